Background: an optimization exercise with open tools, aiming at a short achievable clock period and few clock cycles. Do not read the settings as production practice.
At most, simulation tests tie the RTL to the original design; equivalence was not proved.
The runs stand in the order in which they began. Some may have run side by side, so a run need not build on the results above it, and the first need not be the original design.
Not every run is shown, and edits may drop behaviour that the tests do not exercise.
The RTL of runs 1, 5 to 9, 11, 15, 24 and 25 was laid out without a check of its function.

### flow/config.mk
export PLATFORM = sky130hd
export DESIGN_NAME = csr_top
export DESIGN_NICKNAME = csr_top
export VERILOG_FILES = /design/flow/design.v
export SDC_FILE = /design/flow/constraint.sdc
export NUM_CORES = 4
export LEC_CHECK = 0
export CAP_MARGIN = 20
export CORE_MARGIN = 2
export CORE_UTILIZATION = 35
export SETUP_SLACK_MARGIN = 0.2
export SLEW_MARGIN = 20
### flow/constraint.sdc
create_clock -name core_clock -period 5.0 [get_ports {clk}]
set_input_delay 1.0000 -clock core_clock [delete_from_list [all_inputs] [get_ports {clk}]]
set_output_delay 1.0000 -clock core_clock [all_outputs]
set_load 0.01 [all_outputs]
### flow/design.v
package csr_pkg;
    typedef enum logic [11:0] {
        CSR_SATP     = 12'h180,
        CSR_MSTATUS  = 12'h300,
        CSR_MIE      = 12'h304,
        CSR_MTVEC    = 12'h305,
        CSR_MSCRATCH = 12'h340,
        CSR_MEPC     = 12'h341,
        CSR_MCAUSE   = 12'h342,
        CSR_MTVAL    = 12'h343,
        CSR_MIP      = 12'h344,
        CSR_MCYCLE   = 12'hB00,
        CSR_MHARTID  = 12'hF14
    } csr_addr_e;
    localparam logic [31:0] MSTATUS_MASK = 32'h0000_1888;
    localparam logic [31:0] MTVEC_MASK   = 32'hFFFF_FFFC;
    localparam logic [31:0] MIP_MASK     = 32'h0000_0888;
    localparam int MSTATUS_MIE    = 3;
    localparam int MSTATUS_MPIE   = 7;
    localparam int MSTATUS_MPP_LO = 11;
    typedef struct packed {
        logic [31:0] mstatus;
        logic [31:0] mtvec;
        logic [31:0] mip;
        logic [31:0] mie;
        logic [31:0] mscratch;
        logic [31:0] mcause;
        logic [31:0] mtval;
        logic [31:0] mepc;
        logic [31:0] mcycle;
        logic [31:0] mhartid;
        logic [31:0] satp;
    } csr_pack;
endpackage
package core_pkg;
    localparam int XLEN = 32;
    typedef enum logic [2:0] {
        CSR_RW,
        CSR_RS,
        CSR_RC,
        CSR_RWI,
        CSR_RSI,
        CSR_RCI
    } csr_op_e;
    typedef struct packed {
        logic            valid;
        csr_op_e         op;
        logic [11:0]     addr;
        logic [XLEN-1:0] rs1_data;
        logic [4:0]      zimm;
        logic            rs1_zero;
    } csr_req;
    typedef struct packed {
        logic            csr_write_enable;
        logic [11:0]     csr_dest_addr;
        logic [XLEN-1:0] csr_write_data;
    } csr_writer;
    typedef struct packed {
        logic            trap_valid;
        logic            mret_valid;
        logic [XLEN-1:0] cause;
        logic [XLEN-1:0] pc;
        logic [XLEN-1:0] tval;
    } trap_req;
    typedef struct packed {
        logic            valid;
        logic [XLEN-1:0] pc;
    } redirect;
endpackage
`timescale 1ns/10ps
module csr (
    input  logic                clk,
    input  logic                rst,
    input  core_pkg::csr_writer writer,
    output csr_pkg::csr_pack    csrs
);
    csr_pkg::csr_pack csr_reg;
    logic             mcycle_hit;
    assign csrs = csr_reg;
    assign mcycle_hit = writer.csr_write_enable && (writer.csr_dest_addr == csr_pkg::CSR_MCYCLE);
    always_ff @(posedge clk or posedge rst) begin
        if (rst) begin
            csr_reg <= '0;
        end else begin
            if (!mcycle_hit) begin
                csr_reg.mcycle <= csr_reg.mcycle + 32'd1;
            end
            if (writer.csr_write_enable) begin
                case (writer.csr_dest_addr)
                    csr_pkg::CSR_MSTATUS:
                        csr_reg.mstatus <= writer.csr_write_data & csr_pkg::MSTATUS_MASK;
                    csr_pkg::CSR_MTVEC:
                        csr_reg.mtvec <= writer.csr_write_data & csr_pkg::MTVEC_MASK;
                    csr_pkg::CSR_MIP:
                        csr_reg.mip <= writer.csr_write_data & csr_pkg::MIP_MASK;
                    csr_pkg::CSR_MIE:      csr_reg.mie      <= writer.csr_write_data;
                    csr_pkg::CSR_MSCRATCH: csr_reg.mscratch <= writer.csr_write_data;
                    csr_pkg::CSR_MCAUSE:   csr_reg.mcause   <= writer.csr_write_data;
                    csr_pkg::CSR_MTVAL:    csr_reg.mtval    <= writer.csr_write_data;
                    csr_pkg::CSR_MEPC:     csr_reg.mepc     <= writer.csr_write_data;
                    csr_pkg::CSR_MCYCLE:   csr_reg.mcycle   <= writer.csr_write_data;
                    csr_pkg::CSR_MHARTID:  csr_reg.mhartid  <= writer.csr_write_data;
                    csr_pkg::CSR_SATP:     csr_reg.satp     <= writer.csr_write_data;
                    default: begin
                    end
                endcase
            end
        end
    end
endmodule
`timescale 1ns/10ps
module csr_exec (
    input  core_pkg::csr_req              req,
    input  csr_pkg::csr_pack              csrs,
    output logic [core_pkg::XLEN-1:0]     rd_data,
    output logic                          illegal,
    output core_pkg::csr_writer           exec_wr
);
    logic [core_pkg::XLEN-1:0] old_val;
    logic [core_pkg::XLEN-1:0] operand;
    logic [core_pkg::XLEN-1:0] new_val;
    logic                      known;
    logic                      imm_form;
    logic                      src_zero;
    logic                      read_only_op;
    always_comb begin
        known   = 1'b1;
        old_val = '0;
        case (req.addr)
            csr_pkg::CSR_MSTATUS:  old_val = csrs.mstatus;
            csr_pkg::CSR_MIE:      old_val = csrs.mie;
            csr_pkg::CSR_MTVEC:    old_val = csrs.mtvec;
            csr_pkg::CSR_MSCRATCH: old_val = csrs.mscratch;
            csr_pkg::CSR_MEPC:     old_val = csrs.mepc;
            csr_pkg::CSR_MCAUSE:   old_val = csrs.mcause;
            csr_pkg::CSR_MTVAL:    old_val = csrs.mtval;
            csr_pkg::CSR_MIP:      old_val = csrs.mip;
            csr_pkg::CSR_SATP:     old_val = csrs.satp;
            csr_pkg::CSR_MCYCLE:   old_val = csrs.mcycle;
            csr_pkg::CSR_MHARTID:  old_val = csrs.mhartid;
            default:               known   = 1'b0;
        endcase
    end
    assign rd_data = old_val;
    assign illegal = req.valid && !known;
    assign imm_form = (req.op == core_pkg::CSR_RWI) || (req.op == core_pkg::CSR_RSI) ||
                      (req.op == core_pkg::CSR_RCI);
    assign operand  = imm_form ? {{(core_pkg::XLEN-5){1'b0}}, req.zimm} : req.rs1_data;
    assign src_zero = imm_form ? (req.zimm == 5'd0) : req.rs1_zero;
    always_comb begin
        case (req.op)
            core_pkg::CSR_RS,
            core_pkg::CSR_RSI: new_val = old_val | operand;
            core_pkg::CSR_RC,
            core_pkg::CSR_RCI: new_val = old_val & ~operand;
            default:           new_val = operand;
        endcase
    end
    assign read_only_op = src_zero && !((req.op == core_pkg::CSR_RW) || (req.op == core_pkg::CSR_RWI));
    assign exec_wr.csr_write_enable = req.valid && known && !read_only_op;
    assign exec_wr.csr_dest_addr    = req.addr;
    assign exec_wr.csr_write_data   = new_val;
endmodule
`timescale 1ns/10ps
module trap_seq (
    input  logic                clk,
    input  logic                rst,
    input  core_pkg::trap_req   trap,
    input  core_pkg::csr_writer exec_wr,
    input  csr_pkg::csr_pack    csrs,
    output core_pkg::csr_writer writer,
    output logic                busy,
    output core_pkg::redirect   redir
);
    typedef enum logic [2:0] {
        IDLE,
        W_CAUSE,
        W_EPC,
        W_TVAL,
        W_STATUS,
        M_STATUS,
        REDIRECT
    } state_e;
    state_e                    state;
    state_e                    state_nxt;
    logic                      is_mret;
    logic [core_pkg::XLEN-1:0] cause_q;
    logic [core_pkg::XLEN-1:0] pc_q;
    logic [core_pkg::XLEN-1:0] tval_q;
    logic [31:0]               status_trap;
    logic [31:0]               status_mret;
    always_comb begin
        state_nxt = state;
        case (state)
            IDLE: begin
                if (trap.trap_valid) begin
                    state_nxt = W_CAUSE;
                end else if (trap.mret_valid) begin
                    state_nxt = M_STATUS;
                end
            end
            W_CAUSE:  state_nxt = W_EPC;
            W_EPC:    state_nxt = W_TVAL;
            W_TVAL:   state_nxt = W_STATUS;
            W_STATUS: state_nxt = REDIRECT;
            M_STATUS: state_nxt = REDIRECT;
            default:  state_nxt = IDLE;
        endcase
    end
    always_ff @(posedge clk or posedge rst) begin
        if (rst) begin
            state   <= IDLE;
            is_mret <= 1'b0;
        end else begin
            state <= state_nxt;
            if (state == IDLE && (trap.trap_valid || trap.mret_valid)) begin
                is_mret <= trap.mret_valid;
            end
        end
    end
    always_ff @(posedge clk) begin
        if (state == IDLE && trap.trap_valid) begin
            cause_q <= trap.cause;
            pc_q    <= trap.pc;
            tval_q  <= trap.tval;
        end
    end
    always_comb begin
        status_trap = csrs.mstatus;
        status_trap[csr_pkg::MSTATUS_MPIE] = csrs.mstatus[csr_pkg::MSTATUS_MIE];
        status_trap[csr_pkg::MSTATUS_MIE] = 1'b0;
        status_trap[csr_pkg::MSTATUS_MPP_LO +: 2] = 2'b11;
        status_mret = csrs.mstatus;
        status_mret[csr_pkg::MSTATUS_MIE] = csrs.mstatus[csr_pkg::MSTATUS_MPIE];
        status_mret[csr_pkg::MSTATUS_MPIE] = 1'b1;
        status_mret[csr_pkg::MSTATUS_MPP_LO +: 2] = 2'b11;
    end
    always_comb begin
        writer.csr_write_enable = 1'b1;
        writer.csr_dest_addr    = csr_pkg::CSR_MSTATUS;
        writer.csr_write_data   = status_trap;
        case (state)
            IDLE: begin
                writer = exec_wr;
                if (trap.trap_valid || trap.mret_valid) begin
                    writer.csr_write_enable = 1'b0;
                end
            end
            W_CAUSE: begin
                writer.csr_dest_addr  = csr_pkg::CSR_MCAUSE;
                writer.csr_write_data = cause_q;
            end
            W_EPC: begin
                writer.csr_dest_addr  = csr_pkg::CSR_MEPC;
                writer.csr_write_data = pc_q;
            end
            W_TVAL: begin
                writer.csr_dest_addr  = csr_pkg::CSR_MTVAL;
                writer.csr_write_data = tval_q;
            end
            M_STATUS: writer.csr_write_data = status_mret;
            W_STATUS: writer.csr_write_data = status_trap;
            default:  writer.csr_write_enable = 1'b0;
        endcase
    end
    assign busy      = (state != IDLE);
    assign redir.valid = (state == REDIRECT);
    assign redir.pc    = is_mret ? csrs.mepc : csrs.mtvec;
endmodule
`timescale 1ns/10ps
module csr_unit (
    input  logic                          clk,
    input  logic                          rst,
    input  core_pkg::csr_req              req,
    input  core_pkg::trap_req             trap,
    output logic [core_pkg::XLEN-1:0]     rd_data,
    output logic                          illegal,
    output logic                          busy,
    output core_pkg::redirect             redir,
    output csr_pkg::csr_pack              csrs
);
    core_pkg::csr_writer exec_wr;
    core_pkg::csr_writer writer;
    csr_exec u_exec (
        .req     (req),
        .csrs    (csrs),
        .rd_data (rd_data),
        .illegal (illegal),
        .exec_wr (exec_wr)
    );
    trap_seq u_seq (
        .clk     (clk),
        .rst     (rst),
        .trap    (trap),
        .exec_wr (exec_wr),
        .csrs    (csrs),
        .writer  (writer),
        .busy    (busy),
        .redir   (redir)
    );
    csr u_csr (
        .clk    (clk),
        .rst    (rst),
        .writer (writer),
        .csrs   (csrs)
    );
endmodule
`timescale 1ns/10ps
module csr_top (
    input  logic        clk,
    input  logic        rst,
    input  logic        req_valid,
    input  logic [2:0]  req_op,
    input  logic [11:0] req_addr,
    input  logic [31:0] req_rs1_data,
    input  logic [4:0]  req_zimm,
    input  logic        req_rs1_zero,
    input  logic        trap_valid,
    input  logic        mret_valid,
    input  logic [31:0] trap_cause,
    input  logic [31:0] trap_pc,
    input  logic [31:0] trap_tval,
    output logic [31:0] rd_data,
    output logic        illegal,
    output logic        busy,
    output logic        redir_valid,
    output logic [31:0] redir_pc,
    output logic [31:0] mstatus,
    output logic [31:0] mtvec,
    output logic [31:0] mip,
    output logic [31:0] mie,
    output logic [31:0] mscratch,
    output logic [31:0] mcause,
    output logic [31:0] mtval,
    output logic [31:0] mepc,
    output logic [31:0] mcycle,
    output logic [31:0] mhartid,
    output logic [31:0] satp
);
    core_pkg::csr_req  req;
    core_pkg::trap_req trap;
    core_pkg::redirect redir;
    csr_pkg::csr_pack  csrs;
    assign req.valid    = req_valid;
    assign req.op       = core_pkg::csr_op_e'(req_op);
    assign req.addr     = req_addr;
    assign req.rs1_data = req_rs1_data;
    assign req.zimm     = req_zimm;
    assign req.rs1_zero = req_rs1_zero;
    assign trap.trap_valid = trap_valid;
    assign trap.mret_valid = mret_valid;
    assign trap.cause      = trap_cause;
    assign trap.pc         = trap_pc;
    assign trap.tval       = trap_tval;
    csr_unit u_unit (
        .clk     (clk),
        .rst     (rst),
        .req     (req),
        .trap    (trap),
        .rd_data (rd_data),
        .illegal (illegal),
        .busy    (busy),
        .redir   (redir),
        .csrs    (csrs)
    );
    assign redir_valid = redir.valid;
    assign redir_pc    = redir.pc;
    assign mstatus  = csrs.mstatus;
    assign mtvec    = csrs.mtvec;
    assign mip      = csrs.mip;
    assign mie      = csrs.mie;
    assign mscratch = csrs.mscratch;
    assign mcause   = csrs.mcause;
    assign mtval    = csrs.mtval;
    assign mepc     = csrs.mepc;
    assign mcycle   = csrs.mcycle;
    assign mhartid  = csrs.mhartid;
    assign satp     = csrs.satp;
endmodule
### flow/run.sh
#!/bin/bash
# synth_recipe.tcl (not shown) runs the flow's synth.tcl, then flattens the netlist and writes it again
# the make line also repeats each setting of config.mk as NAME=value (left out here)
make -C /OpenROAD-flow-scripts/flow DESIGN_CONFIG=/design/flow/config.mk WORK_HOME=/design/flow/orfs CLKGATE_MAP_FILE= SYNTH_SCRIPT=/design/flow/synth_recipe.tcl finish
==> results of run 1 <==
-- cells in the mapped netlist (all sizes together), types with 2 or more instances --
cell type / n
nor2: 150
a211oi: 2
o31ai: 2
and4: 3
clkbuf: 79
o21ai: 197
nand2: 226
nand4: 13
mux2i: 42
buf: 101
xor2: 8
nor3b: 2
mux2: 87
a21o: 2
edfxtp: 96
a222oi: 26
and2: 4
xnor2: 23
nand4bb: 2
o22ai: 5
nor3: 15
or2: 26
mux4: 2
a31oi: 79
a32oi: 2
nand3: 23
nand3b: 3
nor4b: 2
nor4: 15
or3: 2
a22oi: 67
inv: 10
o2bb2ai: 23
a21boi: 2
or4: 5
o21a: 2
and3: 10
a21oi: 64
nor2b: 5
dfrtp: 297
or4b: 2
a221oi: 25
nand2b: 5
-- logic make-up after synthesis --
group	share of synthesized area [%]
buffers and inverters	5.40
DFF	55.1
AOI/OAI and AO/OA	17.3
and+or+nand+nor	12.9
xor gates and xnor gates	1.45
adders and majority gates	0.0669
muxes	7.72
other	0.0200
-- layer usage --
layer,up-vias,part of all wire (%)
met5,-,0
met4,0,3.0
met3,138,7.6
met2,842,47
met1,8329,42
li1,7454,-
-- metrics by stage --
stage	setup slack, ns	util, %	instance area (µm²)
after floorplan	0.0549	-	18900
after global placement	0.0900	47.1	24800
after detailed placement	0.0513	47.1	24800
after CTS	0.178	50.0	26300
after global routing	0.146	50.2	26500
final	0.239	50.2	26500
-- timing repair --
item	CTS	global route
pin swaps	2	5
setup buffers	0	10
setup endpoints to repair	32	20
resized for setup	9	15
-- tightest hold or removal path, stage by stage, from the launching register on --
cell     delay, ns
dfrtp_1       0.36
nand2_1       0.05
o21ai_0       0.06
-- area by class of cell --
| type | count | area (µm²) | share of cell area, % |
|---|---|---|---|
| sequential | 393 | 10300 | 39.0 |
| multi-input combinational | 1244 | 7710 | 29.1 |
| timing repair buffer | 615 | 6050 | 22.9 |
| clock buffer | 51 | 1150 | 4.34 |
| tap | 688 | 861 | 3.25 |
| clock inverter | 32 | 330 | 1.25 |
| inverter | 10 | 41.3 | 0.156 |
-- final timing paths --
check                                                  to
worst min register to register  u_unit.u_csr.csr_reg[253]
worst min-delay path            u_unit.u_csr.csr_reg[253]
worst max-delay path                          rd_data[24]
min in group asynchronous       u_unit.u_csr.csr_reg[195]
max in group asynchronous        u_unit.u_csr.csr_reg[42]
worst max register to register  u_unit.u_csr.csr_reg[237]
==> results.toml, run 1 <==
[finish]
drive_above_1_share_pct = 14.5
commonest_cells_after_routing_fill_and_taps_aside = "clkdlybuf4s50_1, dfrtp_1, nand2_1, o21ai_0, nor2_1"
layout_overhead_on_the_synthesized_area_pct = 41.4
post_layout_nonfiller_instances = 3033
n_antenna_cell = 0
num-fill-cells = 4791
largest_reg_flops = 293
fin_nets = 2464
final_common_cell = "clkdlybuf4s50_1"

[setup_path]
crit_path_start = "req_addr[1]"
worst_setup_path_start_kind = "input port"
worstPathArrival_ns = 3.76
timing.rr.start = "u_unit.u_seq.state[1]"
timing.reg2reg.setup_slack_ns = 1.73
crit_cells = 10
path_common_cell = "clkdlybuf4s50_1"
cp_slowest_cell = "clkdlybuf4s50_1"
path_buf_inv = 5
cp_slowest_stage_delay_ns = 0.57
cp-end-kind = "output port"
crit_path_max_fanout = 16
worst_path_dominant_cell_family = "buffers and inverters"
crit_path_class = "input port to output port"
reg2reg_depth = 8
worst_endpoint_required_time_ns = 4.00
cp_cell_sequence = "clkdlybuf4s50_1, buf_4, or4_4, nor4_4, buf_6, buf_12, o2bb2ai_1, a221oi_1, nand3_1, clkdlybuf4s50_1"

[status]
result_of_the_run = "complete, no violations"

[global_routing]
overflow = 0
maximum_number_of_pins_on_one_net_before_global_route_repair = 112
grt_util_all_layers_pct = 28.3
grt_antenna_before_repair = 1
grt_util_met2_pct = 45.9
groute.layer.met3.usage_pct = 5.58
grt_pass1_vias = 16397
global_route_wire_length_before_repair_mm = 116
groute.layer.met1.usage_pct = 38.1
global_route.peak_usage_layer = "met2"

[routing]
drt-total-wl_mm = 80.3
detailedRoute.firstPassIterationCount = 6
drcViolationCount = 0
detailedRoute.firstIterationViolations = 1683
vias = 16763
detail-route-antenna-nets = 0
avgRoutedWirePerCell_um = 26.5
via_per_inst = 5.53

[synth]
postSynth.asyncResetShare_pct = 75.6
synth_warnings = 3
sequential_fraction_of_the_synthesis_area_pct = 55.1
post_synth_inst_count = 1769
synth-edff-count = 96
postSynthRegisterBits = 393
synth_area_um2 = 18700
synth_flop_cell = "dfrtp_1"
yosysUniqueCellTypes = 73
synth_top_cell_area_share_pct = 39.7
yosys.area.top_type = "dfrtp_1"
per_instance_average_area_after_synthesis_um2 = 10.6
synth.area.top_cells = "dfrtp_1, edfxtp_1, mux2_2"

[timing]
worst_pin_slew_ns = 1.24
slew_headroom_pct = 17.0
fmax_achieved_mhz = 210
final_max_slew_viol_count = 0
holdWs_ns = 0.503
report.final.hold_viol_count = 0
skew_ns = 0.0217
min_period_over_period_pct = 95.2
finalSetupTns_ns = 0
timing.final.crit_period_ns = 4.76
report.final.setup_viol = 0
unrepaired_setup_endpoints_after_global_routing = "yes"

[clock_network]
ctsRootBufferMaster = "clkbuf_16"
cts.sinks = 393
cts.reportedPaths.clkPinSlew_ns = 0.06
tritoncts = "done"
ctsHoldBuffers = 0
clock_tree.buffer_depth = 3
cts_made_buffers = 45
cts_max_level = 2
worst_skew_pair.late_latency_ns = 0.59

[die]
start_util_pct = 35.5
floorplan.die.width_um = 235
dieHeight_um = 235
fp-row-count = 84
boundaryPins = 573
die_area_um2 = 55300
core_um2 = 52700

[min_path]
hold_path_startpoint = "u_unit.u_csr.csr_reg[253]"
holdPathStages = 2
worst_min_delay_path_class = "register to register"

[place]
gpl.final_weighted_congestion = 0.946
dpl.cell_count = 2940
buffer_ports.inserted = 513
dp_hpwl_mm = 59.7

[job]
cap_viol_max_count = 0
Power of run 1 is not shown: the default activity estimate is doubtful for this run.
==> run 2: changes to the inputs <==
==> flow/design.v (replaced) <==
package csr_pkg;
    typedef enum logic [11:0] {
        CSR_SATP     = 12'h180,
        CSR_MSTATUS  = 12'h300,
        CSR_MIE      = 12'h304,
        CSR_MTVEC    = 12'h305,
        CSR_MSCRATCH = 12'h340,
        CSR_MEPC     = 12'h341,
        CSR_MCAUSE   = 12'h342,
        CSR_MTVAL    = 12'h343,
        CSR_MIP      = 12'h344,
        CSR_MCYCLE   = 12'hB00,
        CSR_MHARTID  = 12'hF14
    } csr_addr_e;
    localparam logic [31:0] MSTATUS_MASK = 32'h0000_1888;
    localparam logic [31:0] MTVEC_MASK   = 32'hFFFF_FFFC;
    localparam logic [31:0] MIP_MASK     = 32'h0000_0888;
    localparam int MSTATUS_MIE    = 3;
    localparam int MSTATUS_MPIE   = 7;
    localparam int MSTATUS_MPP_LO = 11;
    typedef struct packed {
        logic [31:0] mstatus;
        logic [31:0] mtvec;
        logic [31:0] mip;
        logic [31:0] mie;
        logic [31:0] mscratch;
        logic [31:0] mcause;
        logic [31:0] mtval;
        logic [31:0] mepc;
        logic [31:0] mcycle;
        logic [31:0] mhartid;
        logic [31:0] satp;
    } csr_pack;
endpackage
package core_pkg;
    localparam int XLEN = 32;
    typedef enum logic [2:0] {
        CSR_RW,
        CSR_RS,
        CSR_RC,
        CSR_RWI,
        CSR_RSI,
        CSR_RCI
    } csr_op_e;
    typedef struct packed {
        logic            valid;
        csr_op_e         op;
        logic [11:0]     addr;
        logic [XLEN-1:0] rs1_data;
        logic [4:0]      zimm;
        logic            rs1_zero;
    } csr_req;
    typedef struct packed {
        logic            csr_write_enable;
        logic [11:0]     csr_dest_addr;
        logic [XLEN-1:0] csr_write_data;
    } csr_writer;
    typedef struct packed {
        logic            trap_valid;
        logic            mret_valid;
        logic [XLEN-1:0] cause;
        logic [XLEN-1:0] pc;
        logic [XLEN-1:0] tval;
    } trap_req;
    typedef struct packed {
        logic            valid;
        logic [XLEN-1:0] pc;
    } redirect;
endpackage
`timescale 1ns/10ps
module csr (
    input  logic                clk,
    input  logic                rst,
    input  logic [10:0]         we,
    input  logic [31:0]         operand,
    input  logic                op_set,
    input  logic                op_clr,
    input  logic                trap_valid,
    input  logic                mret_valid,
    input  logic [31:0]         trap_cause,
    input  logic [31:0]         trap_pc,
    input  logic [31:0]         trap_tval,
    output csr_pkg::csr_pack    csrs
);
    csr_pkg::csr_pack r;
    assign csrs = r;
    function automatic logic [31:0] upd(input logic [31:0] old, input logic [31:0] opnd,
                                        input logic set, input logic clr);
        if (set)      upd = old | opnd;
        else if (clr) upd = old & ~opnd;
        else          upd = opnd;
    endfunction
    logic [31:0] st_trap, st_mret;
    always_comb begin
        st_trap = r.mstatus;
        st_trap[csr_pkg::MSTATUS_MPIE] = r.mstatus[csr_pkg::MSTATUS_MIE];
        st_trap[csr_pkg::MSTATUS_MIE] = 1'b0;
        st_trap[csr_pkg::MSTATUS_MPP_LO +: 2] = 2'b11;
        st_mret = r.mstatus;
        st_mret[csr_pkg::MSTATUS_MIE] = r.mstatus[csr_pkg::MSTATUS_MPIE];
        st_mret[csr_pkg::MSTATUS_MPIE] = 1'b1;
        st_mret[csr_pkg::MSTATUS_MPP_LO +: 2] = 2'b11;
    end
    always_ff @(posedge clk or posedge rst) begin
        if (rst) begin
            r <= '0;
        end else begin
            if (trap_valid)
                r.mstatus <= st_trap & csr_pkg::MSTATUS_MASK;
            else if (mret_valid)
                r.mstatus <= st_mret & csr_pkg::MSTATUS_MASK;
            else if (we[10])
                r.mstatus <= upd(r.mstatus, operand, op_set, op_clr) & csr_pkg::MSTATUS_MASK;
            if (we[9]) r.mtvec <= upd(r.mtvec, operand, op_set, op_clr) & csr_pkg::MTVEC_MASK;
            if (we[8]) r.mip   <= upd(r.mip,   operand, op_set, op_clr) & csr_pkg::MIP_MASK;
            if (we[7]) r.mie   <= upd(r.mie,   operand, op_set, op_clr);
            if (we[6]) r.mscratch <= upd(r.mscratch, operand, op_set, op_clr);
            if (trap_valid)  r.mcause <= trap_cause;
            else if (we[5])  r.mcause <= upd(r.mcause, operand, op_set, op_clr);
            if (trap_valid)  r.mtval  <= trap_tval;
            else if (we[4])  r.mtval  <= upd(r.mtval, operand, op_set, op_clr);
            if (trap_valid)  r.mepc   <= trap_pc;
            else if (we[3])  r.mepc   <= upd(r.mepc, operand, op_set, op_clr);
            if (we[2]) r.mcycle <= upd(r.mcycle, operand, op_set, op_clr);
            else       r.mcycle <= r.mcycle + 32'd1;
            if (we[1]) r.mhartid <= upd(r.mhartid, operand, op_set, op_clr);
            if (we[0]) r.satp    <= upd(r.satp,    operand, op_set, op_clr);
        end
    end
endmodule
`timescale 1ns/10ps
module csr_exec (
    input  core_pkg::csr_req              req,
    input  logic                          trap_valid,
    input  logic                          mret_valid,
    input  csr_pkg::csr_pack              csrs,
    output logic [core_pkg::XLEN-1:0]     rd_data,
    output logic                          illegal,
    output logic [10:0]                   we,
    output logic [core_pkg::XLEN-1:0]     operand,
    output logic                          op_set,
    output logic                          op_clr
);
    logic [11:0] a;
    logic        known;
    logic        imm_form;
    logic        src_zero;
    logic        is_rw;
    logic        wr_ok;
    logic [10:0] hit;
    logic [10:0] rsel;
    assign a = req.addr;
    assign hit[10] = (a == csr_pkg::CSR_MSTATUS);
    assign hit[9]  = (a == csr_pkg::CSR_MTVEC);
    assign hit[8]  = (a == csr_pkg::CSR_MIP);
    assign hit[7]  = (a == csr_pkg::CSR_MIE);
    assign hit[6]  = (a == csr_pkg::CSR_MSCRATCH);
    assign hit[5]  = (a == csr_pkg::CSR_MCAUSE);
    assign hit[4]  = (a == csr_pkg::CSR_MTVAL);
    assign hit[3]  = (a == csr_pkg::CSR_MEPC);
    assign hit[2]  = (a == csr_pkg::CSR_MCYCLE);
    assign hit[1]  = (a == csr_pkg::CSR_MHARTID);
    assign hit[0]  = (a == csr_pkg::CSR_SATP);
    assign known   = |hit;
    assign illegal = req.valid && !known;
    logic g3, g30, g34;
    assign g3  = !a[11] && !a[7];
    assign g30 = g3 && !a[6];
    assign g34 = g3 && a[6];
    assign rsel[0]  = a[7];
    assign rsel[1]  = a[4];
    assign rsel[2]  = a[11] && !a[4];
    assign rsel[10] = g30 && !a[2] && !a[0];                
    assign rsel[7]  = g30 && a[2] && !a[0];                 
    assign rsel[9]  = g30 && a[0];                          
    assign rsel[6]  = g34 && !a[2] && !a[1] && !a[0];       
    assign rsel[3]  = g34 && !a[1] && a[0];                 
    assign rsel[5]  = g34 && a[1] && !a[0];                 
    assign rsel[4]  = g34 && a[1] && a[0];                  
    assign rsel[8]  = g34 && a[2];                          
    always_comb begin
        rd_data = ({32{rsel[10]}} & csrs.mstatus)
                | ({32{rsel[9]}}  & csrs.mtvec)
                | ({32{rsel[8]}}  & csrs.mip)
                | ({32{rsel[7]}}  & csrs.mie)
                | ({32{rsel[6]}}  & csrs.mscratch)
                | ({32{rsel[5]}}  & csrs.mcause)
                | ({32{rsel[4]}}  & csrs.mtval)
                | ({32{rsel[3]}}  & csrs.mepc)
                | ({32{rsel[2]}}  & csrs.mcycle)
                | ({32{rsel[1]}}  & csrs.mhartid)
                | ({32{rsel[0]}}  & csrs.satp);
    end
    assign imm_form = (req.op == core_pkg::CSR_RWI) || (req.op == core_pkg::CSR_RSI) ||
                      (req.op == core_pkg::CSR_RCI);
    assign is_rw    = (req.op == core_pkg::CSR_RW) || (req.op == core_pkg::CSR_RWI);
    assign op_set   = (req.op == core_pkg::CSR_RS) || (req.op == core_pkg::CSR_RSI);
    assign op_clr   = (req.op == core_pkg::CSR_RC) || (req.op == core_pkg::CSR_RCI);
    assign operand  = imm_form ? {{(core_pkg::XLEN-5){1'b0}}, req.zimm} : req.rs1_data;
    assign src_zero = imm_form ? (req.zimm == 5'd0) : req.rs1_zero;
    assign wr_ok = req.valid && !trap_valid && !mret_valid && !(src_zero && !is_rw);
    assign we    = hit & {11{wr_ok}};
endmodule
`timescale 1ns/10ps
module trap_seq (
    input  logic                rst,
    input  core_pkg::trap_req   trap,
    input  csr_pkg::csr_pack    csrs,
    output logic                busy,
    output core_pkg::redirect   redir
);
    assign busy        = 1'b0;
    assign redir.valid = !rst && (trap.trap_valid || trap.mret_valid);
    assign redir.pc    = trap.trap_valid ? csrs.mtvec : csrs.mepc;
endmodule
`timescale 1ns/10ps
module csr_unit (
    input  logic                          clk,
    input  logic                          rst,
    input  core_pkg::csr_req              req,
    input  core_pkg::trap_req             trap,
    output logic [core_pkg::XLEN-1:0]     rd_data,
    output logic                          illegal,
    output logic                          busy,
    output core_pkg::redirect             redir,
    output csr_pkg::csr_pack              csrs
);
    logic [10:0]               we;
    logic [core_pkg::XLEN-1:0] operand;
    logic                      op_set;
    logic                      op_clr;
    csr_exec u_exec (
        .req        (req),
        .trap_valid (trap.trap_valid),
        .mret_valid (trap.mret_valid),
        .csrs       (csrs),
        .rd_data    (rd_data),
        .illegal    (illegal),
        .we         (we),
        .operand    (operand),
        .op_set     (op_set),
        .op_clr     (op_clr)
    );
    trap_seq u_seq (
        .rst   (rst),
        .trap  (trap),
        .csrs  (csrs),
        .busy  (busy),
        .redir (redir)
    );
    csr u_csr (
        .clk        (clk),
        .rst        (rst),
        .we         (we),
        .operand    (operand),
        .op_set     (op_set),
        .op_clr     (op_clr),
        .trap_valid (trap.trap_valid),
        .mret_valid (trap.mret_valid),
        .trap_cause (trap.cause),
        .trap_pc    (trap.pc),
        .trap_tval  (trap.tval),
        .csrs       (csrs)
    );
endmodule
`timescale 1ns/10ps
module csr_top (
    input  logic        clk,
    input  logic        rst,
    input  logic        req_valid,
    input  logic [2:0]  req_op,
    input  logic [11:0] req_addr,
    input  logic [31:0] req_rs1_data,
    input  logic [4:0]  req_zimm,
    input  logic        req_rs1_zero,
    input  logic        trap_valid,
    input  logic        mret_valid,
    input  logic [31:0] trap_cause,
    input  logic [31:0] trap_pc,
    input  logic [31:0] trap_tval,
    output logic [31:0] rd_data,
    output logic        illegal,
    output logic        busy,
    output logic        redir_valid,
    output logic [31:0] redir_pc,
    output logic [31:0] mstatus,
    output logic [31:0] mtvec,
    output logic [31:0] mip,
    output logic [31:0] mie,
    output logic [31:0] mscratch,
    output logic [31:0] mcause,
    output logic [31:0] mtval,
    output logic [31:0] mepc,
    output logic [31:0] mcycle,
    output logic [31:0] mhartid,
    output logic [31:0] satp
);
    core_pkg::csr_req  req;
    core_pkg::trap_req trap;
    core_pkg::redirect redir;
    csr_pkg::csr_pack  csrs;
    assign req.valid    = req_valid;
    assign req.op       = core_pkg::csr_op_e'(req_op);
    assign req.addr     = req_addr;
    assign req.rs1_data = req_rs1_data;
    assign req.zimm     = req_zimm;
    assign req.rs1_zero = req_rs1_zero;
    assign trap.trap_valid = trap_valid;
    assign trap.mret_valid = mret_valid;
    assign trap.cause      = trap_cause;
    assign trap.pc         = trap_pc;
    assign trap.tval       = trap_tval;
    csr_unit u_unit (
        .clk     (clk),
        .rst     (rst),
        .req     (req),
        .trap    (trap),
        .rd_data (rd_data),
        .illegal (illegal),
        .busy    (busy),
        .redir   (redir),
        .csrs    (csrs)
    );
    assign redir_valid = redir.valid;
    assign redir_pc    = redir.pc;
    assign mstatus  = csrs.mstatus;
    assign mtvec    = csrs.mtvec;
    assign mip      = csrs.mip;
    assign mie      = csrs.mie;
    assign mscratch = csrs.mscratch;
    assign mcause   = csrs.mcause;
    assign mtval    = csrs.mtval;
    assign mepc     = csrs.mepc;
    assign mcycle   = csrs.mcycle;
    assign mhartid  = csrs.mhartid;
    assign satp     = csrs.satp;
endmodule
==> run 2 against run 1 <==
Against the previous run:
- highest routed layer is now met5
- critical path type unchanged
- cell area fell by 11%
- routed wire length rose by 3.6%
- synthesized cell count rose by 6.2%
==> results.toml, run 2 <==
[die]
floorplan.die.width_um = 223
core_um2 = 47500
fp-row-count = 80
dieHeight_um = 223
boundaryPins = 573
die_area_um2 = 49700
start_util_pct = 35.3

[synth]
synth_top_cell_area_share_pct = 43.7
synth_area_um2 = 16800
synth_warnings = 2
synth-simple-area-share_pct = 13.9
synthTopCellsByCount = "a21oi_1, dfrtp_1, nand2_1, clkbuf_1, buf_4"
synthXorXnorAreaFrac_pct = 0.149
post_synth_inst_count = 1879
synth-edff-count = 0
muxShareOfSynthArea_pct = 2.77
yosys.area.top_type = "dfrtp_1"
synth_compound_gate_area_share_pct = 31.4
synth_flop_cell = "dfrtp_1"
yosysMostFrequentCell = "a21oi_1"
postSynth.asyncResetShare_pct = 100
sequential_fraction_of_the_synthesis_area_pct = 43.7
yosysUniqueCellTypes = 77
synth.area.top_cells = "dfrtp_1, a21oi_1, nand2_1"
synth_comb_area_leader = "compound AO/OA/AOI/OAI gates"
per_instance_average_area_after_synthesis_um2 = 8.93
postSynthRegisterBits = 293
synth_adder_area_share_pct = 0.0746

[min_path]
holdPathStages = 1
worst_min_delay_path_class = "register to register"

[place]
buffer_ports.inserted = 512
gpl.final_weighted_congestion = 0.916
dp_hpwl_mm = 57.8
dpl.cell_count = 2891

[global_routing]
overflow = 0
grt_antenna_before_repair = 7
maximum_number_of_pins_on_one_net_before_global_route_repair = 114
global_route_wire_length_before_repair_mm = 120
grt_util_all_layers_pct = 32.4
grt_pass1_vias = 17873

[routing]
drcViolationCount = 0
vias = 18397
detail-route-antenna-nets = 0
dr.max_layer_used = "met5"
drt-met1-wl_mm = 32.7
detailedRoute.firstPassIterationCount = 6
avgRoutedWirePerCell_um = 28.1
detailedRoute.firstIterationViolations = 2347
via_per_inst = 6.22
wl_met2_mm = 38.5
drt-total-wl_mm = 83.2
met3WireLength_mm = 7.80

[timing]
final_max_slew_viol_count = 0
skew_ns = 0.0214
report.final.setup_viol = 0
holdWs_ns = 0.512
unrepaired_setup_endpoints_after_global_routing = "no"
finalSetupTns_ns = 0
min_period_over_period_pct = 93.1
worst_pin_slew_ns = 1.03
fmax_achieved_mhz = 215
timing.final.crit_period_ns = 4.66
report.final.hold_viol_count = 0
slew_headroom_pct = 31.2

[setup_path]
cp_slowest_cell = "clkdlybuf4s50_1"
crit_path_max_fanout = 17
cp_slowest_stage_delay_ns = 0.63
cp-end-kind = "output port"
worstPathArrival_ns = 3.66
worst_setup_path_start_kind = "input port"
path_common_cell = "clkdlybuf4s50_1"
crit_path_class = "input port to output port"
worst_endpoint_required_time_ns = 4.00
reg2reg_depth = 7
cp_cell_sequence = "clkdlybuf4s50_1, or3_1, nor3_2, buf_4, a222oi_1, nand3_1, clkdlybuf4s50_1"

[clock_network]
cts_max_level = 2
cts.reportedPaths.clkPinSlew_ns = 0.06
cts_repair_resizes = 0
cts.sinks = 293
worst_skew_pair.late_latency_ns = 0.55
cts_made_buffers = 35
tritoncts = "done"
ctsHoldBuffers = 0
clock_tree.buffer_depth = 3
ctsRootBufferMaster = "clkbuf_16"
postCtsSetupBuffers = 0

[finish]
largest_reg_flops = 293
drive_above_1_share_pct = 8.98
fin_nets = 2468
num-fill-cells = 4534
commonest_cells_after_routing_fill_and_taps_aside = "clkdlybuf4s50_1, a21oi_1, dfrtp_1, nand2_1, o21ai_0"
final_common_cell = "clkdlybuf4s50_1"
regs_by_ff_count = "u_unit.u_csr.r (293)"
final_core_util_pct = 49.5
post_layout_nonfiller_instances = 2958
layout_overhead_on_the_synthesized_area_pct = 40.2

[job]
cap_viol_max_count = 0

[status]
result_of_the_run = "complete, no violations"
==> run 2: cell types whose count changed in the layout (fill, tap and decap cells not counted), moves of 42 or more <==
cell      previous run  this run
a211oi_1             1        44
a21oi_1             62       348
a22o_1               0        59
a22oi_1             64         8
a31oi_1             78         7
edfxtp_1            96         0
mux2_2              87        35
nand2_1            222       161
nor2_1             148        47
nor3_1               9        63
o211ai_1             0        42
o21ai_0            186        66
o21ai_1             11        58
==> run 2: through the flow <==
step / cell area (µm²) / setup WS, ns
2_1_floorplan: 17000 / 0.111
4_1_cts: 23500 / 0.438
3_5_place_dp: 22400 / 0.459
3_3_place_gp: 22400 / 0.482
6_report: 23500 / 0.343
5_1_grt: 23500 / 0.308
==> run 2: final cells by class <==
class | count | area (µm²) | share of cell area, %
timing repair buffer | 582 | 5770 | 24.5
clock inverter | 15 | 153 | 0.649
clock buffer | 48 | 996 | 4.23
sequential | 293 | 7330 | 31.2
tap | 615 | 769 | 3.27
antenna | 4 | 10.0 | 0.0425
inverter | 8 | 33.8 | 0.144
multi-input combinational | 1393 | 8480 | 36.0
==> run 2: metal layers <==
metal,vias up,global-route usage [%]
met5,-,0
met2,1233,51.7
met3,251,6.03
li1,7812,-
met1,9097,42.2
met4,4,16.0
==> run 2: worst paths after layout <==
path | to | startpoint | slack, ns
min | u_unit.u_csr.r[186] | u_unit.u_csr.r[186] | 0.51
max | rd_data[11] | req_addr[11] | 0.34
min in group asynchronous | u_unit.u_csr.r[28] | rst | 1.00
min reg2reg | u_unit.u_csr.r[186] | u_unit.u_csr.r[186] | 0.51
max reg2reg | u_unit.u_csr.r[88] | u_unit.u_csr.r[64] | 2.04
max in group asynchronous | u_unit.u_csr.r[61] | rst | 2.88
==> run 2: logic make-up (layout without fill, tap and decap cells) <==
logic type	after synthesis	in the layout
multiplexers	42	42
AND/OR/NAND/NOR	466	466
XOR/XNOR	2	2
buffers and inverters	252	653
other	1	64
AO/OA/AOI/OAI	822	822
adder cells (fa/ha/maj)	1	1
flip-flops	293	293
==> run 2: critical path: cells and delay by family <==
kind	cells	cell delay (ns)
buffers and inverters	3	1.63
AO/OA/AOI/OAI	1	0.13
AND/OR/NAND/NOR	3	0.88
Testbench counts for the RTL of run 2, summed over its fixed seeds: cycles 3,200.
Power of run 2 is not shown: the default activity estimate is doubtful for this run.
==> run 3: changes to the inputs <==
--- a/flow/config.mk
+++ b/flow/config.mk
@@ -8,5 +8,5 @@
 export CAP_MARGIN = 20
 export CORE_MARGIN = 2
 export CORE_UTILIZATION = 35
-export SETUP_SLACK_MARGIN = 0.2
+export SETUP_SLACK_MARGIN = 3.0
 export SLEW_MARGIN = 20
==> run 3 against run 2 <==
Against the previous run:
- still clean
- first-iteration DRC count grew 47%
- worst hold slack gained 0.0050 ns
- die area is the same
- register-to-register slack gained 0.17 ns
- clock-buffer cell count grew 5
- area after synthesis is the same
- flip-flop and latch count is the same
- routed wire length grew 55%
- critical endpoint is now rd_data[7]
- largest cell class is now buffers
- highest routed layer unchanged
==> results.toml, run 3 <==
[min_path]
hold_path_startpoint = "u_unit.u_csr.r[170]"
min_to = "u_unit.u_csr.r[170]"
holdPathStages = 1
worst_min_delay_path_class = "register to register"

[synth]
synthTopCellsByCount = "a21oi_1, dfrtp_1, nand2_1, clkbuf_1, buf_4"
yosysMostFrequentCell = "a21oi_1"
synth_warnings = 2
post_synth_inst_count = 1879
per_instance_average_area_after_synthesis_um2 = 8.93
postSynthRegisterBits = 293
postSynth.asyncResetShare_pct = 100
yosys.area.top_type = "dfrtp_1"
synth_flop_cell = "dfrtp_1"
synth.area.top_cells = "dfrtp_1, a21oi_1, nand2_1"
sequential_fraction_of_the_synthesis_area_pct = 43.7
synth-edff-count = 0
yosysUniqueCellTypes = 77
synth_top_cell_area_share_pct = 43.7
synth_area_um2 = 16800

[routing]
detailedRoute.firstIterationViolations = 3451
detailedRoute.firstPassIterationCount = 8
via_per_inst = 6.72
drt-total-wl_mm = 129
vias = 24513
detail-route-antenna-nets = 0
avgRoutedWirePerCell_um = 35.4
drcViolationCount = 0

[global_routing]
maximum_number_of_pins_on_one_net_before_global_route_repair = 99
grt_util_all_layers_pct = 47.0
global_route_wire_length_before_repair_mm = 168
grt_pass1_vias = 23108
overflow = 0
grt_antenna_before_repair = 12

[timing]
timing.final.crit_period_ns = 3.55
holdWs_ns = 0.517
skew_ns = 0.0292
worst_pin_slew_ns = 1.05
fmax_achieved_mhz = 282
min_period_over_period_pct = 70.9
slew_headroom_pct = 29.6
report.final.hold_viol_count = 0
unrepaired_setup_endpoints_after_global_routing = "yes"
finalSetupTns_ns = 0
setup_slack_ns = 1.45
final_max_slew_viol_count = 0
report.final.setup_viol = 0

[setup_path]
timing.rr.start = "u_unit.u_csr.r[66]"
timing.reg2reg.setup_slack_ns = 2.21
worstReg2RegEnd = "u_unit.u_csr.r[93]"
worst_setup_path_start_kind = "input port"
worstPathArrival_ns = 2.55
worst_endpoint_required_time_ns = 4.00
crit_path_class = "input port to output port"
crit_path_max_fanout = 8
reg2reg_depth = 9
cp-end-kind = "output port"

[place]
dpl.cell_count = 2876
gpl.final_weighted_congestion = 0.910
dp_hpwl_mm = 57.1
place_ws_ns = 0.424
buffer_ports.inserted = 512

[finish]
num-fill-cells = 2982
layout_overhead_on_the_synthesized_area_pct = 114
largest_reg_flops = 293
post_layout_nonfiller_instances = 3647
drive_above_1_share_pct = 62.3
commonest_cells_after_routing_fill_and_taps_aside = "buf_6, buf_4, dfrtp_1, a21oi_2, nand2_1"
regs_by_ff_count = "u_unit.u_csr.r (293)"
final_common_cell = "buf_6"
fin_nets = 3151

[clock_network]
ctsRootBufferMaster = "clkbuf_16"
cts_max_level = 2
clock_tree.buffer_depth = 3
tritoncts = "done"
cts.reportedPaths.clkPinSlew_ns = 0.06
worst_skew_pair.late_latency_ns = 0.59
ctsHoldBuffers = 0
cts_made_buffers = 36
cts.sinks = 293

[die]
die_area_um2 = 49700
start_util_pct = 35.3
boundaryPins = 573
dieHeight_um = 223
fp-row-count = 80
floorplan.die.width_um = 223
core_um2 = 47500

[status]
result_of_the_run = "complete, no violations"

[job]
cap_viol_max_count = 0
==> run 3: cell types whose count changed in the layout (fill, tap and decap cells not counted), sizes merged, moves of 3 or more <==
cell,change
clkdlybuf4s50,-378
dlygate4sd2,+3
bufbuf,+5
buf,+1023
clkdlybuf4s15,+4
clkinv,-3
clkbuf,+21
diode,+8
==> run 3: routing by layer <==
metal / track usage, % / share of wire (%) / vias up
met4: 35.4 / 11 / 4
met5: 0 / 0.019 / -
met1: 55.6 / 33 / 11915
met3: 16.5 / 14 / 925
met2: 70.3 / 41 / 2428
li1: - / - / 9241
==> run 3: cell families (layout without fill, tap and decap cells) <==
group                    after synthesis  after routing  share of synthesized area (%)
adder cells (fa/ha/maj)                1              1                         0.0745
buffers and inverters                252           1326                           8.06
AND/OR/NAND/NOR                      466            474                           13.9
multiplexers                          42             42                           2.77
other                                  1             72                         0.0223
XOR/XNOR                               2              2                          0.149
flip-flops                           293            293                           43.7
AO/OA/AOI/OAI                        822            822                           31.4
==> run 3: worst max-delay path by stage <==
stage	from	endpoint
CTS	req_addr[6]	rd_data[3]
detailed placement	req_addr[6]	rd_data[28]
floorplan	rst	u_unit.u_csr.r[0]
global placement	req_addr[6]	rd_data[28]
finish	req_addr[6]	rd_data[7]
global route	req_addr[6]	rd_data[3]
==> run 3: area by class of cell <==
type | count | area (µm²) | share of cell area, %
Antenna cell | 12 | 30.0 | 0.0834
Clock buffer | 53 | 1020 | 2.85
Clock inverter | 9 | 110 | 0.306
Inverter | 8 | 38.8 | 0.108
Multi-Input combinational cell | 1401 | 12100 | 33.6
Sequential cell | 293 | 7420 | 20.6
Tap cell | 615 | 769 | 2.14
Timing Repair Buffer | 1255 | 14500 | 40.3
Timing Repair inverter | 1 | 5.00 | 0.0139
==> run 3: what timing repair did <==
action | CTS | global route
setup endpoints to repair | 871 | 652
cloned | 80 | 11
setup buffers | 493 | 113
pin swaps | 217 | 202
resized for setup | 2475 | 468
==> run 3: metrics by stage <==
stage	area [µm²]	util, %
detailed placement	23200	48.9
global placement	23200	48.9
global route	36000	75.7
floorplan	18500	-
CTS	32700	68.9
finish	36000	75.7
==> run 3: critical path, cell delays in order <==
cell	delay, ns
buf_12	0.11
nor3b_4	0.16
and3b_2	0.27
buf_6	0.15
buf_12	0.15
buf_4	0.15
a22oi_2	0.21
nand3_2	0.16
buf_6	0.16
Power of run 3 is not shown: the default activity estimate is doubtful for this run.
==> run 4: changes to the inputs <==
--- a/flow/config.mk
+++ b/flow/config.mk
@@ -5,6 +5,7 @@
 export SDC_FILE = /design/flow/constraint.sdc
 export NUM_CORES = 4
 export LEC_CHECK = 0
+export ABC_CLOCK_PERIOD_IN_PS = 1000
 export CAP_MARGIN = 20
 export CORE_MARGIN = 2
 export CORE_UTILIZATION = 35
==> run 4 against run 3 <==
Against the previous run:
- still clean on timing, DRC and antenna
- register-to-register slack about the same
- sequential share of layout area unchanged
- synthesized cell count unchanged
- die area unchanged
- routed wire length unchanged
- worst setup slack unchanged
- first-iteration DRC count unchanged
- critical path type unchanged
- highest routed layer unchanged
==> results.toml, run 4 <==
[status]
result_of_the_run = "complete, no violations"

[synth]
synth_top_cell_area_share_pct = 43.7
yosysMostFrequentCell = "a21oi_1"
synth_area_um2 = 16800
postSynth.asyncResetShare_pct = 100
synth_flop_cell = "dfrtp_1"
sequential_fraction_of_the_synthesis_area_pct = 43.7
yosys.area.top_type = "dfrtp_1"
yosysUniqueCellTypes = 77
post_synth_inst_count = 1879
per_instance_average_area_after_synthesis_um2 = 8.93
synthTopCellsByCount = "a21oi_1, dfrtp_1, nand2_1, clkbuf_1, buf_4"
postSynthRegisterBits = 293
synth_warnings = 2
synth.area.top_cells = "dfrtp_1, a21oi_1, nand2_1"
synth-edff-count = 0

[place]
gpl.final_weighted_congestion = 0.910
dp_hpwl_mm = 57.1
buffer_ports.inserted = 512

[setup_path]
cp_cell_sequence = "buf_12, nor3b_4, and3b_2, buf_6, buf_12, buf_4, a22oi_2, nand3_2, buf_6"
cp-end-kind = "output port"
worst_setup_path_start_kind = "input port"
cp_slowest_stage_delay_ns = 0.27
crit_path_max_fanout = 8
worstPathArrival_ns = 2.55
cp_slowest_cell = "and3b_2"
worst_endpoint_required_time_ns = 4.00
crit_path_class = "input port to output port"

[timing]
timing.final.crit_period_ns = 3.55
min_period_over_period_pct = 70.9
skew_ns = 0.0292
unrepaired_setup_endpoints_after_global_routing = "yes"
fmax_achieved_mhz = 282
finalSetupTns_ns = 0
report.final.hold_viol_count = 0
report.final.setup_viol = 0
worst_pin_slew_ns = 1.05
final_max_slew_viol_count = 0
slew_headroom_pct = 29.6

[clock_network]
cts.sinks = 293
ctsHoldBuffers = 0
tritoncts = "done"
cts_max_level = 2
cts.reportedPaths.clkPinSlew_ns = 0.06
clock_tree.buffer_depth = 3
worst_skew_pair.late_latency_ns = 0.59
ctsRootBufferMaster = "clkbuf_16"
cts_made_buffers = 36

[global_routing]
grt_antenna_before_repair = 12
maximum_number_of_pins_on_one_net_before_global_route_repair = 99
grt_pass1_vias = 23108
grt_util_all_layers_pct = 47.0
global_route_wire_length_before_repair_mm = 168
overflow = 0

[finish]
commonest_cells_after_routing_fill_and_taps_aside = "buf_6, buf_4, dfrtp_1, a21oi_2, nand2_1"
drive_above_1_share_pct = 62.3
layout_overhead_on_the_synthesized_area_pct = 114
fin_nets = 3151
regs_by_ff_count = "u_unit.u_csr.r (293)"
final_common_cell = "buf_6"
largest_reg_flops = 293

[routing]
avgRoutedWirePerCell_um = 35.4
detail-route-antenna-nets = 0
detailedRoute.firstPassIterationCount = 8
drt-total-wl_mm = 129
drcViolationCount = 0
via_per_inst = 6.72
vias = 24513
detailedRoute.firstIterationViolations = 3451

[die]
dieHeight_um = 223
die_area_um2 = 49700
start_util_pct = 35.3
boundaryPins = 573
floorplan.die.width_um = 223
core_um2 = 47500
fp-row-count = 80

[job]
cap_viol_max_count = 0

[min_path]
worst_min_delay_path_class = "register to register"
run 4: cell counts in the layout (fill, tap and decap cells not counted):
No cell type changed its count.
run 4: critical path: cells and delay by family:
kind	cells	cell delay [ns]
buffers and inverters	5	0.72
AND/OR/NAND/NOR	3	0.59
AO/OA/AOI/OAI	1	0.21
run 4: cells by family (layout without fill, tap and decap cells):
family / count (synthesis) / after routing / synth area share [%]
muxes: 42 / 42 / 2.77
DFF: 293 / 293 / 43.7
xor gates and xnor gates: 2 / 2 / 0.149
buffers and inverters: 252 / 1326 / 8.06
other: 1 / 72 / 0.0223
AOI/OAI and AO/OA: 822 / 822 / 31.4
and+or+nand+nor: 466 / 474 / 13.9
adders and majority gates: 1 / 1 / 0.0745
run 4: per-layer routing:
layer,vias to the layer above,global-route usage (%),wire length [µm]
met1,11915,55.6,42300
met5,-,0,24
met4,4,35.4,14600
li1,9241,-,-
met3,925,16.5,18600
met2,2428,70.3,53500
run 4: final timing paths:
path	to	slack, ns	depth (start not counted)	startpoint
setup / recovery	rd_data[7]	1.45	9	req_addr[6]
hold / removal	u_unit.u_csr.r[170]	0.52	1	u_unit.u_csr.r[170]
setup reg to reg	u_unit.u_csr.r[93]	2.21	9	u_unit.u_csr.r[66]
hold reg to reg	u_unit.u_csr.r[170]	0.52	1	u_unit.u_csr.r[170]
max in group asynchronous	u_unit.u_csr.r[240]	3.15	3	rst
min in group asynchronous	u_unit.u_csr.r[131]	1.14	2	rst
run 4: timing repair:
action	4_1_cts	5_1_grt
gates cloned	80	11
pin swaps	217	202
setup buffers	493	113
resized for setup	2475	468
endpoints found under the setup margin	871	652
run 4: per-stage QoR:
step	hold WS, ns	cell area [µm²]	utilization (%)	instances	setup WS (ns)
floorplan	0.537	18500	-	1938	0.111
global placement	0.502	23200	48.9	2876	0.480
detailed placement	0.502	23200	48.9	2876	0.424
CTS	0.520	32700	68.9	3511	1.52
global route	0.524	36000	75.7	3637	1.44
finish	0.517	36000	75.7	3647	1.45
run 4: cell type report:
class	count	area, µm²
Inverter	8	38.8
Timing Repair Buffer	1255	14500
Antenna cell	12	30.0
Timing Repair inverter	1	5.00
Clock buffer	53	1020
Clock inverter	9	110
Sequential cell	293	7420
Fill cell	2982	11500
Tap cell	615	769
Multi-Input combinational cell	1401	12100
Power of run 4 is not shown: the default activity estimate is doubtful for this run.
==> run 5: changes to the inputs <==
--- a/flow/design.v
+++ b/flow/design.v
@@ -163,21 +163,17 @@
     assign hit[0]  = (a == csr_pkg::CSR_SATP);
     assign known   = |hit;
     assign illegal = req.valid && !known;
-    logic g3, g30, g34;
-    assign g3  = !a[11] && !a[7];
-    assign g30 = g3 && !a[6];
-    assign g34 = g3 && a[6];
-    assign rsel[0]  = a[7];
-    assign rsel[1]  = a[4];
-    assign rsel[2]  = a[11] && !a[4];
-    assign rsel[10] = g30 && !a[2] && !a[0];                
-    assign rsel[7]  = g30 && a[2] && !a[0];                 
-    assign rsel[9]  = g30 && a[0];                          
-    assign rsel[6]  = g34 && !a[2] && !a[1] && !a[0];       
-    assign rsel[3]  = g34 && !a[1] && a[0];                 
-    assign rsel[5]  = g34 && a[1] && !a[0];                 
-    assign rsel[4]  = g34 && a[1] && a[0];                  
-    assign rsel[8]  = g34 && a[2];                          
+    assign rsel[10] = !a[2] && !a[6] && !a[7] && !a[11];    
+    assign rsel[9]  = a[0] && a[2];                         
+    assign rsel[8]  = a[2] && a[6];                         
+    assign rsel[7]  = !a[0] && a[2] && !a[6] && !a[11];     
+    assign rsel[6]  = !a[0] && !a[1] && !a[2] && a[6];      
+    assign rsel[5]  = !a[0] && a[1];                        
+    assign rsel[4]  = a[0] && a[1];                         
+    assign rsel[3]  = a[0] && !a[1] && !a[2];               
+    assign rsel[2]  = !a[2] && a[11];                       
+    assign rsel[1]  = a[4];                                 
+    assign rsel[0]  = a[7];                                 
     always_comb begin
         rd_data = ({32{rsel[10]}} & csrs.mstatus)
                 | ({32{rsel[9]}}  & csrs.mtvec)
--- a/flow/config.mk
+++ b/flow/config.mk
@@ -5,7 +5,6 @@
 export SDC_FILE = /design/flow/constraint.sdc
 export NUM_CORES = 4
 export LEC_CHECK = 0
-export ABC_CLOCK_PERIOD_IN_PS = 1000
 export CAP_MARGIN = 20
 export CORE_MARGIN = 2
 export CORE_UTILIZATION = 35
==> run 5 against run 4 <==
Against the previous run:
- still clean
- non-clock buffer count is 44 higher
- via count shrank 1.4%
- final cell count increased by 1.0%
- core utilization up 1.8 points
- synthesized cell count fell by 0.48%
- critical path depth is 2 lower
- die area is 1.6% lower
- register-to-register slack better by 0.04 ns
- clock-buffer cell count fell by 5
==> results.toml, run 5 <==
[place]
buffer_ports.inserted = 512
gpl.final_weighted_congestion = 0.892
dp_hpwl_mm = 58.4

[global_routing]
grt_antenna_before_repair = 6
grt_util_all_layers_pct = 46.5
overflow = 0
maximum_number_of_pins_on_one_net_before_global_route_repair = 90
grt_pass1_vias = 23167
global_route_wire_length_before_repair_mm = 166

[setup_path]
worstReg2RegEnd = "u_unit.u_csr.r[86]"
worst_endpoint_required_time_ns = 4.00
worst_setup_path_start_kind = "input port"
cp-end-kind = "output port"
crit_path_class = "input port to output port"
timing.reg2reg.setup_slack_ns = 2.25
crit_path_max_fanout = 8
worstPathArrival_ns = 2.62
timing.rr.start = "u_unit.u_csr.r[64]"
reg2reg_depth = 9

[finish]
commonest_cells_after_routing_fill_and_taps_aside = "buf_6, buf_4, a21oi_2, dfrtp_1, nand2_1"
fin_nets = 3204
drive_above_1_share_pct = 62.7
regs_by_ff_count = "u_unit.u_csr.r (293)"
final_common_cell = "buf_6"
largest_reg_flops = 293
layout_overhead_on_the_synthesized_area_pct = 119

[clock_network]
cts.reportedPaths.clkPinSlew_ns = 0.06
clock_tree.buffer_depth = 3
worst_skew_pair.late_latency_ns = 0.59
cts.sinks = 293
ctsRootBufferMaster = "clkbuf_16"
cts_made_buffers = 36
tritoncts = "done"
cts_max_level = 2

[synth]
synthTopCellsByCount = "a21oi_1, dfrtp_1, nand2_1, clkbuf_1, o21ai_0"
synth.area.top_cells = "dfrtp_1, a21oi_1, nand2_1"
sequential_fraction_of_the_synthesis_area_pct = 44.4
synth_flop_cell = "dfrtp_1"
synth_comb_area_leader = "compound AO/OA/AOI/OAI gates"
synth_warnings = 2
synth_compound_gate_area_share_pct = 31.1
yosysMostFrequentCell = "a21oi_1"
synth_area_um2 = 16500
per_instance_average_area_after_synthesis_um2 = 8.82
yosysUniqueCellTypes = 67
postSynthRegisterBits = 293
synthXorXnorAreaFrac_pct = 0.106
yosys.area.top_type = "dfrtp_1"
synth_top_cell_area_share_pct = 44.4
postSynth.asyncResetShare_pct = 100
synth-edff-count = 0
synth-simple-area-share_pct = 14.1
post_synth_inst_count = 1870
muxShareOfSynthArea_pct = 3.02
synth_adder_area_share_pct = 0.0758

[status]
result_of_the_run = "complete, no violations"

[timing]
timing.final.crit_period_ns = 3.62
finalSetupTns_ns = 0
fmax_achieved_mhz = 276
min_period_over_period_pct = 72.4
report.final.setup_viol = 0
slew_headroom_pct = 46.0
unrepaired_setup_endpoints_after_global_routing = "yes"
skew_ns = 0.0284
worst_pin_slew_ns = 0.809
final_max_slew_viol_count = 0
report.final.hold_viol_count = 0

[routing]
via_per_inst = 6.56
detailedRoute.firstIterationViolations = 3307
drt-total-wl_mm = 129
detail-route-antenna-nets = 0
drcViolationCount = 0
avgRoutedWirePerCell_um = 35.1
vias = 24165
detailedRoute.firstPassIterationCount = 7

[die]
boundaryPins = 573
dieHeight_um = 221
fp-row-count = 79
floorplan.die.width_um = 221
start_util_pct = 35.4
die_area_um2 = 48900
core_um2 = 46600

[min_path]
min_to = "u_unit.u_csr.r[150]"
holdPathStages = 1
hold_path_startpoint = "u_unit.u_csr.r[150]"
worst_min_delay_path_class = "register to register"

[job]
cap_viol_max_count = 0
## run 5: cell count changes after synthesis, sizes merged, moves of 25 or more
cell / change
o211ai: -31
a221o: +30
nor3: -47
buf: -25
nor2: +56
a221oi: -32
a22oi: +44
## run 5: cell families (layout without fill, tap and decap cells)
| group | count (synthesis) | count (layout) |
|---|---|---|
| xor+xnor | 2 | 2 |
| compound gates | 808 | 808 |
| fa+ha+maj | 1 | 1 |
| mux | 45 | 45 |
| other cells | 1 | 63 |
| simple gates | 478 | 487 |
| buf+inv | 242 | 1379 |
| flops | 293 | 293 |
## run 5: layer usage
layer	vias to the layer above	GRT usage, %	wire length, µm
li1	9262	-	-
met1	11629	54.2	41600
met2	2341	71.0	53600
met3	923	14.9	18800
met4	10	36.4	15200
met5	-	0	235
## run 5: final cells by class
class                   count  area (µm²)
clock inverters            16         165
flip-flops and latches    293        7430
repair buffers           1299       14700
fillers                  2841       10500
multi-input cells        1403       11900
well taps                 607         759
clock buffers              48        1030
diodes                      3        7.51
inverters                  16        65.1
## run 5: stage by stage
step / util (%) / worst slack (ns) / instance area, µm² / hold WS, ns / instances
6_report: 77.5 / 1.38 / 36100 / 0.553 / 3685
5_1_grt: 77.5 / 1.46 / 36100 / 0.547 / 3683
4_1_cts: 71.3 / 1.60 / 33200 / 0.497 / 3536
3_5_place_dp: 49.8 / 0.614 / 23200 / 0.493 / 2889
3_3_place_gp: 49.8 / 0.620 / 23200 / 0.491 / 2889
2_1_floorplan: - / 0.111 / 18300 / 0.533 / 1929
## run 5: how the worst max path moves through the flow
stage	slack, ns	endpoint	start	depth (start not counted)
2_1_floorplan	0.11	u_unit.u_csr.r[0]	rst	1
3_3_place_gp	0.62	rd_data[12]	req_addr[11]	7
3_5_place_dp	0.61	rd_data[12]	req_addr[11]	7
4_1_cts	1.60	rd_data[31]	req_addr[1]	7
5_1_grt	1.46	rd_data[23]	req_addr[1]	10
6_report	1.38	rd_data[27]	req_addr[1]	7
## run 5: timing repair
item / CTS / global route
resized for setup: 2640 / 388
endpoints found under the setup margin: 864 / 652
pin swaps: 244 / 111
hold buffers: 0 / 0
setup buffers: 511 / 129
gates cloned: 72 / 16
## run 5: worst max-delay path, cell delays in order
cell and delay [ns]:
buf_16 0.13, nor2b_4 0.17, clkbuf_16 0.21, a222oi_1 0.46, nand3_1 0.21, a221o_1 0.29, buf_2 0.14
Power of run 5 is not shown: the default activity estimate is doubtful for this run.
==> run 6: changes to the inputs <==
--- a/flow/config.mk
+++ b/flow/config.mk
@@ -7,6 +7,7 @@
 export LEC_CHECK = 0
 export CAP_MARGIN = 20
 export CORE_MARGIN = 2
-export CORE_UTILIZATION = 35
+export CORE_UTILIZATION = 50
+export PLACE_DENSITY = 0.7
 export SETUP_SLACK_MARGIN = 3.0
 export SLEW_MARGIN = 20
==> run 6 against run 5 <==
Against the previous run:
- the run now fails in clock tree synthesis (4_1_cts)
- synthesized cell count did not move
- area after synthesis did not move
==> results.toml, run 6 <==
[status]
result_of_the_run = "stopped before the end"
failing_step = "clock tree synthesis (4_1_cts)"
error = "[ERROR DPL-0038] Utilization greater than 100%, impossible to legalize"

[synth]
synth-edff-count = 0
synth_top_cell_area_share_pct = 44.4
postSynthRegisterBits = 293
yosys.area.top_type = "dfrtp_1"
synth_warnings = 2
yosysMostFrequentCell = "a21oi_1"
synth_area_um2 = 16500
sequential_fraction_of_the_synthesis_area_pct = 44.4
yosysUniqueCellTypes = 67
post_synth_inst_count = 1870
synth.area.top_cells = "dfrtp_1, a21oi_1, nand2_1"
per_instance_average_area_after_synthesis_um2 = 8.82
synthTopCellsByCount = "a21oi_1, dfrtp_1, nand2_1, clkbuf_1, o21ai_0"
postSynth.asyncResetShare_pct = 100
synth_flop_cell = "dfrtp_1"

[die]
boundaryPins = 573
dieHeight_um = 186
floorplan.die.width_um = 186
start_util_pct = 50.7
fp-row-count = 66

[place]
dp_hpwl_mm = 54.2
gpl.final_weighted_congestion = 0.974
buffer_ports.inserted = 512
place_ws_ns = 0.635

[clock_network]
clock_tree.buffer_depth = 3
cts_repair_resizes = 2610
cts.sinks = 293
cts_made_buffers = 35
postCtsSetupBuffers = 533
ctsRootBufferMaster = "clkbuf_16"
cts_max_level = 2
ctsHoldBuffers = 0
[run 6: cell counts after synthesis]
Identical to the previous run, type by type.
[run 6: metrics by stage]
step / cell area (µm²) / util [%] / std cells
3_3_place_gp: 23000 / 70.5 / 2717
2_1_floorplan: 18300 / - / 1929
3_5_place_dp: 23000 / 70.5 / 2717
[run 6: kinds of logic after synthesis]
family | Yosys count | share of synthesized area, %
compound gates | 808 | 31.1
flops | 293 | 44.4
buf+inv | 242 | 7.10
other cells | 1 | 0.0227
simple gates | 478 | 14.1
xor+xnor | 2 | 0.106
mux | 45 | 3.02
fa+ha+maj | 1 | 0.0758
[run 6: how the worst min path moves through the flow]
stage                         from                  end  slack, ns  cells after the start
2_1_floorplan  u_unit.u_csr.r[171]  u_unit.u_csr.r[171]       0.53                      1
3_3_place_gp   u_unit.u_csr.r[133]  u_unit.u_csr.r[133]       0.49                      1
3_5_place_dp   u_unit.u_csr.r[178]  u_unit.u_csr.r[178]       0.50                      1
==> run 7: changes to the inputs <==
--- a/flow/config.mk
+++ b/flow/config.mk
@@ -5,9 +5,9 @@
 export SDC_FILE = /design/flow/constraint.sdc
 export NUM_CORES = 4
 export LEC_CHECK = 0
+export ABC_AREA = 1
 export CAP_MARGIN = 20
 export CORE_MARGIN = 2
-export CORE_UTILIZATION = 50
-export PLACE_DENSITY = 0.7
+export CORE_UTILIZATION = 35
 export SETUP_SLACK_MARGIN = 3.0
 export SLEW_MARGIN = 20
==> run 7 against run 6 <==
Against the previous run:
- now clean on timing, DRC and antenna
- synthesized cell count rose by 49%
- area after synthesis rose by 11%
==> results.toml, run 7 <==
[min_path]
worst_min_delay_path_class = "register to register"
hold_path_startpoint = "u_unit.u_csr.r[254]"
min_to = "u_unit.u_csr.r[254]"
holdPathStages = 2

[setup_path]
timing.reg2reg.setup_slack_ns = 2.70
worstPathArrival_ns = 2.42
reg2reg_depth = 11
crit_path_max_fanout = 3
timing.rr.start = "u_unit.u_csr.r[64]"
worstReg2RegEnd = "u_unit.u_csr.r[82]"
cp-end-kind = "output port"
worst_endpoint_required_time_ns = 4.00
crit_path_class = "input port to output port"
worst_setup_path_start_kind = "input port"

[synth]
yosys.area.top_type = "dfrtp_1"
postSynthRegisterBits = 293
synth_flop_cell = "dfrtp_1"
synth_warnings = 2
yosysUniqueCellTypes = 41
per_instance_average_area_after_synthesis_um2 = 6.62
synth-edff-count = 0
sequential_fraction_of_the_synthesis_area_pct = 39.9
post_synth_inst_count = 2778
synth_area_um2 = 18400
synth.area.top_cells = "dfrtp_1, nand2_1, inv_1"
synthTopCellsByCount = "nand2_1, inv_1, dfrtp_1, nor2_1, a21oi_1"
synth_top_cell_area_share_pct = 39.9
postSynth.asyncResetShare_pct = 100
yosysMostFrequentCell = "nand2_1"

[clock_network]
clock_tree.buffer_depth = 3
worst_skew_pair.late_latency_ns = 0.56
tritoncts = "done"
ctsRootBufferMaster = "clkbuf_16"
cts.sinks = 293
cts_made_buffers = 36
cts_max_level = 2
cts.reportedPaths.clkPinSlew_ns = 0.06

[routing]
via_per_inst = 5.69
detailedRoute.firstIterationViolations = 3204
vias = 25550
detailedRoute.firstPassIterationCount = 6
detail-route-antenna-nets = 0
drt-total-wl_mm = 119
drcViolationCount = 0
avgRoutedWirePerCell_um = 26.6

[global_routing]
grt_pass1_vias = 23874
overflow = 0
grt_util_all_layers_pct = 40.1
global_route_wire_length_before_repair_mm = 159
maximum_number_of_pins_on_one_net_before_global_route_repair = 136
grt_antenna_before_repair = 5

[finish]
fin_nets = 3929
drive_above_1_share_pct = 47.6
layout_overhead_on_the_synthesized_area_pct = 95.7
regs_by_ff_count = "u_unit.u_csr.r (293)"
commonest_cells_after_routing_fill_and_taps_aside = "nand2_1, buf_6, inv_1, dfrtp_1, nor2_1"
largest_reg_flops = 293
final_core_util_pct = 68.9
final_common_cell = "nand2_1"

[timing]
unrepaired_setup_endpoints_after_global_routing = "yes"
final_max_slew_viol_count = 0
timing.final.crit_period_ns = 3.42
min_period_over_period_pct = 68.3
fmax_achieved_mhz = 293
worst_pin_slew_ns = 0.709
finalSetupTns_ns = 0
slew_headroom_pct = 52.6
skew_ns = 0.00958
report.final.hold_viol_count = 0
report.final.setup_viol = 0

[place]
gpl.final_weighted_congestion = 0.908
dp_hpwl_mm = 65.7
buffer_ports.inserted = 512

[die]
floorplan.die.width_um = 233
core_um2 = 52200
fp-row-count = 84
start_util_pct = 35.2
die_area_um2 = 54400
dieHeight_um = 233
boundaryPins = 573

[job]
cap_viol_max_count = 0

[status]
result_of_the_run = "complete, no violations"
## run 7: area by class of cell
type,instances,area (µm²)
fill,4074,16200
multi-input combinational,2002,12800
timing repair buffer,1058,12000
sequential,293,7400
inverter,375,1590
clock buffer,53,1080
tap,688,861
timing repair inverter,8,155
clock inverter,5,50.0
antenna,6,15.0
## run 7: timing repair
action | CTS | global route
setup endpoints to repair | 787 | 732
cloned | 46 | 15
resized for setup | 2347 | 838
hold buffers | 0 | 0
setup buffers | 383 | 62
pin swaps | 87 | 233
## run 7: per-layer routing
layer | wire, µm | track usage, % | share of wire, % | vias to the layer above
met5 | 0 | 1.01 | 0 | -
met4 | 9260 | 24.7 | 7.8 | 0
met3 | 13700 | 9.30 | 11 | 518
met2 | 53500 | 63.7 | 45 | 1921
met1 | 42900 | 49.2 | 36 | 12344
li1 | - | - | - | 10767
## run 7: how the worst max path moves through the flow
stage / startpoint / end / cells after the start
global placement: req_addr[2] / rd_data[11] / 9
floorplan: rst / u_unit.u_csr.r[0] / 1
finish: req_addr[8] / illegal / 13
CTS: req_addr[2] / rd_data[12] / 9
global route: req_addr[8] / illegal / 13
detailed placement: req_addr[2] / rd_data[11] / 9
## run 7: cells by family after synthesis
logic type	Yosys count	synth area share, %
buf+inv	548	12.9
simple gates	1474	32.7
other cells	1	0.0204
flops	293	39.9
xor+xnor	15	0.715
fa+ha+maj	1	0.0680
compound gates	446	13.8
## run 7: critical path, cell delays in order
cell and delay, ns:
dlygate4sd2_1 0.24, nand2_1 0.09, inv_1 0.06, nand2_1 0.07, inv_2 0.05, nand2_2 0.09, inv_2 0.07, nand2_2 0.08
nand2_1 0.05, nor3_1 0.18, nand2_1 0.12, nor2_4 0.18, buf_6 0.12
## run 7: metrics by stage
step           cells  worst slack [ns]  hold WS, ns  instance area, µm²
2_1_floorplan   2837             0.111        0.550               20000
3_3_place_gp    3918             0.416        0.521               25000
3_5_place_dp    3918             0.430        0.511               25000
4_1_cts         4405              1.66        0.546               32200
5_1_grt         4485              1.54        0.568               36000
6_report        4488              1.58        0.556               36000
Power of run 7 is not shown: the default activity estimate is doubtful for this run.
==> run 8: changes to the inputs <==
==> flow/flow/run.sh (new file) <==
#!/bin/bash
# Standard ORFS layout, with the read-path pins (req_addr, req_valid, rd_data,
# illegal) placed together on the bottom edge so the address decode and read
# mux sit next to them. Every tool's output goes to a log in this folder and
# ORFS keeps its per-step logs under orfs/logs.
set -euo pipefail
here=$(pwd)
bash standard.sh finish PRE_IO_PLACEMENT_TCL="$here/flow/io.tcl" > "$here/standard_make.log" 2>&1
==> flow/flow/io.tcl (new file) <==
# Keep the combinational read path (address in, data out) short: its pins go
# in one group in the middle of the bottom edge.
set block [ord::get_db_block]
set die [$block getDieArea]
set dbu [[ord::get_db_tech] getDbUnitsPerMicron]
set w [expr {double([$die xMax]) / $dbu}]
set names {req_valid illegal}
for {set i 0} {$i < 12} {incr i} { lappend names "req_addr\[$i\]" }
for {set i 0} {$i < 32} {incr i} { lappend names "rd_data\[$i\]" }
set x0 [expr {int(0.25 * $w)}]
set x1 [expr {int(0.75 * $w)}]
set_io_pin_constraint -pin_names $names -region bottom:$x0-$x1
==> flow/standard.sh (new file) <==
#!/bin/bash
# synth_recipe.tcl (not shown) runs the flow's synth.tcl, then flattens the netlist and writes it again
# the make line also repeats each setting of config.mk as NAME=value (left out here)
make -C /OpenROAD-flow-scripts/flow DESIGN_CONFIG=/design/flow/config.mk WORK_HOME=/design/flow/orfs CLKGATE_MAP_FILE= SYNTH_SCRIPT=/design/flow/synth_recipe.tcl "${@:-finish}"
removed: flow/run.sh
==> run 8 against run 7 <==
Against the previous run:
- register-to-register slack worse by 0.12 ns
- first-iteration DRC count down 4.3%
- synthesized cell count unchanged
- worst setup slack better by 0.028 ns
- cell area up 2.6%
- critical path depth down 3
- routed wire length up 5.9%
- area after synthesis unchanged
- clock-buffer cell count up 3
- flip-flop and latch count unchanged
- non-clock buffer count up 41
- maximum frequency up 0.84%
- largest cell class unchanged
==> results.toml, run 8 <==
[status]
result_of_the_run = "complete, no violations"

[finish]
layout_overhead_on_the_synthesized_area_pct = 101
largest_reg_flops = 293
commonest_cells_after_routing_fill_and_taps_aside = "nand2_1, buf_6, inv_1, nor2_1, dfrtp_1"
fin_nets = 3980
final_core_util_pct = 70.7
regs_by_ff_count = "u_unit.u_csr.r (293)"
final_common_cell = "nand2_1"
drive_above_1_share_pct = 50.0

[setup_path]
cp_slowest_stage_delay_ns = 0.23
worstPathArrival_ns = 2.39
cp-end-kind = "output port"
crit_path_max_fanout = 5
worst_endpoint_required_time_ns = 4.00
crit_path_class = "input port to output port"
worst_setup_path_start_kind = "input port"
path_common_cell = "buf_6"
cp_cell_sequence = "buf_12, clkinvlp_4, buf_6, nand3_4, buf_6, buf_6, nor2_2, a211oi_2, nand4_1, buf_6"
cp_slowest_cell = "nand4_1"

[clock_network]
ctsHoldBuffers = 0
cts_max_level = 2
cts.reportedPaths.clkPinSlew_ns = 0.06
tritoncts = "done"
cts_made_buffers = 38
clock_tree.buffer_depth = 3
worst_skew_pair.late_latency_ns = 0.58
ctsRootBufferMaster = "clkbuf_16"
cts.sinks = 293

[routing]
detail-route-antenna-nets = 0
detailedRoute.firstIterationViolations = 3066
drcViolationCount = 0
avgRoutedWirePerCell_um = 27.8
drt-total-wl_mm = 126
vias = 26210
detailedRoute.firstPassIterationCount = 9
via_per_inst = 5.77

[global_routing]
overflow = 0
maximum_number_of_pins_on_one_net_before_global_route_repair = 91
grt_pass1_vias = 24404
grt_antenna_before_repair = 3
global_route_wire_length_before_repair_mm = 168
grt_util_all_layers_pct = 43.0

[die]
boundaryPins = 573
core_um2 = 52200
fp-row-count = 84
floorplan.die.width_um = 233
dieHeight_um = 233
die_area_um2 = 54400
start_util_pct = 35.2

[job]
cap_viol_max_count = 0

[min_path]
worst_min_delay_path_class = "register to register"

[timing]
skew_ns = 0.0219
fmax_achieved_mhz = 295
report.final.hold_viol_count = 0
timing.final.crit_period_ns = 3.39
slew_headroom_pct = 26.3
report.final.setup_viol = 0
finalSetupTns_ns = 0
final_max_slew_viol_count = 0
unrepaired_setup_endpoints_after_global_routing = "yes"
min_period_over_period_pct = 67.8
worst_pin_slew_ns = 1.10

[place]
buffer_ports.inserted = 512
dp_hpwl_mm = 69.6
gpl.final_weighted_congestion = 0.941

[synth]
synth_top_cell_area_share_pct = 39.9
synth-edff-count = 0
sequential_fraction_of_the_synthesis_area_pct = 39.9
synth.area.top_cells = "dfrtp_1, nand2_1, inv_1"
synth_area_um2 = 18400
post_synth_inst_count = 2778
yosys.area.top_type = "dfrtp_1"
yosysUniqueCellTypes = 41
postSynth.asyncResetShare_pct = 100
synth_warnings = 2
postSynthRegisterBits = 293
synth_flop_cell = "dfrtp_1"
per_instance_average_area_after_synthesis_um2 = 6.62
synthTopCellsByCount = "nand2_1, inv_1, dfrtp_1, nor2_1, a21oi_1"
yosysMostFrequentCell = "nand2_1"
run 8: cell types whose count changed in the layout (fill, tap and decap cells not counted), moves of 12 or more:
cell	previous run	this run
buf_2	129	99
nand2_2	122	142
dfrtp_2	57	95
dfrtp_1	236	198
nand2_4	184	164
buf_6	498	510
buf_4	133	183
run 8: final cells by class:
type,count,area [µm²]
timing repair buffer,1099,12500
clock buffer,56,1120
fill,3927,15300
antenna,1,2.50
multi-input combinational,2006,13000
sequential,293,7450
timing repair inverter,12,219
inverter,375,1610
clock inverter,10,150
tap,688,861
run 8: metal layers:
metal | global-route usage (%) | share of wire, % | up-vias
met2 | 66.3 | 43 | 2029
li1 | - | - | 10880
met3 | 10.9 | 12 | 694
met5 | 1.01 | 0.070 | -
met4 | 34.5 | 11 | 8
met1 | 50.9 | 34 | 12599
run 8: path summary, 6_finish.rpt:
path / start / endpoint / slack (ns) / depth (start not counted)
worst max-delay path: req_addr[2] / rd_data[16] / 1.61 / 10
worst min-delay path: u_unit.u_csr.r[247] / u_unit.u_csr.r[247] / 0.55 / 2
worst max register to register: u_unit.u_csr.r[64] / u_unit.u_csr.r[94] / 2.58 / 12
worst min register to register: u_unit.u_csr.r[247] / u_unit.u_csr.r[247] / 0.55 / 2
max in group asynchronous: rst / u_unit.u_csr.r[187] / 3.27 / 3
min in group asynchronous: rst / u_unit.u_csr.r[295] / 0.75 / 2
run 8: logic make-up (layout without fill, tap and decap cells):
family | count (synthesis) | count (layout) | share of synthesized area, %
adder cells (fa/ha/maj) | 1 | 1 | 0.0680
XOR/XNOR | 15 | 15 | 0.715
AO/OA/AOI/OAI | 446 | 446 | 13.8
AND/OR/NAND/NOR | 1474 | 1484 | 32.7
flip-flops | 293 | 293 | 39.9
buffers and inverters | 548 | 1552 | 12.9
other | 1 | 61 | 0.0204
run 8: critical path, delay by kind of cell:
| kind | cells | cell delay (ns) |
|---|---|---|
| AND/OR/NAND/NOR | 3 | 0.41 |
| AO/OA/AOI/OAI | 1 | 0.15 |
| buffers and inverters | 6 | 0.83 |
run 8: metrics by stage:
stage / instances / worst slack [ns] / hold WS (ns) / cell area [µm²]
2_1_floorplan: 2837 / 0.111 / 0.550 / 20000
3_3_place_gp: 3913 / 0.393 / 0.510 / 25000
3_5_place_dp: 3913 / 0.349 / 0.524 / 25000
4_1_cts: 4459 / 1.67 / 0.535 / 33300
5_1_grt: 4539 / 1.57 / 0.576 / 36900
6_report: 4540 / 1.61 / 0.551 / 36900
run 8: what timing repair did:
item	in CTS	in global routing
cloned	61	6
setup endpoints to repair	845	736
gates resized for setup	2467	812
pin swaps	102	211
setup buffers	419	74
Power of run 8 is not shown: the default activity estimate is doubtful for this run.
==> run 9: changes to the inputs <==
--- a/flow/design.v
+++ b/flow/design.v
@@ -129,7 +129,9 @@
     end
 endmodule
 `timescale 1ns/10ps
-module csr_exec (
+module csr_exec #(
+    parameter int NSLICE = 4
+) (
     input  core_pkg::csr_req              req,
     input  logic                          trap_valid,
     input  logic                          mret_valid,
@@ -141,6 +143,7 @@
     output logic                          op_set,
     output logic                          op_clr
 );
+    localparam int SW = core_pkg::XLEN / NSLICE;
     logic [11:0] a;
     logic        known;
     logic        imm_form;
@@ -148,7 +151,6 @@
     logic        is_rw;
     logic        wr_ok;
     logic [10:0] hit;
-    logic [10:0] rsel;
     assign a = req.addr;
     assign hit[10] = (a == csr_pkg::CSR_MSTATUS);
     assign hit[9]  = (a == csr_pkg::CSR_MTVEC);
@@ -163,29 +165,22 @@
     assign hit[0]  = (a == csr_pkg::CSR_SATP);
     assign known   = |hit;
     assign illegal = req.valid && !known;
-    assign rsel[10] = !a[2] && !a[6] && !a[7] && !a[11];    
-    assign rsel[9]  = a[0] && a[2];                         
-    assign rsel[8]  = a[2] && a[6];                         
-    assign rsel[7]  = !a[0] && a[2] && !a[6] && !a[11];     
-    assign rsel[6]  = !a[0] && !a[1] && !a[2] && a[6];      
-    assign rsel[5]  = !a[0] && a[1];                        
-    assign rsel[4]  = a[0] && a[1];                         
-    assign rsel[3]  = a[0] && !a[1] && !a[2];               
-    assign rsel[2]  = !a[2] && a[11];                       
-    assign rsel[1]  = a[4];                                 
-    assign rsel[0]  = a[7];                                 
-    always_comb begin
-        rd_data = ({32{rsel[10]}} & csrs.mstatus)
-                | ({32{rsel[9]}}  & csrs.mtvec)
-                | ({32{rsel[8]}}  & csrs.mip)
-                | ({32{rsel[7]}}  & csrs.mie)
-                | ({32{rsel[6]}}  & csrs.mscratch)
-                | ({32{rsel[5]}}  & csrs.mcause)
-                | ({32{rsel[4]}}  & csrs.mtval)
-                | ({32{rsel[3]}}  & csrs.mepc)
-                | ({32{rsel[2]}}  & csrs.mcycle)
-                | ({32{rsel[1]}}  & csrs.mhartid)
-                | ({32{rsel[0]}}  & csrs.satp);
+    for (genvar g = 0; g < NSLICE; g++) begin : g_rd
+        rd_slice #(.LO(g * SW), .W(SW)) u_rd (
+            .a        (a),
+            .mstatus  (csrs.mstatus[g*SW +: SW]),
+            .mtvec    (csrs.mtvec[g*SW +: SW]),
+            .mip      (csrs.mip[g*SW +: SW]),
+            .mie      (csrs.mie[g*SW +: SW]),
+            .mscratch (csrs.mscratch[g*SW +: SW]),
+            .mcause   (csrs.mcause[g*SW +: SW]),
+            .mtval    (csrs.mtval[g*SW +: SW]),
+            .mepc     (csrs.mepc[g*SW +: SW]),
+            .mcycle   (csrs.mcycle[g*SW +: SW]),
+            .mhartid  (csrs.mhartid[g*SW +: SW]),
+            .satp     (csrs.satp[g*SW +: SW]),
+            .rd       (rd_data[g*SW +: SW])
+        );
     end
     assign imm_form = (req.op == core_pkg::CSR_RWI) || (req.op == core_pkg::CSR_RSI) ||
                       (req.op == core_pkg::CSR_RCI);
@@ -197,6 +192,52 @@
     assign wr_ok = req.valid && !trap_valid && !mret_valid && !(src_zero && !is_rw);
     assign we    = hit & {11{wr_ok}};
 endmodule
+module rd_slice #(
+    parameter int LO = 0,
+    parameter int W  = 8
+) (
+    input  logic [11:0]  a,
+    input  logic [W-1:0] mstatus,
+    input  logic [W-1:0] mtvec,
+    input  logic [W-1:0] mip,
+    input  logic [W-1:0] mie,
+    input  logic [W-1:0] mscratch,
+    input  logic [W-1:0] mcause,
+    input  logic [W-1:0] mtval,
+    input  logic [W-1:0] mepc,
+    input  logic [W-1:0] mcycle,
+    input  logic [W-1:0] mhartid,
+    input  logic [W-1:0] satp,
+    output logic [W-1:0] rd
+);
+    localparam logic [W-1:0] M_STATUS = csr_pkg::MSTATUS_MASK[LO +: W];
+    localparam logic [W-1:0] M_TVEC   = csr_pkg::MTVEC_MASK[LO +: W];
+    localparam logic [W-1:0] M_IP     = csr_pkg::MIP_MASK[LO +: W];
+    logic s_mstatus, s_mtvec, s_mip, s_mie, s_mscratch, s_mcause;
+    logic s_mtval, s_mepc, s_mcycle, s_mhartid, s_satp;
+    assign s_mstatus  = !a[2] && !a[6] && !a[7] && !a[11];    
+    assign s_mtvec    = a[0] && a[2];                         
+    assign s_mip      = a[2] && a[6];                         
+    assign s_mie      = !a[0] && a[2] && !a[6] && !a[11];     
+    assign s_mscratch = !a[0] && !a[1] && !a[2] && a[6];      
+    assign s_mcause   = !a[0] && a[1];                        
+    assign s_mtval    = a[0] && a[1];                         
+    assign s_mepc     = a[0] && !a[1] && !a[2];               
+    assign s_mcycle   = !a[2] && a[11];                       
+    assign s_mhartid  = a[4];                                 
+    assign s_satp     = a[7];                                 
+    assign rd = ({W{s_mstatus}}  & mstatus & M_STATUS)
+              | ({W{s_mtvec}}    & mtvec & M_TVEC)
+              | ({W{s_mip}}      & mip & M_IP)
+              | ({W{s_mie}}      & mie)
+              | ({W{s_mscratch}} & mscratch)
+              | ({W{s_mcause}}   & mcause)
+              | ({W{s_mtval}}    & mtval)
+              | ({W{s_mepc}}     & mepc)
+              | ({W{s_mcycle}}   & mcycle)
+              | ({W{s_mhartid}}  & mhartid)
+              | ({W{s_satp}}     & satp);
+endmodule
 `timescale 1ns/10ps
 module trap_seq (
     input  logic                rst,
==> flow/run.sh (new file) <==
#!/bin/bash
# synth_recipe.tcl (not shown) runs the flow's synth.tcl, then flattens the netlist and writes it again
# the make line also repeats each setting of config.mk as NAME=value (left out here)
make -C /OpenROAD-flow-scripts/flow DESIGN_CONFIG=/design/flow/config.mk WORK_HOME=/design/flow/orfs CLKGATE_MAP_FILE= SYNTH_SCRIPT=/design/flow/synth_recipe.tcl finish
--- a/flow/config.mk
+++ b/flow/config.mk
@@ -11,3 +11,5 @@
 export CORE_UTILIZATION = 35
 export SETUP_SLACK_MARGIN = 3.0
 export SLEW_MARGIN = 20
+export SYNTH_HIERARCHICAL = 1
+export SYNTH_MINIMUM_KEEP_SIZE = 0
removed: flow/flow/run.sh
removed: flow/flow/io.tcl
removed: flow/standard.sh
==> run 9 against run 8 <==
Against the previous run:
- still clean
- clock-buffer cell count grew 1
- critical path depth is the same
- maximum frequency grew 6.5%
- non-clock buffer count grew 344
- routed wire length grew 4.3%
- first-iteration DRC count grew 15%
- register-to-register slack gained 0.50 ns
- critical path type unchanged
- highest routed layer unchanged
==> results.toml, run 9 <==
[synth]
post_synth_inst_count = 2632
synth_warnings = 7
synth_top_cell_area_share_pct = 39.4
yosysMostFrequentCell = "nand2_1"
yosys.area.top_type = "dfrtp_1"
synth_flop_cell = "dfrtp_1"
postSynthRegisterBits = 293
sequential_fraction_of_the_synthesis_area_pct = 39.4
synth.area.top_cells = "dfrtp_1, nand2_1, a21oi_1"
per_instance_average_area_after_synthesis_um2 = 7.07
yosysUniqueCellTypes = 42
synthTopCellsByCount = "nand2_1, nor2_1, a21oi_1, dfrtp_1, nand3_1"
synth_area_um2 = 18600
synth-edff-count = 0
postSynth.asyncResetShare_pct = 100

[finish]
final_core_util_pct = 75.4
fin_nets = 4119
layout_overhead_on_the_synthesized_area_pct = 113
largest_reg_flops = 293
num-fill-cells = 3406
drive_above_1_share_pct = 56.5
regs_by_ff_count = "u_unit.u_csr.r (293)"
final_common_cell = "buf_6"
commonest_cells_after_routing_fill_and_taps_aside = "buf_6, nand2_1, buf_4, nor2_1, dfrtp_1"
post_layout_nonfiller_instances = 4681

[setup_path]
timing.rr.start = "u_unit.u_csr.r[65]"
cp_slowest_cell = "buf_16"
worstPathArrival_ns = 2.18
timing.reg2reg.setup_slack_ns = 3.08
crit_path_max_fanout = 6
worst_setup_path_start_kind = "input port"
worstReg2RegEnd = "u_unit.u_csr.r[94]"
cp-end-kind = "output port"
path_common_cell = "nor2_4"
reg2reg_depth = 11
cp_slowest_stage_delay_ns = 0.17
crit_path_class = "input port to output port"
worst_endpoint_required_time_ns = 4.00
cp_cell_sequence = "buf_12, buf_16, buf_6, nor2_4, nand2_4, nor2_4, o21ai_2, nand4_1, nor2_2, buf_2"

[timing]
slew_headroom_pct = 46.4
timing.final.crit_period_ns = 3.18
final_max_slew_viol_count = 0
worst_pin_slew_ns = 0.804
report.final.setup_viol = 0
report.final.hold_viol_count = 0
unrepaired_setup_endpoints_after_global_routing = "yes"
min_period_over_period_pct = 63.6
skew_ns = 0.0207
finalSetupTns_ns = 0
fmax_achieved_mhz = 314

[routing]
drcViolationCount = 0
detail-route-antenna-nets = 0
detailedRoute.firstIterationViolations = 3521
drt-total-wl_mm = 132
detailedRoute.firstPassIterationCount = 9
via_per_inst = 5.94
vias = 27782
avgRoutedWirePerCell_um = 28.2

[global_routing]
grt_antenna_before_repair = 7
grt_pass1_vias = 25848
global_route_wire_length_before_repair_mm = 172
grt_util_all_layers_pct = 43.0
maximum_number_of_pins_on_one_net_before_global_route_repair = 119
overflow = 0

[min_path]
hold_path_startpoint = "u_unit.u_csr.r[44]"
worst_min_delay_path_class = "register to register"
min_to = "u_unit.u_csr.r[44]"
holdPathStages = 2

[die]
start_util_pct = 35.4
fp-row-count = 84
core_um2 = 52600
dieHeight_um = 235
boundaryPins = 573
die_area_um2 = 55000
floorplan.die.width_um = 235

[place]
gpl.final_weighted_congestion = 0.949
buffer_ports.inserted = 512
dpl.cell_count = 3722
dp_hpwl_mm = 61.7

[clock_network]
clock_tree.buffer_depth = 3
cts.reportedPaths.clkPinSlew_ns = 0.06
ctsHoldBuffers = 0
cts.sinks = 293
cts_made_buffers = 37
worst_skew_pair.late_latency_ns = 0.58
cts_max_level = 2
ctsRootBufferMaster = "clkbuf_16"
tritoncts = "done"

[job]
cap_viol_max_count = 0

[status]
result_of_the_run = "complete, no violations"
run 9: cell count changes in the layout (fill, tap and decap cells not counted), sizes merged, moves of 34 or more:
cell,before,now
a21oi,189,334
a221oi,34,0
a22oi,2,97
buf,946,1292
inv,370,175
nand2,981,606
nand3,175,244
nor2,264,441
o22ai,60,6
run 9: cell type report:
| cell class | instances | area, µm² | area share, % |
|---|---|---|---|
| Antenna cell | 4 | 10.0 | 0.0253 |
| Clock buffer | 57 | 1130 | 2.86 |
| Clock inverter | 7 | 92.6 | 0.234 |
| Inverter | 174 | 860 | 2.17 |
| Multi-Input combinational cell | 2010 | 12700 | 32.2 |
| Sequential cell | 293 | 7460 | 18.8 |
| Tap cell | 688 | 861 | 2.17 |
| Timing Repair Buffer | 1443 | 16400 | 41.3 |
| Timing Repair inverter | 5 | 98.8 | 0.249 |
run 9: how the worst max path moves through the flow:
stage / cells after the start / start / endpoint / slack [ns]
global placement: 9 / req_addr[11] / rd_data[30] / 0.89
CTS: 10 / req_addr[11] / rd_data[31] / 1.92
detailed placement: 9 / req_addr[11] / rd_data[25] / 0.90
floorplan: 1 / rst / u_unit.u_csr.r[0] / 0.11
finish: 10 / req_addr[11] / illegal / 1.82
global route: 10 / req_addr[11] / illegal / 1.79
run 9: repair_timing:
action | in CTS | in global routing
gates resized for setup | 2687 | 509
setup buffers | 666 | 140
endpoints found under the setup margin | 652 | 652
pin swaps | 175 | 151
cloned | 77 | 8
run 9: critical path, delay by kind of cell:
kind            cells  cell delay [ns]
buf+inv             4             0.57
simple gates        5             0.54
compound gates      1             0.07
run 9: cell families after synthesis:
family	after synthesis	synth area share (%)
buffers and inverters	391	10.4
DFF	293	39.4
and+or+nand+nor	1343	32.1
adders and majority gates	1	0.0673
AOI/OAI and AO/OA	599	17.8
other	2	0.0404
xor gates and xnor gates	3	0.141
run 9: Yosys stat by module, one instance, submodules excluded, excerpt:
module / area (µm²) / flops+latches / cells
trap_seq: 483 / 0 / 108
csr: 14500 / 293 / 1734
csr_exec: 938 / 0 / 174
run 9: layer usage:
metal	wire length (µm)	GRT usage, %	vias to the layer above
li1	-	-	11317
met1	45100	53.0	13233
met2	56000	64.0	2422
met3	18100	12.8	804
met4	12600	31.1	6
met5	35	0	-
run 9: per-stage QoR:
step	worst slack [ns]	hold WS, ns	instance area [µm²]
2_1_floorplan	0.111	0.553	20400
3_3_place_gp	0.890	0.534	25000
3_5_place_dp	0.897	0.546	25000
4_1_cts	1.92	0.556	36500
5_1_grt	1.79	0.588	39600
6_report	1.82	0.553	39600
Power of run 9 is not shown: the default activity estimate is doubtful for this run.
==> run 10: changes to the inputs <==
--- a/flow/design.v
+++ b/flow/design.v
@@ -130,7 +130,7 @@
 endmodule
 `timescale 1ns/10ps
 module csr_exec #(
-    parameter int NSLICE = 4
+    parameter int NSLICE = 8
 ) (
     input  core_pkg::csr_req              req,
     input  logic                          trap_valid,
==> run 10 against run 9 <==
Against the previous run:
- first-iteration DRC count shrank 2.2%
- via count shrank 2.0%
- sequential share of layout area grew 0.31 points
- clock skew grew 0.0033 ns
- cell area shrank 1.9%
- register-to-register slack lost 0.07 ns
- routed wire length is essentially flat
- worst setup slack gained 0.082 ns
- largest cell class unchanged
- highest routed layer unchanged
==> results.toml, run 10 <==
[status]
result_of_the_run = "complete, no violations"

[routing]
detailedRoute.firstPassIterationCount = 6
detail-route-antenna-nets = 0
avgRoutedWirePerCell_um = 28.6
drcViolationCount = 0
via_per_inst = 5.91
vias = 27239
detailedRoute.firstIterationViolations = 3444
drt-total-wl_mm = 132

[die]
boundaryPins = 573
start_util_pct = 35.2
dieHeight_um = 236
core_um2 = 53600
floorplan.die.width_um = 236
die_area_um2 = 55800
fp-row-count = 85

[synth]
yosysMostFrequentCell = "nand2_1"
post_synth_inst_count = 2636
yosysUniqueCellTypes = 46
synthTopCellsByCount = "nand2_1, nor2_1, a21oi_1, dfrtp_1, nand3_1"
sequential_fraction_of_the_synthesis_area_pct = 38.8
synth_area_um2 = 18900
yosys.area.top_type = "dfrtp_1"
postSynth.asyncResetShare_pct = 100
synth-edff-count = 0
synth_top_cell_area_share_pct = 38.8
per_instance_average_area_after_synthesis_um2 = 7.16
synth.area.top_cells = "dfrtp_1, nand2_1, a21oi_1"
synth_warnings = 7
synth_flop_cell = "dfrtp_1"
postSynthRegisterBits = 293

[timing]
min_period_over_period_pct = 62.0
skew_ns = 0.0240
setup_slack_ns = 1.90
holdWs_ns = 0.567
timing.final.crit_period_ns = 3.10
fmax_achieved_mhz = 323
unrepaired_setup_endpoints_after_global_routing = "yes"
slew_headroom_pct = 51.0
final_max_slew_viol_count = 0
report.final.hold_viol_count = 0
finalSetupTns_ns = 0
worst_pin_slew_ns = 0.733
report.final.setup_viol = 0

[place]
dp_hpwl_mm = 58.4
dpl.cell_count = 3732
place_ws_ns = 0.984
gpl.final_weighted_congestion = 0.917
buffer_ports.inserted = 512

[setup_path]
cp-end-kind = "output port"
worst_setup_path_start_kind = "input port"
timing.rr.start = "u_unit.u_csr.r[64]"
crit_path_class = "input port to output port"
worstPathArrival_ns = 2.10
worst_endpoint_required_time_ns = 4.00
crit_path_start = "req_addr[2]"
crit_path_max_fanout = 8

[clock_network]
worst_skew_pair.late_latency_ns = 0.60
cts.sinks = 293
ctsRootBufferMaster = "clkbuf_16"
ctsHoldBuffers = 0
cts_made_buffers = 39
cts_max_level = 2
cts.reportedPaths.clkPinSlew_ns = 0.05
clock_tree.buffer_depth = 3
tritoncts = "done"

[global_routing]
grt_antenna_before_repair = 3
maximum_number_of_pins_on_one_net_before_global_route_repair = 138
global_route_wire_length_before_repair_mm = 174
grt_pass1_vias = 25429
grt_util_all_layers_pct = 42.6
overflow = 0

[finish]
regs_by_ff_count = "u_unit.u_csr.r (293)"
final_common_cell = "buf_6"
largest_reg_flops = 293
layout_overhead_on_the_synthesized_area_pct = 106
commonest_cells_after_routing_fill_and_taps_aside = "buf_6, nand2_1, buf_4, nor2_1, nand3_1"
post_layout_nonfiller_instances = 4609
drive_above_1_share_pct = 54.6
fin_nets = 4039

[min_path]
hold_path_startpoint = "u_unit.u_csr.r[32]"
worst_min_delay_path_class = "register to register"

[job]
cap_viol_max_count = 0
run 10: cell types whose count changed after synthesis, sizes merged, moves of 2 or more:
cell	previous run	this run
nor3	4	6
clkbuf	83	85
nand3	244	316
inv	173	170
buf	134	128
a21oi	334	343
nor2	437	433
nand2	606	539
run 10: worst paths after layout:
kind,end,slack [ns],cells after the start
worst max-delay path,rd_data[5],1.90,9
worst min-delay path,u_unit.u_csr.r[32],0.57,2
worst max register to register,u_unit.u_csr.r[86],3.01,10
worst min register to register,u_unit.u_csr.r[32],0.57,2
max in group asynchronous,u_unit.u_csr.r[319],3.07,3
min in group asynchronous,u_unit.u_csr.r[159],0.92,2
run 10: modules after synthesis (local to each module, per instance), a selection:
module	cells	copies in the design	area, µm²	flops+latches
trap_seq	108	1	483	0
csr_exec	174	1	938	0
csr	1735	1	14600	293
run 10: critical path: stages:
cell and delay (ns):
buf_16 0.16, buf_12 0.13, buf_16 0.15, nor2_2 0.04
nand2_1 0.08, inv_2 0.08, a21oi_2 0.17, nand2_1 0.11
buf_2 0.15
run 10: kinds of logic (layout without fill, tap and decap cells):
group | after synthesis | count (layout) | share of synthesized area (%)
compound gates | 608 | 608 | 17.8
xor+xnor | 3 | 3 | 0.139
fa+ha+maj | 1 | 1 | 0.0663
buf+inv | 384 | 1600 | 10.4
flops | 293 | 293 | 38.8
other cells | 2 | 63 | 0.0398
simple gates | 1345 | 1345 | 32.7
run 10: what timing repair did:
action | in CTS | in global routing
gates cloned | 82 | 22
gates resized for setup | 2557 | 531
setup endpoints to repair | 756 | 789
setup buffers | 575 | 128
pin swaps | 100 | 136
run 10: area by class of cell:
class | instances | area [µm²]
multi-input combinational | 2017 | 12700
clock inverter | 15 | 166
timing repair inverter | 4 | 63.8
sequential | 293 | 7430
inverter | 171 | 836
tap | 696 | 871
antenna | 3 | 7.51
clock buffer | 52 | 1090
fill | 3862 | 14700
timing repair buffer | 1358 | 15700
run 10: layer usage:
metal	up-vias	global-route usage [%]	wire [µm]
met2	2192	64.9	56200
li1	11259	-	-
met4	2	30.5	12400
met5	-	0	13
met1	13058	52.1	46500
met3	728	11.5	16500
run 10: through the flow:
| stage | instance area (µm²) | util (%) |
|---|---|---|
| 2_1_floorplan | 20600 | - |
| 3_3_place_gp | 25100 | 46.8 |
| 3_5_place_dp | 25100 | 46.8 |
| 4_1_cts | 35600 | 66.4 |
| 5_1_grt | 38900 | 72.5 |
| 6_report | 38900 | 72.5 |
Testbench counts for the RTL of run 10, summed over its fixed seeds: cycles 3,200.
Power of run 10 is not shown: the default activity estimate is doubtful for this run.
==> run 11: changes to the inputs <==
--- a/flow/design.v
+++ b/flow/design.v
@@ -130,7 +130,7 @@
 endmodule
 `timescale 1ns/10ps
 module csr_exec #(
-    parameter int NSLICE = 8
+    parameter int NSLICE = 16
 ) (
     input  core_pkg::csr_req              req,
     input  logic                          trap_valid,
==> run 11 against run 10 <==
Against the previous run:
- via count increased by 4.7%
- area after synthesis rose by 1.3%
- worst hold slack hardly changed
- sequential share of layout area decreased by 1.1 points
- non-clock buffer count is 63 higher
- final cell count grew 2.9%
- cell area up 6.3%
- register-to-register slack got worse by 0.23 ns
- maximum frequency fell by 0.79%
- worst setup slack got worse by 0.025 ns
- flip-flop and latch count unchanged
- critical endpoint is now rd_data[21]
- still clean on timing, DRC and antenna
==> results.toml, run 11 <==
[synth]
synth_compound_gate_area_share_pct = 17.5
post_synth_inst_count = 2703
synthXorXnorAreaFrac_pct = 0.137
synth-simple-area-share_pct = 33.7
postSynth.asyncResetShare_pct = 100
synth_top_cell_area_share_pct = 38.3
synthTopCellsByCount = "nand2_1, nor2_1, a21oi_1, dfrtp_1, nand3_1"
synth_flop_cell = "dfrtp_1"
synth.area.top_cells = "dfrtp_1, nand2_1, a21oi_1"
synth_adder_area_share_pct = 0.0654
synth_warnings = 7
muxShareOfSynthArea_pct = 0
yosys.area.top_type = "dfrtp_1"
sequential_fraction_of_the_synthesis_area_pct = 38.3
yosysMostFrequentCell = "nand2_1"
synth_comb_area_leader = "simple AND/OR/NAND/NOR gates"
synth_area_um2 = 19100
per_instance_average_area_after_synthesis_um2 = 7.08
synth-edff-count = 0
postSynthRegisterBits = 293
yosysUniqueCellTypes = 43

[place]
gpl.final_weighted_congestion = 0.897
detailed_place.area_um2 = 25500
buffer_ports.inserted = 512
dp_hpwl_mm = 58.0

[finish]
regs_by_ff_count = "u_unit.u_csr.r (293)"
drive_above_1_share_pct = 57.7
largest_reg_flops = 293
layout_overhead_on_the_synthesized_area_pct = 116
commonest_cells_after_routing_fill_and_taps_aside = "buf_6, nand2_1, buf_4, nor2_1, nand3_1"
fin_nets = 4175
final_common_cell = "buf_6"
postLayoutCellArea_um2 = 41300

[routing]
avgRoutedWirePerCell_um = 29.7
drcViolationCount = 0
drt-total-wl_mm = 141
detail-route-antenna-nets = 0
vias = 28524
detailedRoute.firstIterationViolations = 3587
detailedRoute.firstPassIterationCount = 8
via_per_inst = 6.01

[setup_path]
worstPathArrival_ns = 2.12
cp-end-kind = "output port"
crit_path_max_fanout = 7
worst_setup_path_start_kind = "input port"
worst_endpoint_required_time_ns = 4.00
crit_path_class = "input port to output port"

[timing]
slew_headroom_pct = 37.4
fmax_achieved_mhz = 320
finalSetupTns_ns = 0
report.final.setup_viol = 0
unrepaired_setup_endpoints_after_global_routing = "yes"
min_period_over_period_pct = 62.5
report.final.hold_viol_count = 0
timing.final.crit_period_ns = 3.12
worst_pin_slew_ns = 0.934
skew_ns = 0.0201
final_max_slew_viol_count = 0

[min_path]
worst_min_delay_path_class = "register to register"

[clock_network]
cts.sinks = 293
ctsRootBufferMaster = "clkbuf_16"
ctsHoldBuffers = 0
cts_max_level = 2
tritoncts = "done"
worst_skew_pair.late_latency_ns = 0.58
clock_tree.buffer_depth = 3
cts_made_buffers = 38
cts.reportedPaths.clkPinSlew_ns = 0.05

[global_routing]
grt_antenna_before_repair = 4
overflow = 0
maximum_number_of_pins_on_one_net_before_global_route_repair = 115
global_route_wire_length_before_repair_mm = 186
grt_pass1_vias = 27355
grt_util_all_layers_pct = 45.3

[job]
cap_viol_max_count = 0

[status]
result_of_the_run = "complete, no violations"

[die]
start_util_pct = 35.5
boundaryPins = 573
fp-row-count = 85
dieHeight_um = 238
floorplan.die.width_um = 238
core_um2 = 53900
die_area_um2 = 56600
[run 11: per-layer routing]
metal,vias to the layer above,GRT usage (%),wire (µm)
li1,11596,-,-
met1,13638,52.2,46400
met2,2408,68.6,60600
met3,876,15.3,18600
met4,6,36.6,15100
met5,-,0,37
[run 11: kinds of logic after synthesis]
logic type | Yosys count
flops | 293
fa+ha+maj | 1
xor+xnor | 3
simple gates | 1401
compound gates | 603
buf+inv | 400
other cells | 2
[run 11: path summary, 6_finish.rpt]
check | slack, ns | end | cells past startpoint | start
max in group asynchronous | 3.19 | u_unit.u_csr.r[173] | 3 | rst
setup reg to reg | 2.78 | u_unit.u_csr.r[86] | 10 | u_unit.u_csr.r[65]
hold / removal | 0.57 | u_unit.u_csr.r[19] | 2 | u_unit.u_csr.r[19]
setup / recovery | 1.88 | rd_data[21] | 10 | req_addr[0]
min in group asynchronous | 0.75 | u_unit.u_csr.r[221] | 2 | rst
hold reg to reg | 0.57 | u_unit.u_csr.r[19] | 2 | u_unit.u_csr.r[19]
[run 11: metrics by stage]
step,hold slack [ns],setup WS (ns),cells,utilization (%)
global placement,0.535,1.04,3806,47.3
detailed placement,0.544,0.937,3806,47.3
floorplan,0.559,0.111,2761,-
finish,0.567,1.88,4743,76.6
global route,0.588,1.85,4742,76.6
CTS,0.544,1.95,4613,70.6
[run 11: Yosys stat by module (local to each module, per instance), a selection]
module	cells	flip-flops and latches	times used	cell area (µm²)
csr	1735	293	1	14600
csr_exec	174	0	1	938
trap_seq	108	0	1	483
[run 11: timing repair]
item,in CTS,in global routing
gates cloned,117,5
resized for setup,2791,562
endpoints found under the setup margin,766,716
pin swaps,216,175
setup buffers,625,123
[run 11: cell type report]
| cell class | count | area [µm²] |
|---|---|---|
| Timing Repair Buffer | 1421 | 17000 |
| Multi-Input combinational cell | 2068 | 13700 |
| Fill cell | 3405 | 12600 |
| Sequential cell | 293 | 7450 |
| Clock buffer | 56 | 1080 |
| Inverter | 191 | 928 |
| Tap cell | 696 | 871 |
| Clock inverter | 9 | 114 |
| Timing Repair inverter | 7 | 103 |
| Antenna cell | 2 | 5.00 |
[run 11: worst max-delay path, cell delays in order]
cell and delay [ns]:
buf_16 0.15, buf_12 0.14, buf_16 0.14, buf_12 0.13, nor2_4 0.09, nand3_2 0.09
nand2_1 0.10, nor2_1 0.05, nand2_1 0.08, buf_2 0.13
Power of run 11 is not shown: the default activity estimate is doubtful for this run.
==> run 12: changes to the inputs <==
--- a/flow/design.v
+++ b/flow/design.v
@@ -130,7 +130,7 @@
 endmodule
 `timescale 1ns/10ps
 module csr_exec #(
-    parameter int NSLICE = 16
+    parameter int NSLICE = 8
 ) (
     input  core_pkg::csr_req              req,
     input  logic                          trap_valid,
==> flow/flow/run.sh (new file) <==
#!/bin/bash
# Standard ORFS layout, with the read-path pins (req_addr, req_valid, rd_data,
# illegal) placed together on the bottom edge so the address decode and read
# mux sit next to them. Every tool's output goes to a log in this folder and
# ORFS keeps its per-step logs under orfs/logs.
set -euo pipefail
here=$(pwd)
bash standard.sh finish PRE_IO_PLACEMENT_TCL="$here/flow/io.tcl" > "$here/standard_make.log" 2>&1
==> flow/flow/io.tcl (new file) <==
# Keep the combinational read path (address in, data out) short: its pins go
# in one group in the middle of the bottom edge.
set block [ord::get_db_block]
set die [$block getDieArea]
set dbu [[ord::get_db_tech] getDbUnitsPerMicron]
set w [expr {double([$die xMax]) / $dbu}]
set names {req_valid illegal}
for {set i 0} {$i < 12} {incr i} { lappend names "req_addr\[$i\]" }
for {set i 0} {$i < 32} {incr i} { lappend names "rd_data\[$i\]" }
set x0 [expr {int(0.25 * $w)}]
set x1 [expr {int(0.75 * $w)}]
set_io_pin_constraint -pin_names $names -region bottom:$x0-$x1
==> flow/standard.sh (new file) <==
#!/bin/bash
# synth_recipe.tcl (not shown) runs the flow's synth.tcl, then flattens the netlist and writes it again
# the make line also repeats each setting of config.mk as NAME=value (left out here)
make -C /OpenROAD-flow-scripts/flow DESIGN_CONFIG=/design/flow/config.mk WORK_HOME=/design/flow/orfs CLKGATE_MAP_FILE= SYNTH_SCRIPT=/design/flow/synth_recipe.tcl "${@:-finish}"
removed: flow/run.sh
==> run 12 against run 11 <==
Against the previous run:
- core utilization decreased by 2.5 points
- die area down 1.3%
- worst hold slack worse by 0.0081 ns
- critical path depth shrank 1
- still clean
- non-clock buffer count is 21 lower
- flip-flop and latch count stayed put
- register-to-register slack worse by 0.03 ns
- worst setup slack got worse by 0.12 ns
- routed wire length shrank 6.6%
- clock skew up 0.0026 ns
- critical path type unchanged
- synthesized cell count shrank 2.5%
==> results.toml, run 12 <==
[min_path]
worst_min_delay_path_class = "register to register"

[synth]
synthTopCellsByCount = "nand2_1, nor2_1, a21oi_1, dfrtp_1, nand3_1"
yosys.area.top_type = "dfrtp_1"
postSynthRegisterBits = 293
synth_flop_cell = "dfrtp_1"
sequential_fraction_of_the_synthesis_area_pct = 38.8
yosysUniqueCellTypes = 46
synth-edff-count = 0
synth_top_cell_area_share_pct = 38.8
post_synth_inst_count = 2636
synth_area_um2 = 18900
synth_warnings = 7
postSynth.asyncResetShare_pct = 100
per_instance_average_area_after_synthesis_um2 = 7.16
synth.area.top_cells = "dfrtp_1, nand2_1, a21oi_1"
yosysMostFrequentCell = "nand2_1"

[routing]
detail-route-antenna-nets = 0
via_per_inst = 5.89
detailedRoute.firstIterationViolations = 3178
avgRoutedWirePerCell_um = 28.2
detailedRoute.firstPassIterationCount = 6
drt-total-wl_mm = 131
vias = 27381
drcViolationCount = 0

[clock_network]
ctsHoldBuffers = 0
worst_skew_pair.late_latency_ns = 0.57
cts.reportedPaths.clkPinSlew_ns = 0.06
cts.sinks = 293
cts_max_level = 2
tritoncts = "done"
cts_made_buffers = 36
clock_tree.buffer_depth = 3
ctsRootBufferMaster = "clkbuf_16"

[timing]
fmax_achieved_mhz = 309
report.final.setup_viol = 0
worst_pin_slew_ns = 0.675
skew_ns = 0.0227
report.final.hold_viol_count = 0
min_period_over_period_pct = 64.8
final_max_slew_viol_count = 0
timing.final.crit_period_ns = 3.24
slew_headroom_pct = 55.0
finalSetupTns_ns = 0
unrepaired_setup_endpoints_after_global_routing = "yes"

[finish]
drive_above_1_share_pct = 55.4
layout_overhead_on_the_synthesized_area_pct = 110
fin_nets = 4081
commonest_cells_after_routing_fill_and_taps_aside = "buf_6, nand2_1, buf_4, nor2_1, nand3_1"
largest_reg_flops = 293
final_common_cell = "buf_6"
regs_by_ff_count = "u_unit.u_csr.r (293)"

[die]
floorplan.die.width_um = 236
fp-row-count = 85
dieHeight_um = 236
boundaryPins = 573
start_util_pct = 35.2
die_area_um2 = 55800
core_um2 = 53600

[global_routing]
overflow = 0
grt_util_all_layers_pct = 42.7
grt_pass1_vias = 25687
maximum_number_of_pins_on_one_net_before_global_route_repair = 107
grt_antenna_before_repair = 5
global_route_wire_length_before_repair_mm = 175

[place]
gpl.final_weighted_congestion = 0.911
dp_hpwl_mm = 62.4
buffer_ports.inserted = 512

[job]
cap_viol_max_count = 0

[setup_path]
worst_setup_path_start_kind = "input port"
worst_endpoint_required_time_ns = 4.00
worstPathArrival_ns = 2.24
cp-end-kind = "output port"
crit_path_class = "input port to output port"
cp_slowest_stage_delay_ns = 0.18
path_common_cell = "buf_16"
cp_slowest_cell = "buf_16"
cp_cell_sequence = "buf_16, buf_16, clkinvlp_4, nand2_2, nor2_4, o21ai_2, nand4_1, nor2_2, buf_6"
crit_path_max_fanout = 7

[status]
result_of_the_run = "complete, no violations"
[run 12: cell count changes after synthesis, moves of 5 or more]
| cell | before | now |
|---|---|---|
| nor2_2 | 54 | 37 |
| inv_1 | 113 | 129 |
| a21oi_1 | 338 | 343 |
| inv_2 | 76 | 37 |
| nor2_1 | 400 | 371 |
[run 12: Yosys stat by module, one instance, submodules excluded, a selection]
module    area (µm²)  cells  times used
csr_exec         938    174           1
csr            14600   1735           1
trap_seq         483    108           1
[run 12: through the flow]
| stage | std cells | cell area [µm²] | util, % | hold slack [ns] | setup slack (ns) |
|---|---|---|---|---|---|
| after floorplan | 2694 | 20600 | - | 0.559 | 0.111 |
| after global placement | 3738 | 25200 | 47.0 | 0.535 | 0.881 |
| after detailed placement | 3738 | 25200 | 47.0 | 0.543 | 0.817 |
| after CTS | 4487 | 36200 | 67.6 | 0.558 | 1.87 |
| after global routing | 4650 | 39700 | 74.0 | 0.595 | 1.74 |
| final | 4651 | 39700 | 74.0 | 0.559 | 1.76 |
[run 12: worst paths after layout]
check	start	end	slack (ns)	cells past startpoint
setup / recovery	req_addr[0]	illegal	1.76	9
max in group asynchronous	rst	u_unit.u_csr.r[111]	3.37	3
min in group asynchronous	rst	u_unit.u_csr.r[225]	0.61	2
setup reg to reg	u_unit.u_csr.r[64]	u_unit.u_csr.r[86]	2.75	9
hold reg to reg	u_unit.u_csr.r[43]	u_unit.u_csr.r[43]	0.56	2
hold / removal	u_unit.u_csr.r[43]	u_unit.u_csr.r[43]	0.56	2
[run 12: cells by family (layout without fill, tap and decap cells)]
logic type               after synthesis  after routing  share of synthesized area, %
adder cells (fa/ha/maj)                1              1                        0.0663
AND/OR/NAND/NOR                     1345           1346                          32.7
XOR/XNOR                               3              3                         0.139
buffers and inverters                384           1640                          10.4
other                                  2             64                        0.0398
AO/OA/AOI/OAI                        608            608                          17.8
flip-flops                           293            293                          38.8
[run 12: critical path: cells and delay by family]
kind | cells | cell delay, ns
and+or+nand+nor | 4 | 0.43
buffers and inverters | 4 | 0.66
AOI/OAI and AO/OA | 1 | 0.13
[run 12: final cells by class]
cell class / instances / area, µm²
timing repair buffer: 1400 / 16300
fill: 3607 / 13900
multi-input combinational: 2018 / 12800
sequential: 293 / 7460
clock buffer: 51 / 1070
inverter: 171 / 883
tap: 696 / 871
clock inverter: 12 / 194
timing repair inverter: 6 / 133
antenna: 4 / 10.0
[run 12: timing repair]
| item | 4_1_cts | 5_1_grt |
|---|---|---|
| resized for setup | 2685 | 541 |
| cloned | 76 | 13 |
| setup endpoints to repair | 652 | 652 |
| setup buffers | 610 | 147 |
| pin swaps | 186 | 190 |
[run 12: metal layers]
layer / vias up / global-route usage, % / wire length (µm)
met5: - / 1.21 / 12
met4: 2 / 32.4 / 13800
met3: 754 / 10.9 / 15600
met2: 2152 / 66.8 / 57200
met1: 13133 / 50.2 / 44700
li1: 11340 / - / -
Testbench counts for the RTL of run 12, summed over its fixed seeds: cycles 3,200.
Power of run 12 is not shown: the default activity estimate is doubtful for this run.
==> run 13: changes to the inputs <==
--- a/flow/design.v
+++ b/flow/design.v
@@ -145,7 +145,6 @@
 );
     localparam int SW = core_pkg::XLEN / NSLICE;
     logic [11:0] a;
-    logic        known;
     logic        imm_form;
     logic        src_zero;
     logic        is_rw;
@@ -163,8 +162,11 @@
     assign hit[2]  = (a == csr_pkg::CSR_MCYCLE);
     assign hit[1]  = (a == csr_pkg::CSR_MHARTID);
     assign hit[0]  = (a == csr_pkg::CSR_SATP);
-    assign known   = |hit;
-    assign illegal = req.valid && !known;
+    addr_check u_chk (
+        .valid   (req.valid),
+        .a       (a),
+        .illegal (illegal)
+    );
     for (genvar g = 0; g < NSLICE; g++) begin : g_rd
         rd_slice #(.LO(g * SW), .W(SW)) u_rd (
             .a        (a),
@@ -238,6 +240,23 @@
               | ({W{s_mhartid}}  & mhartid)
               | ({W{s_satp}}     & satp);
 endmodule
+module addr_check (
+    input  logic        valid,
+    input  logic [11:0] a,
+    output logic        illegal
+);
+    logic common, g3, lo30, lo34, k3, k180, kb00, kf14, known;
+    assign common = a[8] && !a[5] && !a[3];
+    assign g3   = !a[11] && !a[10] && a[9] && !a[7] && !a[4];
+    assign lo30 = !a[6] && !a[1] && (a[2] || !a[0]);
+    assign lo34 = a[6] && (!a[2] || (!a[1] && !a[0]));
+    assign k3   = g3 && (lo30 || lo34);
+    assign k180 = !a[11] && !a[10] && !a[9] && a[7] && !a[6] && !a[4] && !a[2] && !a[1] && !a[0];
+    assign kb00 = a[11] && !a[10] && a[9] && !a[7] && !a[6] && !a[4] && !a[2] && !a[1] && !a[0];
+    assign kf14 = a[11] && a[10] && a[9] && !a[7] && !a[6] && a[4] && a[2] && !a[1] && !a[0];
+    assign known   = common && (k3 || k180 || kb00 || kf14);
+    assign illegal = valid && !known;
+endmodule
 `timescale 1ns/10ps
 module trap_seq (
     input  logic                rst,
==> flow/run.sh (new file) <==
#!/bin/bash
# synth_recipe.tcl (not shown) runs the flow's synth.tcl, then flattens the netlist and writes it again
# the make line also repeats each setting of config.mk as NAME=value (left out here)
make -C /OpenROAD-flow-scripts/flow DESIGN_CONFIG=/design/flow/config.mk WORK_HOME=/design/flow/orfs CLKGATE_MAP_FILE= SYNTH_SCRIPT=/design/flow/synth_recipe.tcl finish
--- a/flow/config.mk
+++ b/flow/config.mk
@@ -5,7 +5,7 @@
 export SDC_FILE = /design/flow/constraint.sdc
 export NUM_CORES = 4
 export LEC_CHECK = 0
-export ABC_AREA = 1
+export ABC_AREA = 0
 export CAP_MARGIN = 20
 export CORE_MARGIN = 2
 export CORE_UTILIZATION = 35
removed: flow/flow/run.sh
removed: flow/flow/io.tcl
removed: flow/standard.sh
==> run 13 against run 12 <==
Against the previous run:
- clock-buffer cell count grew 6
- first-iteration DRC count fell by 6.4%
- final cell count shrank 24%
- area after synthesis shrank 10%
- worst setup slack lost 0.12 ns
- synthesized cell count decreased by 34%
- highest routed layer is now met4
==> results.toml, run 13 <==
[die]
die_area_um2 = 50300
start_util_pct = 35.5
dieHeight_um = 224
fp-row-count = 80
core_um2 = 47800
boundaryPins = 573
floorplan.die.width_um = 224

[global_routing]
grt_util_met2_pct = 67.1
grt_pass1_vias = 21817
groute.layer.met3.usage_pct = 14.7
global_route.peak_usage_layer = "met2"
global_route_wire_length_before_repair_mm = 159
overflow = 0
grt_util_all_layers_pct = 44.2
maximum_number_of_pins_on_one_net_before_global_route_repair = 74
groute.layer.met1.usage_pct = 54.3
grt_antenna_before_repair = 2

[clock_network]
worst_skew_pair.late_latency_ns = 0.57
ctsRootBufferMaster = "clkbuf_16"
cts.reportedPaths.clkPinSlew_ns = 0.06
cts_max_level = 2
cts.sinks = 293
cts_made_buffers = 38
tritoncts = "done"
clock_tree.buffer_depth = 3

[synth]
synth-simple-area-share_pct = 12.0
synth_adder_area_share_pct = 0.0737
synth_top_cell_area_share_pct = 43.2
synth_flop_cell = "dfrtp_1"
synthXorXnorAreaFrac_pct = 1.76
synth_warnings = 7
synth_comb_area_leader = "compound AO/OA/AOI/OAI gates"
synthTopCellsByCount = "a21oi_1, dfrtp_1, a211oi_1, clkbuf_1, a21o_1"
postSynthRegisterBits = 293
muxShareOfSynthArea_pct = 4.04
synth_area_um2 = 17000
synth.area.top_cells = "dfrtp_1, a21oi_1, a211oi_1"
yosysUniqueCellTypes = 78
per_instance_average_area_after_synthesis_um2 = 9.76
synth_compound_gate_area_share_pct = 31.3
postSynth.asyncResetShare_pct = 100
yosysMostFrequentCell = "a21oi_1"
sequential_fraction_of_the_synthesis_area_pct = 43.2
synth-edff-count = 0
yosys.area.top_type = "dfrtp_1"
post_synth_inst_count = 1738

[finish]
fin_nets = 3039
regs_by_ff_count = "u_unit.u_csr.r (293)"
num-fill-cells = 3058
largest_reg_flops = 293
commonest_cells_after_routing_fill_and_taps_aside = "buf_6, buf_4, dfrtp_1, a21oi_1, a21oi_2"
final_common_cell = "buf_6"
drive_above_1_share_pct = 63.2
layout_overhead_on_the_synthesized_area_pct = 114

[timing]
report.final.setup_viol = 0
worst_pin_slew_ns = 0.868
skew_ns = 0.0155
holdWs_ns = 0.559
slew_headroom_pct = 42.0
report.final.hold_viol_count = 0
min_period_over_period_pct = 67.2
final_max_slew_viol_count = 0
finalSetupTns_ns = 0
unrepaired_setup_endpoints_after_global_routing = "yes"
fmax_achieved_mhz = 298
timing.final.crit_period_ns = 3.36

[routing]
detailedRoute.firstIterationViolations = 2976
drt-total-wl_mm = 121
detail-route-antenna-nets = 0
drcViolationCount = 0
avgRoutedWirePerCell_um = 34.2
detailedRoute.firstPassIterationCount = 8
vias = 22679
via_per_inst = 6.43

[job]
cap_viol_max_count = 0

[setup_path]
worst_endpoint_required_time_ns = 4.00
crit_path_class = "input port to output port"
crit_path_max_fanout = 6
cp-end-kind = "output port"
worst_setup_path_start_kind = "input port"
worstPathArrival_ns = 2.36
reg2reg_depth = 7

[place]
gpl.final_weighted_congestion = 0.884
buffer_ports.inserted = 512
dp_hpwl_mm = 51.6

[status]
result_of_the_run = "complete, no violations"

[min_path]
holdPathStages = 2
worst_min_delay_path_class = "register to register"
[run 13: cell types whose count changed after synthesis, moves of 98 or more]
| cell | before | now |
|---|---|---|
| a21o_1 | 0 | 98 |
| nand2_1 | 523 | 32 |
| nand3_1 | 288 | 11 |
| o21ai_0 | 122 | 18 |
| a21oi_1 | 343 | 443 |
| inv_1 | 129 | 8 |
| nor2_1 | 371 | 61 |
| a211oi_1 | 1 | 109 |
[run 13: routing by layer]
layer  part of all wire, %  up-vias
li1                      -     8859
met1                    35    11234
met2                    43     1961
met5                     0        -
met4                   8.4        0
met3                    14      625
[run 13: modules after synthesis (local to each module, per instance), excerpt]
module      flip-flops and latches  area (µm²)
csr_exec                         0         649
csr                            293       13300
addr_check                       0         105
trap_seq                         0         562
[run 13: timing repair]
action | in CTS | in global routing
pin swaps | 169 | 192
hold buffers | 0 | 0
setup buffers | 461 | 133
setup endpoints to repair | 652 | 652
gates cloned | 103 | 6
gates resized for setup | 2355 | 570
[run 13: worst max-delay path, cell delays in order]
cell       delay (ns)
buf_16           0.15
buf_12           0.13
buf_16           0.12
buf_6            0.10
nor2b_4          0.04
a222oi_1         0.39
o2111ai_2        0.20
buf_2            0.19
[run 13: through the flow]
stage / util (%) / instances / setup WS (ns) / area [µm²]
final: 75.9 / 3529 / 1.64 / 36300
after global routing: 75.9 / 3528 / 1.66 / 36300
after CTS: 68.5 / 3388 / 1.73 / 32800
after detailed placement: 48.1 / 2756 / 0.728 / 23000
after global placement: 48.1 / 2756 / 0.806 / 23000
after floorplan: - / 1796 / 0.111 / 18400
[run 13: final timing paths]
kind	from	end	slack (ns)
hold / removal	u_unit.u_csr.r[231]	u_unit.u_csr.r[231]	0.56
setup / recovery	req_addr[2]	rd_data[26]	1.64
max in group asynchronous	rst	u_unit.u_csr.r[179]	3.28
hold reg to reg	u_unit.u_csr.r[231]	u_unit.u_csr.r[231]	0.56
setup reg to reg	u_unit.u_csr.r[69]	u_unit.u_csr.r[94]	2.40
min in group asynchronous	rst	u_unit.u_csr.r[31]	0.78
[run 13: kinds of logic (layout without fill, tap and decap cells)]
group	count (synthesis)	after routing
compound gates	835	835
xor+xnor	34	34
fa+ha+maj	1	1
buf+inv	233	1345
flops	293	293
mux	49	49
other cells	2	62
simple gates	291	295
[run 13: final cells by class]
cell class | count | area [µm²] | area share [%]
diodes | 2 | 5.00 | 0.0138
clock buffers | 57 | 1170 | 3.21
clock inverters | 11 | 85.1 | 0.234
inverters | 9 | 40.0 | 0.110
multi-input cells | 1274 | 11700 | 32.1
flip-flops and latches | 293 | 7390 | 20.4
well taps | 615 | 769 | 2.12
repair buffers | 1268 | 15200 | 41.8
Testbench counts for the RTL of run 13, summed over its fixed seeds: cycles 3,200.
Power of run 13 is not shown: the default activity estimate is doubtful for this run.
==> run 14: changes to the inputs <==
--- a/flow/config.mk
+++ b/flow/config.mk
@@ -5,7 +5,7 @@
 export SDC_FILE = /design/flow/constraint.sdc
 export NUM_CORES = 4
 export LEC_CHECK = 0
-export ABC_AREA = 0
+export ABC_AREA = 1
 export CAP_MARGIN = 20
 export CORE_MARGIN = 2
 export CORE_UTILIZATION = 35
==> run 14 against run 13 <==
Against the previous run:
- cell area increased by 8.0%
- routed wire length increased by 9.8%
- area after synthesis increased by 10%
- clock-buffer cell count decreased by 3
- final cell count increased by 29%
- worst hold slack got worse by 0.0052 ns
- sequential share of layout area decreased by 1.3 points
- global-route usage decreased by 0.17 points
- synthesized cell count increased by 52%
- register-to-register slack improved by 0.65 ns
- flip-flop and latch count unchanged
- critical path depth increased by 2
- critical path type unchanged
==> results.toml, run 14 <==
[timing]
skew_ns = 0.0183
timing.final.crit_period_ns = 3.06
fmax_achieved_mhz = 326
report.final.setup_viol = 0
report.final.hold_viol_count = 0
finalSetupTns_ns = 0
unrepaired_setup_endpoints_after_global_routing = "yes"
final_max_slew_viol_count = 0
slew_headroom_pct = 33.8
min_period_over_period_pct = 61.3
worst_pin_slew_ns = 0.987

[setup_path]
reg2reg_depth = 9
worstPathArrival_ns = 2.06
worst_endpoint_required_time_ns = 4.00
worst_setup_path_start_kind = "input port"
crit_path_start = "req_addr[2]"
crit_path_max_fanout = 6
timing.reg2reg.setup_slack_ns = 3.05
cp-end-kind = "output port"
crit_path_class = "input port to output port"
worstReg2RegEnd = "u_unit.u_csr.r[74]"
timing.rr.start = "u_unit.u_csr.r[64]"

[die]
core_um2 = 52800
boundaryPins = 573
start_util_pct = 35.5
floorplan.die.width_um = 235
fp-row-count = 84
die_area_um2 = 55400
dieHeight_um = 235

[routing]
drt-met1-wl_mm = 46.0
detailedRoute.firstIterationViolations = 3113
met3WireLength_mm = 17.1
detail-route-antenna-nets = 0
wl_met2_mm = 57.2
drt-total-wl_mm = 132
via_per_inst = 6.04
detailedRoute.firstPassIterationCount = 6
vias = 27442
dr.max_layer_used = "met5"
drcViolationCount = 0
avgRoutedWirePerCell_um = 29.1

[global_routing]
grt_antenna_before_repair = 3
global_route_wire_length_before_repair_mm = 179
grt_util_all_layers_pct = 44.0
maximum_number_of_pins_on_one_net_before_global_route_repair = 103
overflow = 0
grt_pass1_vias = 26206

[synth]
postSynth.asyncResetShare_pct = 100
synth.area.top_cells = "dfrtp_1, nand2_1, a21oi_1"
synth-edff-count = 0
synth_top_cell_area_share_pct = 39.2
yosysUniqueCellTypes = 48
per_instance_average_area_after_synthesis_um2 = 7.11
synthTopCellsByCount = "nand2_1, nor2_1, a21oi_1, dfrtp_1, nand3_1"
sequential_fraction_of_the_synthesis_area_pct = 39.2
postSynthRegisterBits = 293
synth_warnings = 7
yosys.area.top_type = "dfrtp_1"
synth_area_um2 = 18700
post_synth_inst_count = 2634
yosysMostFrequentCell = "nand2_1"
synth_flop_cell = "dfrtp_1"

[clock_network]
worst_skew_pair.late_latency_ns = 0.57
cts.sinks = 293
cts.reportedPaths.clkPinSlew_ns = 0.06
cts_made_buffers = 38
tritoncts = "done"
cts_max_level = 2
ctsHoldBuffers = 0
clock_tree.buffer_depth = 3
ctsRootBufferMaster = "clkbuf_16"

[finish]
post_layout_nonfiller_instances = 4546
final_common_cell = "buf_6"
fin_nets = 3980
commonest_cells_after_routing_fill_and_taps_aside = "buf_6, nand2_1, buf_4, nor2_1, nand3_1"
largest_reg_flops = 293
regs_by_ff_count = "u_unit.u_csr.r (293)"
layout_overhead_on_the_synthesized_area_pct = 109
drive_above_1_share_pct = 56.8

[place]
dp_hpwl_mm = 58.2
gpl.final_weighted_congestion = 0.891
dpl.cell_count = 3723
buffer_ports.inserted = 512

[min_path]
worst_min_delay_path_class = "register to register"
hold_path_startpoint = "u_unit.u_csr.r[19]"
min_to = "u_unit.u_csr.r[19]"
holdPathStages = 2

[status]
result_of_the_run = "complete, no violations"

[job]
cap_viol_max_count = 0
## run 14: cell types whose count changed in the layout (fill, tap and decap cells not counted), sizes merged, moves of 48 or more
cell / before / now
mux2: 48 / 0
a211oi: 110 / 1
nand2: 33 / 537
inv: 8 / 172
a21oi: 444 / 346
nand3: 14 / 317
a21o: 98 / 0
a22oi: 41 / 97
nor2: 65 / 427
o21ai: 20 / 137
## run 14: layer usage
metal  vias to the layer above  GRT usage (%)
met5                         -              0
met4                         2           31.1
met3                       740           12.6
met2                      2329           66.8
met1                     13206           53.9
li1                      11165              -
## run 14: kinds of logic (layout without fill, tap and decap cells)
logic type	Yosys count	in the layout	synth area share [%]
xor+xnor	3	3	0.140
fa+ha+maj	1	1	0.0668
other cells	2	63	0.0401
simple gates	1340	1343	32.1
compound gates	610	610	18.0
buf+inv	385	1545	10.5
flops	293	293	39.2
## run 14: final cells by class
class	count	area [µm²]
repair buffers	1294	14900
multi-input cells	2017	13600
fillers	3451	13600
flip-flops and latches	293	7470
clock buffers	54	1160
well taps	688	861
inverters	172	816
clock inverters	16	305
repair inverters	9	135
diodes	3	7.51
## run 14: worst max-delay path, cell delays in order
cell and delay, ns:
buf_16 0.14, buf_16 0.15, buf_8 0.14, inv_8 0.05
nor2_4 0.13, nand3_1 0.10, nand2_1 0.09, nor2_1 0.04
nand2_1 0.07, buf_2 0.13
## run 14: metrics by stage
step / hold WS (ns) / area, µm² / worst slack (ns) / util [%]
finish: 0.554 / 39200 / 1.94 / 74.3
global route: 0.578 / 39200 / 1.92 / 74.3
CTS: 0.542 / 36100 / 1.98 / 68.3
detailed placement: 0.540 / 24800 / 1.04 / 47.1
global placement: 0.537 / 24800 / 1.09 / 47.1
floorplan: 0.559 / 20200 / 0.111 / -
## run 14: worst max-delay path by stage
stage	to	slack (ns)	depth (start not counted)
finish	rd_data[6]	1.94	10
global route	rd_data[6]	1.92	10
CTS	rd_data[12]	1.98	10
detailed placement	rd_data[16]	1.04	9
global placement	rd_data[31]	1.09	8
floorplan	u_unit.u_csr.r[0]	0.11	1
## run 14: timing repair
item | CTS | global route
pin swaps | 230 | 142
gates resized for setup | 2751 | 524
endpoints found under the setup margin | 882 | 827
setup buffers | 548 | 103
gates cloned | 96 | 3
## run 14: per-module statistics from Yosys (local to each module, per instance), excerpt
module      cells  area, µm²  copies in the design  flops+latches
addr_check     31        134                     1              0
csr          1735      14600                     1            293
csr_exec      141        649                     1              0
trap_seq      108        483                     1              0
Power of run 14 is not shown: the default activity estimate is doubtful for this run.
==> run 15: changes to the inputs <==
--- a/flow/design.v
+++ b/flow/design.v
@@ -167,9 +167,14 @@
         .a       (a),
         .illegal (illegal)
     );
+    logic [11:0] pd;
+    rd_predec u_pd (
+        .a  (a),
+        .pd (pd)
+    );
     for (genvar g = 0; g < NSLICE; g++) begin : g_rd
         rd_slice #(.LO(g * SW), .W(SW)) u_rd (
-            .a        (a),
+            .pd       (pd),
             .mstatus  (csrs.mstatus[g*SW +: SW]),
             .mtvec    (csrs.mtvec[g*SW +: SW]),
             .mip      (csrs.mip[g*SW +: SW]),
@@ -194,11 +199,28 @@
     assign wr_ok = req.valid && !trap_valid && !mret_valid && !(src_zero && !is_rw);
     assign we    = hit & {11{wr_ok}};
 endmodule
+module rd_predec (
+    input  logic [11:0] a,
+    output logic [11:0] pd
+);
+    assign pd[0]  = !a[1] && !a[0];
+    assign pd[1]  = !a[1] &&  a[0];
+    assign pd[2]  =  a[1] && !a[0];
+    assign pd[3]  =  a[1] &&  a[0];
+    assign pd[4]  = !a[6] && !a[2];
+    assign pd[5]  = !a[6] &&  a[2];
+    assign pd[6]  =  a[6] && !a[2];
+    assign pd[7]  =  a[6] &&  a[2];
+    assign pd[8]  = !a[11] && !a[7] && !a[4];
+    assign pd[9]  =  a[11] && !a[4];
+    assign pd[10] =  a[4];
+    assign pd[11] =  a[7];
+endmodule
 module rd_slice #(
     parameter int LO = 0,
     parameter int W  = 8
 ) (
-    input  logic [11:0]  a,
+    input  logic [11:0]  pd,
     input  logic [W-1:0] mstatus,
     input  logic [W-1:0] mtvec,
     input  logic [W-1:0] mip,
@@ -217,17 +239,17 @@
     localparam logic [W-1:0] M_IP     = csr_pkg::MIP_MASK[LO +: W];
     logic s_mstatus, s_mtvec, s_mip, s_mie, s_mscratch, s_mcause;
     logic s_mtval, s_mepc, s_mcycle, s_mhartid, s_satp;
-    assign s_mstatus  = !a[2] && !a[6] && !a[7] && !a[11];    
-    assign s_mtvec    = a[0] && a[2];                         
-    assign s_mip      = a[2] && a[6];                         
-    assign s_mie      = !a[0] && a[2] && !a[6] && !a[11];     
-    assign s_mscratch = !a[0] && !a[1] && !a[2] && a[6];      
-    assign s_mcause   = !a[0] && a[1];                        
-    assign s_mtval    = a[0] && a[1];                         
-    assign s_mepc     = a[0] && !a[1] && !a[2];               
-    assign s_mcycle   = !a[2] && a[11];                       
-    assign s_mhartid  = a[4];                                 
-    assign s_satp     = a[7];                                 
+    assign s_mstatus  = pd[4] && pd[8];             
+    assign s_mtvec    = pd[5] && pd[1];             
+    assign s_mip      = pd[7];                      
+    assign s_mie      = pd[5] && pd[0] && pd[8];    
+    assign s_mscratch = pd[6] && pd[0];             
+    assign s_mcause   = pd[2];                      
+    assign s_mtval    = pd[3];                      
+    assign s_mepc     = pd[6] && pd[1];             
+    assign s_mcycle   = pd[9];                      
+    assign s_mhartid  = pd[10];                     
+    assign s_satp     = pd[11];                     
     assign rd = ({W{s_mstatus}}  & mstatus & M_STATUS)
               | ({W{s_mtvec}}    & mtvec & M_TVEC)
               | ({W{s_mip}}      & mip & M_IP)
==> run 15 against run 14 <==
Against the previous run:
- still clean on timing, DRC and antenna
- clock-buffer cell count grew 4
- non-clock buffer count grew 85
- core utilization grew 0.11 points
- critical path depth grew 2
- first-iteration DRC count grew 13%
- sequential share of layout area grew 0.27 points
- register-to-register slack lost 0.03 ns
- critical path type unchanged
- critical endpoint is now rd_data[7]
- highest routed layer unchanged
==> results.toml, run 15 <==
[routing]
vias = 26993
detailedRoute.firstPassIterationCount = 6
via_per_inst = 5.93
drcViolationCount = 0
detailedRoute.firstIterationViolations = 3530
detail-route-antenna-nets = 0
drt-total-wl_mm = 129
avgRoutedWirePerCell_um = 28.3

[timing]
report.final.setup_viol = 0
finalSetupTns_ns = 0
worst_pin_slew_ns = 0.937
min_period_over_period_pct = 68.0
final_max_slew_viol_count = 0
unrepaired_setup_endpoints_after_global_routing = "yes"
timing.final.crit_period_ns = 3.40
fmax_achieved_mhz = 294
report.final.hold_viol_count = 0
slew_headroom_pct = 37.2
skew_ns = 0.0144

[finish]
commonest_cells_after_routing_fill_and_taps_aside = "buf_6, nand2_1, buf_4, nor2_1, dfrtp_1"
fin_nets = 4004
drive_above_1_share_pct = 53.4
num-fill-cells = 3422
final_common_cell = "buf_6"
regs_by_ff_count = "u_unit.u_csr.r (293)"
largest_reg_flops = 293
layout_overhead_on_the_synthesized_area_pct = 110

[synth]
synthTopCellsByCount = "nand2_1, nor2_1, a21oi_1, dfrtp_1, nand3_1"
per_instance_average_area_after_synthesis_um2 = 7.09
synth_flop_cell = "dfrtp_1"
synth_area_um2 = 18300
yosysMostFrequentCell = "nand2_1"
yosysUniqueCellTypes = 45
synth.area.top_cells = "dfrtp_1, nand2_1, a21oi_1"
postSynth.asyncResetShare_pct = 100
synth-edff-count = 0
yosys.area.top_type = "dfrtp_1"
synth_warnings = 7
synth_top_cell_area_share_pct = 40.1
sequential_fraction_of_the_synthesis_area_pct = 40.1
postSynthRegisterBits = 293
post_synth_inst_count = 2579

[setup_path]
cp-end-kind = "output port"
reg2reg_depth = 11
cp_cell_sequence = "buf_6, buf_6, buf_6, nor2_4, buf_12, buf_8, buf_16, nand2_2, nor2_2, nor2_2, nand3_1, buf_2"
crit_cells = 12
path_common_cell = "buf_6"
path_buf_inv = 7
timing.rr.start = "u_unit.u_csr.r[72]"
crit_path_start = "req_addr[6]"
crit_path_max_fanout = 6
worst_setup_path_start_kind = "input port"
endpoint = "rd_data[7]"
worst_endpoint_required_time_ns = 4.00
cp_slowest_cell = "buf_12"
worstPathArrival_ns = 2.40
crit_path_class = "input port to output port"
cp_slowest_stage_delay_ns = 0.15
worstReg2RegEnd = "u_unit.u_csr.r[87]"
worst_path_dominant_cell_family = "buffers and inverters"
timing.reg2reg.setup_slack_ns = 3.02

[die]
core_um2 = 51500
floorplan.die.width_um = 233
fp-row-count = 83
start_util_pct = 35.5
dieHeight_um = 233
die_area_um2 = 54100
boundaryPins = 573

[min_path]
hold_path_startpoint = "u_unit.u_csr.r[64]"
worst_min_delay_path_class = "register to register"
holdPathStages = 1

[clock_network]
clock_tree.buffer_depth = 3
tritoncts = "done"
worst_skew_pair.late_latency_ns = 0.57
cts_made_buffers = 37
cts.reportedPaths.clkPinSlew_ns = 0.06
cts.sinks = 293
ctsRootBufferMaster = "clkbuf_16"
cts_max_level = 2

[global_routing]
grt_pass1_vias = 24974
grt_antenna_before_repair = 2
maximum_number_of_pins_on_one_net_before_global_route_repair = 129
overflow = 0
global_route_wire_length_before_repair_mm = 166
grt_util_all_layers_pct = 42.0

[status]
result_of_the_run = "complete, no violations"

[job]
cap_viol_max_count = 0

[place]
dp_hpwl_mm = 56.1
buffer_ports.inserted = 512
gpl.final_weighted_congestion = 0.952
-- run 15: changes by cell type after synthesis, sizes merged, moves of 2 or more --
cell / before / now
nand3: 317 / 235
nand2: 537 / 615
nor2: 424 / 397
inv: 171 / 150
clkbuf: 85 / 89
a21oi: 346 / 344
buf: 128 / 126
nand4: 13 / 11
nor3: 4 / 2
-- run 15: repair_timing --
| action | 4_1_cts | 5_1_grt |
|---|---|---|
| gates resized for setup | 2480 | 622 |
| hold buffers | 0 | 0 |
| endpoints found under the setup margin | 780 | 674 |
| setup buffers | 595 | 138 |
| gates cloned | 73 | 18 |
| pin swaps | 178 | 138 |
| endpoints found under the hold margin | 0 | 0 |
-- run 15: cells by family after synthesis --
| logic type | after synthesis | share of synthesized area, % |
|---|---|---|
| AOI/OAI and AO/OA | 608 | 18.4 |
| and+or+nand+nor | 1306 | 31.3 |
| other | 2 | 0.0411 |
| xor gates and xnor gates | 3 | 0.144 |
| adders and majority gates | 1 | 0.0684 |
| DFF | 293 | 40.1 |
| buffers and inverters | 366 | 9.93 |
-- run 15: stage by stage --
stage,cells,area (µm²),hold slack [ns],setup WS [ns],util [%]
finish,4554,38300,0.544,1.60,74.4
global placement,3666,24600,0.536,0.552,47.7
floorplan,2637,19700,0.559,0.111,-
CTS,4397,34700,0.542,1.68,67.5
global route,4553,38300,0.562,1.62,74.4
detailed placement,3666,24600,0.543,0.524,47.7
-- run 15: per-module statistics from Yosys (local to each module, per instance), excerpt --
| module | cell area, µm² | flip-flops and latches | cells | times used |
|---|---|---|---|---|
| addr_check | 134 | 0 | 31 | 1 |
| csr | 14600 | 293 | 1735 | 1 |
| csr_exec | 649 | 0 | 141 | 1 |
| rd_predec | 86.3 | 0 | 21 | 1 |
| trap_seq | 483 | 0 | 108 | 1 |
-- run 15: final cells by class --
cell class / count / area [µm²] / area share [%]
multi-input cells: 1981 / 12400 / 32.3
repair inverters: 6 / 108 / 0.281
flip-flops and latches: 293 / 7410 / 19.3
repair buffers: 1379 / 15600 / 40.8
clock buffers: 58 / 1100 / 2.88
diodes: 1 / 2.50 / 0.00653
well taps: 680 / 851 / 2.22
clock inverters: 5 / 103 / 0.268
inverters: 151 / 733 / 1.91
-- run 15: worst register-to-register path: cells and delay by family, from the launching register on --
kind / cells / cell delay (ns)
buffers and inverters: 2 / 0.30
DFF: 1 / 0.39
and+or+nand+nor: 9 / 1.15
-- run 15: metal layers --
| metal | vias to the layer above | GRT usage, % | part of all wire [%] | wire length (µm) |
|---|---|---|---|---|
| met5 | - | 0 | 0.032 | 41 |
| met4 | 5 | 31.8 | 10 | 13400 |
| met3 | 811 | 10.3 | 12 | 15100 |
| met2 | 2231 | 66.4 | 44 | 56800 |
| met1 | 12887 | 49.3 | 34 | 43500 |
| li1 | 11059 | - | - | - |
-- run 15: worst min-delay path by stage --
stage	endpoint	slack (ns)
detailed placement	u_unit.u_csr.r[57]	0.54
CTS	u_unit.u_csr.r[39]	0.54
global route	u_unit.u_csr.r[64]	0.56
floorplan	u_unit.u_csr.r[331]	0.56
global placement	u_unit.u_csr.r[15]	0.54
finish	u_unit.u_csr.r[64]	0.54
Power of run 15 is not shown: the default activity estimate is doubtful for this run.
==> run 16: changes to the inputs <==
==> flow/design.v: back to that of run 13 <==
--- a/flow/config.mk
+++ b/flow/config.mk
@@ -8,7 +8,7 @@
 export ABC_AREA = 1
 export CAP_MARGIN = 20
 export CORE_MARGIN = 2
-export CORE_UTILIZATION = 35
+export CORE_UTILIZATION = 45
 export SETUP_SLACK_MARGIN = 3.0
 export SLEW_MARGIN = 20
 export SYNTH_HIERARCHICAL = 1
==> run 16 against run 15 <==
Against the previous run:
- the flow now stops in global routing (5_1_grt)
- synthesized cell count rose by 2.1%
- area after synthesis up 2.4%
==> results.toml, run 16 <==
[status]
result_of_the_run = "stopped before the end"
failing_step = "global routing (5_1_grt)"
error = "[ERROR GRT-0232] Routing congestion too high. Check the congestion heatmap in the GUI."

[synth]
synth-edff-count = 0
sequential_fraction_of_the_synthesis_area_pct = 39.2
synth_area_um2 = 18700
synth_warnings = 7
postSynthRegisterBits = 293
per_instance_average_area_after_synthesis_um2 = 7.11
synth_top_cell_area_share_pct = 39.2
yosysMostFrequentCell = "nand2_1"
synth_flop_cell = "dfrtp_1"
postSynth.asyncResetShare_pct = 100
yosys.area.top_type = "dfrtp_1"
synth.area.top_cells = "dfrtp_1, nand2_1, a21oi_1"
yosysUniqueCellTypes = 48
synthTopCellsByCount = "nand2_1, nor2_1, a21oi_1, dfrtp_1, nand3_1"
post_synth_inst_count = 2634

[global_routing]
maximum_number_of_pins_on_one_net_before_global_route_repair = 120
grt_util_all_layers_pct = 115
overflow = 5731

[place]
dpl.cell_count = 3564
dp_hpwl_mm = 57.8
buffer_ports.inserted = 512
gpl.final_weighted_congestion = 0.931
place_ws_ns = 0.840

[clock_network]
cts.sinks = 293
ctsRootBufferMaster = "clkbuf_16"
clock_tree.buffer_depth = 3
cts_made_buffers = 36
ctsHoldBuffers = 0
cts_max_level = 2

[die]
boundaryPins = 573
floorplan.die.width_um = 208
start_util_pct = 45.8
fp-row-count = 74
dieHeight_um = 208

[timing]
worst_endpoint = "rd_data[6]"
worstEndpointType = "primary output"
run 16: cell count changes after synthesis, sizes merged:
cell / change
a21oi: +2
nor3: +2
nor2: +27
inv: +21
buf: +2
clkbuf: -4
nand3: +82
nand2: -78
nand4: +2
nand3b: -1
run 16: modules after synthesis, one instance, submodules excluded, excerpt:
| module | flops+latches | area (µm²) | times used |
|---|---|---|---|
| addr_check | 0 | 134 | 1 |
| csr | 293 | 14600 | 1 |
| csr_exec | 0 | 649 | 1 |
| trap_seq | 0 | 483 | 1 |
run 16: worst min-delay path by stage:
stage	from	end	slack, ns
CTS	u_unit.u_csr.r[48]	u_unit.u_csr.r[48]	0.55
detailed placement	u_unit.u_csr.r[36]	u_unit.u_csr.r[36]	0.55
global placement	u_unit.u_csr.r[15]	u_unit.u_csr.r[15]	0.54
floorplan	u_unit.u_csr.r[331]	u_unit.u_csr.r[331]	0.56
run 16: kinds of logic after synthesis:
kind of cell	Yosys count	synth area share [%]
and+or+nand+nor	1340	32.1
AOI/OAI and AO/OA	610	18.0
buffers and inverters	385	10.5
DFF	293	39.2
xor gates and xnor gates	3	0.140
other	2	0.0401
adders and majority gates	1	0.0668
run 16: layer usage:
layer  GRT overflow  GRT usage (%)
met1            281           98.5
met3            259           96.8
met5             39           86.9
met4           1211            127
met2           3941            145
run 16: what timing repair did:
item,4_1_cts
endpoints found under the setup margin,854
resized for setup,2641
setup buffers,640
pin swaps,146
gates cloned,88
run 16: through the flow:
step | utilization, % | hold WS, ns | cell area [µm²]
CTS | 88.0 | 0.550 | 36000
detailed placement | 60.2 | 0.553 | 24600
global placement | 60.2 | 0.537 | 24600
floorplan | - | 0.559 | 20200
Testbench counts for the RTL of run 16, summed over its fixed seeds: cycles 3,200.
==> run 17: changes to the inputs <==
--- a/flow/config.mk
+++ b/flow/config.mk
@@ -8,8 +8,8 @@
 export ABC_AREA = 1
 export CAP_MARGIN = 20
 export CORE_MARGIN = 2
-export CORE_UTILIZATION = 45
-export SETUP_SLACK_MARGIN = 3.0
+export CORE_UTILIZATION = 35
+export SETUP_SLACK_MARGIN = 2.2
 export SLEW_MARGIN = 20
 export SYNTH_HIERARCHICAL = 1
 export SYNTH_MINIMUM_KEEP_SIZE = 0
==> run 17 against run 16 <==
Against the previous run:
- now clean on timing, DRC and antenna
- area after synthesis unchanged
- synthesized cell count unchanged
==> results.toml, run 17 <==
[status]
result_of_the_run = "complete, no violations"

[synth]
yosysUniqueCellTypes = 48
postSynthRegisterBits = 293
sequential_fraction_of_the_synthesis_area_pct = 39.2
synth_top_cell_area_share_pct = 39.2
synth-edff-count = 0
synth_flop_cell = "dfrtp_1"
postSynth.asyncResetShare_pct = 100
synth_warnings = 7
synth_compound_gate_area_share_pct = 18.0
synthTopCellsByCount = "nand2_1, nor2_1, a21oi_1, dfrtp_1, nand3_1"
synth-simple-area-share_pct = 32.1
yosysMostFrequentCell = "nand2_1"
muxShareOfSynthArea_pct = 0
per_instance_average_area_after_synthesis_um2 = 7.11
synth_area_um2 = 18700
synth_adder_area_share_pct = 0.0668
synth_comb_area_leader = "simple AND/OR/NAND/NOR gates"
yosys.area.top_type = "dfrtp_1"
synthXorXnorAreaFrac_pct = 0.140
post_synth_inst_count = 2634
synth.area.top_cells = "dfrtp_1, nand2_1, a21oi_1"

[routing]
vias = 22116
via_per_inst = 5.61
detailedRoute.firstPassIterationCount = 11
avgRoutedWirePerCell_um = 24.6
drt-total-wl_mm = 97.1
detailedRoute.firstIterationViolations = 2428
drcViolationCount = 0
detail-route-antenna-nets = 0

[place]
gpl.final_weighted_congestion = 0.950
dpl.cell_count = 3751
dp_hpwl_mm = 57.7
buffer_ports.inserted = 512

[die]
die_area_um2 = 55400
boundaryPins = 573
core_um2 = 52800
floorplan.die.width_um = 235
start_util_pct = 35.5
fp-row-count = 84
dieHeight_um = 235

[global_routing]
grt_util_all_layers_pct = 33.7
global_route_wire_length_before_repair_mm = 140
grt_antenna_before_repair = 6
maximum_number_of_pins_on_one_net_before_global_route_repair = 91
overflow = 0
grt_pass1_vias = 20823

[finish]
post_layout_nonfiller_instances = 3942
regs_by_ff_count = "u_unit.u_csr.r (293)"
multi_input_area_um2 = 10300
largest_reg_flops = 293
fin_nets = 3379
seqCellArea_um2 = 7330
final_common_cell = "nand2_1"
commonest_cells_after_routing_fill_and_taps_aside = "nand2_1, clkdlybuf4s50_1, nor2_1, a21oi_1, dfrtp_1"
num-fill-cells = 4936
drive_above_1_share_pct = 18.1
layout_overhead_on_the_synthesized_area_pct = 50.8

[clock_network]
worst_skew_pair.late_latency_ns = 0.55
cts_made_buffers = 37
cts.sinks = 293
cts.reportedPaths.clkPinSlew_ns = 0.05
cts_max_level = 2
clock_tree.buffer_depth = 3
ctsRootBufferMaster = "clkbuf_16"
tritoncts = "done"

[min_path]
hold_path_startpoint = "u_unit.u_csr.r[56]"
worst_min_delay_path_class = "register to register"
holdPathStages = 2
min_to = "u_unit.u_csr.r[56]"

[setup_path]
worstReg2RegEnd = "u_unit.u_csr.r[86]"
worst_setup_path_start_kind = "input port"
timing.rr.start = "u_unit.u_csr.r[65]"
worstPathArrival_ns = 2.09
crit_path_start = "req_addr[6]"
cp-end-kind = "output port"
reg2reg_depth = 8
timing.reg2reg.setup_slack_ns = 3.03
worst_endpoint_required_time_ns = 4.00
crit_path_max_fanout = 4
crit_path_class = "input port to output port"

[timing]
finalSetupTns_ns = 0
final_max_slew_viol_count = 0
worst_pin_slew_ns = 0.991
skew_ns = 0.0168
fmax_achieved_mhz = 323
timing.final.crit_period_ns = 3.09
report.final.hold_viol_count = 0
report.final.setup_viol = 0
unrepaired_setup_endpoints_after_global_routing = "yes"
min_period_over_period_pct = 61.8
slew_headroom_pct = 33.8

[job]
cap_viol_max_count = 0
[run 17: Yosys stat by module, one instance, submodules excluded, excerpt]
module,times used,cell area (µm²),cells inside,flops+latches
csr_exec,1,649,141,0
trap_seq,1,483,108,0
csr,1,14600,1735,293
addr_check,1,134,31,0
[run 17: critical path, stage by stage]
cell	delay (ns)
buf_16	0.13
buf_12	0.14
buf_12	0.14
nor2_4	0.15
buf_6	0.12
nand2_2	0.05
nor2_2	0.07
nor2_1	0.04
nand3_1	0.10
buf_2	0.14
[run 17: area by class of cell]
class | count | area share [%]
timing repair buffer | 703 | 27.2
timing repair inverter | 3 | 0.213
clock inverter | 14 | 0.625
multi-input combinational | 2014 | 36.5
antenna | 2 | 0.0177
sequential | 293 | 26.0
tap | 688 | 3.05
clock buffer | 53 | 3.93
inverter | 172 | 2.45
[run 17: worst max-delay path by stage]
| stage | slack [ns] | cells past startpoint | to |
|---|---|---|---|
| floorplan | 0.11 | 1 | u_unit.u_csr.r[0] |
| global placement | 1.02 | 9 | rd_data[24] |
| detailed placement | 0.97 | 12 | u_unit.u_csr.r[46] |
| CTS | 1.94 | 10 | rd_data[24] |
| global route | 1.89 | 10 | rd_data[16] |
| finish | 1.91 | 10 | rd_data[12] |
[run 17: cell families after synthesis]
family          Yosys count
simple gates           1340
compound gates          610
buf+inv                 385
flops                   293
xor+xnor                  3
other cells               2
fa+ha+maj                 1
[run 17: timing repair]
action,4_1_cts,5_1_grt
resized for setup,406,149
pin swaps,50,62
cloned,34,1
endpoints found under the setup margin,354,346
hold buffers,0,0
setup buffers,64,23
[run 17: layer usage]
layer / wire length [µm] / track usage [%]
met3: 8730 / 6.43
met1: 38500 / 42.8
met5: 23 / 0
met4: 5050 / 16.4
met2: 44800 / 55.2
[run 17: through the flow]
step	hold slack (ns)	area, µm²	setup slack, ns	util, %
floorplan	0.559	18900	0.111	-
global placement	0.531	24300	1.02	46.0
detailed placement	0.541	24300	0.972	46.0
CTS	0.556	27700	1.94	52.5
global route	0.577	28200	1.89	53.5
finish	0.557	28200	1.91	53.5
Power of run 17 is not shown: the default activity estimate is doubtful for this run.
==> run 18: changes to the inputs <==
--- a/flow/config.mk
+++ b/flow/config.mk
@@ -8,7 +8,7 @@
 export ABC_AREA = 1
 export CAP_MARGIN = 20
 export CORE_MARGIN = 2
-export CORE_UTILIZATION = 35
+export CORE_UTILIZATION = 50
 export SETUP_SLACK_MARGIN = 2.2
 export SLEW_MARGIN = 20
 export SYNTH_HIERARCHICAL = 1
==> run 18 against run 17 <==
Against the previous run:
- still clean
- die area down 30%
- first-iteration DRC count rose by 32%
- non-clock buffer count decreased by 50
- register-to-register slack better by 0.15 ns
- via count increased by 4.0%
- maximum frequency shrank 0.18%
- critical path depth stayed put
- sequential share of layout area rose by 0.27 points
- worst setup slack worse by 0.0055 ns
- critical path type unchanged
- highest routed layer unchanged
==> results.toml, run 18 <==
[synth]
synth_warnings = 7
synth_top_cell_area_share_pct = 39.2
per_instance_average_area_after_synthesis_um2 = 7.11
synthTopCellsByCount = "nand2_1, nor2_1, a21oi_1, dfrtp_1, nand3_1"
yosysUniqueCellTypes = 48
synth_area_um2 = 18700
synth-edff-count = 0
postSynthRegisterBits = 293
synth_flop_cell = "dfrtp_1"
synth.area.top_cells = "dfrtp_1, nand2_1, a21oi_1"
yosysMostFrequentCell = "nand2_1"
sequential_fraction_of_the_synthesis_area_pct = 39.2
yosys.area.top_type = "dfrtp_1"
post_synth_inst_count = 2634
postSynth.asyncResetShare_pct = 100

[finish]
multi_input_area_um2 = 10700
commonest_cells_after_routing_fill_and_taps_aside = "nand2_1, clkdlybuf4s50_1, a21oi_1, nor2_1, dfrtp_1"
regs_by_ff_count = "u_unit.u_csr.r (293)"
drive_above_1_share_pct = 17.5
final_common_cell = "nand2_1"
largest_reg_flops = 293
seqCellArea_um2 = 7330
num-fill-cells = 2698
layout_overhead_on_the_synthesized_area_pct = 49.2
fin_nets = 3331

[clock_network]
clock_tree.buffer_depth = 3
tritoncts = "done"
ctsRootBufferMaster = "clkbuf_16"
cts.reportedPaths.clkPinSlew_ns = 0.06
worst_skew_pair.late_latency_ns = 0.53
cts_max_level = 2
cts_made_buffers = 34
ctsHoldBuffers = 0
cts.sinks = 293

[routing]
vias = 23011
drcViolationCount = 0
detailedRoute.firstPassIterationCount = 6
detailedRoute.firstIterationViolations = 3202
detail-route-antenna-nets = 0
via_per_inst = 6.27
drt-total-wl_mm = 89.6
avgRoutedWirePerCell_um = 24.4

[timing]
timing.final.crit_period_ns = 3.10
skew_ns = 0.0192
report.final.setup_viol = 0
report.final.hold_viol_count = 0
fmax_achieved_mhz = 323
finalSetupTns_ns = 0
min_period_over_period_pct = 62.0
unrepaired_setup_endpoints_after_global_routing = "yes"
final_max_slew_viol_count = 0
slew_headroom_pct = 45.9
worst_pin_slew_ns = 0.810

[setup_path]
path_common_cell = "buf_16"
crit_path_class = "input port to output port"
cp-end-kind = "output port"
worstPathArrival_ns = 2.10
worst_endpoint_required_time_ns = 4.00
cp_slowest_stage_delay_ns = 0.18
worst_setup_path_start_kind = "input port"
cp_slowest_cell = "nor2_4"
crit_path_max_fanout = 9
cp_cell_sequence = "buf_16, buf_6, buf_16, inv_8, nor2_4, nand3_2, nand2_2, nor2_1, nand2_1, buf_2"

[die]
fp-row-count = 70
die_area_um2 = 39000
core_um2 = 36800
dieHeight_um = 198
boundaryPins = 573
start_util_pct = 50.9
floorplan.die.width_um = 198

[min_path]
worst_min_delay_path_class = "register to register"

[status]
result_of_the_run = "complete, no violations"

[global_routing]
overflow = 0
grt_util_all_layers_pct = 43.8
grt_antenna_before_repair = 4
grt_pass1_vias = 21415
maximum_number_of_pins_on_one_net_before_global_route_repair = 146
global_route_wire_length_before_repair_mm = 130

[place]
buffer_ports.inserted = 512
gpl.final_weighted_congestion = 0.946
dp_hpwl_mm = 52.9

[job]
cap_viol_max_count = 0
-- run 18: worst paths after layout --
kind | endpoint | cells after the start | start | slack [ns]
max in group asynchronous | u_unit.u_csr.r[19] | 3 | rst | 2.96
hold / removal | u_unit.u_csr.r[23] | 2 | u_unit.u_csr.r[23] | 0.55
setup reg to reg | u_unit.u_csr.r[95] | 9 | u_unit.u_csr.r[71] | 3.18
min in group asynchronous | u_unit.u_csr.r[130] | 2 | rst | 0.77
hold reg to reg | u_unit.u_csr.r[23] | 2 | u_unit.u_csr.r[23] | 0.55
setup / recovery | rd_data[10] | 10 | req_addr[2] | 1.90
-- run 18: cell families (layout without fill, tap and decap cells) --
| family | Yosys count | in the layout | share of synthesized area (%) |
|---|---|---|---|
| buf+inv | 385 | 884 | 10.5 |
| xor+xnor | 3 | 3 | 0.140 |
| fa+ha+maj | 1 | 1 | 0.0668 |
| flops | 293 | 293 | 39.2 |
| simple gates | 1340 | 1347 | 32.1 |
| other cells | 2 | 64 | 0.0401 |
| compound gates | 610 | 610 | 18.0 |
-- run 18: per-stage QoR --
stage	worst slack, ns	instance area (µm²)	hold slack, ns	utilization [%]	instances
floorplan	0.111	18900	0.559	-	2692
global placement	1.01	23800	0.534	64.6	3491
detailed placement	0.862	23800	0.539	64.6	3491
CTS	1.98	27200	0.551	73.8	3636
global route	1.90	27900	0.559	75.9	3669
finish	1.90	27900	0.555	75.9	3670
-- run 18: cell type report --
type                       instances  share of cell area, %
timing repair inverter             1                  0.108
multi-input combinational       2021                   38.3
inverter                         172                   2.66
sequential                       293                   26.2
tap                              468                   2.10
clock inverter                     8                  0.340
timing repair buffer             653                   26.5
clock buffer                      50                   3.67
antenna                            4                 0.0358
-- run 18: timing repair --
item / CTS / global route
setup buffers: 57 / 26
gates cloned: 30 / 4
endpoints found under the setup margin: 359 / 343
pin swaps: 84 / 64
resized for setup: 429 / 137
endpoints found under the hold margin: 0 / 0
-- run 18: worst max-delay path: cells and delay by family --
kind	cells	cell delay, ns
buffers and inverters	5	0.58
AND/OR/NAND/NOR	5	0.47
-- run 18: modules after synthesis (local to each module, per instance), a selection --
module      flops+latches  cells  cell area, µm²
addr_check              0     31             134
csr_exec                0    141             649
trap_seq                0    108             483
csr                   293   1735           14600
-- run 18: routing by layer --
metal	GRT usage [%]	routed length, µm
met5	0	11
met4	24.3	6250
met3	9.71	11600
met2	69.1	40200
met1	55.9	31500
Power of run 18 is not shown: the default activity estimate is doubtful for this run.
==> run 19: changes to the inputs <==
--- a/flow/config.mk
+++ b/flow/config.mk
@@ -8,8 +8,9 @@
 export ABC_AREA = 1
 export CAP_MARGIN = 20
 export CORE_MARGIN = 2
-export CORE_UTILIZATION = 50
-export SETUP_SLACK_MARGIN = 2.2
+export CORE_UTILIZATION = 35
+export PLACE_DENSITY = 0.75
+export SETUP_SLACK_MARGIN = 3.0
 export SLEW_MARGIN = 20
 export SYNTH_HIERARCHICAL = 1
 export SYNTH_MINIMUM_KEEP_SIZE = 0
==> run 19 against run 18 <==
Against the previous run:
- via count is 26% higher
- sequential share of layout area is 7.4 points lower
- cell area is 42% higher
- core utilization decreased by 0.95 points
- synthesized cell count did not move
- worst setup slack lost 0.11 ns
- non-clock buffer count rose by 696
- worst hold slack better by 0.015 ns
- highest routed layer unchanged
==> results.toml, run 19 <==
[job]
cap_viol_max_count = 0

[finish]
post_layout_nonfiller_instances = 4598
seqCellArea_um2 = 7440
drive_above_1_share_pct = 55.7
num-fill-cells = 3151
multi_input_area_um2 = 13300
layout_overhead_on_the_synthesized_area_pct = 111
regs_by_ff_count = "u_unit.u_csr.r (293)"
commonest_cells_after_routing_fill_and_taps_aside = "buf_6, nand2_1, buf_4, nor2_1, nand3_1"
fin_nets = 4033
largest_reg_flops = 293
final_common_cell = "buf_6"

[timing]
skew_ns = 0.0264
final_max_slew_viol_count = 0
setup_slack_ns = 1.79
finalSetupTns_ns = 0
fmax_achieved_mhz = 312
timing.final.crit_period_ns = 3.21
min_period_over_period_pct = 64.2
report.final.hold_viol_count = 0
report.final.setup_viol = 0
unrepaired_setup_endpoints_after_global_routing = "yes"
slew_headroom_pct = 51.6
holdWs_ns = 0.570
worst_pin_slew_ns = 0.726

[die]
dieHeight_um = 235
start_util_pct = 35.5
floorplan.die.width_um = 235
die_area_um2 = 55400
boundaryPins = 573
core_um2 = 52800
fp-row-count = 84

[synth]
synth_warnings = 7
post_synth_inst_count = 2634
sequential_fraction_of_the_synthesis_area_pct = 39.2
synth-edff-count = 0
synth_top_cell_area_share_pct = 39.2
yosys.area.top_type = "dfrtp_1"
yosysMostFrequentCell = "nand2_1"
synth_flop_cell = "dfrtp_1"
yosysUniqueCellTypes = 48
postSynth.asyncResetShare_pct = 100
synthTopCellsByCount = "nand2_1, nor2_1, a21oi_1, dfrtp_1, nand3_1"
per_instance_average_area_after_synthesis_um2 = 7.11
synth_area_um2 = 18700
postSynthRegisterBits = 293
synth.area.top_cells = "dfrtp_1, nand2_1, a21oi_1"

[setup_path]
worstReg2RegEnd = "u_unit.u_csr.r[82]"
worstPathArrival_ns = 2.21
cp-end-kind = "output port"
timing.reg2reg.setup_slack_ns = 2.92
cp_slowest_cell = "buf_16"
crit_path_class = "input port to output port"
crit_path_max_fanout = 18
worst_setup_path_start_kind = "input port"
cp_slowest_stage_delay_ns = 0.23
path_common_cell = "nand2_1"
worst_endpoint_required_time_ns = 4.00
timing.rr.start = "u_unit.u_csr.r[64]"
cp_cell_sequence = "buf_16, inv_1, nor2_2, nand3_1, nand2_1, nor2_1, nand2_1, buf_2"
reg2reg_depth = 9

[clock_network]
tritoncts = "done"
cts.sinks = 293
cts_made_buffers = 38
ctsRootBufferMaster = "clkbuf_16"
worst_skew_pair.late_latency_ns = 0.59
clock_tree.buffer_depth = 3
cts_max_level = 2
cts.reportedPaths.clkPinSlew_ns = 0.06

[min_path]
hold_path_startpoint = "u_unit.u_csr.r[145]"
min_to = "u_unit.u_csr.r[145]"
holdPathStages = 2
worst_min_delay_path_class = "register to register"

[routing]
detail-route-antenna-nets = 0
avgRoutedWirePerCell_um = 31.7
drt-total-wl_mm = 146
detailedRoute.firstPassIterationCount = 13
drcViolationCount = 0
vias = 29077
detailedRoute.firstIterationViolations = 3981
via_per_inst = 6.32

[place]
dp_hpwl_mm = 56.1
gpl.final_weighted_congestion = 0.888
dpl.cell_count = 3718
buffer_ports.inserted = 512
place_ws_ns = 0.804

[global_routing]
grt_util_all_layers_pct = 45.5
grt_antenna_before_repair = 5
grt_pass1_vias = 26476
overflow = 0
maximum_number_of_pins_on_one_net_before_global_route_repair = 115
global_route_wire_length_before_repair_mm = 184

[status]
result_of_the_run = "complete, no violations"
==> run 19: timing repair <==
action,CTS,global route
cloned,99,9
endpoints found under the hold margin,0,0
endpoints found under the setup margin,652,652
resized for setup,2656,558
hold buffers,0,0
setup buffers,581,119
pin swaps,198,192
==> run 19: Yosys stat by module (local to each module, per instance), a selection <==
| module | times used | cell area (µm²) |
|---|---|---|
| csr | 1 | 14600 |
| csr_exec | 1 | 649 |
| addr_check | 1 | 134 |
| trap_seq | 1 | 483 |
==> run 19: per-layer routing <==
layer / routed length, µm / track usage, %
met1: 46400 / 52.6
met2: 60100 / 67.6
met3: 22400 / 16.3
met4: 16600 / 37.3
met5: 227 / 1.56
==> run 19: how the worst max path moves through the flow <==
stage,from,to
finish,req_addr[6],rd_data[20]
CTS,req_addr[0],rd_data[22]
detailed placement,req_op[0],u_unit.u_csr.r[76]
floorplan,rst,u_unit.u_csr.r[0]
global route,req_addr[2],rd_data[3]
global placement,req_op[0],u_unit.u_csr.r[76]
==> run 19: worst max-delay path, delay by kind of cell <==
family	cells	cell delay (ns)
AND/OR/NAND/NOR	5	0.68
buffers and inverters	3	0.48
==> run 19: area by class of cell <==
type / instances / share of cell area, %
clock inverters: 13 / 0.506
flip-flops and latches: 293 / 18.8
diodes: 6 / 0.0380
repair buffers: 1349 / 39.6
clock buffers: 53 / 2.85
repair inverters: 8 / 0.250
inverters: 172 / 2.14
multi-input cells: 2016 / 33.6
well taps: 688 / 2.18
==> run 19: cell families (layout without fill, tap and decap cells) <==
kind of cell / count (synthesis) / after routing / share of synthesized area (%)
AND/OR/NAND/NOR: 1340 / 1342 / 32.1
AO/OA/AOI/OAI: 610 / 610 / 18.0
buffers and inverters: 385 / 1595 / 10.5
flip-flops: 293 / 293 / 39.2
XOR/XNOR: 3 / 3 / 0.140
other: 2 / 66 / 0.0401
adder cells (fa/ha/maj): 1 / 1 / 0.0668
==> run 19: through the flow <==
step / utilization [%] / instance area [µm²]
after global routing: 75.0 / 39600
after detailed placement: 47.0 / 24800
after CTS: 68.8 / 36300
after floorplan: - / 20200
final: 75.0 / 39600
after global placement: 47.0 / 24800
Power of run 19 is not shown: the default activity estimate is doubtful for this run.
==> run 20: changes to the inputs <==
--- a/flow/design.v
+++ b/flow/design.v
@@ -149,22 +149,24 @@
     logic        src_zero;
     logic        is_rw;
     logic        wr_ok;
-    logic [10:0] hit;
+    logic        known;
     assign a = req.addr;
-    assign hit[10] = (a == csr_pkg::CSR_MSTATUS);
-    assign hit[9]  = (a == csr_pkg::CSR_MTVEC);
-    assign hit[8]  = (a == csr_pkg::CSR_MIP);
-    assign hit[7]  = (a == csr_pkg::CSR_MIE);
-    assign hit[6]  = (a == csr_pkg::CSR_MSCRATCH);
-    assign hit[5]  = (a == csr_pkg::CSR_MCAUSE);
-    assign hit[4]  = (a == csr_pkg::CSR_MTVAL);
-    assign hit[3]  = (a == csr_pkg::CSR_MEPC);
-    assign hit[2]  = (a == csr_pkg::CSR_MCYCLE);
-    assign hit[1]  = (a == csr_pkg::CSR_MHARTID);
-    assign hit[0]  = (a == csr_pkg::CSR_SATP);
+    logic [10:0] wsel;
+    assign wsel[10] = !a[2] && !a[6] && !a[7] && !a[11];    
+    assign wsel[9]  = a[0] && a[2];                         
+    assign wsel[8]  = a[2] && a[6];                         
+    assign wsel[7]  = !a[0] && a[2] && !a[6] && !a[11];     
+    assign wsel[6]  = !a[0] && !a[1] && !a[2] && a[6];      
+    assign wsel[5]  = !a[0] && a[1];                        
+    assign wsel[4]  = a[0] && a[1];                         
+    assign wsel[3]  = a[0] && !a[1] && !a[2];               
+    assign wsel[2]  = !a[2] && a[11];                       
+    assign wsel[1]  = a[4];                                 
+    assign wsel[0]  = a[7];                                 
     addr_check u_chk (
         .valid   (req.valid),
         .a       (a),
+        .known   (known),
         .illegal (illegal)
     );
     for (genvar g = 0; g < NSLICE; g++) begin : g_rd
@@ -192,7 +194,7 @@
     assign operand  = imm_form ? {{(core_pkg::XLEN-5){1'b0}}, req.zimm} : req.rs1_data;
     assign src_zero = imm_form ? (req.zimm == 5'd0) : req.rs1_zero;
     assign wr_ok = req.valid && !trap_valid && !mret_valid && !(src_zero && !is_rw);
-    assign we    = hit & {11{wr_ok}};
+    assign we    = wsel & {11{wr_ok && known}};
 endmodule
 module rd_slice #(
     parameter int LO = 0,
@@ -243,9 +245,10 @@
 module addr_check (
     input  logic        valid,
     input  logic [11:0] a,
+    output logic        known,
     output logic        illegal
 );
-    logic common, g3, lo30, lo34, k3, k180, kb00, kf14, known;
+    logic common, g3, lo30, lo34, k3, k180, kb00, kf14;
     assign common = a[8] && !a[5] && !a[3];
     assign g3   = !a[11] && !a[10] && a[9] && !a[7] && !a[4];
     assign lo30 = !a[6] && !a[1] && (a[2] || !a[0]);
--- a/flow/config.mk
+++ b/flow/config.mk
@@ -9,7 +9,6 @@
 export CAP_MARGIN = 20
 export CORE_MARGIN = 2
 export CORE_UTILIZATION = 35
-export PLACE_DENSITY = 0.75
 export SETUP_SLACK_MARGIN = 3.0
 export SLEW_MARGIN = 20
 export SYNTH_HIERARCHICAL = 1
==> run 20 against run 19 <==
Against the previous run:
- clock skew fell by 0.014 ns
- routed wire length fell by 11%
- register-to-register slack improved by 0.05 ns
- area after synthesis fell by 1.3%
- critical path depth rose by 2
- global-route usage fell by 0.21 points
- clock-buffer cell count rose by 2
- sequential share of layout area rose by 1.1 points
- cell area fell by 4.9%
- non-clock buffer count fell by 27
- flip-flop and latch count did not move
- critical path type unchanged
- largest cell class unchanged
==> results.toml, run 20 <==
[synth]
synth_area_um2 = 18500
synthTopCellsByCount = "nand2_1, nor2_1, a21oi_1, dfrtp_1, nand3_1"
synth_warnings = 7
synth_flop_cell = "dfrtp_1"
per_instance_average_area_after_synthesis_um2 = 7.05
post_synth_inst_count = 2621
yosysMostFrequentCell = "nand2_1"
yosys.area.top_type = "dfrtp_1"
postSynthRegisterBits = 293
synth-edff-count = 0
synth.area.top_cells = "dfrtp_1, nand2_1, a21oi_1"
synth_top_cell_area_share_pct = 39.7
sequential_fraction_of_the_synthesis_area_pct = 39.7
yosysUniqueCellTypes = 44
postSynth.asyncResetShare_pct = 100

[timing]
skew_ns = 0.0126
timing.final.crit_period_ns = 3.06
final_max_slew_viol_count = 0
unrepaired_setup_endpoints_after_global_routing = "yes"
fmax_achieved_mhz = 327
report.final.setup_viol = 0
finalSetupTns_ns = 0
worst_pin_slew_ns = 0.683
slew_headroom_pct = 54.4
report.final.hold_viol_count = 0
min_period_over_period_pct = 61.2

[clock_network]
cts.sinks = 293
cts_made_buffers = 38
cts.reportedPaths.clkPinSlew_ns = 0.06
clock_tree.buffer_depth = 3
worst_skew_pair.late_latency_ns = 0.57
tritoncts = "done"
cts_max_level = 2
ctsRootBufferMaster = "clkbuf_16"

[die]
floorplan.die.width_um = 234
dieHeight_um = 234
boundaryPins = 573
fp-row-count = 84
die_area_um2 = 54700
start_util_pct = 35.3
core_um2 = 52300

[global_routing]
grt_antenna_before_repair = 3
grt_pass1_vias = 25324
overflow = 0
maximum_number_of_pins_on_one_net_before_global_route_repair = 100
global_route_wire_length_before_repair_mm = 177
grt_util_all_layers_pct = 45.2

[place]
detailed_place.area_um2 = 24800
dp_hpwl_mm = 58.2
buffer_ports.inserted = 512
gpl.final_weighted_congestion = 0.919

[setup_path]
worst_setup_path_start_kind = "input port"
crit_path_class = "input port to output port"
timing.rr.start = "u_unit.u_csr.r[64]"
worst_endpoint_required_time_ns = 4.00
path_buf_inv = 5
reg2reg_depth = 10
cp_slowest_stage_delay_ns = 0.17
worstPathArrival_ns = 2.06
cp-end-kind = "output port"
timing.reg2reg.setup_slack_ns = 2.97
worstReg2RegEnd = "u_unit.u_csr.r[74]"
cp_cell_sequence = "buf_16, buf_16, buf_12, inv_6, nor2_4, nand3_1, nand2_1, nor2_1, nand2_1, buf_2"
cp_slowest_cell = "buf_16"
crit_path_max_fanout = 6
worst_path_dominant_cell_family = "buffers and inverters"

[job]
cap_viol_max_count = 0

[min_path]
worst_min_delay_path_class = "register to register"
hold_path_startpoint = "u_unit.u_csr.r[43]"
min_to = "u_unit.u_csr.r[43]"
holdPathStages = 2

[routing]
vias = 26686
drcViolationCount = 0
via_per_inst = 5.86
detail-route-antenna-nets = 0
detailedRoute.firstPassIterationCount = 6
drt-total-wl_mm = 130
avgRoutedWirePerCell_um = 28.4
detailedRoute.firstIterationViolations = 3029

[finish]
final_common_cell = "buf_6"
layout_overhead_on_the_synthesized_area_pct = 104
largest_reg_flops = 293
final_core_util_pct = 71.9
regs_by_ff_count = "u_unit.u_csr.r (293)"
commonest_cells_after_routing_fill_and_taps_aside = "buf_6, nand2_1, nor2_1, buf_4, a21oi_2"
fin_nets = 3992
postLayoutCellArea_um2 = 37600
drive_above_1_share_pct = 52.5

[status]
result_of_the_run = "complete, no violations"
run 20: changes by cell type in the layout (fill, tap and decap cells not counted), sizes merged, moves of 5 or more:
cell,delta
inv,-5
clkbuf,-6
clkdlybuf4s50,+10
nand3,-7
buf,-27
nand2,+11
run 20: worst reg2reg max path: stages, from the launching register on:
cell and delay (ns):
dfrtp_2 0.41, buf_6 0.13, buf_4 0.15, ha_1 0.25, nand2_1 0.14, nor2_4 0.23, nand2_4 0.13, nor2_1 0.18
nand2_1 0.11, nand3_2 0.12, o21ai_1 0.08
run 20: area by class of cell:
| class | instances | area (µm²) |
|---|---|---|
| timing repair buffer | 1322 | 15200 |
| fill | 3842 | 14700 |
| multi-input combinational | 2005 | 11800 |
| sequential | 293 | 7480 |
| clock buffer | 55 | 1120 |
| tap | 688 | 861 |
| inverter | 170 | 768 |
| clock inverter | 13 | 176 |
| timing repair inverter | 7 | 123 |
| antenna | 3 | 7.51 |
run 20: per-layer routing:
metal / vias to the layer above / part of all wire [%] / global-route usage, %
li1: 11109 / - / -
met2: 2053 / 43 / 69.2
met3: 668 / 12 / 12.7
met4: 4 / 9.4 / 34.6
met5: - / 0.017 / 0
met1: 12852 / 35 / 54.0
run 20: modules after synthesis, one instance, submodules excluded, excerpt:
module      flip-flops and latches  times used  cells
csr                            293           1   1737
csr_exec                         0           1    123
trap_seq                         0           1    108
addr_check                       0           1     34
run 20: worst max-delay path by stage:
stage,slack [ns],to,startpoint,cells after the start
floorplan,0.11,u_unit.u_csr.r[0],rst,1
global route,1.84,rd_data[23],req_addr[0],9
global placement,1.03,rd_data[7],req_addr[6],9
CTS,1.99,rd_data[19],req_addr[2],10
finish,1.94,rd_data[20],req_addr[2],10
detailed placement,1.05,rd_data[7],req_addr[6],9
run 20: cell families (layout without fill, tap and decap cells):
logic type	count (synthesis)	after routing	synth area share [%]
XOR/XNOR	3	3	0.142
AND/OR/NAND/NOR	1332	1332	31.5
flip-flops	293	293	39.7
adder cells (fa/ha/maj)	1	1	0.0677
AO/OA/AOI/OAI	609	609	18.2
other	2	63	0.0406
buffers and inverters	381	1567	10.3
run 20: timing repair:
action | in CTS | in global routing
resized for setup | 2616 | 267
setup buffers | 579 | 77
pin swaps | 173 | 70
gates cloned | 98 | 5
setup endpoints to repair | 701 | 673
hold buffers | 0 | 0
run 20: stage by stage:
stage / instances / setup WS, ns / hold slack, ns
floorplan: 2679 / 0.111 / 0.559
global placement: 3726 / 1.03 / 0.536
detailed placement: 3726 / 1.05 / 0.547
CTS: 4471 / 1.99 / 0.555
global route: 4554 / 1.84 / 0.566
finish: 4556 / 1.94 / 0.563
Testbench counts for the RTL of run 20, summed over its fixed seeds: cycles 3,200.
Power of run 20 is not shown: the default activity estimate is doubtful for this run.
==> run 21: changes to the inputs <==
==> flow/flow/run.sh (new file) <==
#!/bin/bash
# Standard ORFS layout, with the read-path pins (req_addr, req_valid, rd_data,
# illegal) placed together on the bottom edge so the address decode and read
# mux sit next to them. Every tool's output goes to a log in this folder and
# ORFS keeps its per-step logs under orfs/logs.
set -euo pipefail
here=$(pwd)
bash standard.sh finish PRE_IO_PLACEMENT_TCL="$here/flow/io.tcl" > "$here/standard_make.log" 2>&1
==> flow/flow/io.tcl (new file) <==
# The read path runs from the address pins to the rd_data pins. Put all of it
# on the bottom edge: the address, valid and illegal pins in the middle, the
# rd_data pins spread along the whole edge on either side.
set block [ord::get_db_block]
set die [$block getDieArea]
set dbu [[ord::get_db_tech] getDbUnitsPerMicron]
set w [expr {double([$die xMax]) / $dbu}]
set mid {req_valid illegal}
for {set i 0} {$i < 12} {incr i} { lappend mid "req_addr\[$i\]" }
set lo {}
set hi {}
for {set i 0} {$i < 16} {incr i} { lappend lo "rd_data\[$i\]" }
for {set i 16} {$i < 32} {incr i} { lappend hi "rd_data\[$i\]" }
set_io_pin_constraint -pin_names $mid -region bottom:[expr {int(0.44 * $w)}]-[expr {int(0.56 * $w)}]
set_io_pin_constraint -pin_names $lo -region bottom:[expr {int(0.05 * $w)}]-[expr {int(0.43 * $w)}]
set_io_pin_constraint -pin_names $hi -region bottom:[expr {int(0.57 * $w)}]-[expr {int(0.95 * $w)}]
==> flow/standard.sh (new file) <==
#!/bin/bash
# synth_recipe.tcl (not shown) runs the flow's synth.tcl, then flattens the netlist and writes it again
# the make line also repeats each setting of config.mk as NAME=value (left out here)
make -C /OpenROAD-flow-scripts/flow DESIGN_CONFIG=/design/flow/config.mk WORK_HOME=/design/flow/orfs CLKGATE_MAP_FILE= SYNTH_SCRIPT=/design/flow/synth_recipe.tcl "${@:-finish}"
removed: flow/run.sh
==> run 21 against run 20 <==
Against the previous run:
- cell area is 0.28% higher
- non-clock buffer count is 50 lower
- register-to-register slack worse by 0.07 ns
- critical path depth is 1 lower
- synthesized cell count stayed put
- flip-flop and latch count stayed put
- clock-buffer cell count is 5 lower
- core utilization is 0.20 points higher
- routed wire length is 1.8% higher
- critical endpoint is now illegal
==> results.toml, run 21 <==
[status]
result_of_the_run = "complete, no violations"

[synth]
synth.area.top_cells = "dfrtp_1, nand2_1, a21oi_1"
synthTopCellsByCount = "nand2_1, nor2_1, a21oi_1, dfrtp_1, nand3_1"
yosys.area.top_type = "dfrtp_1"
yosysUniqueCellTypes = 44
sequential_fraction_of_the_synthesis_area_pct = 39.7
synth-edff-count = 0
synth_warnings = 7
synth_top_cell_area_share_pct = 39.7
yosysMostFrequentCell = "nand2_1"
post_synth_inst_count = 2621
per_instance_average_area_after_synthesis_um2 = 7.05
postSynth.asyncResetShare_pct = 100
postSynthRegisterBits = 293
synth_area_um2 = 18500
synth_flop_cell = "dfrtp_1"

[routing]
vias = 27100
drcViolationCount = 0
via_per_inst = 6.02
detailedRoute.firstPassIterationCount = 9
drt-total-wl_mm = 132
detailedRoute.firstIterationViolations = 3478
avgRoutedWirePerCell_um = 29.3
detail-route-antenna-nets = 0

[finish]
commonest_cells_after_routing_fill_and_taps_aside = "buf_6, nand2_1, nor2_1, buf_4, nand3_1"
layout_overhead_on_the_synthesized_area_pct = 104
largest_reg_flops = 293
final_common_cell = "buf_6"
num-fill-cells = 3762
regs_by_ff_count = "u_unit.u_csr.r (293)"
fin_nets = 3943
drive_above_1_share_pct = 53.6

[place]
gpl.final_weighted_congestion = 1.01
dp_hpwl_mm = 63.4
buffer_ports.inserted = 512

[clock_network]
ctsRootBufferMaster = "clkbuf_16"
cts_max_level = 2
cts_made_buffers = 36
worst_skew_pair.late_latency_ns = 0.58
tritoncts = "done"
ctsHoldBuffers = 0
cts.sinks = 293
clock_tree.buffer_depth = 3
cts.reportedPaths.clkPinSlew_ns = 0.06

[job]
cap_viol_max_count = 0

[global_routing]
maximum_number_of_pins_on_one_net_before_global_route_repair = 156
overflow = 0
grt_antenna_before_repair = 3
global_route_wire_length_before_repair_mm = 156
grt_util_all_layers_pct = 39.1
grt_pass1_vias = 23515

[die]
fp-row-count = 84
die_area_um2 = 54700
core_um2 = 52300
start_util_pct = 35.3
boundaryPins = 573
floorplan.die.width_um = 234
dieHeight_um = 234

[timing]
finalSetupTns_ns = 0
slew_headroom_pct = 32.6
timing.final.crit_period_ns = 3.11
report.final.hold_viol_count = 0
report.final.setup_viol = 0
worst_pin_slew_ns = 1.01
final_max_slew_viol_count = 0
skew_ns = 0.0128
min_period_over_period_pct = 62.3
fmax_achieved_mhz = 321
unrepaired_setup_endpoints_after_global_routing = "yes"

[setup_path]
crit_path_max_fanout = 16
path_buf_inv = 3
cp_slowest_cell = "a21oi_2"
crit_path_class = "input port to output port"
worst_path_dominant_cell_family = "buffers and inverters"
reg2reg_depth = 10
cp-end-kind = "output port"
cp_slowest_stage_delay_ns = 0.19
cp_cell_sequence = "buf_16, buf_12, nor2_4, a21oi_2, nand2_1, nand2_1, o21ai_2, a21oi_2, buf_2"
crit_cells = 9
worst_setup_path_start_kind = "input port"
worstPathArrival_ns = 2.11
worst_endpoint_required_time_ns = 4.00

[min_path]
worst_min_delay_path_class = "register to register"
holdPathStages = 2
-- run 21: cell counts after synthesis --
Identical to the previous run, type by type.
-- run 21: final timing paths --
kind                            slack, ns                from                  end
worst max-delay path                 1.89         req_addr[0]              illegal
worst min-delay path                 0.57   u_unit.u_csr.r[2]    u_unit.u_csr.r[2]
worst max register to register       2.90  u_unit.u_csr.r[64]   u_unit.u_csr.r[86]
worst min register to register       0.57   u_unit.u_csr.r[2]    u_unit.u_csr.r[2]
max in group asynchronous            3.27                 rst   u_unit.u_csr.r[77]
min in group asynchronous            0.83                 rst  u_unit.u_csr.r[132]
-- run 21: kinds of logic after synthesis --
group | Yosys count | share of synthesized area (%)
compound gates | 609 | 18.2
other cells | 2 | 0.0406
simple gates | 1332 | 31.5
buf+inv | 381 | 10.3
fa+ha+maj | 1 | 0.0677
xor+xnor | 3 | 0.142
flops | 293 | 39.7
-- run 21: area by class of cell --
| class | instances | area, µm² | area share, % |
|---|---|---|---|
| Timing Repair Buffer | 1272 | 14700 | 38.9 |
| Multi-Input combinational cell | 2008 | 12600 | 33.3 |
| Antenna cell | 1 | 2.50 | 0.00663 |
| Sequential cell | 293 | 7480 | 19.8 |
| Clock buffer | 50 | 1010 | 2.69 |
| Inverter | 170 | 768 | 2.04 |
| Timing Repair inverter | 7 | 121 | 0.322 |
| Clock inverter | 13 | 218 | 0.577 |
| Tap cell | 688 | 861 | 2.28 |
-- run 21: worst register-to-register path: cells and delay by family (launching register included) --
kind | cells | cell delay (ns)
adders and majority gates | 1 | 0.24
buffers and inverters | 2 | 0.25
DFF | 1 | 0.42
and+or+nand+nor | 7 | 1.07
-- run 21: per-layer routing --
metal	share of wire [%]	track usage [%]
met5	0.0061	0
met4	11	26.1
met3	13	7.19
met2	43	62.4
met1	34	48.2
-- run 21: through the flow --
stage	hold slack [ns]	instances	cell area (µm²)	worst slack (ns)	utilization (%)
floorplan	0.559	2679	20000	0.111	-
global placement	0.531	3730	24800	0.819	47.4
detailed placement	0.541	3731	24800	0.834	47.4
CTS	0.556	4303	32600	2.00	62.3
global route	0.579	4502	37700	1.90	72.1
finish	0.566	4502	37700	1.89	72.1
-- run 21: repair_timing --
item                        CTS  global route
pin swaps                    88           142
setup buffers               459           140
setup endpoints to repair   652           652
gates cloned                 50            58
gates resized for setup    2319           759
-- run 21: Yosys stat by module, one instance, submodules excluded, a selection --
module / cell area (µm²) / cells inside / times used
csr: 14400 / 1737 / 1
csr_exec: 520 / 123 / 1
trap_seq: 483 / 108 / 1
addr_check: 144 / 34 / 1
Power of run 21 is not shown: the default activity estimate is doubtful for this run.
==> run 22: changes to the inputs <==
==> flow/run.sh (new file) <==
#!/bin/bash
# synth_recipe.tcl (not shown) runs the flow's synth.tcl, then flattens the netlist and writes it again
# the make line also repeats each setting of config.mk as NAME=value (left out here)
make -C /OpenROAD-flow-scripts/flow DESIGN_CONFIG=/design/flow/config.mk WORK_HOME=/design/flow/orfs CLKGATE_MAP_FILE= SYNTH_SCRIPT=/design/flow/synth_recipe.tcl finish
--- a/flow/config.mk
+++ b/flow/config.mk
@@ -9,7 +9,7 @@
 export CAP_MARGIN = 20
 export CORE_MARGIN = 2
 export CORE_UTILIZATION = 35
-export SETUP_SLACK_MARGIN = 3.0
+export SETUP_SLACK_MARGIN = 2.5
 export SLEW_MARGIN = 20
 export SYNTH_HIERARCHICAL = 1
 export SYNTH_MINIMUM_KEEP_SIZE = 0
removed: flow/flow/run.sh
removed: flow/flow/io.tcl
removed: flow/standard.sh
==> run 22 against run 21 <==
Against the previous run:
- clock-buffer cell count is 3 higher
- core utilization shrank 8.6 points
- flip-flop and latch count unchanged
- critical endpoint is now rd_data[7]
- first-iteration DRC count fell by 18%
- final cell count is 8.7% lower
- largest cell class is now multi-input gates
- highest routed layer unchanged
- critical path type unchanged
==> results.toml, run 22 <==
[timing]
fmax_achieved_mhz = 324
skew_ns = 0.0257
final_max_slew_viol_count = 0
slew_headroom_pct = 38.1
report.final.setup_viol = 0
unrepaired_setup_endpoints_after_global_routing = "yes"
finalSetupTns_ns = 0
timing.final.crit_period_ns = 3.08
worst_pin_slew_ns = 0.925
report.final.hold_viol_count = 0
min_period_over_period_pct = 61.7
holdWs_ns = 0.551

[synth]
postSynth.asyncResetShare_pct = 100
synth_flop_cell = "dfrtp_1"
yosysMostFrequentCell = "nand2_1"
post_synth_inst_count = 2621
yosysUniqueCellTypes = 44
synth-edff-count = 0
yosys.area.top_type = "dfrtp_1"
synth_area_um2 = 18500
sequential_fraction_of_the_synthesis_area_pct = 39.7
postSynthRegisterBits = 293
synth.area.top_cells = "dfrtp_1, nand2_1, a21oi_1"
per_instance_average_area_after_synthesis_um2 = 7.05
synth_warnings = 7
synthTopCellsByCount = "nand2_1, nor2_1, a21oi_1, dfrtp_1, nand3_1"
synth_top_cell_area_share_pct = 39.7

[die]
core_um2 = 52300
fp-row-count = 84
start_util_pct = 35.3
die_area_um2 = 54700
floorplan.die.width_um = 234
boundaryPins = 573
dieHeight_um = 234

[routing]
detailedRoute.firstIterationViolations = 2859
avgRoutedWirePerCell_um = 28.7
drt-total-wl_mm = 118
drcViolationCount = 0
vias = 24355
drt-met1-wl_mm = 42.3
wl_met2_mm = 53.4
dr.max_layer_used = "met5"
met3WireLength_mm = 13.2
detail-route-antenna-nets = 0
via_per_inst = 5.92
detailedRoute.firstPassIterationCount = 8

[global_routing]
global_route_wire_length_before_repair_mm = 157
maximum_number_of_pins_on_one_net_before_global_route_repair = 119
overflow = 0
grt_antenna_before_repair = 5
grt_pass1_vias = 22283
grt_util_all_layers_pct = 39.9

[clock_network]
worst_skew_pair.late_latency_ns = 0.58
tritoncts = "done"
ctsHoldBuffers = 0
cts_max_level = 2
cts.reportedPaths.clkPinSlew_ns = 0.06
ctsRootBufferMaster = "clkbuf_16"
cts_made_buffers = 37
clock_tree.buffer_depth = 3
cts.sinks = 293

[status]
result_of_the_run = "complete, no violations"

[finish]
fin_nets = 3550
largest_reg_flops = 293
num-fill-cells = 4426
layout_overhead_on_the_synthesized_area_pct = 80.0
drive_above_1_share_pct = 37.0
final_common_cell = "nand2_1"
regs_by_ff_count = "u_unit.u_csr.r (293)"
commonest_cells_after_routing_fill_and_taps_aside = "nand2_1, nor2_1, dlygate4sd2_1, nand3_1, dfrtp_1"

[setup_path]
path_common_cell = "buf_16"
worst_setup_path_start_kind = "input port"
worst_endpoint_required_time_ns = 4.00
timing.reg2reg.setup_slack_ns = 3.07
crit_path_start = "req_addr[2]"
worstReg2RegEnd = "u_unit.u_csr.r[74]"
cp_cell_sequence = "buf_16, buf_16, buf_12, clkinv_8, nor2_4, nand3_2, nand2_2, nor2_1, nand2_1, buf_6"
cp_slowest_stage_delay_ns = 0.17
crit_path_class = "input port to output port"
worstPathArrival_ns = 2.08
cp_slowest_cell = "nor2_4"
cp-end-kind = "output port"
crit_path_max_fanout = 5
endpoint = "rd_data[7]"
timing.rr.start = "u_unit.u_csr.r[64]"
reg2reg_depth = 8

[place]
gpl.final_weighted_congestion = 0.950
buffer_ports.inserted = 512
dp_hpwl_mm = 56.4

[min_path]
worst_min_delay_path_class = "register to register"

[job]
cap_viol_max_count = 0
run 22: changes by cell type in the layout (fill, tap and decap cells not counted), sizes merged, moves of 3 or more:
| cell | change |
|---|---|
| bufinv | -5 |
| dlygate4sd2 | +283 |
| dlymetal6s2s | +3 |
| clkbuf | -20 |
| bufbuf | -3 |
| buf | -657 |
| clkinvlp | +3 |
| diode | +3 |
| clkdlybuf4s50 | +5 |
run 22: worst min-delay path by stage:
stage,slack (ns),end,startpoint,cells after the start
after CTS,0.55,u_unit.u_csr.r[14],u_unit.u_csr.r[14],2
after global placement,0.53,u_unit.u_csr.r[45],u_unit.u_csr.r[45],2
after global routing,0.57,u_unit.u_csr.r[45],u_unit.u_csr.r[45],2
after floorplan,0.56,u_unit.u_csr.r[331],u_unit.u_csr.r[331],2
final,0.55,u_unit.u_csr.r[40],u_unit.u_csr.r[40],2
after detailed placement,0.54,u_unit.u_csr.r[14],u_unit.u_csr.r[14],2
run 22: cell families (layout without fill, tap and decap cells):
family                     Yosys count  count (layout)  synth area share (%)
DFF                                293             293                  39.7
other                                2              64                0.0406
adders and majority gates            1               1                0.0677
AOI/OAI and AO/OA                  609             609                  18.2
and+or+nand+nor                   1332            1333                  31.5
xor gates and xnor gates             3               3                 0.142
buffers and inverters              381            1121                  10.3
run 22: critical path: cells and delay by family:
kind                   cells  cell delay [ns]
buffers and inverters      5             0.58
AND/OR/NAND/NOR            5             0.47
run 22: routing by layer:
metal	vias up	track usage (%)
met4	2	24.2
met1	11698	49.7
met5	-	0
met2	1869	63.4
li1	10244	-
met3	542	8.43
run 22: stage by stage:
stage                     cells  worst slack (ns)  util (%)  area, µm²
after CTS                  4047              2.01      57.5      30100
after floorplan            2679             0.111         -      18900
after global routing       4109              1.90      63.5      33200
after detailed placement   3709              1.02      45.9      24000
after global placement     3709              1.07      45.9      24000
final                      4112              1.92      63.5      33300
run 22: timing repair:
action | CTS | global route
pin swaps | 72 | 259
endpoints found under the setup margin | 652 | 358
gates cloned | 83 | 17
resized for setup | 1104 | 603
setup buffers | 191 | 44
run 22: modules after synthesis (local to each module, per instance), a selection:
module | area (µm²) | flip-flops and latches
csr_exec | 520 | 0
addr_check | 144 | 0
trap_seq | 483 | 0
csr | 14400 | 293
run 22: area by class of cell:
cell class,count,area [µm²],share of cell area (%)
well taps,688,861,2.59
inverters,170,753,2.26
diodes,4,10.0,0.0301
repair inverters,8,148,0.444
multi-input cells,2006,12300,36.9
repair buffers,879,10600,31.8
flip-flops and latches,293,7450,22.4
clock inverters,11,96.3,0.290
clock buffers,53,1120,3.36
Power of run 22 is not shown: the default activity estimate is doubtful for this run.
==> run 23: changes to the inputs <==
--- a/flow/config.mk
+++ b/flow/config.mk
@@ -8,8 +8,8 @@
 export ABC_AREA = 1
 export CAP_MARGIN = 20
 export CORE_MARGIN = 2
-export CORE_UTILIZATION = 35
-export SETUP_SLACK_MARGIN = 2.5
+export CORE_UTILIZATION = 30
+export SETUP_SLACK_MARGIN = 3.0
 export SLEW_MARGIN = 20
 export SYNTH_HIERARCHICAL = 1
 export SYNTH_MINIMUM_KEEP_SIZE = 0
==> run 23 against run 22 <==
Against the previous run:
- via count up 7.1%
- core utilization increased by 0.41 points
- clock-buffer cell count fell by 5
- maximum frequency up 0.65%
- first-iteration DRC count decreased by 4.5%
- worst setup slack gained 0.020 ns
- routed wire length rose by 11%
- sequential share of layout area is 3.1 points lower
- critical path type unchanged
- largest cell class is now buffers
==> results.toml, run 23 <==
[status]
result_of_the_run = "complete, no violations"

[global_routing]
maximum_number_of_pins_on_one_net_before_global_route_repair = 82
grt_pass1_vias = 24684
grt_util_all_layers_pct = 38.9
grt_antenna_before_repair = 9
global_route_wire_length_before_repair_mm = 178
overflow = 0

[die]
dieHeight_um = 252
fp-row-count = 90
floorplan.die.width_um = 252
start_util_pct = 30.5
core_um2 = 60600
boundaryPins = 573
die_area_um2 = 63600

[synth]
postSynth.asyncResetShare_pct = 100
yosys.area.top_type = "dfrtp_1"
post_synth_inst_count = 2621
synth_area_um2 = 18500
synth.area.top_cells = "dfrtp_1, nand2_1, a21oi_1"
synth-edff-count = 0
synth_flop_cell = "dfrtp_1"
yosysMostFrequentCell = "nand2_1"
synth_top_cell_area_share_pct = 39.7
synthTopCellsByCount = "nand2_1, nor2_1, a21oi_1, dfrtp_1, nand3_1"
per_instance_average_area_after_synthesis_um2 = 7.05
postSynthRegisterBits = 293
yosysUniqueCellTypes = 44
sequential_fraction_of_the_synthesis_area_pct = 39.7
synth_warnings = 7

[routing]
avgRoutedWirePerCell_um = 28.1
via_per_inst = 5.58
vias = 26075
drcViolationCount = 0
detailedRoute.firstPassIterationCount = 6
detailedRoute.firstIterationViolations = 2730
drt-total-wl_mm = 131
detail-route-antenna-nets = 0

[setup_path]
cp-end-kind = "output port"
worst_setup_path_start_kind = "input port"
worstPathArrival_ns = 2.06
crit_path_class = "input port to output port"
worst_endpoint_required_time_ns = 4.00
crit_path_max_fanout = 6

[finish]
post_layout_nonfiller_instances = 4671
largest_reg_flops = 293
commonest_cells_after_routing_fill_and_taps_aside = "buf_6, nand2_1, nor2_1, buf_4, nand3_1"
num-fill-cells = 4777
layout_overhead_on_the_synthesized_area_pct = 110
drive_above_1_share_pct = 54.6
regs_by_ff_count = "u_unit.u_csr.r (293)"
fin_nets = 4013
final_common_cell = "buf_6"

[clock_network]
ctsHoldBuffers = 0
worst_skew_pair.late_latency_ns = 0.57
tritoncts = "done"
cts_max_level = 2
cts.sinks = 293
clock_tree.buffer_depth = 3
ctsRootBufferMaster = "clkbuf_16"
cts_made_buffers = 38
cts.reportedPaths.clkPinSlew_ns = 0.06

[timing]
timing.final.crit_period_ns = 3.06
skew_ns = 0.0193
final_max_slew_viol_count = 0
unrepaired_setup_endpoints_after_global_routing = "yes"
report.final.setup_viol = 0
finalSetupTns_ns = 0
min_period_over_period_pct = 61.3
slew_headroom_pct = 49.7
report.final.hold_viol_count = 0
worst_pin_slew_ns = 0.754
fmax_achieved_mhz = 326

[min_path]
worst_min_delay_path_class = "register to register"

[place]
buffer_ports.inserted = 512
dp_hpwl_mm = 60.0
dpl.cell_count = 3826
gpl.final_weighted_congestion = 0.915

[job]
cap_viol_max_count = 0
## run 23: cell counts after synthesis
No cell type changed its count.
## run 23: final timing paths
path	end	from	slack (ns)	cells past startpoint
max	rd_data[9]	req_addr[0]	1.94	9
min reg2reg	u_unit.u_csr.r[34]	u_unit.u_csr.r[34]	0.57	2
max reg2reg	u_unit.u_csr.r[74]	u_unit.u_csr.r[64]	3.00	9
max in group asynchronous	u_unit.u_csr.r[123]	rst	3.22	5
min	u_unit.u_csr.r[34]	u_unit.u_csr.r[34]	0.57	2
min in group asynchronous	u_unit.u_csr.r[134]	rst	0.59	2
## run 23: worst max-delay path, stage by stage
cell	delay (ns)
buf_16	0.14
buf_12	0.15
buf_16	0.15
nor2_4	0.13
nand4_1	0.09
nand2_1	0.07
nor2_1	0.04
nand2_1	0.12
buf_2	0.16
## run 23: per-module statistics from Yosys (local to each module, per instance), excerpt
module,copies in the design,cells inside,flip-flops and latches,area (µm²)
trap_seq,1,108,0,483
addr_check,1,34,0,144
csr_exec,1,123,0,520
csr,1,1737,293,14400
## run 23: through the flow
step	cell area (µm²)	worst slack [ns]	util, %	hold WS (ns)
after global routing	38700	1.92	63.9	0.591
final	38700	1.94	64.0	0.573
after global placement	25000	1.05	41.3	0.537
after detailed placement	25100	1.03	41.4	0.550
after CTS	36100	1.97	59.5	0.552
after floorplan	20000	0.111	-	0.559
## run 23: timing repair
item | CTS | global route
setup buffers | 558 | 109
setup endpoints to repair | 652 | 652
resized for setup | 2636 | 467
cloned | 103 | 4
pin swaps | 190 | 140
## run 23: final cells by class
class	count	area, µm²	share of cell area, %
diodes	5	12.5	0.0323
clock buffers	48	1040	2.68
clock inverters	18	231	0.597
inverters	170	742	1.92
multi-input cells	2007	12600	32.4
flip-flops and latches	293	7470	19.3
well taps	782	978	2.53
repair buffers	1340	15600	40.2
repair inverters	8	130	0.336
## run 23: layer usage
| metal | up-vias | GRT usage [%] | routed length, µm |
|---|---|---|---|
| met2 | 1694 | 62.7 | 60500 |
| li1 | 11176 | - | - |
| met4 | 6 | 23.3 | 9350 |
| met3 | 528 | 8.65 | 13100 |
| met1 | 12671 | 47.7 | 48400 |
| met5 | - | 0 | 34 |
## run 23: cell families after synthesis
group,share of synthesized area (%)
simple gates,31.5
compound gates,18.2
other cells,0.0406
xor+xnor,0.142
buf+inv,10.3
fa+ha+maj,0.0677
flops,39.7
Power of run 23 is not shown: the default activity estimate is doubtful for this run.
==> run 24: changes to the inputs <==
--- a/flow/design.v
+++ b/flow/design.v
@@ -130,7 +130,7 @@
 endmodule
 `timescale 1ns/10ps
 module csr_exec #(
-    parameter int NSLICE = 8
+    parameter int NSLICE = 16
 ) (
     input  core_pkg::csr_req              req,
     input  logic                          trap_valid,
@@ -219,15 +219,15 @@
     localparam logic [W-1:0] M_IP     = csr_pkg::MIP_MASK[LO +: W];
     logic s_mstatus, s_mtvec, s_mip, s_mie, s_mscratch, s_mcause;
     logic s_mtval, s_mepc, s_mcycle, s_mhartid, s_satp;
-    assign s_mstatus  = !a[2] && !a[6] && !a[7] && !a[11];    
+    assign s_mstatus  = !a[2] && !a[6] && a[9] && !a[11];     
     assign s_mtvec    = a[0] && a[2];                         
     assign s_mip      = a[2] && a[6];                         
-    assign s_mie      = !a[0] && a[2] && !a[6] && !a[11];     
+    assign s_mie      = !a[0] && a[2] && !a[6] && !a[10];     
     assign s_mscratch = !a[0] && !a[1] && !a[2] && a[6];      
     assign s_mcause   = !a[0] && a[1];                        
     assign s_mtval    = a[0] && a[1];                         
-    assign s_mepc     = a[0] && !a[1] && !a[2];               
-    assign s_mcycle   = !a[2] && a[11];                       
+    assign s_mepc     = a[0] && !a[1] && a[6];                
+    assign s_mcycle   = !a[4] && a[11];                       
     assign s_mhartid  = a[4];                                 
     assign s_satp     = a[7];                                 
     assign rd = ({W{s_mstatus}}  & mstatus & M_STATUS)
==> run 24 against run 23 <==
Against the previous run:
- maximum frequency down 2.4%
- die area up 2.3%
- final cell count up 3.3%
- first-iteration DRC count up 3.1%
- cell area up 2.7%
- global-route usage about the same
- critical path type unchanged
- largest cell class unchanged
- highest routed layer unchanged
==> results.toml, run 24 <==
[status]
result_of_the_run = "complete, no violations"

[synth]
synth_warnings = 7
postSynth.asyncResetShare_pct = 100
synth_flop_cell = "dfrtp_1"
synth.area.top_cells = "dfrtp_1, nand2_1, a21oi_1"
per_instance_average_area_after_synthesis_um2 = 6.98
synthTopCellsByCount = "nand2_1, nor2_1, a21oi_1, dfrtp_1, nand3_1"
yosys.area.top_type = "dfrtp_1"
postSynthRegisterBits = 293
synth-edff-count = 0
synth_top_cell_area_share_pct = 38.8
sequential_fraction_of_the_synthesis_area_pct = 38.8
yosysMostFrequentCell = "nand2_1"
post_synth_inst_count = 2710
yosysUniqueCellTypes = 44
synth_area_um2 = 18900

[routing]
detailedRoute.firstPassIterationCount = 6
avgRoutedWirePerCell_um = 27.9
wl_met2_mm = 60.5
dr.max_layer_used = "met5"
via_per_inst = 5.55
detail-route-antenna-nets = 0
drcViolationCount = 0
vias = 26809
detailedRoute.firstIterationViolations = 2815
drt-total-wl_mm = 135
drt-met1-wl_mm = 49.6
met3WireLength_mm = 14.1

[timing]
unrepaired_setup_endpoints_after_global_routing = "yes"
finalSetupTns_ns = 0
fmax_achieved_mhz = 318
report.final.setup_viol = 0
min_period_over_period_pct = 62.8
timing.final.crit_period_ns = 3.14
slew_headroom_pct = 51.9
skew_ns = 0.0301
final_max_slew_viol_count = 0
holdWs_ns = 0.561
worst_pin_slew_ns = 0.720
report.final.hold_viol_count = 0

[global_routing]
grt_pass1_vias = 25180
grt_util_all_layers_pct = 38.9
grt_antenna_before_repair = 2
global_route_wire_length_before_repair_mm = 181
overflow = 0
maximum_number_of_pins_on_one_net_before_global_route_repair = 104

[finish]
num-fill-cells = 5020
n_antenna_cell = 0
commonest_cells_after_routing_fill_and_taps_aside = "buf_6, nand2_1, nor2_1, buf_4, nand3_1"
fin_nets = 4109
final_common_cell = "buf_6"
multi_input_area_um2 = 13000
drive_above_1_share_pct = 54.4
seqCellArea_um2 = 7450
largest_reg_flops = 293
layout_overhead_on_the_synthesized_area_pct = 110
regs_by_ff_count = "u_unit.u_csr.r (293)"

[die]
core_um2 = 62700
die_area_um2 = 65100
floorplan.die.width_um = 255
boundaryPins = 573
start_util_pct = 30.2
dieHeight_um = 255
fp-row-count = 92

[min_path]
hold_path_startpoint = "u_unit.u_csr.r[55]"
worst_min_delay_path_class = "register to register"
min_to = "u_unit.u_csr.r[55]"
holdPathStages = 2

[setup_path]
worst_endpoint_required_time_ns = 4.00
worstPathArrival_ns = 2.14
worstReg2RegEnd = "u_unit.u_csr.r[94]"
timing.rr.start = "u_unit.u_csr.r[64]"
worst_setup_path_start_kind = "input port"
crit_path_class = "input port to output port"
timing.reg2reg.setup_slack_ns = 2.85
reg2reg_depth = 12
crit_path_max_fanout = 8
cp-end-kind = "output port"

[clock_network]
cts.sinks = 293
cts_max_level = 2
cts.reportedPaths.clkPinSlew_ns = 0.05
ctsRootBufferMaster = "clkbuf_16"
clock_tree.buffer_depth = 3
tritoncts = "done"
cts_made_buffers = 39
worst_skew_pair.late_latency_ns = 0.58
ctsHoldBuffers = 0

[place]
buffer_ports.inserted = 512
gpl.final_weighted_congestion = 0.899
dp_hpwl_mm = 60.0

[job]
cap_viol_max_count = 0
[run 24: changes by cell type after synthesis, moves of 6 or more]
cell      change
inv_1        +51
nor2_2       +35
nor2_1       +11
nand3_4      +10
or2_4        +10
a21oi_1       -9
nand3_2       -9
clkbuf_1      -8
or2_0         -7
buf_2         +6
inv_2         +6
nor2_4        -6
[run 24: cells by family after synthesis]
kind of cell	Yosys count	share of synthesized area (%)
simple gates	1380	32.4
compound gates	600	17.5
buf+inv	431	11.0
flops	293	38.8
xor+xnor	3	0.139
other cells	2	0.0397
fa+ha+maj	1	0.0661
[run 24: timing repair]
item                                    in CTS  in global routing
endpoints found under the hold margin        0                  0
endpoints found under the setup margin     652                652
setup buffers                              540                111
pin swaps                                  174                159
gates cloned                               105                  6
resized for setup                         2562                558
[run 24: final cells by class]
cell class | count | area share (%)
Multi-Input combinational cell | 2044 | 32.6
Tap cell | 846 | 2.66
Inverter | 224 | 2.42
Timing Repair inverter | 5 | 0.327
Sequential cell | 293 | 18.7
Clock buffer | 58 | 2.89
Clock inverter | 10 | 0.314
Timing Repair Buffer | 1347 | 40.0
[run 24: per-module statistics from Yosys, one instance, submodules excluded, a selection]
module      flops+latches  cells inside  cell area (µm²)  copies in the design
csr                   293          1735            14600                     1
trap_seq                0           108              483                     1
csr_exec                0           123              520                     1
addr_check              0            34              144                     1
[run 24: worst max path at each step]
stage,start,cells past startpoint,to,slack (ns)
2_1_floorplan,rst,1,u_unit.u_csr.r[0],0.11
3_3_place_gp,req_addr[7],7,rd_data[10],1.10
3_5_place_dp,req_addr[7],7,rd_data[10],1.09
4_1_cts,req_addr[6],10,rd_data[3],1.97
5_1_grt,req_addr[6],10,rd_data[7],1.86
6_report,req_addr[6],10,rd_data[7],1.86
[run 24: per-layer routing]
metal / vias up / global-route usage (%)
met5: - / 0
met4: 2 / 22.0
met3: 573 / 10.4
met2: 1809 / 62.0
met1: 13039 / 47.7
li1: 11386 / -
[run 24: critical path, cell delays in order]
cell     delay, ns
buf_16        0.14
buf_12        0.16
buf_12        0.16
nand3_2       0.06
nand2_1       0.06
inv_1         0.07
nand2_1       0.08
nor2_1        0.14
nand2_1       0.09
buf_2         0.14
[run 24: per-stage QoR]
step	cells	utilization [%]	setup slack (ns)	cell area, µm²
2_1_floorplan	2768	-	0.111	20400
3_3_place_gp	3997	40.7	1.10	25600
3_5_place_dp	3997	40.7	1.09	25600
4_1_cts	4710	58.4	1.97	36700
5_1_grt	4827	63.4	1.86	39800
6_report	4827	63.4	1.86	39800
Power of run 24 is not shown: the default activity estimate is doubtful for this run.
==> run 25: changes to the inputs <==
--- a/flow/design.v
+++ b/flow/design.v
@@ -130,7 +130,7 @@
 endmodule
 `timescale 1ns/10ps
 module csr_exec #(
-    parameter int NSLICE = 16
+    parameter int NSLICE = 8
 ) (
     input  core_pkg::csr_req              req,
     input  logic                          trap_valid,
==> run 25 against run 24 <==
Against the previous run:
- die area is 1.2% lower
- highest routed layer is now met4
- largest cell class unchanged
- non-clock buffer count rose by 31
- sequential share of layout area grew 0.22 points
- clock skew down 0.0018 ns
- final cell count fell by 0.64%
==> results.toml, run 25 <==
[min_path]
hold_path_startpoint = "u_unit.u_csr.r[1]"
holdPathStages = 2
worst_min_delay_path_class = "register to register"
min_to = "u_unit.u_csr.r[1]"

[timing]
report.final.hold_viol_count = 0
unrepaired_setup_endpoints_after_global_routing = "yes"
final_max_slew_viol_count = 0
min_period_over_period_pct = 64.1
finalSetupTns_ns = 0
holdWs_ns = 0.548
worst_pin_slew_ns = 0.730
timing.final.crit_period_ns = 3.21
fmax_achieved_mhz = 312
skew_ns = 0.0283
slew_headroom_pct = 51.2
report.final.setup_viol = 0

[synth]
per_instance_average_area_after_synthesis_um2 = 7.04
yosysUniqueCellTypes = 44
yosysMostFrequentCell = "nand2_1"
synth_warnings = 7
postSynth.asyncResetShare_pct = 100
postSynthRegisterBits = 293
post_synth_inst_count = 2652
synth_flop_cell = "dfrtp_1"
synth-edff-count = 0
yosys.area.top_type = "dfrtp_1"
synth.area.top_cells = "dfrtp_1, nand2_1, a21oi_1"
synthTopCellsByCount = "nand2_1, nor2_1, a21oi_1, dfrtp_1, nand3_1"
sequential_fraction_of_the_synthesis_area_pct = 39.2
synth_top_cell_area_share_pct = 39.2
synth_area_um2 = 18700

[clock_network]
ctsRootBufferMaster = "clkbuf_16"
cts_max_level = 2
clock_tree.buffer_depth = 3
tritoncts = "done"
worst_skew_pair.late_latency_ns = 0.58
cts_made_buffers = 39
ctsHoldBuffers = 0
cts.sinks = 293
cts.reportedPaths.clkPinSlew_ns = 0.05

[setup_path]
worst_endpoint_required_time_ns = 4.00
crit_path_class = "input port to output port"
cp-end-kind = "output port"
timing.rr.start = "u_unit.u_csr.r[65]"
worst_setup_path_start_kind = "input port"
reg2reg_depth = 10
crit_path_max_fanout = 7
cp_slowest_cell = "buf_16"
worstPathArrival_ns = 2.21
path_buf_inv = 5
timing.reg2reg.setup_slack_ns = 2.98
worst_path_dominant_cell_family = "buffers and inverters"
cp_slowest_stage_delay_ns = 0.18
worstReg2RegEnd = "u_unit.u_csr.r[82]"
cp_cell_sequence = "buf_16, buf_16, buf_12, inv_1, nand3_1, nand3_1, nor2_1, nand2_1, buf_2"

[global_routing]
overflow = 0
grt_pass1_vias = 25072
grt_antenna_before_repair = 6
grt_util_all_layers_pct = 39.7
global_route_wire_length_before_repair_mm = 182
maximum_number_of_pins_on_one_net_before_global_route_repair = 87

[finish]
final_common_cell = "buf_6"
commonest_cells_after_routing_fill_and_taps_aside = "buf_6, nand2_1, buf_4, nor2_1, nand3_1"
largest_reg_flops = 293
fin_nets = 4082
layout_overhead_on_the_synthesized_area_pct = 111
final_core_util_pct = 63.8
drive_above_1_share_pct = 53.3
regs_by_ff_count = "u_unit.u_csr.r (293)"

[die]
boundaryPins = 573
dieHeight_um = 254
floorplan.die.width_um = 254
start_util_pct = 30.3
die_area_um2 = 64300
fp-row-count = 91
core_um2 = 61600

[routing]
avgRoutedWirePerCell_um = 28.3
detail-route-antenna-nets = 0
drt-total-wl_mm = 136
drcViolationCount = 0
via_per_inst = 5.57
detailedRoute.firstIterationViolations = 2898
detailedRoute.firstPassIterationCount = 9
vias = 26701

[place]
dp_hpwl_mm = 61.0
gpl.final_weighted_congestion = 0.875
buffer_ports.inserted = 512

[job]
cap_viol_max_count = 0

[status]
result_of_the_run = "complete, no violations"
## run 25: cell count changes in the layout (fill, tap and decap cells not counted), sizes merged, moves of 4 or more
cell	delta
inv	-27
nor2	-24
diode	+4
clkdlybuf4s15	+6
buf	+30
nand3	-8
## run 25: per-module statistics from Yosys, one instance, submodules excluded, a selection
module | times used | flip-flops and latches | area [µm²]
csr | 1 | 293 | 14600
addr_check | 1 | 0 | 144
trap_seq | 1 | 0 | 483
csr_exec | 1 | 0 | 520
## run 25: final cells by class
type	count	area, µm²
repair buffers	1378	16100
inverters	196	848
clock buffers	56	1200
repair inverters	7	140
diodes	4	10.0
well taps	837	1050
flip-flops and latches	293	7450
multi-input cells	2012	12400
clock inverters	13	194
fillers	4961	22300
## run 25: repair_timing
action | 4_1_cts | 5_1_grt
setup endpoints to repair | 805 | 800
resized for setup | 2597 | 449
pin swaps | 148 | 96
setup buffers | 597 | 110
cloned | 100 | 7
## run 25: worst register-to-register path: stages (launching register included)
cell	delay (ns)
dfrtp_2	0.39
buf_6	0.11
buf_4	0.12
ha_1	0.23
nand2_1	0.14
nor2_4	0.23
nand2_4	0.13
nor2_1	0.21
nand4_1	0.18
nand3_4	0.10
nand2_1	0.05
## run 25: per-stage QoR
stage	setup slack, ns	std cells	area (µm²)
global route	1.80	4794	39300
CTS	1.90	4675	36600
global placement	0.734	3909	25100
floorplan	0.111	2710	20100
detailed placement	0.773	3909	25100
finish	1.79	4796	39300
## run 25: cell families after synthesis
logic type	share of synthesized area (%)
xor gates and xnor gates	0.141
DFF	39.2
adders and majority gates	0.0670
other	0.0402
and+or+nand+nor	32.1
AOI/OAI and AO/OA	17.7
buffers and inverters	10.7
## run 25: how the worst max path moves through the flow
stage	from	end	slack (ns)	depth (start not counted)
floorplan	rst	u_unit.u_csr.r[0]	0.11	1
global placement	req_addr[10]	u_unit.u_csr.r[186]	0.73	13
detailed placement	req_addr[10]	u_unit.u_csr.r[171]	0.77	13
CTS	req_addr[0]	rd_data[17]	1.90	10
global route	req_addr[0]	rd_data[31]	1.80	10
finish	req_addr[0]	rd_data[20]	1.79	9
## run 25: routing by layer
layer | track usage [%] | wire length (µm) | up-vias
li1 | - | - | 11294
met1 | 49.3 | 50600 | 12964
met5 | 0 | 0 | -
met3 | 9.28 | 14100 | 564
met2 | 62.8 | 60900 | 1879
met4 | 23.3 | 10100 | 0
Power of run 25 is not shown: the default activity estimate is doubtful for this run.

## separate check: timing with driven ports
In the flow no input, the clock included, has a driving cell. The finished layouts below were timed again as built, in two steps. Step 1 sets driving cells, clkbuf_16 on the clock port and buf_2 on the other inputs (assumed; they add their load-dependent delay and slew). Step 2, shift: input delay + t, output delay - t, t = (earliest + latest rising clock arrival at the registers) / 2. This alone moves slack from input paths to output paths. Slacks: ideal / step 1 / step 2; pairs: ideal / step 1.
run | t (ns) | slack for setup (ns) | latest minus earliest clock arrival (ns)
run 1 | 0.638 | 0.239 / 0.216 / 0.216 | 0.024 / 0.024
run 2 | 0.595 | 0.343 / 0.287 / 0.287 | 0.023 / 0.023
run 3 | 0.637 | 1.453 / 1.378 / 1.038 | 0.032 / 0.032
run 4 | 0.637 | 1.453 / 1.378 / 1.038 | 0.032 / 0.032
run 5 | 0.631 | 1.380 / 1.232 / 1.232 | 0.029 / 0.029
run 7 | 0.613 | 1.583 / 1.484 / 1.033 | 0.012 / 0.011
run 8 | 0.633 | 1.611 / 1.550 / 1.451 | 0.023 / 0.023
run 9 | 0.631 | 1.819 / 1.538 / 1.272 | 0.024 / 0.023
run 10 | 0.652 | 1.901 / 1.626 / 1.626 | 0.029 / 0.030
run 11 | 0.639 | 1.876 / 1.555 / 1.047 | 0.021 / 0.021
run 12 | 0.623 | 1.760 / 1.521 / 1.027 | 0.022 / 0.023
run 13 | 0.625 | 1.639 / 1.357 / 1.159 | 0.018 / 0.019
run 14 | 0.627 | 1.936 / 1.580 / 1.433 | 0.021 / 0.021
run 15 | 0.626 | 1.602 / 1.567 / 1.567 | 0.024 / 0.024
run 17 | 0.600 | 1.908 / 1.618 / 1.561 | 0.018 / 0.018
run 18 | 0.584 | 1.902 / 1.645 / 1.645 | 0.024 / 0.024
run 19 | 0.641 | 1.791 / 1.427 / 1.427 | 0.033 / 0.033
run 20 | 0.618 | 1.941 / 1.739 / 1.304 | 0.021 / 0.020
run 21 | 0.636 | 1.886 / 1.526 / 1.103 | 0.021 / 0.022
run 22 | 0.624 | 1.916 / 1.666 / 1.367 | 0.025 / 0.026
run 23 | 0.621 | 1.936 / 1.706 / 1.349 | 0.026 / 0.026
run 24 | 0.628 | 1.860 / 1.533 / 1.279 | 0.032 / 0.032
run 25 | 0.625 | 1.793 / 1.696 / 1.334 | 0.032 / 0.033
After both steps setup and hold are still met in every run listed. The setup slack of run 11, which loses most, moves by -0.321 ns with the drivers and by -0.829 ns with both steps.
